This is an optimization exercise on Yosys and OpenROAD, whose aim is small area, not a production implementation.
RTL that was checked went through simulation tests only; none was proved equivalent to the original.
Order is by start time. A run may have started before the one above it ended, and the first run may already hold edits.
Some runs may be left out. An edit can pass the tests and still lose a function that they never use.
The RTL of runs 1, 6 to 9 and 11 was laid out without a check of its function.
Power figures rest on the tool's default switching activity, not on a simulated workload.

### config.mk
export PLATFORM = sky130hd
export DESIGN_NAME = flash_download_sequencer
export DESIGN_NICKNAME = flash_download_sequencer
export VERILOG_FILES = /design/flow/design.v
export SDC_FILE = /design/flow/constraint.sdc
export NUM_CORES = 4
export LEC_CHECK = 0
export CAP_MARGIN = 20
export CORE_MARGIN = 2
export CORE_UTILIZATION = 40
export SLEW_MARGIN = 20
### constraint.sdc
create_clock -name core_clock -period 4.0 [get_ports {clock}]
set_input_delay 0.8000 -clock core_clock [delete_from_list [all_inputs] [get_ports {clock}]]
set_output_delay 0.8000 -clock core_clock [all_outputs]
set_load 0.01 [all_outputs]
### design.v
`timescale 1ns / 1ps
module flash_download_sequencer (
   input  logic        clock,
   input  logic        reset,
   input  logic        csr_valid,
   output logic        csr_ready,
   input  logic [2:0]  csr_index,
   input  logic [31:0] csr_data,
   input  logic        req_tvalid,
   output logic        req_tready,
   input  logic [31:0] req_tdata,   
   input  logic [10:0] req_tuser,   
   output logic        rsp_tvalid,
   input  logic        rsp_tready,
   output logic [71:0] rsp_tdata,
   output logic [2:0]  rsp_tuser    
);
   localparam logic [2:0] C_PROG    = 3'd0;
   localparam logic [2:0] C_UNL_OK  = 3'd1;
   localparam logic [2:0] C_UNL_BAD = 3'd2;
   localparam logic [2:0] C_SIZE    = 3'd3;
   localparam logic [2:0] C_XFER    = 3'd4;
   localparam logic [2:0] C_EXIT    = 3'd5;
   localparam logic [2:0] C_UNK     = 3'd6;
   localparam logic [2:0] S_IDLE = 3'd0;
   localparam logic [2:0] S_PROG = 3'd1;
   localparam logic [2:0] S_UNLK = 3'd2;
   localparam logic [2:0] S_DONE = 3'd3;
   localparam logic [2:0] S_EXIT = 3'd4;
   localparam logic [2:0] S_SZ0  = 3'd6;
   localparam logic [2:0] S_SZ1  = 3'd7;
   logic [10:0] program_id, unlock_id, size_id, transfer_id, exit_id;
   logic [31:0] unlock_key, image_base;
   assign csr_ready = 1'b1;
   always_ff @(posedge clock) begin
      if (reset) begin
         program_id  <= 11'd1;
         unlock_id   <= 11'd2;
         size_id     <= 11'd3;
         transfer_id <= 11'd4;
         exit_id     <= 11'd5;
         unlock_key  <= '0;
         image_base  <= '0;
      end else if (csr_valid) begin
         case (csr_index)
            3'd0: program_id  <= csr_data[10:0];
            3'd1: unlock_id   <= csr_data[10:0];
            3'd2: size_id     <= csr_data[10:0];
            3'd3: transfer_id <= csr_data[10:0];
            3'd4: exit_id     <= csr_data[10:0];
            3'd5: unlock_key  <= csr_data;
            3'd6: image_base  <= csr_data;
            default: ;
         endcase
      end
   end
   logic [2:0] push_code;
   always_comb begin
      if (req_tuser == program_id)       push_code = C_PROG;
      else if (req_tuser == unlock_id)   push_code = (req_tdata == unlock_key) ? C_UNL_OK
                                                                               : C_UNL_BAD;
      else if (req_tuser == size_id)     push_code = C_SIZE;
      else if (req_tuser == transfer_id) push_code = C_XFER;
      else if (req_tuser == exit_id)     push_code = C_EXIT;
      else                               push_code = C_UNK;
   end
   logic [31:0] q_data [4];
   logic [2:0]  q_code [4];
   logic [1:0]  wr_ptr, rd_ptr;
   logic        q_full;
   logic        q_empty;
   logic        push, pop;
   assign q_empty    = (wr_ptr == rd_ptr) & ~q_full;
   assign req_tready = ~q_full;
   assign push       = req_tvalid & ~q_full;
   always_ff @(posedge clock) begin
      if (reset) begin
         wr_ptr <= '0;
         rd_ptr <= '0;
         q_full <= 1'b0;
      end else begin
         if (push) wr_ptr <= wr_ptr + 2'd1;
         if (pop)  rd_ptr <= rd_ptr + 2'd1;
         if (push & ~pop)      q_full <= (wr_ptr + 2'd1 == rd_ptr);
         else if (pop & ~push) q_full <= 1'b0;
      end
   end
   always_ff @(posedge clock) begin
      if (push) begin
         q_data[wr_ptr] <= req_tdata;
         q_code[wr_ptr] <= push_code;
      end
   end
   logic [31:0] h_data;
   logic [2:0]  h_code;
   assign h_data = q_data[rd_ptr];
   assign h_code = q_code[rd_ptr];
   logic [2:0]  stage;
   logic [31:0] addr;        
   logic [7:0]  wip;         
   logic [29:0] rem_q;       
   logic        rem_nz;      
   logic        r_valid;
   logic        r_neg, r_none, r_wv, r_commit, r_launch;
   logic [31:0] r_data;
   logic        exec;
   logic        sized;
   logic        last;
   assign exec  = ~q_empty & (~r_valid | rsp_tready);
   assign pop   = exec;
   assign sized = (stage[2:1] == 2'b11);
   assign last  = (rem_q == 30'd0) | ((rem_q == 30'd1) & ~rem_nz);
   always_ff @(posedge clock) begin
      if (reset) begin
         stage   <= S_IDLE;
         r_valid <= 1'b0;
      end else begin
         if (exec | rsp_tready) r_valid <= exec;
         if (exec) begin
            case (h_code)
               C_PROG:    stage <= (stage == S_IDLE) ? S_PROG : S_IDLE;
               C_UNL_OK:  stage <= (stage == S_PROG) ? S_UNLK : S_IDLE;
               C_UNL_BAD: stage <= S_IDLE;
               C_SIZE:    if (stage == S_UNLK) stage <= S_SZ0;
               C_XFER:    if (sized) stage <= last ? S_DONE : S_SZ1;
               C_EXIT:    if (stage == S_DONE) stage <= S_EXIT;
               default: ;
            endcase
         end
      end
   end
   always_ff @(posedge clock) begin
      if (exec) begin
         r_neg    <= 1'b1;
         r_none   <= 1'b0;
         r_wv     <= 1'b0;
         r_commit <= 1'b0;
         r_launch <= 1'b0;
         case (h_code)
            C_PROG: begin
               if (stage == S_IDLE) begin
                  r_neg <= 1'b0;
                  addr  <= image_base;
                  wip   <= '0;
               end
            end
            C_UNL_OK: begin
               if (stage == S_PROG) r_neg <= 1'b0;
            end
            C_SIZE: begin
               if (stage == S_UNLK) begin
                  r_neg  <= 1'b0;
                  rem_q  <= h_data[31:2];
                  rem_nz <= |h_data[1:0];
               end
            end
            C_XFER: begin
               if (sized) begin
                  r_neg    <= 1'b0;
                  r_wv     <= 1'b1;
                  r_data   <= h_data;
                  r_commit <= &wip;
                  addr     <= addr + {29'd0, stage[0], 2'b00};
                  wip      <= wip + 8'd1;
                  rem_q    <= rem_q - 30'd1;
               end
            end
            C_EXIT: begin
               if (stage == S_DONE) begin
                  r_neg    <= 1'b0;
                  r_launch <= 1'b1;
               end
            end
            C_UNL_BAD: ;
            default: begin
               r_neg  <= 1'b0;
               r_none <= 1'b1;
            end
         endcase
      end
   end
   assign rsp_tvalid = r_valid;
   assign rsp_tdata  = {6'b0, r_launch, r_commit,
                        r_data & {32{r_wv}}, addr & {32{r_wv}}};
   assign rsp_tuser  = {r_wv, r_none, r_neg};
endmodule
### run.sh
#!/bin/bash
# synth_recipe.tcl (not shown) runs the flow's synth.tcl, then flattens the netlist and writes it again
# the make line also repeats each setting of config.mk as NAME=value (left out here)
make -C /OpenROAD-flow-scripts/flow DESIGN_CONFIG=/design/flow/config.mk WORK_HOME=/design/flow/orfs CLKGATE_MAP_FILE= SYNTH_SCRIPT=/design/flow/synth_recipe.tcl finish
==> results of run 1 <==
## through the flow
step           cell area (um2)  utilization [%]  power, W  cells
6_report                 20100             48.2    0.0105   2201
5_1_grt                  20100             48.2    0.0109   2197
4_1_cts                  20100             48.2    0.0106   2197
3_5_place_dp             18800             45.1   0.00690   2121
3_3_place_gp             18800             45.1   0.00687   2121
2_1_floorplan            16800                -   0.00597   1508
## power by group
part,internal (W),switching (W)
registers,0.00448,0.000117
logic,0.000997,0.00119
clock network,0.00213,0.00155
## tightest hold or removal path, stage by stage (launching register included)
cell and delay (ns):
dfxtp_1 0.31, nand2_1 0.05, a21oi_1 0.05
## metal layers
metal / routed length (um) / up-vias / track usage, % / part of all wire (%)
met5: 90 / - / 0 / 0.21
met4: 1050 / 14 / 5.89 / 2.4
met3: 2230 / 82 / 4.16 / 5.1
met1: 18500 / 5630 / 25.5 / 43
met2: 21700 / 242 / 33.9 / 50
li1: - / 5489 / - / -
## worst max path at each step
stage | slack, ns | to | from | depth (start not counted)
global route | 0.62 | rsp_tdata[33] | r_wv$_SDFFCE_PP0P_ | 3
detailed placement | 0.71 | q_code[3][0]$_DFFE_PP_ | req_tdata[27] | 6
finish | 0.82 | rsp_tdata[35] | r_wv$_SDFFCE_PP0P_ | 3
CTS | 0.69 | rsp_tdata[33] | r_wv$_SDFFCE_PP0P_ | 3
floorplan | 0.63 | rem_q[0]$_DFFE_PP_ | rsp_tready | 6
global placement | 0.74 | q_code[0][0]$_DFFE_PP_ | req_tdata[27] | 6
## flip-flops by register name, indices dropped and copies added (netlist names), 12 cells and up, named ones only
signal,cells
addr,32
rem_q,30
q_code,12
r_data,32
q_data,128
unlock_key,32
image_base,32
## area by class of cell
| cell class | instances | area (um2) |
|---|---|---|
| Timing Repair Buffer | 175 | 1720 |
| Tap cell | 539 | 674 |
| Clock buffer | 51 | 1130 |
| Antenna cell | 4 | 10.0 |
| Fill cell | 3786 | 21600 |
| Clock inverter | 25 | 175 |
| Inverter | 11 | 41.3 |
| Sequential cell | 378 | 10100 |
| Multi-Input combinational cell | 1018 | 6290 |
## cells in the final DEF, fill, tap and decap left out, types with 26 or more instances in the layout
cell type	netlist	final
o21ai_0	53	53
edfxtp_1	248	248
clkbuf_16	0	43
nand2_1	332	332
xor2_1	68	68
and2_1	73	73
nand4_1	26	26
mux4_2	36	36
nor2_1	42	40
dfxtp_1	130	129
nand3_1	30	30
clkdlybuf4s50_1	0	152
xnor2_1	84	84
a21oi_1	122	122
## cells by family after synthesis
kind of cell             synth area share, %
AO/OA/AOI/OAI                           6.31
XOR/XNOR                                7.92
adder cells (fa/ha/maj)                0.819
buffers and inverters                   2.99
flip-flops                              59.8
multiplexers                            4.83
other                                 0.0447
AND/OR/NAND/NOR                         17.3
==> metrics.cfg, run 1 <==
[run_status]
status=finished clean

[floorplanning]
io_pins=161
die_area_um2=43700
coreArea_um2=41700
fp.dieH_um=209
die_x_um=209
start_util_pct=40.3
fp-row-count=75

[drt]
drtAntennaViolNets=0
vias=11500
drtIter0Drc=806
vias_per_cell=5.21
wl_per_cell_um=19.8
drc=0
dr.pass1.iters=5
routed_wl_um=43600

[timing]
worst_pin_slew_ns=0.973
setup_viol=0
finalCritPeriodShare_pct=79.4
holdWs_ns=0.453
clock_skew_ns=0.0245
fin_crit_ns=3.18
fin_ws_ns=0.824
hold_viol_final=0
drv_slew=0
relSlewSlack_pct=34.7
setup_tns_ns=0
rsz0062_at_grt=false
max_freq_ghz=0.315

[worst_setup_path]
max_stage_delay_ns=0.56
reg2regPathDepth=7
path_cells=buf_4, and2_1, clkdlybuf4s50_1
rr_startpoint=stage[0]$_SDFFE_PP0P_
cp.arrival_ns=2.38
setup.worst_path.class=flip-flop to primary output
path_delay_family=buffers and inverters
cp.required_ns=3.20
end_kind=primary output
critPathLaunchType=flip-flop
worst-path-buf-inv=2
r2r-end=addr[30]$_DFFE_PP_
critPathSlowestCell=edfxtp_1
regToRegSetupSlack_ns=1.15
path_max_fanout=52

[clock_network]
cts.path.max_buffers=3
cts_buffers=41
cts_tree=built
cts_setup_buffers=0
cts_num_sinks=378
cts_max_level=2
insertion_delay_ns=0.55
cts_repair_resize_count=0
postCtsHoldBufs=0
clock-root-buffer=clkbuf_16
clkSlewWorstSetupHoldPaths_ns=0.06

[global_routing]
grt_overflow=0
grt_start_max_net_pins=69
grt_pass1_vias=11200
grt_pass1_wl_um=66300
grt_usage_pct=19.9
antenna_found_initial=11

[logic_synthesis]
syn_area_per_cell_um2=11.2
ys_seq_area_share_pct=59.8
synth_area_um2=16800
synth-edff-count=248
synth_area_leaders=edfxtp_1, dfxtp_1, nand2_1, mux4_2, xnor2_1
ys_ff_latch=378
synth_flop_cell=edfxtp_1
synthTopCellsByCount=nand2_1, edfxtp_1, dfxtp_1
async_flop_share_pct=0
postSynthCellCount=1503
synthDominantCellAreaShare_pct=44.3
synth.largest_area_cell=edfxtp_1
yosysWarnings=1
synth.most_common_cell=nand2_1
ys_types=52

[placement]
dp_hpwl_um=30500
portBuffers=153
gp_congestion=0.887
place_ws_ns=0.710

[min_path]
hold_class=flip-flop to flip-flop
whs_path_depth=2
worstHoldEndpoint=image_base[11]$_SDFFE_PP0P_
hold_path_startpoint=image_base[11]$_SDFFE_PP0P_

[pwr]
irDropWorstVdd_v=0.000276
leakagePower_nw=6.55
pwr_density_cell_nw_per_um2=521

[run]
cap_viol_max_count=0

[finish]
drive_above_1_share_pct=8.20
finalNetCount=1719
area_growth_pct=19.6

==> run 2: changes to the inputs <==
--- a/design.v
+++ b/design.v
@@ -34,23 +34,16 @@
    assign csr_ready = 1'b1;
+   logic [31:0] cdata;
+   logic [6:0]  cwe;
+   assign cdata = csr_data & {32{~reset}};
+   always_comb begin
+      for (int i = 0; i < 7; i++) cwe[i] = reset | (csr_valid & (csr_index == 3'(i)));
+   end
    always_ff @(posedge clock) begin
-      if (reset) begin
-         program_id  <= 11'd1;
-         unlock_id   <= 11'd2;
-         size_id     <= 11'd3;
-         transfer_id <= 11'd4;
-         exit_id     <= 11'd5;
-         unlock_key  <= '0;
-         image_base  <= '0;
-      end else if (csr_valid) begin
-         case (csr_index)
-            3'd0: program_id  <= csr_data[10:0];
-            3'd1: unlock_id   <= csr_data[10:0];
-            3'd2: size_id     <= csr_data[10:0];
-            3'd3: transfer_id <= csr_data[10:0];
-            3'd4: exit_id     <= csr_data[10:0];
-            3'd5: unlock_key  <= csr_data;
-            3'd6: image_base  <= csr_data;
-            default: ;
-         endcase
-      end
+      if (cwe[0]) program_id  <= {cdata[10:1], cdata[0] | reset};
+      if (cwe[1]) unlock_id   <= {cdata[10:2], cdata[1] | reset, cdata[0]};
+      if (cwe[2]) size_id     <= {cdata[10:2], cdata[1] | reset, cdata[0] | reset};
+      if (cwe[3]) transfer_id <= {cdata[10:3], cdata[2] | reset, cdata[1:0]};
+      if (cwe[4]) exit_id     <= {cdata[10:3], cdata[2] | reset, cdata[1], cdata[0] | reset};
+      if (cwe[5]) unlock_key  <= cdata;
+      if (cwe[6]) image_base  <= cdata;
    end
--- a/config.mk
+++ b/config.mk
@@ -10,2 +10,5 @@
 export CORE_UTILIZATION = 40
+export CTS_BUF_LIST = sky130_fd_sc_hd__clkbuf_8
+export CTS_CLUSTER_DIAMETER = 60
+export CTS_CLUSTER_SIZE = 20
 export SLEW_MARGIN = 20
==> run 2 against run 1 <==
  * Design area fell by 5.3%
  * Count of clock-buffer cells in the layout decreased by 23
  * Sequential cell count is the same
  * Critical path depth rose by 3
  * Largest power group unchanged
  * Still clean on timing, DRC and antenna
  * Routed wire length fell by 14%
==> metrics.cfg, run 2 <==
[run_status]
status=finished clean

[worst_setup_path]
worst-path-buf-inv=2
r2r-end=addr[23]$_DFFE_PP_
setup.worst_path.class=flip-flop to flip-flop
max_stage_delay_ns=0.65
path_delay_family=buffers and inverters
path_max_fanout=39
critPathSlowestCell=dfxtp_1
critPathLaunchType=flip-flop
cp.arrival_ns=3.29
end_kind=flip-flop
regToRegSetupSlack_ns=0.96
path_common_cell=buf_4
reg2regPathDepth=6
cp.depth=6
cp.required_ns=4.24
path_cells=buf_4, mux4_2, nor2_1, nand2_1, a21oi_4, buf_4

[timing]
rsz0062_at_grt=false
setup_tns_ns=0
setup_viol=0
finalCritPeriodShare_pct=76.0
clock_skew_ns=0.0174
drv_slew=0
max_freq_ghz=0.329
relSlewSlack_pct=38.2
fin_ws_ns=0.959
fin_crit_ns=3.04
hold_viol_final=0
worst_pin_slew_ns=0.925

[global_routing]
grt_pass1_wl_um=56200
grt_pass1_vias=9014
grt_overflow=0
grt_usage_pct=17.6
grt_start_max_net_pins=70
antenna_found_initial=4

[logic_synthesis]
synth.most_common_cell=edfxtp_1
synth_flop_cell=edfxtp_1
yosysWarnings=1
syn_area_per_cell_um2=14.6
ys_seq_area_share_pct=68.8
synth-xor-area-share_pct=7.77
ys_ff_latch=378
async_flop_share_pct=0
synthMuxAreaShare_pct=4.95
postSynthCellCount=1122
synth_compound_area_share_pct=3.05
synthAdderAreaFrac_pct=0.843
synthDominantCellAreaShare_pct=67.5
synth-edff-count=367
synth.largest_area_cell=edfxtp_1
synth_area_um2=16300
ys_types=43
synthTopCellsByCount=edfxtp_1, nand2_1, xnor2_1
synth_comb_area_leader=simple AND/OR/NAND/NOR gates
synth-simple-area-share_pct=12.5
synth_area_leaders=edfxtp_1, mux4_2, xnor2_1, xor2_1, and2_1

[clock_network]
postCtsHoldBufs=0
cts_max_level=1
cts_buffers=27
clock-root-buffer=clkbuf_8
cts_repair_resize_count=0
insertion_delay_ns=0.60
cts_num_sinks=378
clkSlewWorstSetupHoldPaths_ns=0.12
cts_tree=built
cts.path.max_buffers=3
cts_setup_buffers=0

[finish]
fin_cells=1815
layout_commonest_cell=edfxtp_1
layout_common_cells=edfxtp_1, clkdlybuf4s50_1, nand2_1, xnor2_1, and2_1
area_growth_pct=16.5
finalNetCount=1358
drive_above_1_share_pct=8.89
finish.utilization_pct=46.9
n_antenna_cell=0
largest_reg_flops=128
largest_register=q_data

[pwr]
total_power_w=0.00924
irDropWorstVdd_v=0.000262
leakagePower_nw=6.11
pwr_density_cell_nw_per_um2=486

[floorplanning]
fp-row-count=74
die_x_um=206
fp.dieH_um=206
die_area_um2=42500
coreArea_um2=40600
start_util_pct=40.3
io_pins=161

[drt]
wl_per_cell_um=20.6
vias_per_cell=5.20
drtIter0Drc=788
drtAntennaViolNets=0
vias=9444
drc=0
dr.pass1.iters=5
routed_wl_um=37400

[min_path]
worstHoldEndpoint=addr[7]$_DFFE_PP_
hold_path_startpoint=image_base[7]$_DFFE_PP_
hold_class=flip-flop to flip-flop
whs_path_depth=2

[run]
cap_viol_max_count=0

[placement]
dp_hpwl_um=25600
place_ws_ns=0.436
portBuffers=153
placed_cells=1767
gp_congestion=0.806

run 2: cell types whose count changed after synthesis, sizes merged, moves of 6 or more:
cell / change
or4: +9
dfxtp: -119
a21oi: -116
nand2b: -6
edfxtp: +119
nand2: -243
clkbuf: -27
nor2b: +28
a31oi: +7
nand3b: -6
nor4: -7
buf: -10
run 2: area by class of cell:
| cell class | instances | area (um2) |
|---|---|---|
| Clock buffer | 28 | 385 |
| Sequential cell | 378 | 11200 |
| Clock inverter | 20 | 179 |
| Timing Repair Buffer | 172 | 1680 |
| Multi-Input combinational cell | 674 | 4830 |
| Fill cell | 3589 | 21500 |
| Inverter | 11 | 41.3 |
| Tap cell | 532 | 666 |
run 2: power by group:
group	switching, W	internal, W	leakage (nW)	total (W)
sequential	0.000140	0.00477	3.51	0.00491
clock	0.00133	0.000772	0.294	0.00210
combinational	0.00121	0.00102	2.31	0.00223
total	0.00268	0.00656	6.11	0.00924
run 2: worst min-delay path, delay by kind of cell, from the launching register on:
kind | cells | cell delay (ns)
DFF | 1 | 0.34
AOI/OAI and AO/OA | 1 | 0.06
and+or+nand+nor | 1 | 0.04
run 2: worst max-delay path by stage:
| stage | startpoint | end | slack [ns] |
|---|---|---|---|
| after floorplan | flip-flop | r_data[0]$_DFFE_PP_ | 0.15 |
| after global placement | req_tdata[8] | q_code[2][0]$_DFFE_PP_ | 0.60 |
| after detailed placement | req_tdata[13] | q_code[1][0]$_DFFE_PP_ | 0.44 |
| after CTS | r_wv$_SDFFCE_PP0P_ | rsp_tdata[2] | 0.88 |
| after global routing | flip-flop | addr[30]$_DFFE_PP_ | 0.75 |
| final | flip-flop | addr[23]$_DFFE_PP_ | 0.96 |
run 2: kinds of logic (layout without fill, tap and decap cells):
| logic type | Yosys count | in the layout |
|---|---|---|
| xor+xnor | 145 | 145 |
| fa+ha+maj | 11 | 11 |
| flops | 378 | 378 |
| mux | 37 | 37 |
| compound gates | 88 | 88 |
| other cells | 2 | 7 |
| simple gates | 386 | 386 |
| buf+inv | 75 | 231 |
run 2: routing by layer:
layer / wire length (um) / global-route usage (%) / part of all wire [%] / vias up
met1: 17600 / 27.1 / 47 / 4686
li1: - / - / - / 4401
met4: 508 / 3.19 / 1.4 / 6
met2: 17200 / 27.2 / 46 / 308
met5: 44 / 0 / 0.12 / -
met3: 2020 / 2.07 / 5.4 / 43
run 2: per-stage QoR:
step | hold WS (ns) | instance area [um2]
2_1_floorplan | 0.491 | 16400
3_3_place_gp | 0.495 | 18500
3_5_place_dp | 0.507 | 18500
4_1_cts | 0.528 | 19000
5_1_grt | 0.558 | 19000
6_report | 0.527 | 19000
==> run 3: changes to the inputs <==
--- a/config.mk
+++ b/config.mk
@@ -10,5 +10,5 @@
 export CORE_UTILIZATION = 40
-export CTS_BUF_LIST = sky130_fd_sc_hd__clkbuf_8
-export CTS_CLUSTER_DIAMETER = 60
-export CTS_CLUSTER_SIZE = 20
+export CTS_BUF_LIST = sky130_fd_sc_hd__clkbuf_4
+export CTS_CLUSTER_DIAMETER = 40
+export CTS_CLUSTER_SIZE = 12
 export SLEW_MARGIN = 20
==> run 3 against run 2 <==
  * Still clean on timing, DRC and antenna
  * Power rose by 3.3%
  * Sequential cell count stayed put
  * Clock power grew 15%
  * Register-to-register slack hardly changed
  * First-iteration DRC count increased by 8.2%
  * Critical path depth down 3
  * Combinational power barely moved
  * Setup slack got worse by 0.064 ns
  * Synthesized cell count is the same
  * Critical path type is now flip-flop to primary output
==> metrics.cfg, run 3 <==
[run_status]
status=finished clean

[finish]
area_growth_pct=17.4
layout_common_cells=edfxtp_1, clkdlybuf4s50_1, nand2_1, xnor2_1, and2_1
finalNetCount=1380
drive_above_1_share_pct=11.3
layout_commonest_cell=edfxtp_1
n_fill_cell=3602
largest_reg_flops=128
largest_register=q_data

[clock_network]
cts_setup_buffers=0
clock-root-buffer=clkbuf_4
clkSlewWorstSetupHoldPaths_ns=0.12
postCtsHoldBufs=0
cts_max_level=2
cts_buffers=49
cts.path.max_buffers=3
cts_repair_resize_count=0
insertion_delay_ns=0.74
cts_num_sinks=378
cts_tree=built

[timing]
worst_pin_slew_ns=0.882
fin_ws_ns=0.894
setup_tns_ns=0
clock_skew_ns=0.0510
hold_viol_final=0
relSlewSlack_pct=41.1
finalCritPeriodShare_pct=77.6
setup_viol=0
rsz0062_at_grt=false
holdWs_ns=0.516
fin_crit_ns=3.11
drv_slew=0
max_freq_ghz=0.322

[placement]
place_ws_ns=0.436
dp_hpwl_um=25600
portBuffers=153
gp_congestion=0.806

[min_path]
hold_class=flip-flop to flip-flop

[floorplanning]
fp-row-count=74
die_area_um2=42500
die_x_um=206
start_util_pct=40.3
io_pins=161
coreArea_um2=40600
fp.dieH_um=206

[run]
cap_viol_max_count=0

[logic_synthesis]
ys_seq_area_share_pct=68.8
synth.most_common_cell=edfxtp_1
synth-edff-count=367
synthDominantCellAreaShare_pct=67.5
postSynthCellCount=1122
synth.largest_area_cell=edfxtp_1
synth_flop_cell=edfxtp_1
synthTopCellsByCount=edfxtp_1, nand2_1, xnor2_1
syn_area_per_cell_um2=14.6
ys_types=43
ys_ff_latch=378
async_flop_share_pct=0
yosysWarnings=1
synth_area_leaders=edfxtp_1, mux4_2, xnor2_1, xor2_1, and2_1
synth_area_um2=16300

[global_routing]
grt_overflow=0
grt_pass1_vias=9264
antenna_found_initial=5
grt_start_max_net_pins=70
grt_pass1_wl_um=57100
grt_usage_pct=18.0

[worst_setup_path]
end_kind=primary output
cp.required_ns=3.20
critPathLaunchType=flip-flop
regToRegSetupSlack_ns=0.96
cp.arrival_ns=2.31
setup.worst_path.class=flip-flop to primary output
path_max_fanout=65

[drt]
routed_wl_um=37800
drc=0
drtIter0Drc=853
vias_per_cell=5.18
drtAntennaViolNets=0
vias=9598
wl_per_cell_um=20.4
dr.pass1.iters=7

[pwr]
irDropWorstVdd_v=0.000245
leakagePower_nw=6.21
pwr_density_cell_nw_per_um2=498

[run 3: worst max-delay path: stages, from the launching register on]
cell	delay, ns
edfxtp_1	0.34
buf_4	0.45
and2_1	0.26
clkdlybuf4s50_1	0.55
[run 3: report_power, final]
| group | switching, W | leakage (nW) | internal [W] |
|---|---|---|---|
| clock network | 0.00144 | 0.388 | 0.000965 |
| logic | 0.00121 | 2.31 | 0.00102 |
| registers | 0.000139 | 3.51 | 0.00477 |
| total | 0.00279 | 6.21 | 0.00676 |
[run 3: cell families (layout without fill, tap and decap cells)]
family / Yosys count / in the layout / synth area share [%]
and+or+nand+nor: 386 / 386 / 12.5
AOI/OAI and AO/OA: 88 / 88 / 3.05
xor gates and xnor gates: 145 / 145 / 7.77
muxes: 37 / 37 / 4.95
other: 2 / 8 / 0.0460
buffers and inverters: 75 / 269 / 2.01
adders and majority gates: 11 / 11 / 0.843
DFF: 378 / 378 / 68.8
[run 3: final cells by class]
type	instances	area (um2)	area share [%]
Tap cell	532	666	3.47
Antenna cell	1	2.50	0.0130
Timing Repair Buffer	172	1680	8.77
Sequential cell	378	11200	58.6
Multi-Input combinational cell	674	4830	25.2
Clock inverter	33	315	1.64
Clock buffer	53	398	2.07
Inverter	11	41.3	0.215
[run 3: through the flow]
stage | utilization [%] | instance area [um2] | power [W] | instances
2_1_floorplan | - | 16400 | 0.00628 | 1127
3_3_place_gp | 45.5 | 18500 | 0.00724 | 1767
3_5_place_dp | 45.5 | 18500 | 0.00728 | 1767
4_1_cts | 47.3 | 19200 | 0.00969 | 1853
5_1_grt | 47.3 | 19200 | 0.0100 | 1854
6_report | 47.3 | 19200 | 0.00955 | 1854
[run 3: final timing paths]
check	from	to	depth (start not counted)
worst max-delay path	r_wv$_SDFFCE_PP0P_	rsp_tdata[2]	3
worst min-delay path	image_base[3]$_DFFE_PP_	addr[3]$_DFFE_PP_	2
worst max register to register	flip-flop	addr[30]$_DFFE_PP_	6
worst min register to register	image_base[3]$_DFFE_PP_	addr[3]$_DFFE_PP_	2
[run 3: per-layer routing]
layer | global-route usage [%] | vias to the layer above | wire length, um
met5 | 0 | - | 44
met4 | 4.26 | 6 | 618
met3 | 3.03 | 50 | 2200
met2 | 27.7 | 320 | 17400
met1 | 26.8 | 4743 | 17500
li1 | - | 4479 | -
==> run 4: changes to the inputs <==
==> flow/run.sh (new file) <==
#!/bin/bash
# Standard ORFS layout with two changes: the port buffers use the smallest
# buffer cell, and clock tree synthesis inserts no dummy loads and uses
# clkbuf_8 with larger sink clusters.
set -euo pipefail
export BUFFER_PORTS_ARGS="-buffer_cell sky130_fd_sc_hd__buf_1"
export CTS_ARGS="-sink_clustering_enable -repair_clock_nets -dont_use_dummy_load -buf_list sky130_fd_sc_hd__clkbuf_8 -sink_clustering_size 20 -sink_clustering_max_diameter 60"
bash standard.sh > standard_flow.log 2>&1
==> standard.sh (new file) <==
#!/bin/bash
# synth_recipe.tcl (not shown) runs the flow's synth.tcl, then flattens the netlist and writes it again
# the make line also repeats each setting of config.mk as NAME=value (left out here)
make -C /OpenROAD-flow-scripts/flow DESIGN_CONFIG=/design/flow/config.mk WORK_HOME=/design/flow/orfs CLKGATE_MAP_FILE= SYNTH_SCRIPT=/design/flow/synth_recipe.tcl "${@:-finish}"
--- a/config.mk
+++ b/config.mk
@@ -10,5 +10,2 @@
 export CORE_UTILIZATION = 40
-export CTS_BUF_LIST = sky130_fd_sc_hd__clkbuf_4
-export CTS_CLUSTER_DIAMETER = 40
-export CTS_CLUSTER_SIZE = 12
 export SLEW_MARGIN = 20
removed: run.sh
==> run 4 against run 3 <==
  * Still clean on timing, DRC and antenna
  * Combinational power decreased by 11%
  * Sequential cell count unchanged
  * Routed wire length decreased by 1.1%
  * Worst hold slack got worse by 0.036 ns
  * Synthesized area unchanged
  * Via count decreased by 3.0%
  * Global-route usage decreased by 0.50 points
  * Critical path depth increased by 2
  * Die area unchanged
  * Critical endpoint is now rem_q[29]$_DFFE_PP_
==> metrics.cfg, run 4 <==
[drt]
drtAntennaViolNets=0
dr.pass1.iters=5
wl_per_cell_um=20.8
vias=9307
drc=0
routed_wl_um=37400
vias_per_cell=5.17
drtIter0Drc=832

[logic_synthesis]
yosysWarnings=1
synth-edff-count=367
postSynthCellCount=1122
ys_types=43
syn_area_per_cell_um2=14.6
synth.largest_area_cell=edfxtp_1
ys_seq_area_share_pct=68.8
async_flop_share_pct=0
synthTopCellsByCount=edfxtp_1, nand2_1, xnor2_1
synth_area_um2=16300
ys_ff_latch=378
synth_flop_cell=edfxtp_1
synth_area_leaders=edfxtp_1, mux4_2, xnor2_1, xor2_1, and2_1
synthDominantCellAreaShare_pct=67.5
synth.most_common_cell=edfxtp_1

[clock_network]
postCtsHoldBufs=0
clkSlewWorstSetupHoldPaths_ns=0.12
clock-root-buffer=clkbuf_8
cts_num_sinks=378
insertion_delay_ns=0.61
cts_tree=built
cts_max_level=1
cts.path.max_buffers=3
cts_setup_buffers=0
cts_repair_resize_count=0
cts_buffers=30

[timing]
setup_viol=0
fin_ws_ns=1.12
fin_crit_ns=2.88
max_freq_ghz=0.347
hold_viol_final=0
setup_tns_ns=0
worst_pin_slew_ns=0.874
holdWs_ns=0.480
relSlewSlack_pct=41.3
drv_slew=0
clock_skew_ns=0.0610
finalCritPeriodShare_pct=72.0
rsz0062_at_grt=false

[min_path]
whs_path_depth=2
hold_path_startpoint=image_base[15]$_DFFE_PP_
hold_class=flip-flop to flip-flop
worstHoldEndpoint=addr[15]$_DFFE_PP_

[global_routing]
grt_overflow=0
antenna_found_initial=4
gr-max-usage-layer=met2
use_met2_pct=28.1
grt_pass1_wl_um=55500
grt_usage_pct=17.5
grt_use_met1_pct=25.7
grt_pass1_vias=9048
met3_usage_pct=2.41
grt_start_max_net_pins=69

[worst_setup_path]
regToRegSetupSlack_ns=1.12
cp.required_ns=4.43
critPathLaunchType=flip-flop
r2r-end=rem_q[29]$_DFFE_PP_
end_kind=flip-flop
setup.worst_path.class=flip-flop to flip-flop
cp.arrival_ns=3.31
path_max_fanout=9
rr_startpoint=rem_q[9]$_DFFE_PP_
reg2regPathDepth=5

[pwr]
leakagePower_nw=5.65
irDropWorstVdd_v=0.000292
switching_power_w=0.00253
p_sw_share_pct=29.0
p_int_w=0.00620
p_comb_share_pct=22.8
pwr_density_cell_nw_per_um2=486
sequentialPowerShare_pct=56.3
clockPowerShare_pct=20.9

[floorplanning]
die_area_um2=42500
fp.dieH_um=206
coreArea_um2=40600
io_pins=161
fp-row-count=74
start_util_pct=40.3
die_x_um=206

[placement]
portBuffers=153
place_ws_ns=0.881
dp_hpwl_um=25700
gp_congestion=0.787

[finish]
layout_common_cells=edfxtp_1, buf_1, nand2_1, xnor2_1, and2_1
drive_above_1_share_pct=8.05
n_fill_cell=3706
largest_reg_flops=128
area_growth_pct=9.87
largest_register=q_data
layout_commonest_cell=edfxtp_1
finish.utilization_pct=44.3
finalNetCount=1363

[run_status]
status=finished clean

[run]
cap_viol_max_count=0

-- run 4: logic make-up after synthesis --
logic type,count (synthesis),synth area share [%]
multiplexers,37,4.95
XOR/XNOR,145,7.77
flip-flops,378,68.8
AO/OA/AOI/OAI,88,3.05
other,2,0.0460
adder cells (fa/ha/maj),11,0.843
AND/OR/NAND/NOR,386,12.5
buffers and inverters,75,2.01
-- run 4: per-layer routing --
metal	wire, um	part of all wire (%)
met2	17500	47
met4	514	1.4
met3	1990	5.3
met1	17400	46
met5	47	0.13
-- run 4: how the worst max path moves through the flow --
stage	startpoint	end	slack [ns]	cells past startpoint
floorplan	flip-flop	r_data[0]$_DFFE_PP_	0.15	8
finish	rem_q[9]$_DFFE_PP_	rem_q[29]$_DFFE_PP_	1.12	5
detailed placement	req_tdata[12]	q_code[0][0]$_DFFE_PP_	0.88	6
CTS	r_wv$_SDFFCE_PP0P_	rsp_tdata[54]	0.89	3
global placement	req_tdata[12]	q_code[0][0]$_DFFE_PP_	0.98	6
global route	flip-flop	addr[22]$_DFFE_PP_	0.95	7
-- run 4: power by group through the flow --
stage / Combinational, W / Clock (W) / Sequential [W]
6_report: 0.00199 / 0.00183 / 0.00491
5_1_grt: 0.00221 / 0.00202 / 0.00494
4_1_cts: 0.00198 / 0.00188 / 0.00495
3_5_place_dp: 0.00198 / 0 / 0.00504
3_3_place_gp: 0.00194 / 0 / 0.00503
2_1_floorplan: 0.00134 / 0 / 0.00494
-- run 4: final cells by class --
cell class	instances	area [um2]	share of cell area, %
inverter	11	41.3	0.230
sequential	378	11200	62.6
timing repair buffer	174	753	4.20
clock buffer	30	413	2.30
multi-input combinational	674	4830	26.9
tap	532	666	3.71
antenna	2	5.00	0.0279
-- run 4: worst max-delay path, cell delays in order (launching register included) --
cell and delay [ns]:
edfxtp_1 0.45, or4_4 0.59, or4_4 0.45, or4_1 0.68, or3_1 0.39, a31oi_1 0.17
-- run 4: per-stage QoR --
stage	instances	cell area [um2]	power [W]
3_3_place_gp	1768	17500	0.00697
5_1_grt	1800	17900	0.00916
4_1_cts	1798	17900	0.00881
3_5_place_dp	1768	17500	0.00702
2_1_floorplan	1127	16400	0.00628
6_report	1801	17900	0.00872
==> run 5: changes to the inputs <==
==> flow/run.sh (replaced) <==
#!/bin/bash
# Standard ORFS layout with two changes: the port buffers use the smallest
# buffer cell, and clock tree synthesis inserts no dummy loads and uses
# clkbuf_8 with larger sink clusters.
set -euo pipefail
export BUFFER_PORTS_ARGS="-buffer_cell sky130_fd_sc_hd__buf_1"
export CTS_ARGS="-sink_clustering_enable -repair_clock_nets -dont_use_dummy_load -buf_list sky130_fd_sc_hd__clkbuf_16 -sink_clustering_size 30 -sink_clustering_max_diameter 60"
bash standard.sh > standard_flow.log 2>&1
--- a/config.mk
+++ b/config.mk
@@ -9,3 +9,4 @@
 export CORE_MARGIN = 2
-export CORE_UTILIZATION = 40
+export CORE_UTILIZATION = 65
+export PLACE_DENSITY = 0.75
 export SLEW_MARGIN = 20
==> run 5 against run 4 <==
  * Design area is 0.72% lower
  * Core utilization is 27 points higher
  * Register-to-register slack worse by 0.17 ns
  * Synthesized area stayed put
  * Setup slack worse by 0.17 ns
  * First-iteration DRC count is 18% higher
  * Routed wire length is 6.4% lower
  * Maximum frequency is 5.6% lower
  * Cell count is 12% lower
  * Worst hold slack better by 0.025 ns
  * Clock power is 19% higher
  * Sequential power is 0.8% higher
  * Critical path type unchanged
  * Critical endpoint is now rem_q[18]$_DFFE_PP_
  * Largest cell class unchanged
==> metrics.cfg, run 5 <==
[clock_network]
cts_tree=built
cts_num_sinks=378
cts.path.max_buffers=3
clock-root-buffer=clkbuf_16
insertion_delay_ns=0.54
cts_buffers=23
cts_max_level=1
clkSlewWorstSetupHoldPaths_ns=0.10
cts_repair_resize_count=0
postCtsHoldBufs=0
cts_setup_buffers=0

[worst_setup_path]
setup.worst_path.class=flip-flop to flip-flop
regToRegSetupSlack_ns=0.95
critPathSlowestCell=nor4_1
max_stage_delay_ns=0.66
path_cells=or4_4, nor4_1, nand3_1, or4_1, a31oi_1
worst-path-buf-inv=0
end_kind=flip-flop
cp.required_ns=4.36
path_delay_family=simple AND/OR/NAND/NOR gates
critPathLaunchType=flip-flop
cp.arrival_ns=3.41
path_max_fanout=9

[floorplanning]
coreArea_um2=24900
start_util_pct=65.6
die_x_um=163
io_pins=161
die_area_um2=26400
fp-row-count=58
fp.dieH_um=163

[drt]
dr_wl_met2_um=16700
wl_per_cell_um=22.0
wl_met3_um=2680
highest_layer=met4
drc=0
vias_per_cell=5.97
drtIter0Drc=980
dr.pass1.iters=5
wl_met1_um=15000
vias=9488
drtAntennaViolNets=0
routed_wl_um=35000

[finish]
layout_commonest_cell=edfxtp_1
fin_cells=1588
register_area_um2=11200
layout_common_cells=edfxtp_1, buf_1, nand2_1, xnor2_1, and2_1
largest_reg_flops=128
n_antenna_cell=0
multi_input_area_um2=4830
finalNetCount=1354
area_growth_pct=9.07
largest_register=q_data
n_fill_cell=1658
drive_above_1_share_pct=7.39

[timing]
rsz0062_at_grt=false
drv_slew=0
setup_tns_ns=0
setup_viol=0
clock_skew_ns=0.0409
finalCritPeriodShare_pct=76.2
hold_viol_final=0
max_freq_ghz=0.328
worst_pin_slew_ns=0.887
relSlewSlack_pct=40.4
fin_crit_ns=3.05

[logic_synthesis]
synthTopCellsByCount=edfxtp_1, nand2_1, xnor2_1
synth_area_leaders=edfxtp_1, mux4_2, xnor2_1, xor2_1, and2_1
synth.most_common_cell=edfxtp_1
synth_flop_cell=edfxtp_1
postSynthCellCount=1122
synth.largest_area_cell=edfxtp_1
ys_ff_latch=378
yosysWarnings=1
synthDominantCellAreaShare_pct=67.5
synth_area_um2=16300
ys_seq_area_share_pct=68.8
ys_types=43
syn_area_per_cell_um2=14.6
synth-edff-count=367
async_flop_share_pct=0

[global_routing]
grt_pass1_wl_um=52600
grt_usage_pct=26.9
antenna_found_initial=0
grt_pass1_vias=9006
grt_start_max_net_pins=45
grt_overflow=0

[placement]
placed_cells=1565
portBuffers=153
gp_congestion=0.854
dp_hpwl_um=24800

[run_status]
status=finished clean

[pwr]
irDropWorstVdd_v=0.000369
pwr_density_cell_nw_per_um2=507
leakagePower_nw=5.70

[run]
cap_viol_max_count=0

[min_path]
hold_class=flip-flop to flip-flop

run 5: worst reg2reg max path: stages, from the launching register on:
cell and delay, ns:
edfxtp_1 0.47, or4_4 0.58, nor4_1 0.66, nand3_1 0.44
or4_1 0.51, a31oi_1 0.22
run 5: cell families after synthesis:
family                     after synthesis  share of synthesized area [%]
xor gates and xnor gates               145                           7.77
other                                    2                         0.0460
DFF                                    378                           68.8
and+or+nand+nor                        386                           12.5
muxes                                   37                           4.95
buffers and inverters                   75                           2.01
adders and majority gates               11                          0.843
AOI/OAI and AO/OA                       88                           3.05
run 5: stage by stage:
step                worst slack, ns  total power, W  instance area [um2]  hold WS [ns]  utilization, %
floorplan                     0.148         0.00628                16400         0.491               -
detailed placement             1.01         0.00696                17200         0.510            69.3
finish                        0.951         0.00904                17800         0.505            71.6
global placement               1.04         0.00690                17200         0.491            69.3
CTS                           0.986         0.00908                17800         0.504            71.6
global route                  0.725         0.00941                17800         0.546            71.6
run 5: path summary, 6_finish.rpt:
path | startpoint | end | cells past startpoint
max | rem_q[8]$_DFFE_PP_ | rem_q[18]$_DFFE_PP_ | 5
max reg2reg | rem_q[8]$_DFFE_PP_ | rem_q[18]$_DFFE_PP_ | 5
min | image_base[16]$_DFFE_PP_ | addr[16]$_DFFE_PP_ | 2
min reg2reg | image_base[16]$_DFFE_PP_ | addr[16]$_DFFE_PP_ | 2
run 5: metal layers:
layer,track usage [%],up-vias
met4,5.23,0
met1,40.9,4669
met5,0,-
li1,-,4363
met2,42.9,415
met3,3.62,41
run 5: layout make-up:
cell class                 count  share of cell area, %
clock buffer                  23                   3.23
multi-input combinational    674                   27.1
tap                          330                   2.32
inverter                      11                  0.232
timing repair buffer         172                   4.03
sequential                   378                   63.1
run 5: report_power, final:
part / leakage [nW] / switching [W] / internal (W)
clock network: 0.283 / 0.00115 / 0.00102
registers: 3.51 / 0.000167 / 0.00478
logic: 1.90 / 0.00119 / 0.000734
==> run 6: changes to the inputs <==
--- a/design.v
+++ b/design.v
@@ -31,2 +31,7 @@
    localparam logic [2:0] S_SZ1  = 3'd7;
+   localparam logic [2:0] R_POS    = 3'b000;
+   localparam logic [2:0] R_NEG    = 3'b001;
+   localparam logic [2:0] R_NONE   = 3'b010;
+   localparam logic [2:0] R_LAUNCH = 3'b011;
+   localparam logic [2:0] R_WRITE  = 3'b100;
    logic [10:0] program_id, unlock_id, size_id, transfer_id, exit_id;
@@ -91,3 +96,3 @@
    logic [2:0]  stage;
-   logic [31:0] addr;        
+   logic [31:0] addr_n;      
    logic [7:0]  wip;         
@@ -96,3 +101,3 @@
    logic        r_valid;
-   logic        r_neg, r_none, r_wv, r_commit, r_launch;
+   logic [2:0]  r_code;
    logic [31:0] r_data;
@@ -105,2 +110,23 @@
    assign last  = (rem_q == 30'd0) | ((rem_q == 30'd1) & ~rem_nz);
+   logic [29:0] addr_n_dec;
+   logic [29:0] rem_dec;
+   logic [7:0]  wip_inc;
+   always_comb begin
+      logic c;
+      c = stage[0];
+      for (int i = 0; i < 30; i++) begin
+         addr_n_dec[i] = addr_n[i+2] ^ c;
+         c             = addr_n[i+2] & c;
+      end
+      c = 1'b1;
+      for (int i = 0; i < 30; i++) begin
+         rem_dec[i] = rem_q[i] ^ c;
+         c          = ~rem_q[i] & c;
+      end
+      c = 1'b1;
+      for (int i = 0; i < 8; i++) begin
+         wip_inc[i] = wip[i] ^ c;
+         c          = wip[i] & c;
+      end
+   end
    always_ff @(posedge clock) begin
@@ -126,7 +152,3 @@
       if (exec) begin
-         r_neg    <= 1'b1;
-         r_none   <= 1'b0;
-         r_wv     <= 1'b0;
-         r_commit <= 1'b0;
-         r_launch <= 1'b0;
+         r_code <= R_NEG;
          case (h_code)
@@ -134,5 +156,5 @@
                if (stage == S_IDLE) begin
-                  r_neg <= 1'b0;
-                  addr  <= image_base;
-                  wip   <= '0;
+                  r_code <= R_POS;
+                  addr_n <= image_base;
+                  wip    <= '0;
                end
@@ -140,3 +162,3 @@
             C_UNL_OK: begin
-               if (stage == S_PROG) r_neg <= 1'b0;
+               if (stage == S_PROG) r_code <= R_POS;
             end
@@ -144,3 +166,3 @@
                if (stage == S_UNLK) begin
-                  r_neg  <= 1'b0;
+                  r_code <= R_POS;
                   rem_q  <= h_data[31:2];
@@ -151,9 +173,7 @@
                if (sized) begin
-                  r_neg    <= 1'b0;
-                  r_wv     <= 1'b1;
-                  r_data   <= h_data;
-                  r_commit <= &wip;
-                  addr     <= addr + {29'd0, stage[0], 2'b00};
-                  wip      <= wip + 8'd1;
-                  rem_q    <= rem_q - 30'd1;
+                  r_code <= {R_WRITE[2:1], &wip};
+                  r_data <= h_data;
+                  addr_n <= {addr_n_dec, addr_n[1:0]};
+                  wip    <= wip_inc;
+                  rem_q  <= rem_dec;
                end
@@ -161,12 +181,6 @@
             C_EXIT: begin
-               if (stage == S_DONE) begin
-                  r_neg    <= 1'b0;
-                  r_launch <= 1'b1;
-               end
+               if (stage == S_DONE) r_code <= R_LAUNCH;
             end
             C_UNL_BAD: ;
-            default: begin
-               r_neg  <= 1'b0;
-               r_none <= 1'b1;
-            end
+            default: r_code <= R_NONE;
          endcase
@@ -174,6 +188,13 @@
    end
+   logic r_wv;
+   assign r_wv = r_code[2];
    assign rsp_tvalid = r_valid;
-   assign rsp_tdata  = {6'b0, r_launch, r_commit,
-                        r_data & {32{r_wv}}, addr & {32{r_wv}}};
-   assign rsp_tuser  = {r_wv, r_none, r_neg};
+   assign rsp_tdata  = {6'b0,
+                        ~r_wv & r_code[1] & r_code[0],           
+                        r_wv & r_code[0],                        
+                        r_data & {32{r_wv}},
+                        addr_n & {32{r_wv}}};
+   assign rsp_tuser  = {r_wv,
+                        ~r_wv & r_code[1] & ~r_code[0],          
+                        ~r_wv & ~r_code[1] & r_code[0]};         
 endmodule
==> flow/run.sh (replaced) <==
#!/bin/bash
# Standard ORFS layout (standard.sh) with these changes:
#  - after the floorplan, OpenROAD's restructure re-maps the combinational
#    logic for area (registers, ports and the power grid are untouched);
#  - the port buffers use the smallest buffer cell;
#  - clock tree synthesis inserts no dummy loads and uses clkbuf_8 with
#    larger sink clusters.
# Each tool's output goes to a log file of its own in this folder.
set -euo pipefail
export BUFFER_PORTS_ARGS="-buffer_cell sky130_fd_sc_hd__buf_1"
export CTS_ARGS="-sink_clustering_enable -repair_clock_nets -dont_use_dummy_load -buf_list sky130_fd_sc_hd__clkbuf_8 -sink_clustering_size 20 -sink_clustering_max_diameter 60"
here=$(pwd)
export RMP_WORK="$here"
bash standard.sh floorplan > flow_1_floorplan.log 2>&1
mkdir -p "$here/rmp"
openroad -no_init -exit -log "$here/flow_2_restructure.log" "$here/flow/restructure.tcl" \
   > /dev/null 2>&1 || { tail -20 "$here/flow_2_restructure.log"; exit 1; }
bash standard.sh > flow_3_finish.log 2>&1
==> flow/restructure.tcl (new file) <==
# Re-map the floorplanned design's combinational logic for area.
set res [glob $::env(RMP_WORK)/orfs/results/*/flash_download_sequencer/base]
set lib [glob $::env(FLOW_HOME)/platforms/$::env(FLOW_PLATFORM)/lib/sky130_fd_sc_hd__tt_025C_1v80.lib]
read_db $res/2_floorplan.odb
read_liberty $lib
read_sdc $res/2_floorplan.sdc
source $::env(FLOW_HOME)/platforms/$::env(FLOW_PLATFORM)/setRC.tcl
set_dont_use {sky130_fd_sc_hd__probe_p_8 sky130_fd_sc_hd__probec_p_8 sky130_fd_sc_hd__lpflow_*}
report_design_area
cd $::env(RMP_WORK)/rmp
restructure -target area -liberty_file $lib \
   -tielo_port sky130_fd_sc_hd__conb_1/LO -tiehi_port sky130_fd_sc_hd__conb_1/HI \
   -work_dir . -abc_logfile abc.log
report_design_area
write_db $res/2_floorplan.odb
--- a/config.mk
+++ b/config.mk
@@ -9,4 +9,3 @@
 export CORE_MARGIN = 2
-export CORE_UTILIZATION = 65
-export PLACE_DENSITY = 0.75
+export CORE_UTILIZATION = 40
 export SLEW_MARGIN = 20
==> run 6 against run 5 <==
  * Now fails the layout checks on negative setup slack
  * Largest cell class unchanged
  * Non-clock buffer count rose by 168
  * Synthesized area fell by 1.0%
  * First-iteration DRC count rose by 6.8%
  * Die area rose by 59%
==> metrics.cfg, run 6 <==
[run_status]
status=failed layout checks
so_faults=negative setup slack

[global_routing]
grt_start_max_net_pins=49
grt_pass1_vias=10700
grt_overflow=0
antenna_found_initial=5
grt_pass1_wl_um=62500
grt_usage_pct=19.5

[drt]
drtIter0Drc=1047
drtAntennaViolNets=0
drc=0
vias=11200
vias_per_cell=5.49
routed_wl_um=42100
wl_per_cell_um=20.7
dr.pass1.iters=5

[logic_synthesis]
synthDominantCellAreaShare_pct=67.8
yosysWarnings=1
ys_types=45
synth.largest_area_cell=edfxtp_1
async_flop_share_pct=0
synth-edff-count=365
synth_area_um2=16200
synthTopCellsByCount=edfxtp_1, nand2_1, and2_1
ys_ff_latch=376
synth.most_common_cell=edfxtp_1
postSynthCellCount=1060
synth_area_leaders=edfxtp_1, ha_1, mux4_2, xnor2_1, nand2_1
synth_flop_cell=edfxtp_1
syn_area_per_cell_um2=15.3
ys_seq_area_share_pct=69.1

[finish]
layout_common_cells=edfxtp_1, buf_4, buf_1, clkinv_1, nor2b_1
drive_above_1_share_pct=19.4
largest_reg_flops=128
finalNetCount=1593
area_growth_pct=17.6
n_fill_cell=3547
largest_register=q_data
layout_commonest_cell=edfxtp_1

[timing]
fin_crit_ns=4.32
setup_viol=10
max_freq_ghz=0.231
setup_tns_ns=-2.00
fin_ws_ns=-0.320
finalCritPeriodShare_pct=108
relSlewSlack_pct=36.2
clock_skew_ns=0.0620
drv_slew=0
rsz0062_at_grt=true
worst_pin_slew_ns=0.954
holdWs_ns=0.446
hold_viol_final=0

[worst_setup_path]
worst-path-buf-inv=6
setup.worst_path.class=flip-flop to flip-flop
path_max_fanout=3
max_stage_delay_ns=0.44
end_kind=flip-flop
critPathSlowestCell=edfxtp_1
cp.arrival_ns=4.66
cp.required_ns=4.34
critPathLaunchType=flip-flop
r2r-end=rem_q[25]$_DFFE_PP_
rr_startpoint=rem_q[3]$_DFFE_PP_
reg2regPathDepth=26
regToRegSetupSlack_ns=-0.32
path_delay_family=simple AND/OR/NAND/NOR gates

[pwr]
switching_power_w=0.00293
sequentialPowerShare_pct=53.8
total_power_w=0.00914
pwr_density_cell_nw_per_um2=481
p_sw_share_pct=32.0
clockPowerShare_pct=20.0
p_int_w=0.00622
p_comb_share_pct=26.2
leakagePower_nw=6.34
irDropWorstVdd_v=0.000252

[floorplanning]
io_pins=161
coreArea_um2=39800
fp.dieH_um=205
die_area_um2=42000
die_x_um=205
start_util_pct=40.6
fp-row-count=73

[placement]
portBuffers=153
place_ws_ns=-0.582
gp_congestion=0.846
dp_hpwl_um=27000

[clock_network]
clock-root-buffer=clkbuf_8
clkSlewWorstSetupHoldPaths_ns=0.12
cts_num_sinks=376
cts_tree=built
cts.path.max_buffers=3
cts_max_level=1
cts_buffers=30
insertion_delay_ns=0.62

[min_path]
hold_path_startpoint=rsp_tready
worstHoldEndpoint=r_valid$_SDFFE_PP0P_
whs_path_depth=4
hold_class=input port to flip-flop

[run]
cap_viol_max_count=0

-- run 6: changes by cell type after synthesis, moves of 7 or more --
cell,delta
o21ai_0,-23
clkbuf_1,-10
nor3_1,-11
ha_1,+58
nor2_1,-30
inv_1,+24
nand2_1,+37
xnor2_1,-21
or4_1,-9
xor2_1,-28
a31oi_1,-7
nand4_1,-11
nand3_1,-26
buf_2,+12
-- run 6: cell families after synthesis --
kind of cell / synth area share [%]
AOI/OAI and AO/OA: 2.33
xor gates and xnor gates: 5.20
adders and majority gates: 5.34
buffers and inverters: 2.51
DFF: 69.1
muxes: 4.88
other: 0.0464
and+or+nand+nor: 10.5
-- run 6: routing by layer --
layer | GRT usage, % | wire length (um) | vias to the layer above
met5 | 0 | 34 | -
met4 | 6.78 | 1480 | 4
met3 | 2.93 | 2680 | 87
met2 | 31.5 | 20000 | 448
met1 | 27.0 | 18000 | 5518
li1 | - | - | 5129
-- run 6: final cells by class --
cell class	instances	area (um2)	area share [%]
Clock buffer	30	413	2.17
Antenna cell	5	12.5	0.0658
Inverter	108	410	2.16
Timing Repair Buffer	340	2060	10.8
Sequential cell	376	11200	58.8
Tap cell	525	657	3.45
Multi-Input combinational cell	654	4280	22.5
-- run 6: power by group through the flow --
stage	sequential, W	clock, W	combinational [W]
global route	0.00495	0.00201	0.00266
CTS	0.00492	0.00187	0.00239
finish	0.00492	0.00183	0.00240
detailed placement	0.00501	0	0.00238
floorplan	0.00491	0	0.00136
global placement	0.00500	0	0.00235
-- run 6: worst max-delay path by stage --
stage / cells past startpoint / end / startpoint
after floorplan: 31 / addr_n[31]$_DFFE_PP_ / addr_n[2]$_DFFE_PP_
after global placement: 29 / addr_n[31]$_DFFE_PP_ / addr_n[2]$_DFFE_PP_
after detailed placement: 29 / addr_n[31]$_DFFE_PP_ / addr_n[2]$_DFFE_PP_
after CTS: 29 / addr_n[31]$_DFFE_PP_ / addr_n[3]$_DFFE_PP_
after global routing: 25 / rem_q[29]$_DFFE_PP_ / rem_q[3]$_DFFE_PP_
final: 26 / rem_q[25]$_DFFE_PP_ / rem_q[3]$_DFFE_PP_
-- run 6: stage by stage --
stage | area [um2] | util (%) | cells
finish | 19000 | 47.7 | 2038
global route | 19000 | 47.7 | 2035
CTS | 18700 | 46.9 | 2017
detailed placement | 17300 | 43.6 | 1882
global placement | 17300 | 43.5 | 1882
floorplan | 16900 | - | 1065
-- run 6: what timing repair did --
| item | CTS | global route |
|---|---|---|
| setup buffers | 105 | 35 |
| pin swaps | 10 | 27 |
| setup endpoints to repair | 10 | 20 |
| cloned | 0 | 0 |
| hold buffers | 0 | 0 |
| resized for setup | 37 | 69 |
-- run 6: worst reg2reg max path, cell delays in order, from the launching register on --
cell and delay (ns):
edfxtp_1 0.44, nor4_4 0.33, nand2_1 0.14, nor2_2 0.17, nand2_2 0.09, inv_2 0.09, nand2b_4 0.07, nor2_4 0.13
nand2_2 0.09, or3_4 0.35, nor2_4 0.12, nand2_2 0.07, or3_4 0.35, nor2_4 0.14, nand2_2 0.09, nor2_4 0.11
nand2_2 0.10, nor2_4 0.13, nand2_2 0.10, nor2_4 0.13, buf_4 0.12, buf_4 0.09, buf_4 0.09, buf_4 0.09
buf_4 0.09, nor2b_1 0.04, o32a_1 0.31
==> run 7: changes to the inputs <==
==> flow/run.sh (replaced) <==
#!/bin/bash
# Standard ORFS layout with two changes: the port buffers use the smallest
# buffer cell, and clock tree synthesis inserts no dummy loads and uses
# clkbuf_8 with larger sink clusters.
set -euo pipefail
export BUFFER_PORTS_ARGS="-buffer_cell sky130_fd_sc_hd__buf_1"
export CTS_ARGS="-sink_clustering_enable -repair_clock_nets -dont_use_dummy_load -buf_list sky130_fd_sc_hd__clkbuf_16 -sink_clustering_size 35 -sink_clustering_max_diameter 80"
bash standard.sh > standard_flow.log 2>&1
removed: flow/restructure.tcl
==> run 7 against run 6 <==
  * The layout still fails its checks (negative setup slack)
  * Clock skew shrank 0.012 ns
  * Clock power is 7% higher
  * Via count decreased by 23%
  * Synthesized area did not move
  * Sequential share of layout area grew 1.2 points
  * Design area fell by 2.0%
  * Register-to-register slack worse by 1.0 ns
  * Setup slack worse by 1.0 ns
==> metrics.cfg, run 7 <==
[pwr]
clockPowerShare_pct=22.1
sequentialPowerShare_pct=55.9
p_int_w=0.00631
irDropWorstVdd_v=0.000276
p_comb_share_pct=21.9
leakagePower_nw=6.20
pwr_density_cell_nw_per_um2=471
switching_power_w=0.00248
p_sw_share_pct=28.2
total_power_w=0.00879

[logic_synthesis]
synthDominantCellAreaShare_pct=67.8
synth_flop_cell=edfxtp_1
syn_area_per_cell_um2=15.3
synthTopCellsByCount=edfxtp_1, nand2_1, and2_1
ys_types=45
synth-edff-count=365
ys_seq_area_share_pct=69.1
synth.most_common_cell=edfxtp_1
synth_area_leaders=edfxtp_1, ha_1, mux4_2, xnor2_1, nand2_1
yosysWarnings=1
ys_ff_latch=376
synth_area_um2=16200
postSynthCellCount=1060
synth.largest_area_cell=edfxtp_1
async_flop_share_pct=0

[floorplanning]
coreArea_um2=39800
start_util_pct=40.6
io_pins=161
die_area_um2=42000
die_x_um=205
fp.dieH_um=205
fp-row-count=73

[timing]
relSlewSlack_pct=41.5
max_freq_ghz=0.188
fin_crit_ns=5.33
worst_pin_slew_ns=0.877
hold_viol_final=0
finalCritPeriodShare_pct=133
clock_skew_ns=0.0502
setup_viol=19
fin_ws_ns=-1.33
rsz0062_at_grt=true
drv_slew=0

[worst_setup_path]
critPathLaunchType=flip-flop
max_stage_delay_ns=0.41
end_kind=flip-flop
cp.arrival_ns=5.62
path_delay_family=adder cells
path_max_fanout=2
critPathSlowestCell=edfxtp_1
cp.required_ns=4.28
cp.depth=31
worst-path-buf-inv=0
reg2regPathDepth=31
path_common_cell=ha_4
setup.worst_path.class=flip-flop to flip-flop

[drt]
wl_per_cell_um=20.3
drc=0
dr.pass1.iters=5
drtIter0Drc=541
drtAntennaViolNets=0
vias=8580
vias_per_cell=4.94
routed_wl_um=35200

[min_path]
hold_class=flip-flop to flip-flop
whs_path_depth=2

[global_routing]
grt_pass1_vias=8465
gr-max-usage-layer=met2
grt_overflow=0
grt_pass1_wl_um=51700
grt_usage_pct=16.6
met3_usage_pct=2.67
grt_use_met1_pct=22.3
grt_start_max_net_pins=37
antenna_found_initial=3
use_met2_pct=29.1

[clock_network]
clock-root-buffer=clkbuf_16
clkSlewWorstSetupHoldPaths_ns=0.12
postCtsHoldBufs=0
cts.path.max_buffers=3
cts_tree=built
cts_buffers=18
cts_num_sinks=376
cts_max_level=1
insertion_delay_ns=0.53

[finish]
largest_reg_flops=128
area_growth_pct=15.3
layout_commonest_cell=edfxtp_1
final_area_um2=18600
drive_above_1_share_pct=15.2
finalNetCount=1364
layout_common_cells=edfxtp_1, buf_1, nand2_1, and2_1, xnor2_1
largest_register=q_data

[run_status]
so_faults=negative setup slack
status=failed layout checks

[run]
cap_viol_max_count=0

[placement]
dp_hpwl_um=25300
portBuffers=153
gp_congestion=0.775
place_area_um2=18100

## run 7: cell counts after synthesis
No cell type changed its count.
## run 7: logic make-up after synthesis
group	Yosys count	share of synthesized area, %
simple gates	327	10.5
buf+inv	94	2.51
fa+ha+maj	69	5.34
other cells	2	0.0464
flops	376	69.1
xor+xnor	96	5.20
mux	35	4.88
compound gates	61	2.33
## run 7: tightest hold or removal path, stage by stage (launching register included)
cell and delay (ns):
edfxtp_1 0.32, nand2_1 0.04, nand2_1 0.06
## run 7: per-layer routing
| metal | share of wire (%) | up-vias | routed length, um |
|---|---|---|---|
| met2 | 51 | 160 | 17800 |
| li1 | - | 4119 | - |
| met3 | 4.6 | 24 | 1610 |
| met1 | 44 | 4273 | 15400 |
| met4 | 1.0 | 4 | 363 |
| met5 | 0.065 | - | 23 |
## run 7: timing repair
action	CTS	global route
setup buffers	1	2
cloned	0	0
resized for setup	8	14
pin swaps	5	5
setup endpoints to repair	19	21
## run 7: path summary, 6_finish.rpt
| kind | from | endpoint | slack, ns |
|---|---|---|---|
| worst max-delay path | addr_n[2]$_DFFE_PP_ | addr_n[31]$_DFFE_PP_ | -1.33 |
| worst min-delay path | image_base[5]$_DFFE_PP_ | addr_n[5]$_DFFE_PP_ | 0.47 |
| worst max register to register | addr_n[2]$_DFFE_PP_ | addr_n[31]$_DFFE_PP_ | -1.33 |
| worst min register to register | image_base[5]$_DFFE_PP_ | addr_n[5]$_DFFE_PP_ | 0.47 |
## run 7: power groups by stage
| stage | Combinational [W] | Sequential [W] | Clock (W) |
|---|---|---|---|
| 6_report | 0.00193 | 0.00491 | 0.00195 |
| 3_3_place_gp | 0.00192 | 0.00500 | 0 |
| 3_5_place_dp | 0.00194 | 0.00501 | 0 |
| 2_1_floorplan | 0.00136 | 0.00491 | 0 |
| 5_1_grt | 0.00213 | 0.00495 | 0.00212 |
| 4_1_cts | 0.00195 | 0.00492 | 0.00201 |
## run 7: through the flow
step	hold WS [ns]	setup slack [ns]	util [%]	setup TNS, ns	cells
after floorplan	0.491	-1.23	-	-11.39	1065
after global placement	0.506	-1.30	45.4	-12.56	1714
after detailed placement	0.501	-1.39	45.4	-13.84	1714
after CTS	0.466	-1.36	46.7	-14.00	1733
after global routing	0.479	-1.45	46.8	-15.85	1735
final	0.474	-1.33	46.8	-13.67	1736
## run 7: cell type report
class,count,area (um2)
fillers,3544,21200
multi-input cells,595,5380
repair buffers,186,836
clock buffers,18,450
well taps,525,657
flip-flops and latches,376,11200
inverters,35,131
diodes,1,2.50
==> run 8: changes to the inputs <==
--- a/design.v
+++ b/design.v
@@ -110,23 +110,2 @@
    assign last  = (rem_q == 30'd0) | ((rem_q == 30'd1) & ~rem_nz);
-   logic [29:0] addr_n_dec;
-   logic [29:0] rem_dec;
-   logic [7:0]  wip_inc;
-   always_comb begin
-      logic c;
-      c = stage[0];
-      for (int i = 0; i < 30; i++) begin
-         addr_n_dec[i] = addr_n[i+2] ^ c;
-         c             = addr_n[i+2] & c;
-      end
-      c = 1'b1;
-      for (int i = 0; i < 30; i++) begin
-         rem_dec[i] = rem_q[i] ^ c;
-         c          = ~rem_q[i] & c;
-      end
-      c = 1'b1;
-      for (int i = 0; i < 8; i++) begin
-         wip_inc[i] = wip[i] ^ c;
-         c          = wip[i] & c;
-      end
-   end
    always_ff @(posedge clock) begin
@@ -175,5 +154,5 @@
                   r_data <= h_data;
-                  addr_n <= {addr_n_dec, addr_n[1:0]};
-                  wip    <= wip_inc;
-                  rem_q  <= rem_dec;
+                  addr_n <= addr_n + {29'd0, stage[0], 2'b00};
+                  wip    <= wip + 8'd1;
+                  rem_q  <= rem_q - 30'd1;
                end
==> flow/run.sh (replaced) <==
#!/bin/bash
# Standard ORFS layout with two changes: the port buffers use the smallest
# buffer cell, and clock tree synthesis inserts no dummy loads and uses
# clkbuf_8 with larger sink clusters.
set -euo pipefail
export BUFFER_PORTS_ARGS="-buffer_cell sky130_fd_sc_hd__buf_1"
export CTS_ARGS="-sink_clustering_enable -repair_clock_nets -dont_use_dummy_load -buf_list sky130_fd_sc_hd__clkbuf_8 -sink_clustering_size 20 -sink_clustering_max_diameter 60"
bash standard.sh > standard_flow.log 2>&1
==> run 8 against run 7 <==
  * Now clean on timing, DRC and antenna
  * Die area is 1.1% higher
  * Synthesized area is 1.1% higher
  * Maximum frequency rose by 84%
  * Non-clock buffer count down 14
  * Synthesized cell count rose by 6.8%
  * Design area down 4.0%
  * Sequential share of layout area grew 2.5 points
  * Register-to-register slack improved by 2.5 ns
  * Critical path type is now flip-flop to primary output
  * Combinational power increased by 4%
  * Routed wire length grew 4.6%
  * Clock skew grew 0.0043 ns
  * Largest cell class unchanged
==> metrics.cfg, run 8 <==
[run]
cap_viol_max_count=0

[finish]
multi_input_area_um2=4880
largest_register=q_data
finalNetCount=1371
n_antenna_cell=0
area_growth_pct=9.52
layout_common_cells=edfxtp_1, buf_1, xnor2_1, nand2_1, and2_1
register_area_um2=11200
n_fill_cell=3625
layout_commonest_cell=edfxtp_1
largest_reg_flops=128
drive_above_1_share_pct=7.76

[floorplanning]
start_util_pct=40.3
io_pins=161
die_area_um2=42500
fp.dieH_um=206
die_x_um=206
coreArea_um2=40600
fp-row-count=74

[clock_network]
cts_repair_resize_count=0
cts_setup_buffers=0
cts_tree=built
cts_num_sinks=376
cts.path.max_buffers=3
postCtsHoldBufs=0
clkSlewWorstSetupHoldPaths_ns=0.10
cts_max_level=1
clock-root-buffer=clkbuf_8
insertion_delay_ns=0.60
cts_buffers=29

[logic_synthesis]
async_flop_share_pct=0
synth_comb_area_leader=simple AND/OR/NAND/NOR gates
syn_area_per_cell_um2=14.4
synth.largest_area_cell=edfxtp_1
synth-simple-area-share_pct=13.1
synthDominantCellAreaShare_pct=67.1
yosysWarnings=1
ys_types=50
synthMuxAreaShare_pct=4.95
synth-xor-area-share_pct=7.82
synth.most_common_cell=edfxtp_1
synth_area_leaders=edfxtp_1, xnor2_1, mux4_2, and2_1, xor2_1
postSynthCellCount=1132
synth_flop_cell=edfxtp_1
synth_area_um2=16300
synthAdderAreaFrac_pct=0.842
ys_ff_latch=376
synth_compound_area_share_pct=2.89
synthTopCellsByCount=edfxtp_1, xnor2_1, nand2_1
ys_seq_area_share_pct=68.4
synth-edff-count=365

[pwr]
pwr_density_cell_nw_per_um2=490
irDropWorstVdd_v=0.000276
total_power_w=0.00877
leakagePower_nw=5.68

[timing]
rsz0062_at_grt=false
worst_pin_slew_ns=0.877
fin_ws_ns=1.10
setup_tns_ns=0
max_freq_ghz=0.344
relSlewSlack_pct=41.4
fin_crit_ns=2.90
setup_viol=0
hold_viol_final=0
finalCritPeriodShare_pct=72.6
clock_skew_ns=0.0544
drv_slew=0

[worst_setup_path]
end_kind=primary output
cp.arrival_ns=2.10
path_delay_family=buffers and inverters
max_stage_delay_ns=0.61
worst-path-buf-inv=2
path_cells=buf_4, and2_1, buf_1
critPathLaunchType=flip-flop
critPathSlowestCell=edfxtp_1
cp.required_ns=3.20
path_max_fanout=51
worstSetupStartpoint=r_code[2]$_DFFE_PP_
setup.worst_path.class=flip-flop to primary output

[drt]
wl_per_cell_um=20.4
drtAntennaViolNets=0
vias=9251
drc=0
routed_wl_um=36800
dr.pass1.iters=6
vias_per_cell=5.12
drtIter0Drc=743

[global_routing]
grt_pass1_vias=8908
grt_pass1_wl_um=54100
grt_usage_pct=17.2
antenna_found_initial=4
grt_overflow=0
grt_start_max_net_pins=60

[min_path]
hold_class=input port to flip-flop
hold_path_startpoint=req_tdata[6]

[placement]
gp_congestion=0.833
portBuffers=153
dp_hpwl_um=26100
place_ws_ns=1.15

[run_status]
status=finished clean

[run 8: cell types whose count changed in the layout (fill, tap and decap cells not counted), moves of 18 or more]
cell,before,now
ha_4,55,0
nand3_1,6,27
clkbuf_16,18,0
inv_1,34,14
clkbuf_8,0,29
o21ai_0,22,55
nor2_1,15,52
xnor2_1,58,94
nand2_1,114,89
[run 8: final timing paths]
| check | slack [ns] | endpoint | cells past startpoint |
|---|---|---|---|
| max | 1.10 | rsp_tdata[38] | 3 |
| min reg2reg | 0.52 | addr_n[31]$_DFFE_PP_ | 2 |
| min | 0.51 | q_data[0][6]$_DFFE_PP_ | 1 |
| max reg2reg | 1.14 | rem_q[1]$_DFFE_PP_ | 5 |
[run 8: cells by family after synthesis]
| family | Yosys count |
|---|---|
| adders and majority gates | 11 |
| AOI/OAI and AO/OA | 85 |
| other | 2 |
| muxes | 37 |
| and+or+nand+nor | 397 |
| xor gates and xnor gates | 146 |
| buffers and inverters | 78 |
| DFF | 376 |
[run 8: metal layers]
metal | track usage, % | vias up | share of wire [%]
met3 | 2.82 | 50 | 4.7
met5 | 0 | - | 0.15
met2 | 27.9 | 214 | 48
li1 | - | 4388 | -
met1 | 24.3 | 4591 | 46
met4 | 3.75 | 8 | 1.9
[run 8: cell type report]
cell class                      instances  share of cell area (%)
Tap cell                              532                    3.72
Sequential cell                       376                    62.5
Timing Repair Buffer                  172                    4.01
Multi-Input combinational cell        683                    27.3
Inverter                               15                   0.315
Clock buffer                           29                    2.23
[run 8: power by group]
| part | switching (W) | internal (W) | leakage, nW | total (W) |
|---|---|---|---|---|
| clock network | 0.00113 | 0.000646 | 0.209 | 0.00178 |
| registers | 0.000186 | 0.00480 | 3.49 | 0.00499 |
| logic | 0.00123 | 0.000771 | 1.98 | 0.00200 |
| total | 0.00255 | 0.00622 | 5.68 | 0.00877 |
[run 8: per-stage QoR]
step	utilization, %	hold slack [ns]	area (um2)	cells
global route	44.1	0.485	17900	1807
detailed placement	43.2	0.503	17500	1778
CTS	44.1	0.477	17900	1807
global placement	43.2	0.499	17500	1778
floorplan	-	0.484	16400	1137
finish	44.1	0.507	17900	1807
[run 8: worst reg2reg max path, delay by kind of cell, from the launching register on]
family / cells / cell delay, ns
buffers and inverters: 1 / 0.37
DFF: 1 / 0.40
muxes: 1 / 0.63
and+or+nand+nor: 3 / 1.03
==> run 9: changes to the inputs <==
--- a/design.v
+++ b/design.v
@@ -110,2 +110,34 @@
    assign last  = (rem_q == 30'd0) | ((rem_q == 30'd1) & ~rem_nz);
+   logic [29:0] addr_n_dec;
+   logic [29:0] rem_dec;
+   logic [7:0]  wip_inc;
+   logic [29:0] rem_q_n;
+   assign rem_q_n = ~rem_q;
+   always_comb begin
+      logic c;
+      logic [5:0] blk_a, blk_r;
+      for (int b = 0; b < 6; b++) begin
+         blk_a[b] = &addr_n[b*5+2 +: 5];
+         blk_r[b] = &rem_q_n[b*5 +: 5];
+      end
+      for (int b = 0; b < 6; b++) begin
+         c = stage[0];
+         for (int j = 0; j < b; j++) c = c & blk_a[j];
+         for (int i = b*5; i < b*5+5; i++) begin
+            addr_n_dec[i] = addr_n[i+2] ^ c;
+            c             = addr_n[i+2] & c;
+         end
+         c = 1'b1;
+         for (int j = 0; j < b; j++) c = c & blk_r[j];
+         for (int i = b*5; i < b*5+5; i++) begin
+            rem_dec[i] = rem_q[i] ^ c;
+            c          = rem_q_n[i] & c;
+         end
+      end
+      c = 1'b1;
+      for (int i = 0; i < 8; i++) begin
+         wip_inc[i] = wip[i] ^ c;
+         c          = wip[i] & c;
+      end
+   end
    always_ff @(posedge clock) begin
@@ -154,5 +186,5 @@
                   r_data <= h_data;
-                  addr_n <= addr_n + {29'd0, stage[0], 2'b00};
-                  wip    <= wip + 8'd1;
-                  rem_q  <= rem_q - 30'd1;
+                  addr_n <= {addr_n_dec, addr_n[1:0]};
+                  wip    <= wip_inc;
+                  rem_q  <= rem_dec;
                end
==> run 9 against run 8 <==
  * Still clean on timing, DRC and antenna
  * Setup slack worse by 0.035 ns
  * Clock skew fell by 0.012 ns
  * Design area fell by 0.67%
  * Critical path type is now flip-flop to flip-flop
==> metrics.cfg, run 9 <==
[run_status]
status=finished clean

[logic_synthesis]
postSynthCellCount=1033
synth_area_leaders=edfxtp_1, mux4_2, ha_1, xnor2_1, and2_1
synthDominantCellAreaShare_pct=67.5
synth_flop_cell=edfxtp_1
ys_ff_latch=376
synth.largest_area_cell=edfxtp_1
synth.most_common_cell=edfxtp_1
synth-edff-count=365
yosysWarnings=1
ys_types=52
synthTopCellsByCount=edfxtp_1, and2_1, xnor2_1
ys_seq_area_share_pct=68.9
synth_area_um2=16200
syn_area_per_cell_um2=15.7
async_flop_share_pct=0

[global_routing]
grt_usage_pct=16.9
gr-max-usage-layer=met2
met3_usage_pct=1.90
grt_pass1_wl_um=53200
antenna_found_initial=3
grt_overflow=0
grt_start_max_net_pins=68
grt_pass1_vias=8706
use_met2_pct=27.5
grt_use_met1_pct=24.6

[worst_setup_path]
worstSetupStartpoint=stage[0]$_SDFFE_PP0P_
critPathLaunchType=flip-flop
end_kind=flip-flop
max_stage_delay_ns=0.55
rr_startpoint=stage[0]$_SDFFE_PP0P_
path_max_fanout=10
cp.arrival_ns=3.28
setup.worst_path.class=flip-flop to flip-flop
path_cells=nand4_1, nor4_1, and3_1, and3_1, and3_1, ha_1, ha_1, ha_1, ha_1, mux2_2
cp.required_ns=4.35
critPathSlowestCell=dfxtp_1
path_common_cell=ha_1

[drt]
drtAntennaViolNets=0
wl_per_cell_um=20.7
drtIter0Drc=703
routed_wl_um=35400
drc=0
vias=8737
dr.pass1.iters=5
vias_per_cell=5.11

[finish]
area_growth_pct=9.55
layout_common_cells=edfxtp_1, buf_1, and2_1, xnor2_1, ha_1
drive_above_1_share_pct=9.91
finish.utilization_pct=44.5
largest_reg_flops=128
layout_commonest_cell=edfxtp_1
finalNetCount=1325
largest_register=q_data

[floorplanning]
fp.dieH_um=205
io_pins=161
die_x_um=205
fp-row-count=73
start_util_pct=40.7
coreArea_um2=39900
die_area_um2=42200

[pwr]
irDropWorstVdd_v=0.000261
pwr_density_cell_nw_per_um2=490
leakagePower_nw=6.01

[timing]
relSlewSlack_pct=43.8
setup_tns_ns=0
rsz0062_at_grt=false
hold_viol_final=0
fin_crit_ns=2.94
max_freq_ghz=0.340
setup_viol=0
worst_pin_slew_ns=0.841
finalCritPeriodShare_pct=73.5
drv_slew=0
clock_skew_ns=0.0426

[clock_network]
clock-root-buffer=clkbuf_8
insertion_delay_ns=0.61
clkSlewWorstSetupHoldPaths_ns=0.11
cts_num_sinks=376
cts_tree=built
cts_repair_resize_count=0
cts_max_level=1
cts_buffers=30
cts_setup_buffers=0
cts.path.max_buffers=3
postCtsHoldBufs=0

[min_path]
hold_class=input port to flip-flop
hold_path_startpoint=req_tdata[31]

[placement]
dp_hpwl_um=24700
gp_congestion=0.797
portBuffers=153

[run]
cap_viol_max_count=0

[run 9: cell types whose count changed after synthesis, sizes merged, moves of 11 or more]
cell and change:
ha +48, nor2 -35, nand2 -32, mux2 +24
xnor2 -24, clkbuf -17, inv +17, nand3 -16
xor2 -16, o21ai -12, buf +11
[run 9: worst max-delay path: cells and delay by family (launching register included)]
family	cells	cell delay (ns)
and+or+nand+nor	5	1.24
adders and majority gates	4	0.64
DFF	1	0.55
muxes	1	0.26
[run 9: layer usage]
layer	wire length (um)	share of wire (%)	vias to the layer above
li1	-	-	4068
met1	16400	46	4406
met2	16800	47	228
met4	497	1.4	0
met5	0	0	-
met3	1700	4.8	35
[run 9: power by group]
part / total (W) / leakage (nW) / internal [W] / switching [W]
Combinational: 0.00199 / 2.31 / 0.000781 / 0.00121
Clock: 0.00182 / 0.216 / 0.000667 / 0.00116
Sequential: 0.00491 / 3.49 / 0.00477 / 0.000144
[run 9: metrics by stage]
step	std cells	worst slack, ns	area (um2)	hold WS (ns)	total power, W
detailed placement	1676	0.915	17400	0.508	0.00703
global route	1709	0.871	17800	0.479	0.00917
floorplan	1038	0.619	16200	0.496	0.00636
global placement	1676	1.01	17400	0.501	0.00700
finish	1710	1.06	17800	0.506	0.00872
CTS	1706	1.04	17800	0.463	0.00883
[run 9: logic make-up after synthesis]
kind of cell,count (synthesis),synth area share [%]
buf+inv,90,2.44
flops,376,68.9
other cells,2,0.0463
simple gates,274,9.42
xor+xnor,106,5.72
fa+ha+maj,59,4.55
mux,61,6.65
compound gates,65,2.28
[run 9: worst paths after layout]
kind / end / cells after the start / slack [ns]
worst max-delay path: addr_n[30]$_DFFE_PP_ / 10 / 1.06
worst min-delay path: q_data[2][31]$_DFFE_PP_ / 1 / 0.51
worst max register to register: addr_n[30]$_DFFE_PP_ / 10 / 1.06
worst min register to register: r_valid$_SDFFE_PP0P_ / 2 / 0.51
[run 9: cell type report]
type	count	area, um2
multi-input cells	572	4690
clock buffers	30	413
well taps	525	657
inverters	33	124
repair buffers	170	703
flip-flops and latches	376	11200
fillers	3589	22100
diodes	4	10.0
==> run 10: changes to the inputs <==
--- a/design.v
+++ b/design.v
@@ -96,3 +96,3 @@
    logic [2:0]  stage;
-   logic [31:0] addr_n;      
+   logic [31:0] addr_q;      
    logic [7:0]  wip;         
@@ -110,3 +110,3 @@
    assign last  = (rem_q == 30'd0) | ((rem_q == 30'd1) & ~rem_nz);
-   logic [29:0] addr_n_dec;
+   logic [29:0] addr_inc;
    logic [29:0] rem_dec;
@@ -119,3 +119,3 @@
       for (int b = 0; b < 6; b++) begin
-         blk_a[b] = &addr_n[b*5+2 +: 5];
+         blk_a[b] = &addr_q[b*5+2 +: 5];
          blk_r[b] = &rem_q_n[b*5 +: 5];
@@ -126,4 +126,4 @@
          for (int i = b*5; i < b*5+5; i++) begin
-            addr_n_dec[i] = addr_n[i+2] ^ c;
-            c             = addr_n[i+2] & c;
+            addr_inc[i] = addr_q[i+2] ^ c;
+            c             = addr_q[i+2] & c;
          end
@@ -168,3 +168,3 @@
                   r_code <= R_POS;
-                  addr_n <= image_base;
+                  addr_q <= image_base;
                   wip    <= '0;
@@ -186,3 +186,3 @@
                   r_data <= h_data;
-                  addr_n <= {addr_n_dec, addr_n[1:0]};
+                  addr_q <= {addr_inc, addr_q[1:0]};
                   wip    <= wip_inc;
@@ -206,3 +206,3 @@
                         r_data & {32{r_wv}},
-                        addr_n & {32{r_wv}}};
+                        addr_q & {32{r_wv}}};
    assign rsp_tuser  = {r_wv,
==> run 10 against run 9 <==
  * Critical path depth is the same
  * Combinational power is essentially flat
  * Maximum frequency is the same
  * Cell count is the same
  * First-iteration DRC count is the same
==> metrics.cfg, run 10 <==
[worst_setup_path]
cp.required_ns=4.35
regToRegSetupSlack_ns=1.06
path_common_cell=ha_1
end_kind=flip-flop
path_max_fanout=10
path_delay_family=simple AND/OR/NAND/NOR gates
worstSetupStartpoint=stage[0]$_SDFFE_PP0P_
rr_startpoint=stage[0]$_SDFFE_PP0P_
path_cells=nand4_1, nor4_1, and3_1, and3_1, and3_1, ha_1, ha_1, ha_1, ha_1, mux2_2
r2r-end=addr_q[30]$_DFFE_PP_
worst-path-buf-inv=0
reg2regPathDepth=10
critPathSlowestCell=dfxtp_1
cp.arrival_ns=3.28
critPathLaunchType=flip-flop
max_stage_delay_ns=0.55
setup.worst_path.class=flip-flop to flip-flop
crit_path_end=addr_q[30]$_DFFE_PP_
cp.depth=10

[timing]
rsz0062_at_grt=false
max_freq_ghz=0.340
setup_tns_ns=0
fin_crit_ns=2.94
worst_pin_slew_ns=0.841
holdWs_ns=0.506
drv_slew=0
finalCritPeriodShare_pct=73.5
relSlewSlack_pct=43.8
setup_viol=0
hold_viol_final=0
clock_skew_ns=0.0426

[drt]
drc=0
vias_per_cell=5.11
drtIter0Drc=703
dr.pass1.iters=5
routed_wl_um=35400
drtAntennaViolNets=0
vias=8737
wl_per_cell_um=20.7

[clock_network]
insertion_delay_ns=0.61
cts_repair_resize_count=0
cts.path.max_buffers=3
cts_buffers=30
clkSlewWorstSetupHoldPaths_ns=0.11
cts_max_level=1
cts_tree=built
clock-root-buffer=clkbuf_8
postCtsHoldBufs=0
cts_setup_buffers=0
cts_num_sinks=376

[logic_synthesis]
synth_area_um2=16200
ys_seq_area_share_pct=68.9
yosysWarnings=1
synth-edff-count=365
synth_area_leaders=edfxtp_1, mux4_2, ha_1, xnor2_1, and2_1
synthDominantCellAreaShare_pct=67.5
synth.largest_area_cell=edfxtp_1
syn_area_per_cell_um2=15.7
async_flop_share_pct=0
synth_flop_cell=edfxtp_1
ys_ff_latch=376
synthTopCellsByCount=edfxtp_1, and2_1, xnor2_1
postSynthCellCount=1033
synth.most_common_cell=edfxtp_1
ys_types=52

[floorplanning]
die_area_um2=42200
io_pins=161
fp-row-count=73
fp.dieH_um=205
die_x_um=205
start_util_pct=40.7
coreArea_um2=39900

[run]
cap_viol_max_count=0

[finish]
largest_register=q_data
finalNetCount=1325
largest_reg_flops=128
layout_commonest_cell=edfxtp_1
area_growth_pct=9.55
n_fill_cell=3589
drive_above_1_share_pct=9.91
layout_common_cells=edfxtp_1, buf_1, and2_1, xnor2_1, ha_1

[pwr]
irDropWorstVdd_v=0.000261
pwr_density_cell_nw_per_um2=490
leakagePower_nw=6.01

[global_routing]
antenna_found_initial=3
grt_usage_pct=16.9
grt_pass1_vias=8706
grt_start_max_net_pins=68
grt_pass1_wl_um=53200
grt_overflow=0

[run_status]
status=finished clean

[placement]
dp_hpwl_um=24700
portBuffers=153
gp_congestion=0.797

[min_path]
hold_class=input port to flip-flop

## run 10: cell counts after synthesis
Identical to the previous run, type by type.
## run 10: area by class of cell
type | count | area (um2) | share of cell area [%]
Multi-Input combinational cell | 572 | 4690 | 26.4
Tap cell | 525 | 657 | 3.69
Inverter | 33 | 124 | 0.697
Antenna cell | 4 | 10.0 | 0.0563
Sequential cell | 376 | 11200 | 62.9
Timing Repair Buffer | 170 | 703 | 3.95
Clock buffer | 30 | 413 | 2.32
## run 10: worst min path at each step
stage                              from                      end  cells after the start
6_report                  req_tdata[31]  q_data[2][31]$_DFFE_PP_                      1
5_1_grt                   req_tdata[31]  q_data[2][31]$_DFFE_PP_                      1
4_1_cts                   req_tdata[31]  q_data[2][31]$_DFFE_PP_                      1
3_5_place_dp       r_valid$_SDFFE_PP0P_     r_valid$_SDFFE_PP0P_                      2
3_3_place_gp       r_valid$_SDFFE_PP0P_     r_valid$_SDFFE_PP0P_                      2
2_1_floorplan  image_base[11]$_DFFE_PP_     addr_q[11]$_DFFE_PP_                      2
## run 10: cell families (layout without fill, tap and decap cells)
family | count (synthesis) | in the layout | share of synthesized area, %
flops | 376 | 376 | 68.9
simple gates | 274 | 274 | 9.42
xor+xnor | 106 | 106 | 5.72
buf+inv | 90 | 233 | 2.44
compound gates | 65 | 65 | 2.28
mux | 61 | 61 | 6.65
fa+ha+maj | 59 | 59 | 4.55
other cells | 2 | 11 | 0.0463
## run 10: metal layers
metal	global-route usage, %	vias up	share of wire [%]
met2	27.5	228	47
li1	-	4068	-
met1	24.6	4406	46
met4	3.37	0	1.4
met3	1.90	35	4.8
met5	0	-	0
## run 10: metrics by stage
step | cells | util (%) | cell area [um2] | total power, W | worst slack, ns
global route | 1709 | 44.5 | 17800 | 0.00917 | 0.871
CTS | 1706 | 44.5 | 17800 | 0.00883 | 1.04
detailed placement | 1676 | 43.5 | 17400 | 0.00703 | 0.915
global placement | 1676 | 43.5 | 17400 | 0.00700 | 1.01
floorplan | 1038 | - | 16200 | 0.00636 | 0.619
finish | 1710 | 44.5 | 17800 | 0.00872 | 1.06
## run 10: power breakdown
group,switching (W),internal [W]
clock network,0.00116,0.000667
registers,0.000144,0.00477
logic,0.00121,0.000781
total,0.00251,0.00621
==> run 11: changes to the inputs <==
--- a/design.v
+++ b/design.v
@@ -96,3 +96,3 @@
    logic [2:0]  stage;
-   logic [31:0] addr_q;      
+   logic [31:0] addr_n;      
    logic [7:0]  wip;         
@@ -110,3 +110,3 @@
    assign last  = (rem_q == 30'd0) | ((rem_q == 30'd1) & ~rem_nz);
-   logic [29:0] addr_inc;
+   logic [29:0] addr_n_dec;
    logic [29:0] rem_dec;
@@ -119,3 +119,3 @@
       for (int b = 0; b < 6; b++) begin
-         blk_a[b] = &addr_q[b*5+2 +: 5];
+         blk_a[b] = &addr_n[b*5+2 +: 5];
          blk_r[b] = &rem_q_n[b*5 +: 5];
@@ -126,4 +126,4 @@
          for (int i = b*5; i < b*5+5; i++) begin
-            addr_inc[i] = addr_q[i+2] ^ c;
-            c             = addr_q[i+2] & c;
+            addr_n_dec[i] = addr_n[i+2] ^ c;
+            c             = addr_n[i+2] & c;
          end
@@ -168,3 +168,3 @@
                   r_code <= R_POS;
-                  addr_q <= image_base;
+                  addr_n <= image_base;
                   wip    <= '0;
@@ -186,3 +186,3 @@
                   r_data <= h_data;
-                  addr_q <= {addr_inc, addr_q[1:0]};
+                  addr_n <= {addr_n_dec, addr_n[1:0]};
                   wip    <= wip_inc;
@@ -206,3 +206,3 @@
                         r_data & {32{r_wv}},
-                        addr_q & {32{r_wv}}};
+                        addr_n & {32{r_wv}}};
    assign rsp_tuser  = {r_wv,
--- a/config.mk
+++ b/config.mk
@@ -7,5 +7,6 @@
 export LEC_CHECK = 0
-export CAP_MARGIN = 20
+export CAP_MARGIN = 5
 export CORE_MARGIN = 2
-export CORE_UTILIZATION = 40
-export SLEW_MARGIN = 20
+export CORE_UTILIZATION = 55
+export PLACE_DENSITY = 0.7
+export SLEW_MARGIN = 5
==> run 11 against run 10 <==
  * Still clean on timing, DRC and antenna
  * Setup slack worse by 0.084 ns
  * Critical path depth down 5
  * Clock skew up 0.0045 ns
  * Count of clock-buffer cells in the layout down 4
  * Combinational power down 4%
  * Maximum frequency down 2.8%
  * Synthesized area unchanged
  * Sequential cell count unchanged
  * Largest cell class unchanged
==> metrics.cfg, run 11 <==
[run_status]
status=finished clean

[timing]
relSlewSlack_pct=36.3
fin_crit_ns=3.02
setup_tns_ns=0
fin_ws_ns=0.977
rsz0062_at_grt=false
finalCritPeriodShare_pct=75.6
drv_slew=0
worst_pin_slew_ns=0.956
max_freq_ghz=0.331
holdWs_ns=0.495
setup_viol=0
clock_skew_ns=0.0471
hold_viol_final=0

[worst_setup_path]
path_delay_family=simple AND/OR/NAND/NOR gates
critPathSlowestCell=mux4_2
path_max_fanout=22
worst-path-buf-inv=1
path_common_cell=nor2_4
regToRegSetupSlack_ns=0.98
r2r-end=r_data[26]$_DFFE_PP_
cp.arrival_ns=3.32
path_cells=mux4_2, nor2_4, nand4_1, nor2_4, buf_4
cp.required_ns=4.30
cp.depth=5
critPathLaunchType=flip-flop
max_stage_delay_ns=0.70
setup.worst_path.class=flip-flop to flip-flop
crit_path_end=r_data[26]$_DFFE_PP_
end_kind=flip-flop
reg2regPathDepth=5

[global_routing]
grt_usage_pct=20.9
grt_overflow=0
antenna_found_initial=0
grt_pass1_vias=8459
grt_start_max_net_pins=73
grt_pass1_wl_um=48600

[placement]
place_ws_ns=0.870
placed_cells=1533
gp_congestion=0.816
portBuffers=153
dp_hpwl_um=22300

[floorplanning]
die_x_um=176
die_area_um2=30900
coreArea_um2=28900
fp-row-count=62
fp.dieH_um=176
start_util_pct=56.2
io_pins=161

[drt]
drtAntennaViolNets=0
drtIter0Drc=726
vias=8633
wl_per_cell_um=20.5
dr.pass1.iters=5
drc=0
vias_per_cell=5.54
routed_wl_um=32000

[pwr]
total_power_w=0.00853
pwr_density_cell_nw_per_um2=487
sequentialPowerShare_pct=57.9
p_comb_share_pct=22.4
p_int_w=0.00613
p_sw_share_pct=28.1
leakagePower_nw=5.97
irDropWorstVdd_v=0.000288
switching_power_w=0.00240
clockPowerShare_pct=19.7

[logic_synthesis]
ys_types=52
synth.most_common_cell=edfxtp_1
synth_area_leaders=edfxtp_1, mux4_2, ha_1, xnor2_1, and2_1
yosysWarnings=1
synth.largest_area_cell=edfxtp_1
synthTopCellsByCount=edfxtp_1, and2_1, xnor2_1
ys_ff_latch=376
synth-edff-count=365
synth_area_um2=16200
async_flop_share_pct=0
postSynthCellCount=1033
synthDominantCellAreaShare_pct=67.5
ys_seq_area_share_pct=68.9
synth_flop_cell=edfxtp_1
syn_area_per_cell_um2=15.7

[clock_network]
cts_max_level=1
insertion_delay_ns=0.58
clock-root-buffer=clkbuf_8
clkSlewWorstSetupHoldPaths_ns=0.11
cts_tree=built
cts_repair_resize_count=0
postCtsHoldBufs=0
cts_num_sinks=376
cts.path.max_buffers=3
cts_buffers=26
cts_setup_buffers=0

[finish]
layout_common_cells=edfxtp_1, buf_1, and2_1, xnor2_1, ha_1
finalNetCount=1319
area_growth_pct=7.97
drive_above_1_share_pct=9.45
largest_reg_flops=128
fin_cells=1559
largest_register=q_data
layout_commonest_cell=edfxtp_1
n_antenna_cell=0

[run]
cap_viol_max_count=0

[min_path]
hold_class=input port to flip-flop

==> run 11: cell counts after synthesis <==
Identical to the previous run, type by type.
==> run 11: how the worst min path moves through the flow <==
stage	start	to	slack, ns	cells after the start
after floorplan	image_base[11]$_DFFE_PP_	addr_n[11]$_DFFE_PP_	0.50	2
after global placement	r_valid$_SDFFE_PP0P_	r_valid$_SDFFE_PP0P_	0.49	2
after detailed placement	r_valid$_SDFFE_PP0P_	r_valid$_SDFFE_PP0P_	0.50	2
after CTS	rsp_tready	r_valid$_SDFFE_PP0P_	0.46	3
after global routing	rsp_tready	r_valid$_SDFFE_PP0P_	0.49	3
final	rsp_tready	r_valid$_SDFFE_PP0P_	0.49	3
==> run 11: final cells by class <==
type	instances	area (um2)
Fill cell	2231	11300
Sequential cell	376	11200
Multi-Input combinational cell	572	4690
Timing Repair Buffer	168	688
Tap cell	384	480
Clock buffer	26	358
Inverter	33	124
==> run 11: kinds of logic (layout without fill, tap and decap cells) <==
logic type               Yosys count  after routing  synth area share, %
AND/OR/NAND/NOR                  274            274                 9.42
other                              2              7               0.0463
buffers and inverters             90            227                 2.44
multiplexers                      61             61                 6.65
XOR/XNOR                         106            106                 5.72
flip-flops                       376            376                 68.9
adder cells (fa/ha/maj)           59             59                 4.55
AO/OA/AOI/OAI                     65             65                 2.28
==> run 11: per-stage QoR <==
| stage | cell area, um2 | utilization, % |
|---|---|---|
| after floorplan | 16200 | - |
| after global placement | 17200 | 59.5 |
| after detailed placement | 17200 | 59.5 |
| after CTS | 17500 | 60.7 |
| after global routing | 17500 | 60.7 |
| final | 17500 | 60.7 |
==> run 11: tightest hold or removal path, stage by stage <==
cell	delay (ns)
buf_1	0.06
nand2b_1	0.12
a21oi_1	0.06
==> run 11: power groups by stage <==
stage | sequential [W] | clock (W) | combinational (W)
2_1_floorplan | 0.00494 | 0 | 0.00142
3_3_place_gp | 0.00502 | 0 | 0.00190
3_5_place_dp | 0.00503 | 0 | 0.00194
4_1_cts | 0.00494 | 0.00172 | 0.00194
5_1_grt | 0.00497 | 0.00183 | 0.00213
6_report | 0.00494 | 0.00168 | 0.00191
==> run 11: metal layers <==
layer	GRT usage (%)	part of all wire [%]	up-vias
met5	0	0	-
met4	5.65	2.4	0
met3	2.21	5.0	46
met2	34.4	48	272
met1	30.1	45	4268
li1	-	-	4047
==> run 12: changes to the inputs <==
--- a/design.v
+++ b/design.v
@@ -93,6 +93,14 @@
    logic [2:0]  h_code;
-   assign h_data = q_data[rd_ptr];
-   assign h_code = q_code[rd_ptr];
+   logic [3:0]  rd_sel;
+   always_comb begin
+      for (int i = 0; i < 4; i++) rd_sel[i] = (rd_ptr == 2'(i));
+      h_data = '0;
+      h_code = '0;
+      for (int i = 0; i < 4; i++) begin
+         h_data = h_data | (q_data[i] & {32{rd_sel[i]}});
+         h_code = h_code | (q_code[i] & {3{rd_sel[i]}});
+      end
+   end
    logic [2:0]  stage;
-   logic [31:0] addr_n;      
+   logic [31:0] addr_q;      
    logic [7:0]  wip;         
@@ -110,3 +118,3 @@
    assign last  = (rem_q == 30'd0) | ((rem_q == 30'd1) & ~rem_nz);
-   logic [29:0] addr_n_dec;
+   logic [29:0] addr_inc;
    logic [29:0] rem_dec;
@@ -119,3 +127,3 @@
       for (int b = 0; b < 6; b++) begin
-         blk_a[b] = &addr_n[b*5+2 +: 5];
+         blk_a[b] = &addr_q[b*5+2 +: 5];
          blk_r[b] = &rem_q_n[b*5 +: 5];
@@ -126,4 +134,4 @@
          for (int i = b*5; i < b*5+5; i++) begin
-            addr_n_dec[i] = addr_n[i+2] ^ c;
-            c             = addr_n[i+2] & c;
+            addr_inc[i] = addr_q[i+2] ^ c;
+            c             = addr_q[i+2] & c;
          end
@@ -168,3 +176,3 @@
                   r_code <= R_POS;
-                  addr_n <= image_base;
+                  addr_q <= image_base;
                   wip    <= '0;
@@ -186,3 +194,3 @@
                   r_data <= h_data;
-                  addr_n <= {addr_n_dec, addr_n[1:0]};
+                  addr_q <= {addr_inc, addr_q[1:0]};
                   wip    <= wip_inc;
@@ -206,3 +214,3 @@
                         r_data & {32{r_wv}},
-                        addr_n & {32{r_wv}}};
+                        addr_q & {32{r_wv}}};
    assign rsp_tuser  = {r_wv,
==> run 12 against run 11 <==
  * Still clean
  * Global-route usage grew 1.1 points
  * Cell count grew 7.4%
  * Sequential share of layout area grew 0.056 points
  * Synthesized cell count grew 12%
  * Clock power is essentially flat
  * Setup slack lost 0.25 ns
  * Synthesized area shrank 0.72%
  * Critical endpoint is now addr_q[12]$_DFFE_PP_
  * Largest power group unchanged
  * Highest routed layer unchanged
==> metrics.cfg, run 12 <==
[run_status]
status=finished clean

[global_routing]
grt_pass1_vias=8935
grt_overflow=0
antenna_found_initial=1
grt_usage_pct=22.0
grt_pass1_wl_um=51100
grt_start_max_net_pins=79

[drt]
drtAntennaViolNets=0
drc=0
vias_per_cell=5.52
vias=9252
routed_wl_um=33600
wl_per_cell_um=20.1
dr.pass1.iters=5
drtIter0Drc=880

[clock_network]
clkSlewWorstSetupHoldPaths_ns=0.12
cts_max_level=1
cts_repair_resize_count=0
insertion_delay_ns=0.59
clock-root-buffer=clkbuf_8
cts_num_sinks=374
cts_buffers=26
cts_setup_buffers=0
cts.path.max_buffers=3
cts_tree=built
postCtsHoldBufs=0

[placement]
placed_cells=1648
portBuffers=153
dp_hpwl_um=23600
gp_congestion=0.905

[logic_synthesis]
yosysWarnings=1
synth.largest_area_cell=edfxtp_1
synth-edff-count=365
synth.most_common_cell=edfxtp_1
synth_flop_cell=edfxtp_1
ys_ff_latch=374
synthTopCellsByCount=edfxtp_1, nand2_1, and2_1
synth_compound_area_share_pct=5.82
synth_comb_area_leader=simple AND/OR/NAND/NOR gates
synthMuxAreaShare_pct=0.0621
postSynthCellCount=1155
synth_area_leaders=edfxtp_1, ha_1, a22oi_1, and2_1, nand2_1
synth-simple-area-share_pct=11.7
ys_seq_area_share_pct=69.1
ys_types=51
synthAdderAreaFrac_pct=4.96
synth-xor-area-share_pct=5.71
synth_area_um2=16100
syn_area_per_cell_um2=14.0
synthDominantCellAreaShare_pct=68.0
async_flop_share_pct=0

[worst_setup_path]
end_kind=flip-flop
cp.required_ns=4.20
setup.worst_path.class=flip-flop to flip-flop
path_max_fanout=39
critPathLaunchType=flip-flop
cp.arrival_ns=3.47

[finish]
n_fill_cell=2301
largest_reg_flops=128
largest_register=q_data
layout_commonest_cell=edfxtp_1
drive_above_1_share_pct=4.57
finalNetCount=1438
multi_input_area_um2=4620
register_area_um2=11100
area_growth_pct=8.25
layout_common_cells=edfxtp_1, buf_1, nand2_1, and2_1, a22oi_1
fin_cells=1675

[floorplanning]
io_pins=161
coreArea_um2=28800
fp.dieH_um=175
die_x_um=175
die_area_um2=30700
start_util_pct=56.0
fp-row-count=62

[run]
cap_viol_max_count=0

[timing]
worst_pin_slew_ns=1.23
rsz0062_at_grt=false
hold_viol_final=0
clock_skew_ns=0.0460
drv_slew=0
max_freq_ghz=0.306
setup_tns_ns=0
finalCritPeriodShare_pct=81.8
setup_viol=0
relSlewSlack_pct=17.7
fin_crit_ns=3.27

[pwr]
leakagePower_nw=6.19
pwr_density_cell_nw_per_um2=524
irDropWorstVdd_v=0.000268

[min_path]
hold_class=input port to flip-flop

[run 12: cell count changes in the layout (fill, tap and decap cells not counted), sizes merged, moves of 7 or more]
cell / change
mux2: -24
nand2: +67
and2: +8
o21ai: -35
xnor2: -17
and3: -7
a21oi: +26
mux4: -35
xor2: +16
a22oi: +69
nor2: +41
[run 12: cell families after synthesis]
family          Yosys count
compound gates          137
simple gates            375
other cells               2
fa+ha+maj                64
buf+inv                  97
xor+xnor                105
mux                       1
flops                   374
[run 12: worst paths after layout]
path / start / endpoint / slack [ns] / cells past startpoint
worst max register to register: rd_ptr[1]$_SDFFE_PP0P_ / addr_q[12]$_DFFE_PP_ / 0.73 / 8
worst max-delay path: rd_ptr[1]$_SDFFE_PP0P_ / addr_q[12]$_DFFE_PP_ / 0.73 / 8
worst min-delay path: csr_data[1] / size_id[1]$_DFFE_PP_ / 0.49 / 2
worst min register to register: image_base[5]$_DFFE_PP_ / addr_q[5]$_DFFE_PP_ / 0.50 / 2
[run 12: layout make-up]
type | instances | area share [%]
Antenna cell | 1 | 0.0143
Sequential cell | 374 | 63.9
Timing Repair Buffer | 170 | 4.17
Clock buffer | 26 | 2.05
Multi-Input combinational cell | 689 | 26.5
Tap cell | 384 | 2.75
Inverter | 31 | 0.667
[run 12: worst max-delay path: stages, from the launching register on]
cell and delay (ns):
dfxtp_1 0.43, inv_1 0.11, ha_1 0.47, a22o_1 0.37, nor2_1 0.51, nand2_1 0.17
o22a_1 0.25, nor3_4 0.11, buf_4 0.46
[run 12: metal layers]
layer	track usage (%)	vias to the layer above	share of wire [%]
met5	0	-	0
met4	5.00	0	2.1
met3	2.61	50	5.8
met2	36.1	317	48
met1	32.0	4468	45
li1	-	4417	-
[run 12: power by group]
group,switching (W),internal [W]
registers,0.000195,0.00483
clock network,0.00109,0.000583
logic,0.00162,0.000817
total,0.00291,0.00623
[run 12: per-stage QoR]
step	setup slack (ns)	instance area, um2	hold WS [ns]	utilization [%]	total power, W
3_5_place_dp	0.740	17100	0.505	59.4	0.00757
4_1_cts	0.656	17400	0.454	60.6	0.00920
6_report	0.730	17400	0.488	60.6	0.00914
2_1_floorplan	0.0271	16100	0.491	-	0.00675
3_3_place_gp	0.855	17100	0.492	59.4	0.00749
5_1_grt	0.485	17400	0.484	60.6	0.00963
==> run 13: changes to the inputs <==
==> flow/run.sh (replaced) <==
#!/bin/bash
# Standard ORFS layout with two changes: the port buffers use the smallest
# buffer cell, and clock tree synthesis inserts no dummy loads and uses
# clkbuf_8 with larger sink clusters.
set -euo pipefail
export BUFFER_PORTS_ARGS="-buffer_cell sky130_fd_sc_hd__buf_1"
export CTS_ARGS="-sink_clustering_enable -repair_clock_nets -dont_use_dummy_load -buf_list sky130_fd_sc_hd__clkbuf_8 -sink_clustering_size 20 -sink_clustering_max_diameter 70"
bash standard.sh > standard_flow.log 2>&1
==> run 13 against run 12 <==
  * Synthesized cell count is the same
  * Die area stayed put
  * Still clean on timing, DRC and antenna
  * Maximum frequency up 0.21%
  * Clock skew is 0.0095 ns lower
  * Highest routed layer unchanged
  * Sequential share of layout area increased by 0.15 points
  * Sequential power about the same
  * Count of clock-buffer cells in the layout fell by 3
  * Combinational power hardly changed
  * Clock power is 4% lower
==> metrics.cfg, run 13 <==
[run_status]
status=finished clean

[logic_synthesis]
synth_area_leaders=edfxtp_1, ha_1, a22oi_1, and2_1, nand2_1
synth.most_common_cell=edfxtp_1
synthDominantCellAreaShare_pct=68.0
ys_seq_area_share_pct=69.1
async_flop_share_pct=0
postSynthCellCount=1155
synthTopCellsByCount=edfxtp_1, nand2_1, and2_1
yosysWarnings=1
ys_ff_latch=374
ys_types=51
synth-edff-count=365
syn_area_per_cell_um2=14.0
synth_flop_cell=edfxtp_1
synth.largest_area_cell=edfxtp_1
synth_area_um2=16100

[timing]
clock_skew_ns=0.0366
fin_crit_ns=3.26
max_freq_ghz=0.306
worst_pin_slew_ns=1.22
finalCritPeriodShare_pct=81.6
rsz0062_at_grt=false
hold_viol_final=0
relSlewSlack_pct=18.9
drv_slew=0
holdWs_ns=0.508
setup_tns_ns=0
setup_viol=0

[finish]
layout_common_cells=edfxtp_1, buf_1, nand2_1, and2_1, a22oi_1
largest_reg_flops=128
finalNetCount=1435
fin_cells=1672
n_fill_cell=2300
layout_commonest_cell=edfxtp_1
area_growth_pct=8.00
largest_register=q_data
final_area_um2=17400
drive_above_1_share_pct=4.35

[placement]
dp_hpwl_um=23600
place_area_um2=17100
placed_cells=1648
gp_congestion=0.905
portBuffers=153

[global_routing]
grt_usage_pct=22.0
grt_pass1_wl_um=51100
grt_pass1_vias=8893
grt_overflow=0
antenna_found_initial=1
grt_start_max_net_pins=79

[drt]
wl_per_cell_um=20.2
drtIter0Drc=849
routed_wl_um=33700
drc=0
dr.pass1.iters=6
drtAntennaViolNets=0
vias=9237
vias_per_cell=5.52

[worst_setup_path]
cp.required_ns=4.21
setup.worst_path.class=flip-flop to flip-flop
worstSetupStartpoint=rd_ptr[1]$_SDFFE_PP0P_
regToRegSetupSlack_ns=0.74
end_kind=flip-flop
r2r-end=addr_q[31]$_DFFE_PP_
reg2regPathDepth=8
max_stage_delay_ns=0.49
rr_startpoint=rd_ptr[1]$_SDFFE_PP0P_
cp.arrival_ns=3.47
worst-path-buf-inv=2
path_cells=inv_1, ha_1, a22o_1, nor2_1, nand2_1, o22a_1, nor3_4, buf_4
critPathLaunchType=flip-flop
path_max_fanout=39
critPathSlowestCell=nor2_1
path_delay_family=simple AND/OR/NAND/NOR gates

[floorplanning]
fp.dieH_um=175
start_util_pct=56.0
die_x_um=175
coreArea_um2=28800
io_pins=161
die_area_um2=30700
fp-row-count=62

[pwr]
pwr_density_cell_nw_per_um2=521
irDropWorstVdd_v=0.000321
leakagePower_nw=6.17

[run]
cap_viol_max_count=0

[min_path]
whs_path_depth=2
hold_path_startpoint=csr_data[1]
worstHoldEndpoint=size_id[1]$_DFFE_PP_
hold_class=input port to flip-flop

[clock_network]
clock-root-buffer=clkbuf_8
cts.path.max_buffers=3
clkSlewWorstSetupHoldPaths_ns=0.12
cts_num_sinks=374
cts_buffers=23
cts_tree=built
cts_setup_buffers=0
insertion_delay_ns=0.56
cts_repair_resize_count=0
cts_max_level=1
postCtsHoldBufs=0

[run 13: cell count changes in the layout (fill, tap and decap cells not counted)]
cell and change:
clkbuf_8 -3
[run 13: worst reg2reg max path, stage by stage, from the launching register on]
cell	delay (ns)
dfxtp_1	0.44
inv_1	0.11
ha_1	0.47
a22o_1	0.38
nor2_1	0.49
nand2_1	0.17
o22a_1	0.25
nor3_4	0.11
buf_4	0.46
[run 13: final cells by class]
cell class	instances	area [um2]	area share [%]
inverter	31	116	0.669
tap	384	480	2.76
clock buffer	23	317	1.82
antenna	1	2.50	0.0144
multi-input combinational	689	4620	26.5
sequential	374	11100	64.0
timing repair buffer	170	728	4.18
[run 13: stage by stage]
| step | util, % | power [W] | worst slack [ns] |
|---|---|---|---|
| final | 60.5 | 0.00907 | 0.737 |
| after global routing | 60.5 | 0.00955 | 0.458 |
| after CTS | 60.5 | 0.00912 | 0.682 |
| after detailed placement | 59.4 | 0.00757 | 0.740 |
| after global placement | 59.4 | 0.00749 | 0.855 |
| after floorplan | - | 0.00675 | 0.0271 |
[run 13: worst max-delay path by stage]
| stage | end | cells past startpoint |
|---|---|---|
| finish | addr_q[31]$_DFFE_PP_ | 8 |
| global route | rem_q[8]$_DFFE_PP_ | 9 |
| CTS | rsp_tdata[13] | 3 |
| detailed placement | addr_q[31]$_DFFE_PP_ | 8 |
| global placement | addr_q[22]$_DFFE_PP_ | 8 |
| floorplan | rem_q[0]$_DFFE_PP_ | 11 |
[run 13: metal layers]
metal  wire [um]  GRT usage (%)  share of wire [%]
met1       15000           32.2                 44
met2       16100           36.0                 48
met3        2000           2.22                5.9
met4         681           5.07                2.0
met5           0              0                  0
[run 13: report_power, final]
group | switching (W) | total, W | leakage (nW) | internal (W)
sequential | 0.000196 | 0.00503 | 3.47 | 0.00483
clock | 0.00108 | 0.00160 | 0.165 | 0.000520
combinational | 0.00163 | 0.00244 | 2.53 | 0.000817
total | 0.00291 | 0.00907 | 6.17 | 0.00617
[run 13: logic make-up after synthesis]
family          count (synthesis)  share of synthesized area [%]
simple gates                  375                           11.7
flops                         374                           69.1
compound gates                137                           5.82
xor+xnor                      105                           5.71
buf+inv                        97                           2.54
fa+ha+maj                      64                           4.96
other cells                     2                         0.0466
mux                             1                         0.0621
==> run 14: changes to the inputs <==
--- a/config.mk
+++ b/config.mk
@@ -9,4 +9,4 @@
 export CORE_MARGIN = 2
-export CORE_UTILIZATION = 55
-export PLACE_DENSITY = 0.7
+export CORE_UTILIZATION = 65
+export PLACE_DENSITY = 0.78
 export SLEW_MARGIN = 5
==> run 14 against run 13 <==
  * Clock power barely moved
  * Sequential power barely moved
  * Sequential share of layout area rose by 0.43 points
  * Synthesized area did not move
  * Maximum frequency fell by 1.9%
  * Core utilization rose by 11 points
  * Cell count fell by 3.7%
  * Largest cell class unchanged
  * Synthesized cell count did not move
  * Highest routed layer unchanged
  * Combinational power barely moved
  * Via count rose by 2.2%
==> metrics.cfg, run 14 <==
[pwr]
clockPowerShare_pct=17.4
leakagePower_nw=6.16
total_power_w=0.00904
irDropWorstVdd_v=0.000358
p_int_w=0.00614
switching_power_w=0.00290
p_sw_share_pct=32.0
sequentialPowerShare_pct=55.3
p_comb_share_pct=27.3
pwr_density_cell_nw_per_um2=523

[clock_network]
cts_num_sinks=374
postCtsHoldBufs=0
cts_setup_buffers=0
insertion_delay_ns=0.56
cts_repair_resize_count=0
cts_max_level=1
clock-root-buffer=clkbuf_8
clkSlewWorstSetupHoldPaths_ns=0.12
cts_tree=built
cts_buffers=22
cts.path.max_buffers=3

[logic_synthesis]
synth.largest_area_cell=edfxtp_1
postSynthCellCount=1155
synthTopCellsByCount=edfxtp_1, nand2_1, and2_1
synth_flop_cell=edfxtp_1
ys_ff_latch=374
yosysWarnings=1
synthDominantCellAreaShare_pct=68.0
synth-edff-count=365
synth_area_um2=16100
async_flop_share_pct=0
synth.most_common_cell=edfxtp_1
synth_area_leaders=edfxtp_1, ha_1, a22oi_1, and2_1, nand2_1
ys_seq_area_share_pct=69.1
syn_area_per_cell_um2=14.0
ys_types=51

[timing]
rsz0062_at_grt=false
clock_skew_ns=0.0275
drv_slew=0
max_freq_ghz=0.301
finalCritPeriodShare_pct=83.1
setup_tns_ns=0
setup_viol=0
relSlewSlack_pct=38.9
fin_crit_ns=3.32
hold_viol_final=0
worst_pin_slew_ns=0.916

[global_routing]
grt_start_max_net_pins=79
grt_pass1_vias=9088
grt_usage_pct=25.7
antenna_found_initial=0
grt_pass1_wl_um=50800
grt_overflow=0

[finish]
layout_common_cells=edfxtp_1, buf_1, nand2_1, and2_1, a22oi_1
n_antenna_cell=0
area_growth_pct=7.28
n_fill_cell=1683
layout_commonest_cell=edfxtp_1
drive_above_1_share_pct=4.28
largest_reg_flops=128
largest_register=q_data
finalNetCount=1434

[floorplanning]
coreArea_um2=24300
fp.dieH_um=161
die_x_um=161
io_pins=161
die_area_um2=26100
fp-row-count=57
start_util_pct=66.3

[run_status]
status=finished clean

[worst_setup_path]
cp.arrival_ns=3.61
critPathLaunchType=flip-flop
path_max_fanout=78
cp.required_ns=4.29
setup.worst_path.class=flip-flop to flip-flop
end_kind=flip-flop

[placement]
gp_congestion=0.861
portBuffers=153
dp_hpwl_um=22900

[drt]
routed_wl_um=33100
wl_per_cell_um=20.6
drtIter0Drc=868
drc=0
vias=9442
dr.pass1.iters=7
vias_per_cell=5.86
drtAntennaViolNets=0

[min_path]
hold_class=input port to flip-flop

[run]
cap_viol_max_count=0

## run 14: cell counts after synthesis
No cell type changed its count.
## run 14: layer usage
layer  global-route usage (%)  vias to the layer above  routed length [um]
li1                         -                     4399                   -
met4                     5.72                        0                 707
met5                        0                        -                   0
met1                     36.4                     4612               13800
met3                     3.67                       52                2420
met2                     43.2                      379               16100
## run 14: path summary, 6_finish.rpt
kind	start	to	slack, ns	depth (start not counted)
worst max register to register	rd_ptr[0]$_SDFFE_PP0P_	rem_q[28]$_DFFE_PP_	0.68	8
worst max-delay path	rd_ptr[0]$_SDFFE_PP0P_	rem_q[28]$_DFFE_PP_	0.68	8
worst min register to register	r_valid$_SDFFE_PP0P_	r_valid$_SDFFE_PP0P_	0.52	2
worst min-delay path	rsp_tready	r_valid$_SDFFE_PP0P_	0.52	3
## run 14: per-stage QoR
step                area (um2)  instances  worst slack (ns)  hold WS (ns)  util [%]
floorplan                16100       1160            0.0271         0.491         -
global placement         17000       1588             0.880         0.492      69.8
detailed placement       17000       1588             0.728         0.499      69.8
CTS                      17300       1610             0.703         0.481      71.1
global route             17300       1610             0.369         0.529      71.1
finish                   17300       1610             0.675         0.516      71.1
## run 14: final cells by class
cell class | instances | area, um2 | area share (%)
multi-input cells | 689 | 4620 | 26.7
repair buffers | 170 | 703 | 4.07
inverters | 31 | 116 | 0.673
clock buffers | 22 | 303 | 1.75
well taps | 324 | 405 | 2.35
flip-flops and latches | 374 | 11100 | 64.5
## run 14: cells by family after synthesis
kind of cell	count (synthesis)	synth area share, %
XOR/XNOR	105	5.71
flip-flops	374	69.1
buffers and inverters	97	2.54
AND/OR/NAND/NOR	375	11.7
adder cells (fa/ha/maj)	64	4.96
other	2	0.0466
AO/OA/AOI/OAI	137	5.82
multiplexers	1	0.0621
## run 14: power by group through the flow
stage                     Sequential (W)  Combinational, W  Clock [W]
after floorplan                  0.00502           0.00173          0
after global placement           0.00507           0.00238          0
after detailed placement         0.00509           0.00247          0
after CTS                        0.00500           0.00247    0.00159
after global routing             0.00503           0.00276    0.00171
final                            0.00500           0.00247    0.00157
## run 14: worst max-delay path: stages (launching register included)
cell     delay (ns)
dfxtp_1        0.46
inv_1          0.10
ha_1           0.53
a22oi_1        0.39
and2_1         0.33
nand3_1        0.26
nor2_4         0.14
buf_4          0.62
a21oi_1        0.16
==> run 15: changes to the inputs <==
--- a/config.mk
+++ b/config.mk
@@ -9,4 +9,4 @@
 export CORE_MARGIN = 2
-export CORE_UTILIZATION = 65
-export PLACE_DENSITY = 0.78
+export CORE_UTILIZATION = 72
+export PLACE_DENSITY = 0.85
 export SLEW_MARGIN = 5
==> run 15 against run 14 <==
  * First-iteration DRC count up 16%
  * Critical path type is now flip-flop to primary output
  * Critical path depth decreased by 5
  * Routed wire length rose by 2.9%
  * Register-to-register slack improved by 0.19 ns
  * Still clean on timing, DRC and antenna
==> metrics.cfg, run 15 <==
[run_status]
status=finished clean

[clock_network]
postCtsHoldBufs=0
cts_setup_buffers=0
cts.path.max_buffers=3
cts_repair_resize_count=0
cts_tree=built
cts_num_sinks=374
clock-root-buffer=clkbuf_8
cts_max_level=1
cts_buffers=22
insertion_delay_ns=0.56
clkSlewWorstSetupHoldPaths_ns=0.12

[logic_synthesis]
async_flop_share_pct=0
postSynthCellCount=1155
synthTopCellsByCount=edfxtp_1, nand2_1, and2_1
synth.largest_area_cell=edfxtp_1
ys_seq_area_share_pct=69.1
ys_types=51
synth_area_um2=16100
synth_flop_cell=edfxtp_1
ys_ff_latch=374
synth.most_common_cell=edfxtp_1
synthDominantCellAreaShare_pct=68.0
synth_area_leaders=edfxtp_1, ha_1, a22oi_1, and2_1, nand2_1
synth-edff-count=365
yosysWarnings=1
syn_area_per_cell_um2=14.0

[finish]
largest_reg_flops=128
layout_commonest_cell=edfxtp_1
drive_above_1_share_pct=4.13
final_area_um2=17200
largest_register=q_data
layout_common_cells=edfxtp_1, buf_1, nand2_1, and2_1, a22oi_1
finalNetCount=1432
area_growth_pct=6.86

[pwr]
pwr_density_cell_nw_per_um2=526
irDropWorstVdd_v=0.000363
leakagePower_nw=6.15

[timing]
rsz0062_at_grt=false
drv_slew=0
holdWs_ns=0.517
fin_crit_ns=3.15
setup_viol=0
setup_tns_ns=0
clock_skew_ns=0.0259
worst_pin_slew_ns=0.950
finalCritPeriodShare_pct=78.6
fin_ws_ns=0.854
max_freq_ghz=0.318
hold_viol_final=0
relSlewSlack_pct=36.7

[worst_setup_path]
critPathLaunchType=flip-flop
setup.worst_path.class=flip-flop to primary output
end_kind=primary output
cp.arrival_ns=2.35
path_max_fanout=35
reg2regPathDepth=9
cp.required_ns=3.20

[drt]
drtAntennaViolNets=0
wl_per_cell_um=21.8
dr.pass1.iters=5
wl_met3_um=3070
vias_per_cell=6.22
dr_wl_met2_um=17000
drtIter0Drc=1009
routed_wl_um=34100
drc=0
highest_layer=met4
wl_met1_um=13300
vias=9739

[floorplanning]
die_area_um2=23600
die_x_um=154
io_pins=161
start_util_pct=73.6
fp.dieH_um=154
fp-row-count=54
coreArea_um2=21900

[run]
cap_viol_max_count=0

[placement]
dp_hpwl_um=23300
portBuffers=153
gp_congestion=0.867
place_ws_ns=0.919
place_area_um2=16900

[global_routing]
grt_pass1_wl_um=52600
antenna_found_initial=0
grt_usage_pct=28.9
grt_start_max_net_pins=79
grt_pass1_vias=9586
grt_overflow=0

[min_path]
whs_path_depth=2
hold_class=flip-flop to flip-flop

-- run 15: cell counts after synthesis --
Identical to the previous run, type by type.
-- run 15: layer usage --
layer	global-route usage, %	vias up
met2	49.9	533
met1	40.3	4749
met4	7.25	0
met5	0	-
li1	-	4404
met3	3.30	53
-- run 15: worst max-delay path, cell delays in order, from the launching register on --
cell      delay [ns]
edfxtp_1        0.99
buf_4           0.43
and2_1          0.18
buf_1           0.17
-- run 15: metrics by stage --
step / total power (W) / util (%) / std cells
2_1_floorplan: 0.00675 / - / 1160
3_3_place_gp: 0.00740 / 77.3 / 1542
3_5_place_dp: 0.00755 / 77.3 / 1542
4_1_cts: 0.00905 / 78.6 / 1564
5_1_grt: 0.00948 / 78.6 / 1564
6_report: 0.00906 / 78.7 / 1565
-- run 15: final timing paths --
check / from / end / slack (ns)
setup / recovery: r_code[2]$_DFFE_PP_ / rsp_tdata[61] / 0.85
setup reg to reg: rd_ptr[1]$_SDFFE_PP0P_ / stage[1]$_SDFFE_PP0P_ / 0.87
hold reg to reg: r_valid$_SDFFE_PP0P_ / r_valid$_SDFFE_PP0P_ / 0.52
hold / removal: r_valid$_SDFFE_PP0P_ / r_valid$_SDFFE_PP0P_ / 0.52
-- run 15: kinds of logic (layout without fill, tap and decap cells) --
group / count (synthesis) / count (layout) / share of synthesized area [%]
other: 2 / 8 / 0.0466
flip-flops: 374 / 374 / 69.1
multiplexers: 1 / 1 / 0.0621
buffers and inverters: 97 / 221 / 2.54
AND/OR/NAND/NOR: 375 / 375 / 11.7
XOR/XNOR: 105 / 105 / 5.71
AO/OA/AOI/OAI: 137 / 137 / 5.82
adder cells (fa/ha/maj): 64 / 64 / 4.96
-- run 15: final cells by class --
| class | count | area (um2) |
|---|---|---|
| diodes | 1 | 2.50 |
| inverters | 31 | 116 |
| well taps | 280 | 350 |
| multi-input cells | 689 | 4620 |
| fillers | 1319 | 4670 |
| clock buffers | 22 | 303 |
| flip-flops and latches | 374 | 11100 |
| repair buffers | 168 | 688 |
-- run 15: where the power goes --
part,total (W),internal [W],switching [W],leakage [nW]
logic,0.00246,0.000807,0.00165,2.51
registers,0.00502,0.00483,0.000189,3.47
clock network,0.00158,0.000499,0.00108,0.158
==> run 16: changes to the inputs <==
--- a/flow/run.sh
+++ b/flow/run.sh
@@ -5,2 +5,3 @@
 set -euo pipefail
+export RECOVER_POWER=100
 export BUFFER_PORTS_ARGS="-buffer_cell sky130_fd_sc_hd__buf_1"
==> run 16 against run 15 <==
  * Now fails the layout checks on max-capacitance violations, max-slew violations
  * Largest power group unchanged
  * Routed wire length is essentially flat
  * Clock power is essentially flat
  * Sequential cell count is the same
  * First-iteration DRC count grew 11%
  * Critical endpoint is now r_data[4]$_DFFE_PP_
  * Die area is the same
  * Via count shrank 0.27%
==> metrics.cfg, run 16 <==
[logic_synthesis]
syn_area_per_cell_um2=14.0
synth.largest_area_cell=edfxtp_1
async_flop_share_pct=0
ys_seq_area_share_pct=69.1
synth_area_leaders=edfxtp_1, ha_1, a22oi_1, and2_1, nand2_1
postSynthCellCount=1155
ys_ff_latch=374
synthDominantCellAreaShare_pct=68.0
synth_flop_cell=edfxtp_1
synthTopCellsByCount=edfxtp_1, nand2_1, and2_1
synth.most_common_cell=edfxtp_1
synth-edff-count=365
synth_area_um2=16100
yosysWarnings=1
ys_types=51

[worst_setup_path]
regToRegSetupSlack_ns=0.58
critPathLaunchType=flip-flop
r2r-end=r_data[4]$_DFFE_PP_
rr_startpoint=rd_ptr[1]$_SDFFE_PP0P_
cp.required_ns=4.20
worstSetupStartpoint=rd_ptr[1]$_SDFFE_PP0P_
path_cells=inv_1, ha_1, a22oi_1, nand2_1, or3_2, nor3_1, clkbuf_2
max_stage_delay_ns=0.73
crit_path_end=r_data[4]$_DFFE_PP_
setup.worst_path.class=flip-flop to flip-flop
end_kind=flip-flop
critPathSlowestCell=clkbuf_2
reg2regPathDepth=7
cp.arrival_ns=3.62
path_max_fanout=32

[pwr]
pwr_density_cell_nw_per_um2=527
p_sw_share_pct=32.3
p_int_w=0.00612
irDropWorstVdd_v=0.000366
sequentialPowerShare_pct=55.6
leakagePower_nw=6.06
clockPowerShare_pct=17.5
switching_power_w=0.00292
p_comb_share_pct=26.9

[drt]
highest_layer=met4
wl_met1_um=13200
vias=9713
wl_met3_um=3050
drtIter0Drc=1120
drc=0
drtAntennaViolNets=0
dr_wl_met2_um=17000
vias_per_cell=6.21
wl_per_cell_um=21.8
routed_wl_um=34100
dr.pass1.iters=6

[timing]
rsz0062_at_grt=false
worst_pin_slew_ns=2.13
drv_slew=193
setup_tns_ns=0
fin_crit_ns=3.42
setup_viol=0
relSlewSlack_pct=-42.0
finalCritPeriodShare_pct=85.5
max_freq_ghz=0.293
clock_skew_ns=0.0239
hold_viol_final=0

[clock_network]
insertion_delay_ns=0.56
cts_tree=built
postCtsHoldBufs=0
cts_setup_buffers=0
cts_max_level=1
cts_num_sinks=374
cts_repair_resize_count=0
clkSlewWorstSetupHoldPaths_ns=0.11
cts_buffers=22
clock-root-buffer=clkbuf_8
cts.path.max_buffers=3

[min_path]
hold_class=flip-flop to flip-flop
hold_path_startpoint=r_valid$_SDFFE_PP0P_

[finish]
layout_commonest_cell=edfxtp_1
finish.utilization_pct=78.4
layout_common_cells=edfxtp_1, nand2_1, buf_1, a22oi_1, ha_1
finalNetCount=1432
drive_above_1_share_pct=3.12
largest_reg_flops=128
largest_register=q_data
area_growth_pct=6.57

[global_routing]
grt_usage_pct=28.9
antenna_found_initial=0
grt_pass1_vias=9586
grt_start_max_net_pins=79
grt_overflow=0
grt_pass1_wl_um=52600

[run_status]
status=failed layout checks
so_faults=max-capacitance violations, max-slew violations

[placement]
portBuffers=153
dp_hpwl_um=23300
gp_congestion=0.867

[floorplanning]
die_area_um2=23600
fp-row-count=54
coreArea_um2=21900
fp.dieH_um=154
die_x_um=154
start_util_pct=73.6
io_pins=161

[run]
cap_viol_max_count=6

-- run 16: cell types whose count changed in the layout (fill, tap and decap cells not counted), sizes merged --
cell / change
buf: -40
clkbuf: +40
-- run 16: per-stage QoR --
| step | worst slack, ns | total power, W | hold slack (ns) | instances | instance area, um2 |
|---|---|---|---|---|---|
| finish | 0.582 | 0.00904 | 0.517 | 1565 | 17200 |
| global route | 0.378 | 0.00946 | 0.540 | 1564 | 17200 |
| CTS | 0.815 | 0.00905 | 0.498 | 1564 | 17200 |
| detailed placement | 0.919 | 0.00755 | 0.496 | 1542 | 16900 |
| global placement | 1.08 | 0.00740 | 0.493 | 1542 | 16900 |
| floorplan | 0.0271 | 0.00675 | 0.491 | 1160 | 16100 |
-- run 16: how the worst min path moves through the flow --
stage	end	depth (start not counted)
6_report	r_valid$_SDFFE_PP0P_	2
5_1_grt	q_data[3][24]$_DFFE_PP_	1
4_1_cts	r_valid$_SDFFE_PP0P_	3
3_5_place_dp	r_valid$_SDFFE_PP0P_	2
3_3_place_gp	addr_q[13]$_DFFE_PP_	2
2_1_floorplan	addr_q[10]$_DFFE_PP_	2
-- run 16: power groups by stage --
stage / Clock, W / Sequential, W / Combinational (W)
after floorplan: 0 / 0.00502 / 0.00173
after global placement: 0 / 0.00508 / 0.00232
after detailed placement: 0 / 0.00511 / 0.00244
after CTS: 0.00158 / 0.00502 / 0.00245
after global routing: 0.00170 / 0.00506 / 0.00270
final: 0.00158 / 0.00503 / 0.00243
-- run 16: cell type report --
class	instances	area, um2
well taps	280	350
fillers	1333	4720
repair buffers	168	653
multi-input cells	689	4610
diodes	1	2.50
flip-flops and latches	374	11100
clock buffers	22	303
inverters	31	116
-- run 16: kinds of logic after synthesis --
logic type               after synthesis  share of synthesized area, %
AND/OR/NAND/NOR                      375                          11.7
buffers and inverters                 97                          2.54
flip-flops                           374                          69.1
other                                  2                        0.0466
XOR/XNOR                             105                          5.71
AO/OA/AOI/OAI                        137                          5.82
multiplexers                           1                        0.0621
adder cells (fa/ha/maj)               64                          4.96
-- run 16: worst max-delay path, delay by kind of cell (launching register included) --
family / cells / cell delay, ns
buffers and inverters: 2 / 0.85
DFF: 1 / 0.46
and+or+nand+nor: 3 / 1.04
adders and majority gates: 1 / 0.36
AOI/OAI and AO/OA: 1 / 0.32
-- run 16: metal layers --
layer,up-vias,global-route usage (%)
met1,4706,40.3
met5,-,0
met3,60,3.30
li1,4401,-
met4,0,7.25
met2,546,49.9
==> run 17: changes to the inputs <==
--- a/design.v
+++ b/design.v
@@ -106,3 +106,3 @@
    logic [7:0]  wip;         
-   logic [29:0] rem_q;       
+   logic [29:0] rem_n;       
    logic        rem_nz;      
@@ -117,8 +117,6 @@
    assign sized = (stage[2:1] == 2'b11);
-   assign last  = (rem_q == 30'd0) | ((rem_q == 30'd1) & ~rem_nz);
+   assign last  = (&rem_n) | ((rem_n == ~30'd1) & ~rem_nz);
    logic [29:0] addr_inc;
-   logic [29:0] rem_dec;
+   logic [29:0] rem_dec;     
    logic [7:0]  wip_inc;
-   logic [29:0] rem_q_n;
-   assign rem_q_n = ~rem_q;
    always_comb begin
@@ -128,3 +126,3 @@
          blk_a[b] = &addr_q[b*5+2 +: 5];
-         blk_r[b] = &rem_q_n[b*5 +: 5];
+         blk_r[b] = &rem_n[b*5 +: 5];
       end
@@ -140,4 +138,4 @@
          for (int i = b*5; i < b*5+5; i++) begin
-            rem_dec[i] = rem_q[i] ^ c;
-            c          = rem_q_n[i] & c;
+            rem_dec[i] = rem_n[i] ^ c;
+            c          = rem_n[i] & c;
          end
@@ -172,2 +170,3 @@
          r_code <= R_NEG;
+         r_data <= '0;
          case (h_code)
@@ -186,3 +185,3 @@
                   r_code <= R_POS;
-                  rem_q  <= h_data[31:2];
+                  rem_n  <= ~h_data[31:2];
                   rem_nz <= |h_data[1:0];
@@ -196,3 +195,3 @@
                   wip    <= wip_inc;
-                  rem_q  <= rem_dec;
+                  rem_n  <= rem_dec;
                end
@@ -213,3 +212,3 @@
                         r_wv & r_code[0],                        
-                        r_data & {32{r_wv}},
+                        r_data,
                         addr_q & {32{r_wv}}};
==> flow/run.sh (replaced) <==
#!/bin/bash
# Standard ORFS layout with two changes: the port buffers use the smallest
# buffer cell, and clock tree synthesis inserts no dummy loads and uses
# clkbuf_8 with larger sink clusters.
set -euo pipefail
export BUFFER_PORTS_ARGS="-buffer_cell sky130_fd_sc_hd__buf_1"
export CTS_ARGS="-sink_clustering_enable -repair_clock_nets -dont_use_dummy_load -buf_list sky130_fd_sc_hd__clkbuf_8 -sink_clustering_size 20 -sink_clustering_max_diameter 60"
bash standard.sh > standard_flow.log 2>&1
==> run 17 against run 16 <==
  * Now clean on timing, DRC and antenna
  * Synthesized cell count decreased by 3.5%
  * Largest power group unchanged
  * Sequential cell count unchanged
  * Critical path type unchanged
  * Critical path depth increased by 1
  * Clock skew increased by 0.016 ns
  * Global-route usage increased by 0.37 points
  * Combinational power increased by 17%
  * Setup slack improved by 0.081 ns
  * Sequential share of layout area increased by 0.15 points
  * Largest cell class unchanged
==> metrics.cfg, run 17 <==
[timing]
rsz0062_at_grt=false
worst_pin_slew_ns=0.902
setup_tns_ns=0
finalCritPeriodShare_pct=83.4
clock_skew_ns=0.0396
fin_ws_ns=0.662
hold_viol_final=0
drv_slew=0
setup_viol=0
fin_crit_ns=3.34
relSlewSlack_pct=39.9
max_freq_ghz=0.300

[floorplanning]
coreArea_um2=21800
fp.dieH_um=153
die_x_um=153
start_util_pct=73.1
die_area_um2=23400
fp-row-count=54
io_pins=161

[logic_synthesis]
synth-simple-area-share_pct=11.5
yosysWarnings=1
ys_types=48
synth_area_um2=16000
async_flop_share_pct=0
synth.most_common_cell=edfxtp_1
ys_seq_area_share_pct=69.8
syn_area_per_cell_um2=14.3
synth_area_leaders=edfxtp_1, ha_1, nand2_1, xnor2_1, xor2_1
synth-edff-count=365
synth_compound_area_share_pct=5.86
synthAdderAreaFrac_pct=4.94
postSynthCellCount=1114
synth_flop_cell=edfxtp_1
synth_comb_area_leader=simple AND/OR/NAND/NOR gates
synthDominantCellAreaShare_pct=68.7
synth-xor-area-share_pct=5.76
synthTopCellsByCount=edfxtp_1, nand2_1, ha_1
synthMuxAreaShare_pct=0.0627
ys_ff_latch=374
synth.largest_area_cell=edfxtp_1

[finish]
n_fill_cell=1251
final_area_um2=17100
drive_above_1_share_pct=4.71
largest_reg_flops=128
largest_register=q_data
finalNetCount=1400
layout_common_cells=edfxtp_1, nand2_1, buf_1, ha_1, xnor2_1
area_growth_pct=7.33
n_antenna_cell=0
layout_commonest_cell=edfxtp_1

[global_routing]
antenna_found_initial=0
grt_start_max_net_pins=80
grt_pass1_vias=9641
grt_pass1_wl_um=52400
grt_overflow=0
grt_usage_pct=29.3

[min_path]
hold_class=input port to flip-flop

[worst_setup_path]
worst-path-buf-inv=3
max_stage_delay_ns=0.85
setup.worst_path.class=flip-flop to flip-flop
cp.required_ns=4.26
critPathSlowestCell=nor4_1
path_max_fanout=35
path_delay_family=simple AND/OR/NAND/NOR gates
path_cells=inv_1, ha_1, buf_4, a22oi_1, nand2_1, nor4_1, a2111oi_4, buf_4
path_common_cell=buf_4
critPathLaunchType=flip-flop
end_kind=flip-flop
cp.arrival_ns=3.60

[clock_network]
cts_tree=built
cts_buffers=25
cts_num_sinks=374
cts.path.max_buffers=3
clock-root-buffer=clkbuf_8
cts_max_level=1
cts_setup_buffers=0
clkSlewWorstSetupHoldPaths_ns=0.12
insertion_delay_ns=0.58
cts_repair_resize_count=0
postCtsHoldBufs=0

[placement]
dp_hpwl_um=23300
place_ws_ns=0.768
gp_congestion=0.828
place_area_um2=16800
portBuffers=153

[pwr]
pwr_density_cell_nw_per_um2=575
irDropWorstVdd_v=0.000415
leakagePower_nw=6.11
total_power_w=0.00985

[run]
cap_viol_max_count=0

[drt]
drtIter0Drc=1106
wl_per_cell_um=22.1
dr.pass1.iters=7
drtAntennaViolNets=0
vias=9469
routed_wl_um=33900
drc=0
vias_per_cell=6.18

[run_status]
status=finished clean

==> run 17: cell count changes in the layout (fill, tap and decap cells not counted), moves of 8 or more <==
cell      before  now
a22oi_1       69    5
and2_0        47    0
nand2_1      124  169
clkbuf_1      38    0
a221oi_1       0   32
a22o_1         2   33
buf_1        122  152
a21oi_1       32    8
inv_1         31    8
buf_4          5   19
o21ai_0        8   17
and2_1        33   41
==> run 17: worst paths after layout <==
| kind | depth (start not counted) | slack (ns) | from | to |
|---|---|---|---|---|
| max | 8 | 0.66 | rd_ptr[0]$_SDFFE_PP0P_ | rem_n[5]$_DFFE_PP_ |
| min | 3 | 0.51 | rsp_tready | r_valid$_SDFFE_PP0P_ |
| max reg2reg | 8 | 0.66 | rd_ptr[0]$_SDFFE_PP0P_ | rem_n[5]$_DFFE_PP_ |
| min reg2reg | 2 | 0.51 | image_base[26]$_DFFE_PP_ | addr_q[26]$_DFFE_PP_ |
==> run 17: cells by family (layout without fill, tap and decap cells) <==
family,after synthesis,in the layout
compound gates,115,115
simple gates,382,382
buf+inv,72,205
mux,1,1
xor+xnor,105,105
other cells,2,7
fa+ha+maj,63,63
flops,374,374
==> run 17: metrics by stage <==
| step | hold slack, ns | utilization [%] | cells |
|---|---|---|---|
| final | 0.505 | 78.5 | 1532 |
| after global routing | 0.516 | 78.5 | 1532 |
| after CTS | 0.493 | 78.5 | 1532 |
| after detailed placement | 0.499 | 76.9 | 1507 |
| after global placement | 0.492 | 76.9 | 1507 |
| after floorplan | 0.491 | - | 1119 |
==> run 17: final cells by class <==
type	count	area [um2]	area share (%)
clock buffer	25	344	2.01
inverter	8	30.0	0.175
multi-input combinational	673	4550	26.5
sequential	374	11100	65.0
tap	280	350	2.04
timing repair buffer	172	718	4.19
==> run 17: worst min-delay path: stages <==
cell	delay, ns
buf_1	0.06
nand2b_1	0.11
a21oi_1	0.07
==> run 17: layer usage <==
metal / up-vias / share of wire, % / GRT usage, %
li1: 4335 / - / -
met5: - / 0 / 0
met4: 0 / 2.8 / 8.77
met1: 4611 / 38 / 40.0
met3: 62 / 9.4 / 5.47
met2: 461 / 50 / 49.1
==> run 17: power by group <==
| part | switching [W] | internal [W] | total, W |
|---|---|---|---|
| logic | 0.00191 | 0.000925 | 0.00284 |
| clock network | 0.00107 | 0.000561 | 0.00163 |
| registers | 0.000273 | 0.00511 | 0.00539 |
==> run 18: changes to the inputs <==
==> flow/run.sh (replaced) <==
#!/bin/bash
# Standard ORFS layout with two changes: the port buffers use the smallest
# buffer cell, and clock tree synthesis inserts no dummy loads and uses
# clkbuf_8 with larger sink clusters.
set -euo pipefail
export BUFFER_PORTS_ARGS="-buffer_cell sky130_fd_sc_hd__buf_1"
export CTS_ARGS="-sink_clustering_enable -repair_clock_nets -dont_use_dummy_load -buf_list sky130_fd_sc_hd__clkbuf_8 -sink_clustering_size 18 -sink_clustering_max_diameter 70"
bash standard.sh > standard_flow.log 2>&1
==> run 18 against run 17 <==
  * Non-clock buffer count stayed put
  * Global-route usage grew 0.17 points
  * Highest routed layer is now met5
  * Synthesized area unchanged
  * Combinational power about the same
  * Synthesized cell count unchanged
==> metrics.cfg, run 18 <==
[drt]
dr.pass1.iters=5
routed_wl_um=34000
vias_per_cell=6.21
drtIter0Drc=1101
drc=0
drtAntennaViolNets=0
vias=9515
wl_per_cell_um=22.2

[timing]
clock_skew_ns=0.0277
relSlewSlack_pct=39.3
rsz0062_at_grt=false
finalCritPeriodShare_pct=82.7
drv_slew=0
hold_viol_final=0
setup_viol=0
fin_ws_ns=0.693
fin_crit_ns=3.31
worst_pin_slew_ns=0.910
setup_tns_ns=0
max_freq_ghz=0.302

[logic_synthesis]
synth_flop_cell=edfxtp_1
synth_comb_area_leader=simple AND/OR/NAND/NOR gates
synth_area_um2=16000
synth-edff-count=365
ys_ff_latch=374
synth_compound_area_share_pct=5.86
syn_area_per_cell_um2=14.3
synthDominantCellAreaShare_pct=68.7
ys_types=48
synthTopCellsByCount=edfxtp_1, nand2_1, ha_1
synth-xor-area-share_pct=5.76
synth-simple-area-share_pct=11.5
synthAdderAreaFrac_pct=4.94
ys_seq_area_share_pct=69.8
synth_area_leaders=edfxtp_1, ha_1, nand2_1, xnor2_1, xor2_1
async_flop_share_pct=0
yosysWarnings=1
synth.most_common_cell=edfxtp_1
synthMuxAreaShare_pct=0.0627
postSynthCellCount=1114
synth.largest_area_cell=edfxtp_1

[finish]
n_antenna_cell=0
layout_commonest_cell=edfxtp_1
largest_reg_flops=128
layout_common_cells=edfxtp_1, nand2_1, buf_1, ha_1, xnor2_1
largest_register=q_data
finalNetCount=1399
area_growth_pct=7.24
multi_input_area_um2=4550
fin_cells=1531
drive_above_1_share_pct=4.64
n_fill_cell=1261
register_area_um2=11100

[clock_network]
insertion_delay_ns=0.58
cts_num_sinks=374
clock-root-buffer=clkbuf_8
cts_buffers=24
cts_setup_buffers=0
cts.path.max_buffers=3
postCtsHoldBufs=0
clkSlewWorstSetupHoldPaths_ns=0.11
cts_tree=built
cts_repair_resize_count=0
cts_max_level=1

[worst_setup_path]
path_cells=inv_1, ha_1, buf_4, a22oi_1, nand2_1, nor4_1, a2111oi_4, buf_4
cp.required_ns=4.28
cp.arrival_ns=3.59
rr_startpoint=rd_ptr[0]$_SDFFE_PP0P_
path_max_fanout=35
r2r-end=rem_n[12]$_DFFE_PP_
reg2regPathDepth=8
critPathSlowestCell=nor4_1
regToRegSetupSlack_ns=0.69
max_stage_delay_ns=0.85
path_common_cell=buf_4
setup.worst_path.class=flip-flop to flip-flop
critPathLaunchType=flip-flop
end_kind=flip-flop

[pwr]
leakagePower_nw=6.10
pwr_density_cell_nw_per_um2=575
irDropWorstVdd_v=0.000398

[placement]
dp_hpwl_um=23300
place_ws_ns=0.768
gp_congestion=0.828
portBuffers=153
placed_cells=1507

[floorplanning]
io_pins=161
coreArea_um2=21800
die_area_um2=23400
fp.dieH_um=153
die_x_um=153
start_util_pct=73.1
fp-row-count=54

[global_routing]
grt_overflow=0
grt_pass1_wl_um=52600
grt_usage_pct=29.5
grt_start_max_net_pins=80
grt_pass1_vias=9634
antenna_found_initial=1

[run_status]
status=finished clean

[run]
cap_viol_max_count=0

[min_path]
hold_class=input port to flip-flop
worstHoldEndpoint=r_valid$_SDFFE_PP0P_
hold_path_startpoint=rsp_tready
whs_path_depth=3

==> run 18: cell count changes in the layout (fill, tap and decap cells not counted), sizes merged <==
cell,change
clkbuf,-1
==> run 18: worst max-delay path by stage <==
stage / to / slack (ns) / from
detailed placement: rem_n[7]$_DFFE_PP_ / 0.77 / rd_ptr[0]$_SDFFE_PP0P_
finish: rem_n[12]$_DFFE_PP_ / 0.69 / rd_ptr[0]$_SDFFE_PP0P_
global route: rem_n[15]$_DFFE_PP_ / 0.46 / rd_ptr[0]$_SDFFE_PP0P_
CTS: rem_n[12]$_DFFE_PP_ / 0.72 / rd_ptr[0]$_SDFFE_PP0P_
global placement: rem_n[9]$_DFFE_PP_ / 0.89 / rd_ptr[0]$_SDFFE_PP0P_
floorplan: rem_n[0]$_DFFE_PP_ / -0.15 / rd_ptr[1]$_SDFFE_PP0P_
==> run 18: where the power goes <==
part	internal (W)	total (W)	switching (W)
clock network	0.000541	0.00162	0.00108
registers	0.00511	0.00539	0.000274
logic	0.000925	0.00283	0.00191
==> run 18: cell families after synthesis <==
logic type | after synthesis
other | 2
XOR/XNOR | 105
buffers and inverters | 72
flip-flops | 374
multiplexers | 1
AND/OR/NAND/NOR | 382
AO/OA/AOI/OAI | 115
adder cells (fa/ha/maj) | 63
==> run 18: metal layers <==
layer / wire length (um) / up-vias / global-route usage (%) / part of all wire [%]
met1: 12900 / 4655 / 40.1 / 38
met5: 13 / - / 0 / 0.038
met2: 17000 / 470 / 49.6 / 50
li1: - / 4329 / - / -
met3: 3120 / 59 / 5.70 / 9.2
met4: 935 / 2 / 8.38 / 2.7
==> run 18: layout make-up <==
type,instances,share of cell area (%)
Timing Repair Buffer,172,4.20
Inverter,8,0.175
Multi-Input combinational cell,673,26.6
Clock buffer,24,1.93
Sequential cell,374,65.1
Tap cell,280,2.05
==> run 18: worst max-delay path: cells and delay by family (launching register included) <==
family | cells | cell delay, ns
AOI/OAI and AO/OA | 2 | 0.41
and+or+nand+nor | 2 | 1.21
adders and majority gates | 1 | 0.20
buffers and inverters | 3 | 0.70
DFF | 1 | 0.47
==> run 18: stage by stage <==
| step | total power, W | util [%] | hold WS (ns) | instance area [um2] |
|---|---|---|---|---|
| 2_1_floorplan | 0.00734 | - | 0.491 | 16000 |
| 3_3_place_gp | 0.00814 | 76.9 | 0.492 | 16800 |
| 3_5_place_dp | 0.00829 | 76.9 | 0.499 | 16800 |
| 4_1_cts | 0.00984 | 78.4 | 0.499 | 17100 |
| 5_1_grt | 0.0103 | 78.4 | 0.530 | 17100 |
| 6_report | 0.00984 | 78.4 | 0.510 | 17100 |
==> run 19: changes to the inputs <==
==> flow/run.sh (replaced) <==
#!/bin/bash
# Standard ORFS layout (standard.sh) with two changes: the port buffers use the smallest
# buffer cell, and clock tree synthesis inserts no dummy loads and uses
# clkbuf_8 with larger sink clusters.
set -euo pipefail
export BUFFER_PORTS_ARGS="-buffer_cell sky130_fd_sc_hd__buf_1"
export CTS_ARGS="-sink_clustering_enable -repair_clock_nets -dont_use_dummy_load -buf_list sky130_fd_sc_hd__clkbuf_8 -sink_clustering_size 18 -sink_clustering_max_diameter 70"
# The make output of the whole layout goes to standard_flow.log; ORFS keeps
# each step's own log under orfs/logs/.
bash standard.sh > standard_flow.log 2>&1
==> run 19 against run 18 <==
  * Still clean on timing, DRC and antenna
  * Sequential power about the same
  * Maximum frequency unchanged
  * Sequential share of layout area unchanged
==> metrics.cfg, run 19 <==
[logic_synthesis]
synthDominantCellAreaShare_pct=68.7
synth-edff-count=365
synthTopCellsByCount=edfxtp_1, nand2_1, ha_1
synth.largest_area_cell=edfxtp_1
ys_types=48
synth_area_um2=16000
postSynthCellCount=1114
synth.most_common_cell=edfxtp_1
async_flop_share_pct=0
ys_seq_area_share_pct=69.8
syn_area_per_cell_um2=14.3
ys_ff_latch=374
synth_area_leaders=edfxtp_1, ha_1, nand2_1, xnor2_1, xor2_1
synth_flop_cell=edfxtp_1
yosysWarnings=1

[drt]
drtIter0Drc=1101
wl_per_cell_um=22.2
drtAntennaViolNets=0
vias_per_cell=6.21
dr_wl_met2_um=17000
wl_met1_um=12900
highest_layer=met5
dr.pass1.iters=5
routed_wl_um=34000
vias=9515
drc=0
wl_met3_um=3120

[clock_network]
cts.path.max_buffers=3
clkSlewWorstSetupHoldPaths_ns=0.11
insertion_delay_ns=0.58
clock-root-buffer=clkbuf_8
cts_tree=built
cts_num_sinks=374
cts_setup_buffers=0
cts_max_level=1
cts_buffers=24
postCtsHoldBufs=0
cts_repair_resize_count=0

[global_routing]
grt_pass1_vias=9634
grt_usage_pct=29.5
grt_overflow=0
grt_start_max_net_pins=80
grt_pass1_wl_um=52600
antenna_found_initial=1

[floorplanning]
start_util_pct=73.1
die_x_um=153
fp-row-count=54
fp.dieH_um=153
coreArea_um2=21800
die_area_um2=23400
io_pins=161

[finish]
n_antenna_cell=0
finalNetCount=1399
drive_above_1_share_pct=4.64
largest_register=q_data
largest_reg_flops=128
layout_commonest_cell=edfxtp_1
area_growth_pct=7.24
layout_common_cells=edfxtp_1, nand2_1, buf_1, ha_1, xnor2_1
finish.utilization_pct=78.4

[pwr]
pwr_density_cell_nw_per_um2=575
total_power_w=0.00984
irDropWorstVdd_v=0.000398
leakagePower_nw=6.10

[timing]
relSlewSlack_pct=39.3
hold_viol_final=0
rsz0062_at_grt=false
worst_pin_slew_ns=0.910
finalCritPeriodShare_pct=82.7
setup_viol=0
setup_tns_ns=0
holdWs_ns=0.510
max_freq_ghz=0.302
clock_skew_ns=0.0277
fin_crit_ns=3.31
drv_slew=0

[placement]
portBuffers=153
gp_congestion=0.828
dp_hpwl_um=23300

[worst_setup_path]
cp.arrival_ns=3.59
cp.required_ns=4.28
end_kind=flip-flop
critPathLaunchType=flip-flop
path_max_fanout=35
setup.worst_path.class=flip-flop to flip-flop

[run_status]
status=finished clean

[run]
cap_viol_max_count=0

[min_path]
hold_class=input port to flip-flop

==> run 19: cell counts after synthesis <==
Identical to the previous run, type by type.
==> run 19: power breakdown <==
part           switching [W]  total [W]  internal [W]
logic                0.00191    0.00283      0.000925
clock network        0.00108    0.00162      0.000541
registers           0.000274    0.00539       0.00511
total                0.00326    0.00984       0.00658
==> run 19: final cells by class <==
type,count,area (um2)
Fill cell,1261,4710
Clock buffer,24,330
Inverter,8,30.0
Timing Repair Buffer,172,718
Sequential cell,374,11100
Tap cell,280,350
Multi-Input combinational cell,673,4550
==> run 19: per-stage QoR <==
step / instances / instance area, um2 / setup slack (ns)
floorplan: 1119 / 16000 / -0.152
global placement: 1507 / 16800 / 0.895
detailed placement: 1507 / 16800 / 0.768
CTS: 1531 / 17100 / 0.716
global route: 1531 / 17100 / 0.458
finish: 1531 / 17100 / 0.693
==> run 19: kinds of logic (layout without fill, tap and decap cells) <==
group / count (synthesis) / after routing / share of synthesized area [%]
and+or+nand+nor: 382 / 382 / 11.5
DFF: 374 / 374 / 69.8
AOI/OAI and AO/OA: 115 / 115 / 5.86
xor gates and xnor gates: 105 / 105 / 5.76
buffers and inverters: 72 / 204 / 2.04
adders and majority gates: 63 / 63 / 4.94
other: 2 / 7 / 0.0471
muxes: 1 / 1 / 0.0627
==> run 19: path summary, 6_finish.rpt <==
| check | startpoint | end | slack, ns | cells past startpoint |
|---|---|---|---|---|
| worst min-delay path | rsp_tready | r_valid$_SDFFE_PP0P_ | 0.51 | 3 |
| worst max-delay path | rd_ptr[0]$_SDFFE_PP0P_ | rem_n[12]$_DFFE_PP_ | 0.69 | 8 |
| worst max register to register | rd_ptr[0]$_SDFFE_PP0P_ | rem_n[12]$_DFFE_PP_ | 0.69 | 8 |
| worst min register to register | r_valid$_SDFFE_PP0P_ | r_valid$_SDFFE_PP0P_ | 0.52 | 2 |
==> run 19: critical path: stages (launching register included) <==
cell	delay, ns
dfxtp_1	0.47
inv_1	0.11
ha_1	0.20
buf_4	0.28
a22oi_1	0.30
nand2_1	0.36
nor4_1	0.85
a2111oi_4	0.11
buf_4	0.31
==> run 19: layer usage <==
metal / vias up / track usage, %
met3: 59 / 5.70
li1: 4329 / -
met2: 470 / 49.6
met5: - / 0
met4: 2 / 8.38
met1: 4655 / 40.1

## re-timing with driven ports
How much do the figures lean on ideal ports? The routed layouts below were timed once more, with nothing changed but the port constraints. Step 1: set_driving_cell puts a clkbuf_16 on clock and a buf_2 on each other input, an assumption about the parent block. Step 2 moves the port delays by t, midway between the first and last clock arrival at a register: inputs arrive t later, outputs are due t later. That takes back most of the time a late clock gives input paths. Three values: no drivers, after step 1, after step 2; two values: the first two.
run	t (ns)	setup WS [ns]	clock arrival spread, ns	worst slew at a driven data input, ns	pins driven straight from the clock port
run 1	0.593	0.824 / 0.766 / 0.698	0.030 / 0.029	0.11	1
run 2	0.647	0.959 / 0.931 / 0.437	0.024 / 0.024	0.08	1
run 3	0.766	0.894 / 0.844 / 0.515	0.051 / 0.051	0.08	1
run 4	0.629	1.120 / 1.120 / 0.936	0.067 / 0.067	0.09	1
run 5	0.572	0.951 / 0.950 / 0.902	0.045 / 0.045	0.05	1
run 6	0.629	-0.320 / -0.320 / -0.320	0.082 / 0.083	0.09	1
run 7	0.560	-1.332 / -1.332 / -1.332	0.050 / 0.050	0.09	1
run 8	0.629	1.097 / 1.046 / 1.063	0.060 / 0.060	0.10	1
run 9	0.635	1.062 / 1.062 / 0.924	0.045 / 0.045	0.12	1
run 10	0.635	1.062 / 1.062 / 0.924	0.045 / 0.045	0.12	1
run 11	0.605	0.977 / 0.977 / 0.950	0.049 / 0.049	0.07	1
run 12	0.612	0.730 / 0.715 / 0.730	0.047 / 0.048	0.08	1
run 13	0.594	0.737 / 0.737 / 0.737	0.042 / 0.042	0.06	1
run 14	0.588	0.675 / 0.675 / 0.675	0.032 / 0.032	0.07	1
run 15	0.593	0.854 / 0.811 / 0.866	0.028 / 0.028	0.09	1
run 16	0.594	0.582 / 0.582 / 0.261	0.026 / 0.026	0.09	1
run 17	0.597	0.662 / 0.662 / 0.662	0.040 / 0.040	0.06	1
run 18	0.609	0.693 / 0.693 / 0.693	0.028 / 0.029	0.07	1
run 19	0.609	0.693 / 0.693 / 0.693	0.028 / 0.029	0.07	1
For run 2, which loses most, drivers alone change the setup slack by -0.028 ns; drivers and shift together by -0.522 ns.
